Source: an optimization exercise on an open RTL-to-GDS flow (aim: small area). Production flows keep margins and buffers that such runs may drop.
Where RTL was checked, it was by simulation tests only, not by an equivalence proof against the original.
Runs are listed by start time; runs that overlapped did not see each other's results, and the first one shown may already differ from the original design.
Not every run is shown, and edits may drop behaviour that the tests do not exercise.
Function not checked in runs 1, 6 and 8: the RTL went through the layout flow alone. The flow treats the clock pin as an ideal source, which a real chip does not have.

`flow/design.v`:
```
module cpu_trace_buffer #(
   parameter int DEPTH = 16,
   parameter int AW    = 4,
   parameter int POST  = 8
) (
   input  logic          clock,
   input  logic          reset,
   input  logic [31:0]   cpu_pc,
   input  logic [31:0]   cpu_inst,
   input  logic [31:0]   cpu_aluout,
   input  logic [31:0]   cpu_memout,
   input  logic          arm,
   input  logic [31:0]   trig_pc,
   input  logic          rd_en,
   output logic          rd_valid,
   output logic [31:0]   rd_pc,
   output logic [31:0]   rd_inst,
   output logic [31:0]   rd_aluout,
   output logic [31:0]   rd_memout,
   output logic [1:0]    state,
   output logic [AW:0]   count,
   output logic          triggered
);
   localparam int EW = 128;
   localparam logic [AW:0]   LP_FULL = (AW+1)'(DEPTH);
   localparam logic [AW-1:0] LP_POST = AW'(POST);
   typedef enum logic [1:0] {
      S_IDLE = 2'd0,
      S_PRE  = 2'd1,
      S_POST = 2'd2,
      S_DONE = 2'd3
   } state_t;
   state_t           r_state;
   state_t           w_next;
   logic [EW-1:0]    r_mem [DEPTH];
   logic [AW-1:0]    r_wr_ptr;
   logic [AW-1:0]    r_rd_ptr;
   logic [AW:0]      r_count;
   logic [AW-1:0]    r_post_rem;
   logic             r_triggered;
   logic             r_rd_valid;
   logic [31:0]      r_rd_pc;
   logic [31:0]      r_rd_inst;
   logic [31:0]      r_rd_aluout;
   logic             w_write;
   logic             w_hit;
   logic             w_read;
   logic             w_rearm;
   logic             w_to_done;
   logic [AW-1:0]    w_wr_ptr_inc;
   logic [AW:0]      w_count_inc;
   logic [EW-1:0]    w_wr_entry;
   logic [EW-1:0]    w_rd_entry;
   logic [31:0]      r_rd_memout;
   assign w_wr_entry = {cpu_pc, cpu_inst, cpu_aluout, cpu_memout};
   assign rd_memout  = r_rd_memout;
   assign w_rd_entry   = r_mem[r_rd_ptr];
   assign w_wr_ptr_inc = r_wr_ptr + 1'b1;
   assign w_count_inc  = (r_count == LP_FULL) ? r_count : r_count + 1'b1;
   assign w_to_done    = (w_next == S_DONE) && (r_state != S_DONE);
   always_ff @(posedge clock) begin
      if (reset) r_state <= S_IDLE;
      else       r_state <= w_next;
   end
   always_comb begin
      w_next  = r_state;
      w_write = 1'b0;
      w_hit   = 1'b0;
      w_read  = 1'b0;
      w_rearm = 1'b0;
      case (r_state)
         S_IDLE: begin
            if (arm) begin
               w_next  = S_PRE;
               w_rearm = 1'b1;
            end
         end
         S_PRE: begin
            w_write = 1'b1;
            if (cpu_pc == trig_pc) begin
               w_hit  = 1'b1;
               w_next = (POST == 0) ? S_DONE : S_POST;
            end
         end
         S_POST: begin
            w_write = 1'b1;
            if (r_post_rem == AW'(1)) w_next = S_DONE;
         end
         S_DONE: begin
            if (arm) begin
               w_next  = S_PRE;
               w_rearm = 1'b1;
            end else if (rd_en && (r_count != '0)) begin
               w_read = 1'b1;
            end
         end
         default: w_next = S_IDLE;
      endcase
   end
   always_ff @(posedge clock) begin
      if (w_write && !reset) r_mem[r_wr_ptr] <= w_wr_entry;
   end
   always_ff @(posedge clock) begin
      if (reset) begin
         r_wr_ptr    <= '0;
         r_rd_ptr    <= '0;
         r_count     <= '0;
         r_post_rem  <= '0;
         r_triggered <= 1'b0;
         r_rd_valid  <= 1'b0;
         r_rd_pc     <= '0;
         r_rd_inst   <= '0;
         r_rd_aluout <= '0;
         r_rd_memout <= '0;
      end else begin
         r_rd_valid <= 1'b0;
         if (w_rearm) begin
            r_wr_ptr    <= '0;
            r_count     <= '0;
            r_triggered <= 1'b0;
         end
         if (w_write) begin
            r_wr_ptr <= w_wr_ptr_inc;
            r_count  <= w_count_inc;
            if (w_hit) begin
               r_triggered <= 1'b1;
               r_post_rem  <= LP_POST;
            end else if (r_state == S_POST) begin
               r_post_rem  <= r_post_rem - 1'b1;
            end
         end
         if (w_to_done) r_rd_ptr <= (w_count_inc == LP_FULL) ? w_wr_ptr_inc : '0;
         if (w_read) begin
            r_rd_valid  <= 1'b1;
            r_rd_pc     <= w_rd_entry[EW-1 -: 32];
            r_rd_inst   <= w_rd_entry[EW-33 -: 32];
            r_rd_aluout <= w_rd_entry[EW-65 -: 32];
            r_rd_memout <= w_rd_entry[31:0];
            r_rd_ptr    <= r_rd_ptr + 1'b1;
            r_count     <= r_count - 1'b1;
         end
      end
   end
   assign state     = r_state;
   assign count     = r_count;
   assign triggered = r_triggered;
   assign rd_valid  = r_rd_valid;
   assign rd_pc     = r_rd_pc;
   assign rd_inst   = r_rd_inst;
   assign rd_aluout = r_rd_aluout;
endmodule
```
`flow/run.sh`:
```
#!/bin/bash
# synth_recipe.tcl (not shown) runs the flow's synth.tcl, then flattens the netlist and writes it again
# the make line also repeats each setting of config.mk as NAME=value (left out here)
make -C /OpenROAD-flow-scripts/flow DESIGN_CONFIG=/design/flow/config.mk WORK_HOME=/design/flow/orfs CLKGATE_MAP_FILE= SYNTH_SCRIPT=/design/flow/synth_recipe.tcl finish
```
`flow/config.mk`:
```
export PLATFORM = sky130hd
export DESIGN_NAME = cpu_trace_buffer
export DESIGN_NICKNAME = cpu_trace_buffer
export VERILOG_FILES = /design/flow/design.v
export SDC_FILE = /design/flow/constraint.sdc
export NUM_CORES = 4
export LEC_CHECK = 0
export CAP_MARGIN = 20
export CORE_MARGIN = 2
export CORE_UTILIZATION = 40
export SLEW_MARGIN = 20
```
`flow/constraint.sdc`:
```
create_clock -name core_clock -period 5.0 [get_ports {clock}]
set_input_delay 1.0000 -clock core_clock [delete_from_list [all_inputs] [get_ports {clock}]]
set_output_delay 1.0000 -clock core_clock [all_outputs]
set_load 0.01 [all_outputs]
```
==> flow_results.org, run 1 <==
** Outcome
- Status :: complete, no violations

** Clock tree
- In this run, post-CTS repair resized a total of 0 instances.
- TritonCTS clock tree :: built
- Worst skew pair latency :: 0.86 ns
- Once the clock tree was built, the setup fixing pass inserted 0 buffers.
- H-Tree Level Count :: 4
- Number of buffers added to fix hold violations after cts :: 0
- Buffers inserted during clock tree synthesis total 220.
- Clk slew on worst S/H paths :: about 0.060 ns
- Root Driver :: clkbuf_16
- Clock tree synthesis found a total of 2197 sinks.
- Maximum buffer depth of the clock tree :: 3

** Synth
- Post-synthesis cell type count :: 56
- FF+latch count, synth :: around 2200
- For this run, the register share of the synthesized area comes to 77.7%.
- For this run, the number of Yosys warnings is 1.
- Cell types with the largest area share after synthesis :: edfxtp_1 (74%), mux4_2 (17%), dfxtp_1 (3.6%)
- Most instantiated flip-flop cell in the synthesis netlist :: edfxtp_1
- The share of synthesized area in the top cell type comes to 74.1%.
- Synthesis produced roughly 3700 cells.
- The average instance in the mapped netlist occupies between 20 and 25 um^2.
- Yosys instantiated no cell more often than edfxtp_1.
- Net Count, Synth :: 3831
- By count the netlist is led by edfxtp_1 (2048), mux4_2 (629), nand2_1 (250).
- The biggest area contributor in the post-synthesis netlist is edfxtp_1.
- Syn Std Cell Area :: approximately 83000 um^2
- EDFF count, synth :: roughly 2000
- Fraction of synthesis flops using an asynchronous set or reset pin :: 0%

** Detailed routing
- For this block, the initial DRC count from the detailed router was approximately 3800.
- The pre-antenna-repair detailed-routing pass consisted of 7 iterations.
- Remaining antenna violation count :: 0
- Number of remaining DRC errors :: 0
- Detailed routing inserted a total of 38853 vias.
- Dividing the detail-routed via count by the number of cells gives 5.57.
- Routed wire length :: 205000 um
- Dividing the detail-routed wire length by the instance count gives 29.4 um.

** Die
- The floorplan has 167 rows.
- The die covers 211000 um^2.
- For this configuration, the core starts out at a cell density of 40.2%.
- Num ports :: around 300
- From bottom edge to top edge, the die measures 460 um.
- In this run the horizontal extent of the chip is 460 um.
- The core region is 207000 um^2.

** Placement
- The congestion estimate from routability-driven global placement came to 0.736.
- Hpwl dp :: 101000 um
- I/O Buffers :: 300

** Hold path
- Counting instances, the worst hold path has a depth of 2.
- Launch point of the worst hold path :: r_rd_memout[23]
- For hold timing, the worst endpoint is r_rd_memout[23].
- The path class of the tightest hold or removal check is reg -> reg.

** STA
- Across the routed clock network, the largest skew measured is 0.0494 ns.
- The final max-slew violation count came to 0.
- Setup repair after global routing left no endpoint under its margin.
- Final cycle utilization of the critical path :: 65.8%
- Maximum clock rate :: 0.304 GHz
- Setup violations remaining at the end of the flow were counted as 0.
- The count of final hold-check violations was 0.
- Subtracting the final worst setup slack from the clock period gives about 3.3 ns.
- Relative slew margins :: 14.9%
- Worst Max-Slew Pin Slew :: 1.28 ns

** Critical path
- Worst-path maximum fanout :: 13
- The slowest stage of the critical path belongs to the cell clkdlybuf4s50_1.
- Maximum single-stage delay on the critical path :: 0.79 ns
- The worst setup path is launched from a flip-flop.
- The worst register-to-register path begins at r_state[0].
- List of cells traversed by the critical path :: clkdlybuf4s50_1
- Class of the most critical setup path :: reg -> out
- Category of the worst setup path capture point :: primary output
- Worst EP required :: 4.00 ns
- Setup slack on the worst reg-to-reg path comes out at 1.80 ns.
- On the critical path the largest part of the delay comes from buffers and inverters.
- Signal arrival time at the worst endpoint :: 2.29 ns
- The endpoint identified for the worst register-to-register timing path is r_mem[1][35].
- For the worst flop-to-flop path, the logic depth is 6.
- Combined buffer and inverter count along the critical path :: 1

** Global route
- The first global-routing pass estimated 294000 um of wire.
- The initial antenna violation count was 34.
- Maximum number of pins on one net before global-route repair :: 107
- The number of global-route vias before repair is around 40000.
- Final global-route overflow total :: 0
- Overall routing resource usage :: 19.4%

** Cells and area
- In the final layout, the share of cells above drive strength 1 is between 20 and 30%.
- Total Nets Final :: 4244
- Synthesis-to-finish area growth :: 16.9%
- Finished Core Util :: 47.0%

** Job
- The tool flagged a number of max-cap violations equal to 0.
-- per-layer routing --
layer | vias up | global-route usage, % | part of all wire [%]
met5 | - | 0 | 0.051
met4 | 18 | 5.39 | 2.3
met3 | 303 | 2.95 | 5.2
met2 | 1150 | 32.9 | 51
met1 | 21212 | 26.2 | 42
li1 | 16170 | - | -
-- layout make-up --
type | instances | area (um^2)
diodes | 10 | 25.0
flip-flops and latches | 2197 | 64500
inverters | 15 | 56.3
clock buffers | 320 | 6230
repair buffers | 389 | 4230
well taps | 2704 | 3380
multi-input cells | 1243 | 17600
clock inverters | 95 | 1110
fillers | 16917 | 110000
-- how the worst max path moves through the flow --
stage	from	end	slack, ns	depth (start not counted)
2_1_floorplan	r_state[0]	r_mem[1][0]	-1.92	6
3_3_place_gp	cpu_pc[20]	r_rd_ptr[0]	0.82	9
3_5_place_dp	cpu_pc[20]	r_rd_ptr[0]	0.86	9
4_1_cts	r_count[2]	count[2]	1.62	1
5_1_grt	cpu_pc[31]	r_rd_ptr[0]	1.53	9
6_report	r_count[2]	count[2]	1.71	1
-- flip-flops by register name, summed over array words and instances (netlist names) --
register	cells
r_triggered	1
r_wr_ptr	4
r_rd_inst	32
r_mem	2048
r_count	5
r_post_rem	4
r_rd_ptr	4
r_rd_memout	32
r_rd_valid	1
r_rd_pc	32
r_rd_aluout	32
r_state	2
-- metrics by stage --
step	instances	area, um^2	hold WS [ns]	setup slack [ns]	setup TNS (ns)
after floorplan	3653	83100	0.435	-1.92	-728.03
after CTS	6963	97100	0.456	1.62	0
after global placement	6547	89700	0.443	0.820	0
final	6973	97100	0.454	1.71	0
after global routing	6969	97100	0.474	1.53	0
after detailed placement	6548	89700	0.448	0.861	0
-- logic make-up (layout without fill, tap and decap cells) --
| kind of cell | count (synthesis) | count (layout) | synth area share, % |
|---|---|---|---|
| xor+xnor | 38 | 38 | 0.401 |
| buf+inv | 213 | 819 | 1.38 |
| compound gates | 203 | 203 | 1.41 |
| mux | 641 | 641 | 17.2 |
| fa+ha+maj | 14 | 14 | 0.211 |
| other cells | 0 | 10 | 0 |
| flops | 2197 | 2197 | 77.7 |
| simple gates | 347 | 347 | 1.74 |
-- cell usage in the layout, fill, tap and decap left out, drive strengths merged, types with 2 or more instances in the layout --
master / Yosys / final
a21oi: 141 / 141
nand2b: 5 / 5
a211oi: 26 / 26
clkinv: 0 / 68
mux2i: 12 / 12
xor2: 35 / 35
inv: 15 / 18
bufinv: 0 / 17
nand3: 5 / 5
clkinvlp: 0 / 7
clkdlybuf4s50: 0 / 299
a21boi: 2 / 2
dfxtp: 149 / 149
diode: 0 / 10
ha: 14 / 14
nor3: 9 / 9
o311ai: 2 / 2
nor2b: 12 / 12
o21a: 3 / 3
nand4: 4 / 4
buf: 107 / 90
nand2: 250 / 250
a31o: 3 / 3
clkbuf: 91 / 320
nor2: 42 / 42
a31oi: 3 / 3
nor4: 12 / 12
o21ai: 10 / 10
edfxtp: 2048 / 2048
xnor2: 3 / 3
mux4: 629 / 629
Power of run 1 is not shown: the default activity estimate is doubtful for this run.
==> run 2, diff against run 1 <==
==> flow/design.v (replaced) <==
module cpu_trace_buffer #(
   parameter int DEPTH = 16,
   parameter int AW    = 4,
   parameter int POST  = 8
) (
   input  logic          clock,
   input  logic          reset,
   input  logic [31:0]   cpu_pc,
   input  logic [31:0]   cpu_inst,
   input  logic [31:0]   cpu_aluout,
   input  logic [31:0]   cpu_memout,
   input  logic          arm,
   input  logic [31:0]   trig_pc,
   input  logic          rd_en,
   output logic          rd_valid,
   output logic [31:0]   rd_pc,
   output logic [31:0]   rd_inst,
   output logic [31:0]   rd_aluout,
   output logic [31:0]   rd_memout,
   output logic [1:0]    state,
   output logic [AW:0]   count,
   output logic          triggered
);
   localparam int EW = 128;
   localparam logic [AW:0] LP_FULL = (AW+1)'(DEPTH);
   localparam logic [1:0] S_IDLE = 2'd0;
   localparam logic [1:0] S_PRE  = 2'd1;
   localparam logic [1:0] S_POST = 2'd2;
   localparam logic [1:0] S_DONE = 2'd3;
   logic [1:0]       r_state;
   logic [EW-1:0]    r_ring [DEPTH];
   logic [AW-1:0]    r_pos;
   logic [AW:0]      r_count;
   logic [2:0]       r_post;
   logic             r_triggered;
   logic             r_rd_valid;
   logic             w_write;
   logic             w_hit;
   logic             w_read;
   logic             w_rearm;
   logic             w_to_done;
   logic [AW:0]      w_count_inc;
   logic [EW-1:0]    w_rd_entry;
   assign w_write     = (r_state == S_PRE) || (r_state == S_POST);
   assign w_hit       = (r_state == S_PRE) && (cpu_pc == trig_pc);
   assign w_rearm     = ((r_state == S_IDLE) || (r_state == S_DONE)) && arm;
   assign w_read      = (r_state == S_DONE) && !arm && rd_en && (r_count != '0);
   assign w_to_done   = (r_state == S_POST) && (r_post == 3'd7);
   assign w_count_inc = (r_count == LP_FULL) ? r_count : r_count + 1'b1;
   always_ff @(posedge clock) begin
      r_ring[0] <= (r_state == S_DONE) ? r_ring[DEPTH-1]
                                       : {cpu_pc, cpu_inst, cpu_aluout, cpu_memout};
      for (int i = 1; i < DEPTH; i++) r_ring[i] <= r_ring[i-1];
   end
   always_ff @(posedge clock) begin
      if (w_to_done)   r_pos <= w_count_inc[AW-1:0];
      else if (!w_read) r_pos <= r_pos + 1'b1;
   end
   always_ff @(posedge clock) begin
      if (reset) begin
         r_state     <= S_IDLE;
         r_count     <= '0;
         r_post      <= '0;
         r_triggered <= 1'b0;
         r_rd_valid  <= 1'b0;
      end else begin
         r_rd_valid <= w_read;
         case (r_state)
            S_IDLE:  if (arm) r_state <= S_PRE;
            S_PRE:   if (w_hit) r_state <= S_POST;
            S_POST:  if (w_to_done) r_state <= S_DONE;
            default: if (arm) r_state <= S_PRE;
         endcase
         if (w_rearm) begin
            r_count     <= '0;
            r_triggered <= 1'b0;
         end
         if (w_write) r_count <= w_count_inc;
         if (w_read)  r_count <= r_count - 1'b1;
         if (w_hit) begin
            r_triggered <= 1'b1;
            r_post      <= '0;
         end else if (r_state == S_POST) begin
            r_post <= r_post + 1'b1;
         end
      end
   end
   always_comb begin
      w_rd_entry = '0;
      for (int i = 0; i < DEPTH; i++)
         if (r_pos == AW'(i)) w_rd_entry = w_rd_entry | r_ring[i];
   end
   assign state     = r_state;
   assign count     = r_count;
   assign triggered = r_triggered;
   assign rd_valid  = r_rd_valid;
   assign rd_pc     = w_rd_entry[127:96];
   assign rd_inst   = w_rd_entry[95:64];
   assign rd_aluout = w_rd_entry[63:32];
   assign rd_memout = w_rd_entry[31:0];
endmodule
==> run 2 against run 1 <==
Effect of this change:
- synthesized cell count rose by 16%
- die area fell by 31%
- flip-flop and latch count fell by 133
- still clean
- synthesized area fell by 32%
- final cell count fell by 5.1%
- setup slack got worse by 1.6 ns
==> flow_results.org, run 2 <==
** Cells and area
- Register bank with the most flops :: r_ring
- Registers take 41400 um^2.
- In the final layout, the registers with the most flip-flops are r_ring: 2048 flops, r_count: 5 flops, r_pos: 4 flops.
- After filler insertion, the fill cell instance count of the layout stands at about 12000.
- Leaving out fill and tap cells, the most frequent cell in the layout is dfxtp_1.
- Total Nets Final :: about 4700
- Final std cell area, no fill :: about 69000 um^2
- The register with the most flip-flops in the layout has 2048 of them.
- Leaving out fill and tap cells, the most frequent cells in the layout are dfxtp_1 (2060), a22oi_1 (331), clkdlybuf4s50_1 (300), nand2_1 (224), clkbuf_16 (197).
- Finished Layout Cells :: 6619
- The post-route netlist has between 10 and 15% of its cells at a drive strength greater than 1.
- The multi-input combinational cells in the finished layout cover a total of 14400 um^2.
- From synthesis to final layout, the design area changed by 21.5%.

** Clock tree
- Worst skew pair latency :: 0.81 ns
- TritonCTS sink count :: 2064
- After clock tree synthesis, the clock-pin slew on the worst setup and hold paths is 0.06 ns.
- H-Tree Level Count :: 4
- TritonCTS clock tree :: built
- The number of hold buffers added after CTS was 0.
- The clock passes through at most 3 buffers.
- Clock buffers created by TritonCTS :: 193
- The tree is rooted in a clkbuf_16.

** Global route
- For this run, the total global-route usage over all layers was measured as 22.8%.
- Global routing finished with a remaining overflow of 0.
- The first global-routing pass estimated 246000 um of wire.
- Via count of the first global-routing pass :: approximately 37000
- Entering global routing, the biggest net connects 72 pins.
- Number of antenna violations at the first check in global routing :: 10

** STA
- On the final layout, the worst clock skew is 0.0205 ns.
- Maximum clock rate :: 0.204 GHz
- Setup-violating endpoint count in the final report :: 0
- Unrepaired setup endpoints after global routing :: false
- Hold violation total from the final report :: 0
- The worst path in the final design needs a cycle of 4.91 ns, including I/O delays and setup.
- In this run the tightest slew margin relative to its limit is around an eighth.
- The final max-slew violation count was 0.
- Of the available clock period, the critical path in the final layout requires between 90% and 100%.
- Setup TNS Final :: 0 ns
- Worst Max-Slew Pin Slew :: 1.30 ns

** Detailed routing
- Pre-Repair DR Iteration Count :: 9
- For this block, the via count after detailed routing is between 30000 and 40000.
- Once detail routing completed, the nets flagged for antenna violations numbered 0.
- After detailed routing, the average wire length per cell comes to between 20 and 30 um.
- Summed over all layers, the routed wires come to 170000 um.
- Post-DR vias/cell :: 5.47
- For this run, design rule violations remaining after detail routing come to 0.
- Number of DRC markers after the initial detailed-route iteration :: 3571

** Placement
- Inst Count DP :: 6247
- At the end of routability-driven placement, the weighted congestion stood at 0.797.
- I/O Buffers :: 300
- Detailed placement ended at an HPWL of 102000 um.
- Post-DP Area :: 62400 um^2

** Synth
- For this run, the register share of the synthesized area comes to 72.7%.
- The synthesized netlist contains 58 unique library cells.
- After synthesis, the largest area contributor takes up between 70 and 80% of total cell area.
- Fraction of synthesis flops using an asynchronous set or reset pin :: 0%
- Synth warnings :: 2
- Synthesis produced 4223 cells.
- In this run the cell area of the synthesized design comes to 56900 um^2.
- FF+latch count, synth :: roughly 2100
- The synthesized design spends more area on one cell type than any other, namely dfxtp_1.
- Most instantiated flip-flop cell in the synthesis netlist :: dfxtp_1
- Counting flops with a built-in enable in the synthesized netlist gives 4.
- Post-synthesis area per instance :: 13.5 um^2
- By area the synthesized netlist is led by dfxtp_1 (73%), a22oi_1 (4.4%), mux2_2 (3.5%).
- Net Count, Synth :: 4399
- Commonest cells in the netlist :: dfxtp_1 (2060), a22oi_1 (331), nand2_1 (224)
- Library cell with the highest instance count after synthesis :: dfxtp_1

** Critical path
- Worst EP required :: 4.00 ns
- Along the worst path, the maximum fanout reaches 39.
- Startpoint type of the worst setup path :: flip-flop
- On the critical path, the stage with the largest delay is an instance of clkdlybuf4s50_1.
- Together, buffers and inverters on the worst path number 3.
- Data on the critical path arrives at its endpoint at 3.91 ns.
- Maximum single-stage delay on the critical path :: 0.62 ns
- Worst setup slack for register-to-register paths :: 2.50 ns
- Category of the worst setup path capture point :: primary output
- List of cells traversed by the critical path :: inv_1, ha_4, nor3b_4, buf_12, a22oi_1, nand2_1, a221oi_1, nand3_1, clkdlybuf4s50_1
- The cell family contributing the most delay on the critical path is buffers and inverters.
- Class of the most critical setup path :: reg -> out

** Hold path
- Min-delay worst type :: reg -> reg

** Die
- DIE WIDTH :: 381 um
- Die height :: 381 um
- Rows :: 138
- Area of the die :: 145000 um^2
- about 300 I/O pins were placed.
- For this configuration, the core starts out at a cell density of between 40% and 50%.
- After floorplanning, the core was sized to cover 141000 um^2.

** Job
- Max-cap violations in this run came to 0.

** Outcome
- Status :: complete, no violations
run 2: changes by cell type after synthesis, sizes merged, moves of 80 or more:
| cell | previous run | this run |
|---|---|---|
| o21ai | 10 | 90 |
| nand3 | 5 | 85 |
| a21oi | 141 | 51 |
| mux2i | 12 | 94 |
| edfxtp | 2048 | 4 |
| a22o | 0 | 179 |
| a22oi | 0 | 331 |
| a221oi | 1 | 135 |
| a222oi | 0 | 124 |
| dfxtp | 149 | 2060 |
| mux4 | 629 | 0 |
| mux2 | 0 | 179 |
run 2: cells by family (layout without fill, tap and decap cells):
logic type / count (synthesis) / in the layout / share of synthesized area [%]
AOI/OAI and AO/OA: 1037 / 1037 / 14.5
xor gates and xnor gates: 38 / 38 / 0.585
adders and majority gates: 12 / 12 / 0.264
buffers and inverters: 288 / 785 / 2.38
DFF: 2064 / 2064 / 72.7
muxes: 273 / 273 / 5.20
other: 0 / 5 / 0
and+or+nand+nor: 511 / 515 / 4.34
run 2: path summary, 6_finish.rpt:
path	from	to	cells past startpoint
setup / recovery	r_pos[0]	rd_aluout[0]	9
hold / removal	r_ring[4][22]	r_ring[5][22]	0
setup reg to reg	r_state[0]	r_count[3]	6
hold reg to reg	r_ring[4][22]	r_ring[5][22]	0
run 2: routing by layer:
layer  vias to the layer above  routed length, um  part of all wire, %  GRT usage (%)
met5                         -                 34                0.020              0
met3                       283              11600                  6.9           4.49
li1                      16382                  -                    -              -
met4                         6               4730                  2.8           7.75
met2                      1380              76300                   45           35.4
met1                     18135              77100                   45           31.7
run 2: timing repair:
action                                  in CTS  in global routing
endpoints found under the hold margin        0                  0
pin swaps                                    5                  0
setup buffers                               15                  2
cloned                                       4                  0
gates resized for setup                      5                  2
endpoints found under the setup margin     123                 18
run 2: cell type report:
class | instances | area share [%]
Sequential cell | 2064 | 59.8
Multi-Input combinational cell | 1875 | 20.8
Clock buffer | 272 | 8.12
Timing Repair Buffer | 430 | 6.46
Tap cell | 1890 | 3.42
Clock inverter | 74 | 1.26
Inverter | 9 | 0.0489
Antenna cell | 5 | 0.0181
run 2: metrics by stage:
step,worst slack [ns],util [%],hold slack (ns)
after global placement,0.581,44.1,0.329
after CTS,0.00556,48.8,0.334
final,0.0949,48.9,0.334
after global routing,0.00730,48.9,0.341
after floorplan,2.01,-,0.326
after detailed placement,0.585,44.1,0.331
Power of run 2 is not shown: the default activity estimate is doubtful for this run.
==> run 3, diff against run 2 <==
--- a/flow/design.v
+++ b/flow/design.v
@@ -41,15 +41,26 @@
    logic             w_to_done;
    logic [AW:0]      w_count_inc;
    logic [EW-1:0]    w_rd_entry;
+   logic [EW-1:0]    w_wr_entry;
+   assign w_wr_entry  = {cpu_pc, cpu_inst, cpu_aluout, cpu_memout};
    assign w_write     = (r_state == S_PRE) || (r_state == S_POST);
    assign w_hit       = (r_state == S_PRE) && (cpu_pc == trig_pc);
    assign w_rearm     = ((r_state == S_IDLE) || (r_state == S_DONE)) && arm;
    assign w_read      = (r_state == S_DONE) && !arm && rd_en && (r_count != '0);
    assign w_to_done   = (r_state == S_POST) && (r_post == 3'd7);
    assign w_count_inc = (r_count == LP_FULL) ? r_count : r_count + 1'b1;
+   logic [EW-1:0]    w_ring_in;
+   logic             w_rot, w_rot_n;
+   assign w_rot   = (r_state == S_DONE);
+   assign w_rot_n = ~w_rot;
+   for (genvar b = 0; b < EW; b++) begin : g_in
+      ctb_ao22 u_ao (
+         .a0(r_ring[DEPTH-1][b]), .s0(w_rot),
+         .a1(w_wr_entry[b]),      .s1(w_rot_n),
+         .y(w_ring_in[b]));
+   end
    always_ff @(posedge clock) begin
-      r_ring[0] <= (r_state == S_DONE) ? r_ring[DEPTH-1]
-                                       : {cpu_pc, cpu_inst, cpu_aluout, cpu_memout};
+      r_ring[0] <= w_ring_in;
       for (int i = 1; i < DEPTH; i++) r_ring[i] <= r_ring[i-1];
    end
    always_ff @(posedge clock) begin
@@ -85,10 +96,20 @@
          end
       end
    end
-   always_comb begin
-      w_rd_entry = '0;
-      for (int i = 0; i < DEPTH; i++)
-         if (r_pos == AW'(i)) w_rd_entry = w_rd_entry | r_ring[i];
+   logic [DEPTH-1:0] w_sel;
+   always_comb
+      for (int i = 0; i < DEPTH; i++) w_sel[i] = (r_pos == AW'(i));
+   for (genvar b = 0; b < EW; b++) begin : g_rd
+      logic [4:0] w_grp_n;
+      for (genvar g = 0; g < 5; g++) begin : g_grp
+         ctb_aoi222 u_aoi (
+            .a0(r_ring[3*g][b]),   .s0(w_sel[3*g]),
+            .a1(r_ring[3*g+1][b]), .s1(w_sel[3*g+1]),
+            .a2(r_ring[3*g+2][b]), .s2(w_sel[3*g+2]),
+            .y(w_grp_n[g]));
+      end
+      ctb_or_tail u_tail (
+         .y_n(w_grp_n), .a(r_ring[15][b]), .s(w_sel[15]), .y(w_rd_entry[b]));
    end
    assign state     = r_state;
    assign count     = r_count;
@@ -99,3 +120,22 @@
    assign rd_aluout = w_rd_entry[63:32];
    assign rd_memout = w_rd_entry[31:0];
 endmodule
+module ctb_aoi222 (
+   input  logic a0, s0, a1, s1, a2, s2,
+   output logic y
+);
+   assign y = ~((a0 & s0) | (a1 & s1) | (a2 & s2));
+endmodule
+module ctb_or_tail (
+   input  logic [4:0] y_n,
+   input  logic       a, s,
+   output logic       y
+);
+   assign y = ~(&y_n) | (a & s);
+endmodule
+module ctb_ao22 (
+   input  logic a0, s0, a1, s1,
+   output logic y
+);
+   assign y = (a0 & s0) | (a1 & s1);
+endmodule
--- a/flow/config.mk
+++ b/flow/config.mk
@@ -7,5 +7,8 @@
 export LEC_CHECK = 0
 export CAP_MARGIN = 20
 export CORE_MARGIN = 2
-export CORE_UTILIZATION = 40
+export CORE_UTILIZATION = 55
+export CTS_BUF_LIST = sky130_fd_sc_hd__clkbuf_4 sky130_fd_sc_hd__clkbuf_8
 export SLEW_MARGIN = 20
+export SYNTH_HIERARCHICAL = 1
+export SYNTH_MINIMUM_KEEP_SIZE = 0
==> run 3 against run 2 <==
Effect of this change:
- still clean
- synthesized area shrank 8.3%
- non-clock buffer count shrank 42
- synthesized cell count decreased by 20%
- setup slack got worse by 0.031 ns
- global-route usage increased by 7.3 points
- final cell count decreased by 16%
- critical path depth is 1 lower
- critical path type unchanged
==> flow_results.org, run 3 <==
** STA
- In the finished design, the share of the clock period the worst path needs comes to 98.7%.
- Unrepaired setup endpoints after global routing :: true
- Maximum clock rate :: 0.203 GHz
- Once routing completed, OpenROAD measured the worst setup slack at 0.0642 ns.
- Layout Skew :: about 0.037 ns
- Relative slew margins :: 27.0%
- The smallest clock period supported by the final layout is computed as 4.94 ns.
- At the pin with the least slew margin, the transition time is 1.09 ns.
- The final max-slew violation count was 0.
- Setup-violating endpoint count in the final report :: 0
- Hold violation total from the final report :: 0

** Clock tree
- Worst skew pair latency :: 0.94 ns
- The H-tree generated during clock tree synthesis spans 5 levels.
- Clock buffers created by TritonCTS :: 321
- Clk slew on worst S/H paths :: roughly 0.060 ns
- Maximum buffer depth of the clock tree :: 4
- TritonCTS built the clock tree.
- The tree is rooted in a clkbuf_8.
- For this design, the sink count on the clock tree is 2064.

** Detailed routing
- Number of DRC markers after the initial detailed-route iteration :: between 5000 and 6000
- The count of nets left with antenna violations once routing finished came out at 0.
- After detailed routing, the total wire length is between 100000 and 150000 um.
- Routed wirelength normalized by instance count :: 26.8 um
- Post-DR vias/cell :: 6.24
- Pre-Repair DR Iteration Count :: 12
- DR vias :: 34790
- After detailed routing, the number of remaining DRC violations is 0.

** Synth
- Sequential elements use ~80% of the synthesized area.
- In this run the biggest area consumer among cell types represents 79.1% of the synthesized area.
- Of all cell types, the one taking the most synthesized area is dfxtp_1.
- Ranked by total cell area, the synthesized netlist is headed by dfxtp_1 (79%), a222oi_1 (12%), a22o_1 (2.2%).
- Fraction of synthesis flops using an asynchronous set or reset pin :: 0%
- Commonest cells in the netlist :: dfxtp_1 (2060), a222oi_1 (640), and3_1 (135)
- Cell count after synthesis :: roughly 3400
- Syn Std Cell Area :: approximately 52000 um^2
- The most common cell in the synthesized netlist is dfxtp_1.
- Post-synthesis cell type count :: 40
- FF+latch count, synth :: 2064
- A synthesized cell averages 15.4 um^2.
- For this run, the leading register cell type out of synthesis is dfxtp_1.
- Net Count, Synth :: about 3600
- Counting flops with a built-in enable in the synthesized netlist gives 4.
- For this run, the number of Yosys warnings is 9.

** Job
- Max-cap violations :: 0

** Die
- Rows :: 112
- Starting Density :: 55.7%
- around 300 I/O pins were placed.
- The floorplan step defined a core boundary enclosing 93600 um^2.
- The die covers 97300 um^2.
- DIE WIDTH :: just over 300 um
- In this run the vertical extent of the chip is 312 um.

** Global route
- The initial antenna violation count is 12.
- Via count of the first global-routing pass :: 36885
- The total overflow left after global routing is 0.
- Overall routing resource usage :: 30.1%
- The first global-routing pass estimated 226000 um of wire.
- Maximum number of pins on one net before global-route repair :: 92

** Cells and area
- Most used cells in the layout excluding fill and tap cells :: dfxtp_1 (2060), a222oi_1 (640), clkbuf_8 (394), clkdlybuf4s50_1 (300), nand2_1 (133)
- Synthesis-to-finish area growth :: 23.6%
- Leading cell type in the layout, fill and taps excluded :: dfxtp_1
- In the final layout, the share of cells above drive strength 1 is 15.4%.
- The register with the most flip-flops in the layout has 2048 of them.
- More flip-flops sit in one register than any other, and that register is r_ring.
- Total Nets Final :: 4273
- The largest registers in the layout are r_ring: 2048 flops, r_count: 5 flops, r_pos: 4 flops.

** Critical path
- The worst setup path is of the reg -> out kind.
- The worst setup path is captured at a primary output.
- The worst setup path is launched from a flip-flop.
- Of all nets on the critical path, the largest fanout is 21.
- Worst EP required :: around 4 ns
- Data on the critical path arrives at its endpoint at 3.94 ns.

** Placement
- Buffers placed on the I/O ports in this run total 300.
- Once detailed placement completed, the half-perimeter wirelength came to 77800 um.
- Setup WS pre-CTS :: 0.966 ns
- Placer Congestion :: 0.822

** Hold path
- The worst hold path belongs to the class reg -> reg.

** Outcome
- Status :: complete, no violations
[run 3: cell types whose count changed after synthesis, sizes merged, moves of 92 or more]
cell    before  now
a222oi     124  640
a22oi      331    0
mux2       179    3
buf        159    1
a221oi     135    1
clkbuf     120    4
and3        33  135
mux2i       94    1
nand2      225  133
[run 3: area by class of cell]
type	count	area (um^2)
antenna	13	32.5
sequential	2064	41400
clock inverter	29	196
timing repair buffer	388	4090
multi-input combinational	1313	10900
fill	6697	29200
clock buffer	504	6250
inverter	9	41.3
tap	1254	1570
[run 3: final timing paths]
check	from	endpoint	slack [ns]	cells past startpoint
worst min-delay path	r_ring[11][86]	r_ring[12][86]	0.33	0
worst min register to register	r_ring[11][86]	r_ring[12][86]	0.33	0
worst max-delay path	r_pos[0]	rd_inst[15]	0.06	8
worst max register to register	r_state[0]	r_ring[0][120]	2.22	4
[run 3: cells by family after synthesis]
family | share of synthesized area (%)
flops | 79.3
compound gates | 14.8
simple gates | 4.75
xor+xnor | 0.638
buf+inv | 0.115
fa+ha+maj | 0.288
mux | 0.0840
[run 3: stage by stage]
stage / util, % / setup TNS (ns) / hold slack, ns / std cells / instance area [um^2]
2_1_floorplan: - / 0 / 0.330 / 3379 / 52100
3_3_place_gp: 61.6 / 0 / 0.332 / 4997 / 57700
3_5_place_dp: 61.6 / 0 / 0.334 / 4997 / 57700
4_1_cts: 68.7 / -0.0380 / 0.320 / 5555 / 64300
5_1_grt: 68.8 / -0.0721 / 0.334 / 5571 / 64400
6_report: 68.8 / 0 / 0.329 / 5574 / 64400
[run 3: what timing repair did]
| item | 4_1_cts | 5_1_grt |
|---|---|---|
| pin swaps | 11 | 1 |
| hold buffers | 0 | 0 |
| gates resized for setup | 9 | 5 |
| endpoints found under the setup margin | 2 | 55 |
| setup buffers | 13 | 6 |
| gates cloned | 12 | 0 |
[run 3: per-layer routing]
layer	part of all wire [%]	track usage, %
met1	42	40.9
met2	46	47.1
met3	9.2	6.59
met4	2.8	12.0
met5	0.021	0
[run 3: per-module statistics from Yosys (local to each module, per instance)]
module	cells	flops+latches	cell area, um^2	times used
ctb_or_tail	3	0	16.3	128
cpu_trace_buffer	2227	2064	42500	1
ctb_ao22	1	0	8.76	128
ctb_aoi222	1	0	10.0	640
[run 3: critical path, stage by stage (launching register included)]
cell	delay [ns]
edfxtp_1	0.47
inv_1	0.14
ha_2	0.43
and2_4	0.58
buf_4	0.32
a222oi_1	0.10
and3_1	0.22
nand4_1	0.16
clkdlybuf4s50_1	0.58
Power of run 3 is not shown: the default activity estimate is doubtful for this run.
==> run 4, diff against run 3 <==
--- a/flow/config.mk
+++ b/flow/config.mk
@@ -7,8 +7,7 @@
 export LEC_CHECK = 0
 export CAP_MARGIN = 20
 export CORE_MARGIN = 2
-export CORE_UTILIZATION = 55
-export CTS_BUF_LIST = sky130_fd_sc_hd__clkbuf_4 sky130_fd_sc_hd__clkbuf_8
+export CORE_UTILIZATION = 40
 export SLEW_MARGIN = 20
 export SYNTH_HIERARCHICAL = 1
 export SYNTH_MINIMUM_KEEP_SIZE = 0
==> run 4 against run 3 <==
Effect of this change:
- still clean
- global-route usage down 9.4 points
- die area up 37%
- maximum frequency up 1.7%
- flip-flop and latch count unchanged
- via count down 4.7%
- synthesized cell count unchanged
- synthesized area unchanged
- critical path depth unchanged
- critical path type unchanged
- highest routed layer unchanged
==> flow_results.org, run 4 <==
** Outcome
- Status :: complete, no violations

** Global route
- Final global-route overflow total :: 0
- Global routing used 29.7% of the available met1 tracks.
- The number of global-route vias before repair is between 30000 and 40000.
- Overall routing resource usage :: 20.7%
- The initial antenna violation count was 3.
- Global route hottest layer :: met2
- Maximum number of pins on one net before global-route repair :: between 60 and 70
- Global routing used 31.3% of the available met2 tracks.
- For met3 alone, demand over resource in global routing was around 4.4%.
- First-pass GRT wire length :: 209000 um

** Die
- In this run the vertical extent of the chip is 365 um.
- Num ports :: 301
- The initial utilization of the core area, before any placement, comes to between 40% and 50%.
- Measured along the x axis, the die boundary spans roughly 370 um.
- The die covers 133000 um^2.
- After floorplanning, the core was sized to cover 129000 um^2.
- The initialized floorplan defines 132 standard-cell rows.

** Synth
- By area, the combinational part of the netlist is dominated by compound AO/OA/AOI/OAI gates.
- Top cell type's share of synthesized area :: 79.1%
- Synthesized-area fraction occupied by and/or/nand/nor cells :: roughly 4.7%
- Summing the sequential cell areas from Yosys gives slightly below 80% of the chip area.
- EDFF count, synth :: 4
- For this run, the leading register cell type out of synthesis is dfxtp_1.
- Post-synthesis area per instance :: 15.4 um^2
- Syn Std Cell Area :: 52100 um^2
- Synthesized-area fraction occupied by adder cells :: 0.288%
- Summing the areas of all xor and xnor instances in the mapped netlist gives 0.638% of the synthesized area.
- Synthesis inferred 2064 register bits.
- Cell count after synthesis :: 3379
- dfxtp_1 takes more of the synthesized area than any other cell.
- Synth warnings :: 9
- Library cell with the highest instance count after synthesis :: dfxtp_1
- Synthesis produced a netlist with a net count of 3555.
- Mux cell area share after synthesis :: less than 1%
- Commonest cells in the netlist :: dfxtp_1 (2060), a222oi_1 (640), and3_1 (135)
- Share of the synthesized area in compound gates (AO/OA/AOI/OAI) :: 14.8%
- Post-synthesis cell type count :: 40
- By area the synthesized netlist is led by dfxtp_1 (79%), a222oi_1 (12%), a22o_1 (2.2%).
- In the synthesized netlist the async set-or-reset flop fraction comes to 0%.

** Critical path
- For this design, the slowest cell found on the critical path is and2_4.
- The worst setup path is of the reg -> out kind.
- Data arrives at the worst endpoint at 3.85 ns.
- STA classifies the critical path startpoint as a flip-flop.
- The signal on the critical path passes through inv_1, ha_1, and2_4, buf_4, a222oi_1, and3_1, nand4_1, clkdlybuf4s50_1.
- STA classifies the critical path endpoint as a primary output.
- Of all nets on the critical path, the largest fanout is 34.
- Maximum single-stage delay on the critical path :: 0.63 ns
- Data on the critical path is required at its endpoint by around 4 ns.

** STA
- Relative slew margins :: 32.4%
- The final max-slew violation count is 0.
- Derived from the worst setup path, the maximum achievable clock frequency is 0.206 GHz.
- Layout Skew :: a little over 0.03 ns
- The worst path in the final design needs a cycle of slightly below 5 ns, including I/O delays and setup.
- Final cycle utilization of the critical path :: 97.1%
- The count of final hold-check violations is 0.
- Setup TNS Final :: 0 ns
- Setup-violating endpoint count in the final report :: 0
- Worst Max-Slew Pin Slew :: between 1 and 1.5 ns
- Setup repair after global routing left no endpoint under its margin.

** Cells and area
- Share of layout cells above drive strength 1 :: just over 10%
- Largest regs :: r_ring: 2048 flops, r_count: 5 flops, r_pos: 4 flops
- Multi-input gate area in the final layout :: 10800 um^2
- At the end of the flow, the number of nets in the layout was 4131.
- Counting the fill cells in the layout gives 11067.
- The top cell types in the final layout, fill and taps aside, are dfxtp_1 (2060), a222oi_1 (640), clkdlybuf4s50_1 (300), clkbuf_16 (196), nand2_1 (133).
- The sequential cells in the finished layout cover a total of 41400 um^2.
- Final std cell area, no fill :: 65000 um^2
- The library cell used most frequently in the layout, excluding fill and tap cells, is dfxtp_1.
- The register with the most flip-flops in the layout has slightly above 2000 of them.
- Synthesis-to-finish area growth :: 24.7%
- Ranked by flip-flop count, first place goes to r_ring.

** Clock tree
- H-Tree Level Count :: 4
- Number of buffers added to fix hold violations after cts :: 0
- Clock tree synthesis selected as its root buffer the cell clkbuf_16.
- TritonCTS built the clock tree.
- Gates resized during post-CTS repair numbered 0.
- Clock-pin slew was measured on the worst setup and hold paths at 0.06 ns.
- Setup Buffers After CTS :: 0
- Counting every sink on the clock net gives 2064.
- Maximum buffer depth of the clock tree :: 3
- Clock buffers created by TritonCTS :: 194
- Clock latency on the worst-skew pair, taken at its later pin, is a little over 0.8 ns.

** Detailed routing
- Post-DR vias/cell :: 5.66
- DR vias :: 33146
- Number of DRC markers after the initial detailed-route iteration :: 4934
- Number of remaining DRC errors :: 0
- For this run, the detailed router's first-pass iteration total came to 10.
- Routed wirelength normalized by instance count :: between 20 and 25 um
- Wires add up to 142000 um.
- Remaining antenna violation count :: 0

** Placement
- In this run the tool buffered the top-level ports with 300 buffer cells.
- Post-DP Area :: 58400 um^2
- The congestion estimate from routability-driven global placement came to 0.749.
- The HPWL after detailed placement is 78400 um.

** Hold path
- The worst hold path belongs to the class reg -> reg.

** Job
- Max-cap violations :: 0
## run 4: cell counts after synthesis
Identical to the previous run, type by type.
## run 4: modules after synthesis (local to each module, per instance)
module            flip-flops and latches  copies in the design  cells
cpu_trace_buffer                    2064                     1   2227
ctb_or_tail                            0                   128      3
ctb_aoi222                             0                   640      1
ctb_ao22                               0                   128      1
## run 4: cell families (layout without fill, tap and decap cells)
family | after synthesis | after routing
buffers and inverters | 14 | 749
other | 0 | 1
adders and majority gates | 12 | 12
AOI/OAI and AO/OA | 795 | 795
DFF | 2064 | 2064
and+or+nand+nor | 452 | 452
muxes | 4 | 4
xor gates and xnor gates | 38 | 38
## run 4: path summary, 6_finish.rpt
check	cells past startpoint	endpoint	startpoint	slack [ns]
setup / recovery	8	rd_pc[24]	r_pos[0]	0.15
hold / removal	0	r_ring[8][18]	r_ring[7][18]	0.33
setup reg to reg	4	r_ring[0][69]	r_state[0]	2.70
hold reg to reg	0	r_ring[8][18]	r_ring[7][18]	0.33
## run 4: final cells by class
| class | instances | share of cell area [%] |
|---|---|---|
| Tap cell | 1742 | 3.35 |
| Antenna cell | 1 | 0.00385 |
| Clock buffer | 283 | 8.75 |
| Inverter | 9 | 0.0597 |
| Timing Repair Buffer | 385 | 6.27 |
| Sequential cell | 2064 | 63.6 |
| Multi-Input combinational cell | 1301 | 16.6 |
| Clock inverter | 72 | 1.37 |
## run 4: through the flow
step	util [%]	setup slack, ns	std cells	hold WS (ns)
2_1_floorplan	-	0.464	3379	0.330
3_3_place_gp	45.1	1.02	5501	0.332
3_5_place_dp	45.1	1.00	5501	0.334
4_1_cts	50.2	0.0800	5856	0.327
5_1_grt	50.2	0.00879	5857	0.332
6_report	50.2	0.146	5857	0.333
## run 4: layer usage
metal,share of wire (%),wire [um],vias to the layer above
met4,2.0,2790,4
li1,-,-,14928
met5,0.018,26,-
met3,7.7,10900,190
met2,44,62200,1311
met1,46,65800,16713
## run 4: worst max-delay path, delay by kind of cell, from the launching register on
kind	cells	cell delay (ns)
compound gates	1	0.20
fa+ha+maj	1	0.22
buf+inv	3	1.18
flops	1	0.45
simple gates	3	0.97
Power of run 4 is not shown: the default activity estimate is doubtful for this run.
==> run 5, diff against run 4 <==
==> flow/flow/run.sh (new file) <==
#!/bin/bash
# Standard ORFS layout (standard.sh) with two changes:
#  - port buffers use the smallest buffer cell (buf_1) instead of the default pick
#  - clock tree: larger sink clusters, no dummy loads
set -euo pipefail
bash standard.sh finish \
  "BUFFER_PORTS_ARGS=-buffer_cell sky130_fd_sc_hd__buf_1" \
  "CTS_ARGS=-sink_clustering_enable -repair_clock_nets -dont_use_dummy_load -sink_clustering_size 24 -sink_clustering_max_diameter 100" \
  > make_finish.log 2>&1
==> flow/standard.sh (new file) <==
#!/bin/bash
# synth_recipe.tcl (not shown) runs the flow's synth.tcl, then flattens the netlist and writes it again
# the make line also repeats each setting of config.mk as NAME=value (left out here)
make -C /OpenROAD-flow-scripts/flow DESIGN_CONFIG=/design/flow/config.mk WORK_HOME=/design/flow/orfs CLKGATE_MAP_FILE= SYNTH_SCRIPT=/design/flow/synth_recipe.tcl "${@:-finish}"
removed: flow/run.sh
==> run 5 against run 4 <==
Effect of this change:
- still clean on timing, DRC and antenna
- hold slack worse by 0.053 ns
- clock-buffer cell count is 186 lower
- clock skew is 0.036 ns higher
- critical path type unchanged
==> flow_results.org, run 5 <==
** Synth
- After synthesis, the largest family of logic cells by area is compound AO/OA/AOI/OAI gates.
- After synthesis, flip-flops and latches occupy 79.3% of the total area.
- Syn Std Cell Area :: between 50000 and 60000 um^2
- When the netlist entered floorplanning its net count stood at ~3600.
- Top cell type's share of synthesized area :: 79.1%
- EDFF count, synth :: 4
- Synthesized-area fraction occupied by adder cells :: 0.288%
- Synth warnings :: 9
- Sorting the synthesized cells by how often they occur yields dfxtp_1 (2060), a222oi_1 (640), and3_1 (135).
- Synthesis instantiated 40 different standard cells from the library.
- Measured against the total synthesized area, the mux share comes to less than 1%.
- In this run, synthesis produced a sequential element count of 2064.
- Most instantiated flip-flop cell in the synthesis netlist :: dfxtp_1
- Synthesized-area fraction occupied by and/or/nand/nor cells :: 4.75%
- Post-synthesis area per instance :: 15.4 um^2
- Fraction of synthesis flops using an asynchronous set or reset pin :: 0%
- Library cell with the highest instance count after synthesis :: dfxtp_1
- Leading area contributor after synthesis :: dfxtp_1
- Cell count after synthesis :: between 3000 and 4000
- Share of the synthesized area in compound gates (AO/OA/AOI/OAI) :: between 10% and 20%
- Summing the areas of all xor and xnor instances in the mapped netlist gives 0.638% of the synthesized area.
- Ranked by total cell area, the synthesized netlist is headed by dfxtp_1 (79%), a222oi_1 (12%), a22o_1 (2.2%).

** Die
- Area of the die :: roughly 130000 um^2
- Die height :: 365 um
- In this run the count of I/O pins placed on the die edge is 301.
- The die is 365 um wide.
- Starting Density :: approximately two fifths
- Area of the core :: 129000 um^2
- Rows :: 132

** Critical path
- Startpoint type of the worst setup path :: flip-flop
- Worst reg2reg path depth :: 4
- Category of the worst setup path capture point :: primary output
- Worst EP required :: 4.00 ns
- Launching point of the worst reg2reg path :: r_state[0]
- First element of the critical path :: r_pos[2]
- Critical Path Sink :: rd_memout[17]
- Of all nets on the critical path, the largest fanout is 48.
- Class of the most critical setup path :: reg -> out
- In this run the critical register-to-register path is captured at r_ring[0][41].
- Setup slack on the worst reg-to-reg path comes out at 2.27 ns.
- Signal arrival time at the worst endpoint :: 3.48 ns

** Clock tree
- After clock tree synthesis, the flow added hold-fix buffers numbering 0.
- TritonCTS built the clock tree.
- The number of setup buffers added after CTS is 0.
- No sink is reached through more buffers than the 3 on the longest clock path.
- Gates resized during post-CTS repair numbered 0.
- TritonCTS sink count :: 2064
- Clock latency on the worst-skew pair, taken at its later pin, is roughly 0.74 ns.
- Clock buffers created by TritonCTS :: between 90 and 100
- Root Driver :: clkbuf_16
- Clk slew on worst S/H paths :: 0.09 ns
- CTS built an H-tree with a depth of 3.

** STA
- For the final routed database, the setup TNS stands at 0 ns.
- After layout, the worst path uses between 80% and 90% of the clock period.
- Hold violation total from the final report :: 0
- The smallest clock period supported by the final layout is computed as between 4 and 5 ns.
- The final max-slew violation count was 0.
- Setup repair after global routing left no endpoint under its margin.
- Relative slew margins :: 33.8%
- Maximum clock rate :: 0.223 GHz
- At the pin with the least slew margin, the transition time is 0.993 ns.
- Across the routed clock network, the largest skew measured is 0.0671 ns.
- Setup violations remaining at the end of the flow were counted as 0.

** Global route
- In the global route stage, overall resource usage came out at 20.4%.
- Number of antenna violations at the first check in global routing :: 11
- The first global-routing pass estimated between 200000 and 250000 um of wire.
- Entering global routing, the biggest net connects 68 pins.
- Summed over all layers, the global routing overflow is 0.
- The number of global-route vias before repair is 32086.

** Cells and area
- The register with the most flip-flops in the layout has 2048 of them.
- Fill cells in the final layout number between 10000 and 15000.
- Leaving out fill and tap cells, the most frequent cell in the layout is dfxtp_1.
- Multi-input gate area in the final layout :: 10800 um^2
- Total Nets Final :: 4012
- Largest regs :: r_ring: 2048 flops, r_count: 5 flops, r_pos: 4 flops
- Across the whole layout, storage elements account for between 40000 and 50000 um^2.
- Most used cells in the layout excluding fill and tap cells :: dfxtp_1 (2060), a222oi_1 (640), buf_1 (300), nand2_1 (133)
- Relative to the synthesized area, the layout overhead comes to 12.6%.
- The post-route netlist has 4.83% of its cells at a drive strength greater than 1.
- The register with the most flip-flops in the final layout is r_ring.

** Detailed routing
- Wire length the detailed router placed on met1 :: 64800 um
- For this block, the initial DRC count from the detailed router was 5134.
- The detailed router placed 32145 vias in this run.
- Routed wirelength normalized by instance count :: 24.9 um
- Detailed-routed wire length on met3 :: about 9900 um
- In this run the remaining antenna-violating nets after routing total 0.
- Top layer in use :: met5
- In the detailed route, the total length drawn on met2 is 61200 um.
- The first TritonRoute pass finished after 12 iterations.
- Post-DR vias/cell :: 5.76
- For this run, design rule violations remaining after detail routing come to 0.
- Routed wire length :: approximately 140000 um

** Placement
- I/O Buffers :: 300
- Placer Congestion :: about 0.75
- Hpwl dp :: 77600 um

** Job
- Across the run, the number of max-cap violations was 0.

** Outcome
- Status :: complete, no violations

** Hold path
- The min-delay analysis places its worst path in the category reg -> reg.
- The worst hold path begins at r_ring[5][126].
## run 5: cell counts after synthesis
No cell type changed its count.
## run 5: cells by family (layout without fill, tap and decap cells)
family | Yosys count | count (layout)
AOI/OAI and AO/OA | 795 | 795
muxes | 4 | 4
other | 0 | 8
DFF | 2064 | 2064
adders and majority gates | 12 | 12
buffers and inverters | 14 | 469
and+or+nand+nor | 452 | 452
xor gates and xnor gates | 38 | 38
## run 5: worst min path at each step
stage | cells past startpoint | end
5_1_grt | 0 | r_ring[6][126]
3_3_place_gp | 0 | r_ring[7][19]
2_1_floorplan | 0 | r_ring[10][0]
6_report | 0 | r_ring[6][126]
3_5_place_dp | 0 | r_ring[7][46]
4_1_cts | 0 | r_ring[6][126]
## run 5: area by class of cell
class | instances | share of cell area [%]
flip-flops and latches | 2064 | 70.4
multi-input cells | 1301 | 18.4
clock buffers | 97 | 4.13
well taps | 1742 | 3.71
repair buffers | 363 | 3.26
inverters | 9 | 0.0661
diodes | 8 | 0.0341
## run 5: critical path, stage by stage, from the launching register on
cell and delay (ns):
edfxtp_1 0.51, nor2b_1 0.30, and2_4 0.82, buf_4 0.49, a222oi_1 0.17, nand4_1 0.24
buf_1 0.19
## run 5: per-layer routing
layer | GRT usage, % | vias to the layer above
li1 | - | 14567
met1 | 29.6 | 16187
met2 | 31.1 | 1200
met3 | 3.38 | 185
met4 | 6.00 | 6
met5 | 0 | -
## run 5: per-stage QoR
| step | cells | area (um^2) | setup slack, ns | hold WS, ns | utilization [%] |
|---|---|---|---|---|---|
| finish | 5584 | 58700 | 0.522 | 0.280 | 45.4 |
| CTS | 5576 | 58700 | 0.450 | 0.267 | 45.3 |
| global placement | 5479 | 56300 | 1.32 | 0.332 | 43.5 |
| global route | 5583 | 58700 | 0.317 | 0.278 | 45.3 |
| detailed placement | 5479 | 56300 | 1.28 | 0.335 | 43.5 |
| floorplan | 3379 | 52100 | 0.464 | 0.330 | - |
## run 5: Yosys stat by module, one instance, submodules excluded
module	copies in the design	cells	flops+latches	cell area (um^2)
cpu_trace_buffer	1	2227	2064	42500
ctb_or_tail	128	3	0	16.3
ctb_aoi222	640	1	0	10.0
ctb_ao22	128	1	0	8.76
Power of run 5 is not shown: the default activity estimate is doubtful for this run.
==> run 6, diff against run 5 <==
--- a/flow/design.v
+++ b/flow/design.v
@@ -29,7 +29,7 @@
    localparam logic [1:0] S_DONE = 2'd3;
    logic [1:0]       r_state;
    logic [EW-1:0]    r_ring [DEPTH];
-   logic [AW-1:0]    r_pos;
+   logic [DEPTH-1:0] r_sel;
    logic [AW:0]      r_count;
    logic [2:0]       r_post;
    logic             r_triggered;
@@ -64,8 +64,10 @@
       for (int i = 1; i < DEPTH; i++) r_ring[i] <= r_ring[i-1];
    end
    always_ff @(posedge clock) begin
-      if (w_to_done)   r_pos <= w_count_inc[AW-1:0];
-      else if (!w_read) r_pos <= r_pos + 1'b1;
+      for (int i = 0; i < DEPTH; i++) begin
+         if (w_to_done)    r_sel[i] <= (w_count_inc[AW-1:0] == AW'(i));
+         else if (!w_read) r_sel[i] <= r_sel[(i + DEPTH - 1) % DEPTH];
+      end
    end
    always_ff @(posedge clock) begin
       if (reset) begin
@@ -96,20 +98,17 @@
          end
       end
    end
-   logic [DEPTH-1:0] w_sel;
-   always_comb
-      for (int i = 0; i < DEPTH; i++) w_sel[i] = (r_pos == AW'(i));
    for (genvar b = 0; b < EW; b++) begin : g_rd
       logic [4:0] w_grp_n;
       for (genvar g = 0; g < 5; g++) begin : g_grp
          ctb_aoi222 u_aoi (
-            .a0(r_ring[3*g][b]),   .s0(w_sel[3*g]),
-            .a1(r_ring[3*g+1][b]), .s1(w_sel[3*g+1]),
-            .a2(r_ring[3*g+2][b]), .s2(w_sel[3*g+2]),
+            .a0(r_ring[3*g][b]),   .s0(r_sel[3*g]),
+            .a1(r_ring[3*g+1][b]), .s1(r_sel[3*g+1]),
+            .a2(r_ring[3*g+2][b]), .s2(r_sel[3*g+2]),
             .y(w_grp_n[g]));
       end
       ctb_or_tail u_tail (
-         .y_n(w_grp_n), .a(r_ring[15][b]), .s(w_sel[15]), .y(w_rd_entry[b]));
+         .y_n(w_grp_n), .a(r_ring[15][b]), .s(r_sel[15]), .y(w_rd_entry[b]));
    end
    assign state     = r_state;
    assign count     = r_count;
==> run 6 against run 5 <==
Effect of this change:
- setup slack better by 0.50 ns
- global-route usage down 0.31 points
- final cell count up 0.47%
- maximum frequency up 13%
- non-clock buffer count down 5
- final area up 0.74%
- synthesized cell count up 0.74%
==> flow_results.org, run 6 <==
** Outcome
- The run finished with no timing, DRC or antenna violations.

** STA
- Of the available clock period, the critical path in the final layout requires 79.5%.
- Headroom to the max-slew limit came out at 23.4%.
- Worst Max-Slew Pin Slew :: 1.15 ns
- The count of final hold-check violations came to 0.
- Layout Skew :: 0.0467 ns
- Number of max-slew violations in the final report :: 0
- Maximum clock rate :: 0.252 GHz
- Setup-violating endpoint count in the final report :: 0
- Minimum period implied by the final worst setup slack :: 3.97 ns
- Setup TNS Final :: 0 ns
- Unrepaired setup endpoints after global routing :: false

** Cells and area
- Counting the fill cells in the layout gives 11660.
- In the final layout, the multi-input gates occupy 10800 um^2.
- Leading cell type in the layout, fill and taps excluded :: dfxtp_1
- Share of layout cells above drive strength 1 :: 4.34%
- r_ring holds more flip-flops than any other register.
- In the final layout, flip-flops and latches occupy about 42000 um^2.
- Synthesis-to-finish area growth :: 12.5%
- The register with the most flip-flops in the layout has 2048 of them.
- The final layout contains 4027 nets.
- The largest registers in the layout are r_ring: 2048 flops, r_sel: 16 flops, r_count: 5 flops.
- Most used cells in the layout excluding fill and tap cells :: dfxtp_1 (2060), a222oi_1 (640), buf_1 (300), nand2_1 (151), and3_1 (131)

** Detailed routing
- Pre-Repair DR Iteration Count :: 10
- In the final routing, the length of wire on met1 measures ~64000 um.
- Number of remaining DRC errors :: 0
- Routed signal wires occupy layers up through met5.
- The routed design has 140000 um of wire.
- DR vias :: 32258
- Detailed-routed wire length on met3 :: 10600 um
- Length of routed met2 wiring :: roughly 63000 um
- Number of DRC markers after the initial detailed-route iteration :: between 5000 and 6000
- After detailed routing, the number of vias per cell comes to 5.75.
- The detail route stage leaves a number of antenna-violating nets equal to 0.
- Dividing the detail-routed wire length by the instance count gives between 20 and 25 um.

** Placement
- I/O Buffers :: 300
- Hpwl dp :: between 70000 and 80000 um
- Placer Congestion :: 0.744

** Critical path
- Launching point of the worst reg2reg path :: r_state[0]
- The worst setup path is launched from a flip-flop.
- STA classifies the critical path endpoint as a primary output.
- The most critical setup path has its startpoint at r_sel[2].
- At the worst endpoint, the arrival time is slightly below 3 ns.
- The critical path is of the reg -> out type.
- Worst setup slack for register-to-register paths :: 1.91 ns
- Along the worst path, the maximum fanout reaches 25.
- Worst EP required :: 4.00 ns

** Synth
- Commonest cells in the netlist :: dfxtp_1 (2060), a222oi_1 (640), nand2_1 (151)
- The number of different library cells used by synthesis comes to 45.
- Leading area contributor after synthesis :: dfxtp_1
- Most instantiated flip-flop cell in the synthesis netlist :: dfxtp_1
- Yosys mapped a number of flops with a built-in enable equal to 16.
- After technology mapping, the gate count stands at approximately 3400.
- In the synthesized netlist the async set-or-reset flop fraction comes to 0%.
- The average instance in the mapped netlist occupies 15.4 um^2.
- Net Count, Synth :: around 3600
- Top cell type's share of synthesized area :: ~78%
- Library cell with the highest instance count after synthesis :: dfxtp_1
- Cell types with the largest area share after synthesis :: dfxtp_1 (78%), a222oi_1 (12%), a22o_1 (2.1%)
- FF+latch count, synth :: 2076
- The Yosys step of the flow raised 9 warnings.
- Summing every instance area after synthesis gives 52600 um^2.
- The share of the Yosys chip area taken by registers is about four fifths.

** Clock tree
- For this design, the sink count on the clock tree is around 2100.
- In this run the post-CTS setup repair buffer count came out at 0.
- Clk slew on worst S/H paths :: 0.09 ns
- Number of buffers added to fix hold violations after cts :: 0
- Clock tree synthesis selected as its root buffer the cell clkbuf_16.
- The clock passes through at most 3 buffers.
- Total of cells resized after clock tree synthesis :: 0
- TritonCTS built the clock tree.
- Worst skew pair latency :: 0.73 ns
- In this run, CTS created clock tree buffers numbering 97.
- The H-tree generated during clock tree synthesis spans 3 levels.

** Die
- The floorplan step set the die height to 367 um.
- The initial utilization of the core area, before any placement, comes to 40.1%.
- The die is ~370 um wide.
- 301 I/O pins were placed.
- In this run the standard cell core region covers 131000 um^2.
- Rows :: between 100 and 150
- Area of the die :: 134000 um^2

** Global route
- First-pass GRT wire length :: 207000 um
- Maximum number of pins on one net before global-route repair :: 130
- Via count of the first global-routing pass :: 32271
- Number of antenna violations at the first check in global routing :: 5
- Overall routing resource usage :: between 20% and 30%
- For this run the aggregate overflow at the end of global routing stands at 0.

** Hold path
- The startpoint identified for the worst hold timing path is r_ring[10][89].
- The tightest min-delay check is of the reg -> reg type.

** Job
- Max-cap violations in this run came to 0.
run 6: changes by cell type after synthesis, sizes merged, moves of 4 or more:
| cell | change |
|---|---|
| and2 | -12 |
| and3 | -4 |
| edfxtp | +12 |
| nand2 | +18 |
| nor2 | -7 |
| nor3 | +4 |
| nor4 | +4 |
| o21ai | +8 |
| o41ai | +4 |
run 6: kinds of logic after synthesis:
group / Yosys count / share of synthesized area, %
compound gates: 806 / 14.8
flops: 2076 / 79.4
xor+xnor: 35 / 0.597
fa+ha+maj: 11 / 0.262
buf+inv: 18 / 0.148
simple gates: 455 / 4.74
mux: 3 / 0.0619
run 6: through the flow:
step / cells / setup slack [ns] / util (%) / area, um^2 / hold slack, ns
after floorplan: 3404 / 0.897 / - / 52600 / 0.330
after global placement: 5508 / 1.82 / 43.3 / 56700 / 0.332
after detailed placement: 5508 / 1.81 / 43.3 / 56700 / 0.335
after CTS: 5605 / 0.998 / 45.2 / 59100 / 0.308
after global routing: 5607 / 0.903 / 45.2 / 59100 / 0.315
final: 5610 / 1.03 / 45.2 / 59200 / 0.310
run 6: per-layer routing:
layer | GRT usage [%] | up-vias
li1 | - | 14613
met1 | 29.1 | 16164
met2 | 31.4 | 1314
met3 | 2.75 | 165
met4 | 5.18 | 2
met5 | 0 | -
run 6: modules after synthesis (local to each module, per instance):
module            cells  flops+latches
ctb_ao22              1              0
ctb_or_tail           3              0
cpu_trace_buffer   2252           2076
ctb_aoi222            1              0
run 6: layout make-up:
cell class,instances,area share (%)
multi-input combinational,1310,18.2
clock buffer,97,4.10
tap,1755,3.71
sequential,2076,70.5
timing repair buffer,358,3.34
antenna,5,0.0212
inverter,9,0.0656
run 6: worst paths after layout:
kind | end | cells past startpoint
worst max-delay path | rd_inst[17] | 6
worst min-delay path | r_ring[11][89] | 0
worst max register to register | r_sel[1] | 4
worst min register to register | r_ring[11][89] | 0
run 6: worst max-delay path: stages, from the launching register on:
cell and delay, ns:
edfxtp_1 0.73, buf_12 0.32, buf_12 0.21, a222oi_1 0.29
and3_1 0.21, nand4_1 0.22, buf_1 0.23
Power of run 6 is not shown: the default activity estimate is doubtful for this run.
==> run 7, diff against run 6 <==
--- a/flow/design.v
+++ b/flow/design.v
@@ -29,7 +29,7 @@
    localparam logic [1:0] S_DONE = 2'd3;
    logic [1:0]       r_state;
    logic [EW-1:0]    r_ring [DEPTH];
-   logic [DEPTH-1:0] r_sel;
+   logic [AW-1:0]    r_pos;
    logic [AW:0]      r_count;
    logic [2:0]       r_post;
    logic             r_triggered;
@@ -64,10 +64,8 @@
       for (int i = 1; i < DEPTH; i++) r_ring[i] <= r_ring[i-1];
    end
    always_ff @(posedge clock) begin
-      for (int i = 0; i < DEPTH; i++) begin
-         if (w_to_done)    r_sel[i] <= (w_count_inc[AW-1:0] == AW'(i));
-         else if (!w_read) r_sel[i] <= r_sel[(i + DEPTH - 1) % DEPTH];
-      end
+      if (w_to_done)   r_pos <= w_count_inc[AW-1:0];
+      else if (!w_read) r_pos <= r_pos + 1'b1;
    end
    always_ff @(posedge clock) begin
       if (reset) begin
@@ -98,17 +96,20 @@
          end
       end
    end
+   logic [DEPTH-1:0] w_sel;
+   always_comb
+      for (int i = 0; i < DEPTH; i++) w_sel[i] = (r_pos == AW'(i));
    for (genvar b = 0; b < EW; b++) begin : g_rd
       logic [4:0] w_grp_n;
       for (genvar g = 0; g < 5; g++) begin : g_grp
          ctb_aoi222 u_aoi (
-            .a0(r_ring[3*g][b]),   .s0(r_sel[3*g]),
-            .a1(r_ring[3*g+1][b]), .s1(r_sel[3*g+1]),
-            .a2(r_ring[3*g+2][b]), .s2(r_sel[3*g+2]),
+            .a0(r_ring[3*g][b]),   .s0(w_sel[3*g]),
+            .a1(r_ring[3*g+1][b]), .s1(w_sel[3*g+1]),
+            .a2(r_ring[3*g+2][b]), .s2(w_sel[3*g+2]),
             .y(w_grp_n[g]));
       end
       ctb_or_tail u_tail (
-         .y_n(w_grp_n), .a(r_ring[15][b]), .s(r_sel[15]), .y(w_rd_entry[b]));
+         .y_n(w_grp_n), .a(r_ring[15][b]), .s(w_sel[15]), .y(w_rd_entry[b]));
    end
    assign state     = r_state;
    assign count     = r_count;
--- a/flow/config.mk
+++ b/flow/config.mk
@@ -5,9 +5,9 @@
 export SDC_FILE = /design/flow/constraint.sdc
 export NUM_CORES = 4
 export LEC_CHECK = 0
-export CAP_MARGIN = 20
+export CAP_MARGIN = 0
 export CORE_MARGIN = 2
 export CORE_UTILIZATION = 40
-export SLEW_MARGIN = 20
+export SLEW_MARGIN = 0
 export SYNTH_HIERARCHICAL = 1
 export SYNTH_MINIMUM_KEEP_SIZE = 0
==> run 7 against run 6 <==
Effect of this change:
- maximum frequency fell by 11%
- utilization is 0.18 points higher
- clock-buffer cell count stayed put
- critical endpoint is now rd_memout[17]
- largest cell class unchanged
==> flow_results.org, run 7 <==
** Global route
- Global-route met3 utilization :: around 3.4%
- The number of global-route vias before repair is about 32000.
- Entering global routing, the biggest net connects 68 pins.
- GR met2 Demand/Resource :: 31.1%
- In this run the most used layer during global routing was met2.
- Met1 Usage GRT :: a little under 30%
- Overall routing resource usage :: 20.4%
- First-pass GRT wire length :: 206000 um
- Number of antenna violations at the first check in global routing :: 11
- Final global-route overflow total :: 0

** Synth
- After synthesis the cells add up to around 52000 um^2.
- The most used flip-flop cell after synthesis is dfxtp_1.
- EDFF count, synth :: 4
- Synth warnings :: 9
- Leading area contributor after synthesis :: dfxtp_1
- Fraction of synthesis flops using an asynchronous set or reset pin :: 0%
- The synthesized netlist devotes less than 1% of its cell area to adder and majority cells.
- Share of the synthesized area in compound gates (AO/OA/AOI/OAI) :: ~15%
- The synthesized netlist contains 40 unique library cells.
- Library cell with the highest instance count after synthesis :: dfxtp_1
- The number of nets in the synthesized netlist is 3555.
- Summing the areas of all and, or, nand and nor instances in the mapped netlist gives roughly 4.7% of the synthesized area.
- Seq/Total Area, Yosys :: about four fifths
- Commonest cells in the netlist :: dfxtp_1 (2060), a222oi_1 (640), and3_1 (135)
- Mux cell area share after synthesis :: 0.0840%
- By area, the combinational part of the netlist is dominated by compound AO/OA/AOI/OAI gates.
- Xor/xnor share of the synthesized area :: less than 1%
- Cell types with the largest area share after synthesis :: dfxtp_1 (79%), a222oi_1 (12%), a22o_1 (2.2%)
- A synthesized cell averages around 15 um^2.
- Top cell type's share of synthesized area :: between 70% and 80%
- FF+latch count, synth :: 2064
- Cell count after synthesis :: 3379

** Job
- The tool flagged a number of max-cap violations equal to 0.

** Die
- The floorplan step defined a core boundary enclosing approximately 130000 um^2.
- Num ports :: 301
- In this run the horizontal extent of the chip is between 300 and 400 um.
- Die height :: roughly 370 um
- The die covers 133000 um^2.
- For this configuration, the core starts out at a cell density of between 40 and 50%.
- Rows :: 132

** Detailed routing
- After detailed routing, the average wire length per cell comes to 24.9 um.
- Routed wire length :: 139000 um
- For this block, the initial DRC count from the detailed router was just over 5000.
- Remaining antenna violation count :: 0
- Post-DR vias/cell :: around 5.8
- Number of remaining DRC errors :: 0
- The first detailed-routing pass ran for 12 iterations.
- DR vias :: roughly 32000

** Critical path
- STA classifies the critical path endpoint as a primary output.
- Signal arrival time at the worst endpoint :: 3.48 ns
- The worst setup path is launched from a flip-flop.
- Worst EP required :: 4.00 ns
- Along the worst path, the maximum fanout reaches 48.
- The most critical setup path has its startpoint at r_pos[2].
- The worst setup path is of the reg -> out kind.
- Launching point of the worst reg2reg path :: r_state[0]

** Clock tree
- Maximum buffer depth of the clock tree :: 3
- In this run the clock root is driven by a clkbuf_16.
- Clock-pin slew was measured on the worst setup and hold paths at 0.09 ns.
- Number of buffers added to fix hold violations after cts :: 0
- The number of setup buffers added after CTS is 0.
- Clock buffers created by TritonCTS :: 97
- The H-tree generated during clock tree synthesis spans 3 levels.
- Total of cells resized after clock tree synthesis :: 0
- TritonCTS clock tree :: built
- TritonCTS sink count :: slightly above 2000
- Worst skew pair latency :: roughly 0.74 ns

** Cells and area
- Share of layout cells above drive strength 1 :: 4.83%
- Fill cells in the final layout number approximately 12000.
- Largest regs :: r_ring: 2048 flops, r_count: 5 flops, r_pos: 4 flops
- Register bank with the most flops :: r_ring
- Relative to the synthesized area, the layout overhead comes to 12.6%.
- The library cell used most frequently in the layout, excluding fill and tap cells, is dfxtp_1.
- Most used cells in the layout excluding fill and tap cells :: dfxtp_1 (2060), a222oi_1 (640), buf_1 (300), nand2_1 (133)
- Final std cell area, no fill :: 58700 um^2
- At the end of the flow, the number of nets in the layout was 4012.
- Number of flip-flops in the largest register :: 2048

** STA
- Number of max-slew violations in the final report :: 0
- At the pin with the least slew margin, the transition time is 0.993 ns.
- Headroom to the max-slew limit came out at 33.8%.
- On the final layout, the worst clock skew is 0.0671 ns.
- In the finished design, the share of the clock period the worst path needs comes to roughly nine tenths.
- Setup total negative slack on the finished layout was measured at 0 ns.
- Setup repair after global routing left no endpoint under its margin.
- Maximum clock rate :: roughly 0.22 GHz
- Counting I/O delays and the setup requirement, the final critical path takes 4.48 ns.
- Hold violation total from the final report :: 0
- Setup-violating endpoint count in the final report :: 0

** Placement
- After detailed placement, the total cell area comes to between 50000 and 60000 um^2.
- In this run the tool buffered the top-level ports with 300 buffer cells.
- Placer Congestion :: 0.752
- The HPWL after detailed placement is 77600 um.

** Hold path
- The tightest min-delay check is of the reg -> reg type.
- In this run the most critical hold path is launched from r_ring[5][126].

** Outcome
- The flow ran to the end and the layout has no timing, DRC or antenna violations.
==> run 7: cell count changes after synthesis, moves of 4 or more <==
cell,previous run,this run
nand2_1,151,133
and3_1,131,135
and2_1,0,12
edfxtp_1,16,4
nor2_1,2,9
nor4_1,13,9
o21ai_0,11,3
==> run 7: Yosys stat by module (local to each module, per instance) <==
module | cell area, um^2 | flip-flops and latches
cpu_trace_buffer | 42500 | 2064
ctb_ao22 | 8.76 | 0
ctb_aoi222 | 10.0 | 0
ctb_or_tail | 16.3 | 0
==> run 7: final cells by class <==
class                      count  area, um^2  share of cell area [%]
multi-input combinational   1301       10800                    18.4
tap                         1742        2180                    3.71
antenna                        8        20.0                  0.0341
inverter                       9        38.8                  0.0661
clock buffer                  97        2430                    4.13
timing repair buffer         363        1910                    3.26
sequential                  2064       41400                    70.4
==> run 7: final timing paths <==
path	endpoint	slack, ns	cells after the start
setup / recovery	rd_memout[17]	0.52	6
hold / removal	r_ring[6][126]	0.28	0
setup reg to reg	r_ring[0][41]	2.27	4
hold reg to reg	r_ring[6][126]	0.28	0
==> run 7: cells by family (layout without fill, tap and decap cells) <==
group / count (synthesis) / count (layout)
AOI/OAI and AO/OA: 795 / 795
adders and majority gates: 12 / 12
DFF: 2064 / 2064
muxes: 4 / 4
xor gates and xnor gates: 38 / 38
buffers and inverters: 14 / 469
and+or+nand+nor: 452 / 452
other: 0 / 8
==> run 7: worst max-delay path, cell delays in order, from the launching register on <==
cell and delay (ns):
edfxtp_1 0.51, nor2b_1 0.30, and2_4 0.82, buf_4 0.49, a222oi_1 0.17, nand4_1 0.24
buf_1 0.19
==> run 7: layer usage <==
layer  wire length, um  vias up  part of all wire (%)
li1                  -    14567                     -
met1             64800    16187                    47
met2             61200     1200                    44
met3              9910      185                   7.1
met4              3090        6                   2.2
met5                39        -                 0.028
==> run 7: through the flow <==
| step | utilization (%) | hold WS, ns | setup slack, ns | cells |
|---|---|---|---|---|
| CTS | 45.3 | 0.267 | 0.450 | 5576 |
| finish | 45.4 | 0.280 | 0.522 | 5584 |
| global placement | 43.5 | 0.332 | 1.32 | 5479 |
| detailed placement | 43.5 | 0.335 | 1.28 | 5479 |
| global route | 45.3 | 0.278 | 0.317 | 5583 |
| floorplan | - | 0.330 | 0.464 | 3379 |
Power of run 7 is not shown: the default activity estimate is doubtful for this run.
==> run 8, diff against run 7 <==
--- a/flow/design.v
+++ b/flow/design.v
@@ -96,20 +96,26 @@
          end
       end
    end
-   logic [DEPTH-1:0] w_sel;
-   always_comb
-      for (int i = 0; i < DEPTH; i++) w_sel[i] = (r_pos == AW'(i));
+   logic [3:0]       w_lo_n, w_hi_n;
+   logic [DEPTH-1:0] w_sel [4];
+   ctb_pre2 u_pre_lo (.a(r_pos[1:0]), .y_n(w_lo_n));
+   ctb_pre2 u_pre_hi (.a(r_pos[3:2]), .y_n(w_hi_n));
+   for (genvar q = 0; q < 4; q++) begin : g_dec
+      for (genvar i = 0; i < DEPTH; i++) begin : g_sel
+         ctb_nor2 u_nor (.a(w_lo_n[i%4]), .b(w_hi_n[i/4]), .y(w_sel[q][i]));
+      end
+   end
    for (genvar b = 0; b < EW; b++) begin : g_rd
       logic [4:0] w_grp_n;
       for (genvar g = 0; g < 5; g++) begin : g_grp
          ctb_aoi222 u_aoi (
-            .a0(r_ring[3*g][b]),   .s0(w_sel[3*g]),
-            .a1(r_ring[3*g+1][b]), .s1(w_sel[3*g+1]),
-            .a2(r_ring[3*g+2][b]), .s2(w_sel[3*g+2]),
+            .a0(r_ring[3*g][b]),   .s0(w_sel[b/32][3*g]),
+            .a1(r_ring[3*g+1][b]), .s1(w_sel[b/32][3*g+1]),
+            .a2(r_ring[3*g+2][b]), .s2(w_sel[b/32][3*g+2]),
             .y(w_grp_n[g]));
       end
       ctb_or_tail u_tail (
-         .y_n(w_grp_n), .a(r_ring[15][b]), .s(w_sel[15]), .y(w_rd_entry[b]));
+         .y_n(w_grp_n), .a(r_ring[15][b]), .s(w_sel[b/32][15]), .y(w_rd_entry[b]));
    end
    assign state     = r_state;
    assign count     = r_count;
@@ -139,3 +145,16 @@
 );
    assign y = (a0 & s0) | (a1 & s1);
 endmodule
+module ctb_pre2 (
+   input  logic [1:0] a,
+   output logic [3:0] y_n
+);
+   always_comb
+      for (int i = 0; i < 4; i++) y_n[i] = ~(a == 2'(i));
+endmodule
+module ctb_nor2 (
+   input  logic a, b,
+   output logic y
+);
+   assign y = ~(a | b);
+endmodule
--- a/flow/config.mk
+++ b/flow/config.mk
@@ -5,9 +5,9 @@
 export SDC_FILE = /design/flow/constraint.sdc
 export NUM_CORES = 4
 export LEC_CHECK = 0
-export CAP_MARGIN = 0
+export CAP_MARGIN = 20
 export CORE_MARGIN = 2
 export CORE_UTILIZATION = 40
-export SLEW_MARGIN = 0
+export SLEW_MARGIN = 20
 export SYNTH_HIERARCHICAL = 1
 export SYNTH_MINIMUM_KEEP_SIZE = 0
==> run 8 against run 7 <==
Effect of this change:
- sequential share of layout area is 0.82 points lower
- maximum frequency is 4.7% lower
- via count is 1.7% higher
- critical path depth is 2 higher
- flip-flop and latch count stayed put
- hold slack better by 0.0025 ns
- register-to-register slack worse by 0.07 ns
- die area is 0.27% higher
- utilization is 0.47 points higher
- routed wire length is 1.7% higher
- synthesized cell count is 1.5% higher
- highest routed layer unchanged
==> flow_results.org, run 8 <==
** Synth
- Synth warnings :: 11
- EDFF count, synth :: 4
- The most used flip-flop cell after synthesis is dfxtp_1.
- Of all cell types, the one taking the most synthesized area is dfxtp_1.
- The number of nets handed over by synthesis was 3602.
- Yosys attributes the largest share of cell area to dfxtp_1 (79%), a222oi_1 (12%), a22o_1 (2.2%).
- Of the post-synthesis cell area, the dominant cell type holds about four fifths.
- Seq/Total Area, Yosys :: between 70% and 80%
- Cell count after synthesis :: 3429
- The synthesized design contains 2064 register bits.
- Sorting the synthesized cells by how often they occur yields dfxtp_1 (2060), a222oi_1 (640), nand2_1 (138).
- dfxtp_1 is the most common cell in the netlist.
- After synthesis, the share of flip-flops with an asynchronous set or reset is 0%.
- Post-synthesis area per instance :: 15.2 um^2
- Post-synthesis cell type count :: 43
- Syn Std Cell Area :: 52300 um^2

** STA
- Setup-violating endpoint count in the final report :: 0
- Hold violation total from the final report :: 0
- Setup repair after global routing left no endpoint under its margin.
- The final max-slew violation count is 0.
- Worst Max-Slew Pin Slew :: between 1 and 1.5 ns
- Relative slew margins :: between 30% and 40%
- Across all hold checks on the routed design, the worst slack comes to 0.282 ns.
- Maximum clock rate :: 0.213 GHz
- Across the routed clock network, the largest skew measured is 0.0614 ns.
- Minimum period implied by the final worst setup slack :: 4.70 ns
- Setup TNS Final :: 0 ns
- After layout, the worst path uses 93.9% of the clock period.
- Worst path setup slack after routing :: ~0.30 ns

** Die
- Area of the core :: 130000 um^2
- The die covers 134000 um^2.
- For this configuration, the core starts out at a cell density of 40.3%.
- DIE WIDTH :: 366 um
- In this run the count of I/O pins placed on the die edge is 301.
- The floorplan has between 100 and 150 rows.
- Die height :: 366 um

** Cells and area
- Multi-input gate area in the final layout :: 11400 um^2
- The library cell used most frequently in the layout, excluding fill and tap cells, is dfxtp_1.
- Finished Core Util :: between 40% and 50%
- The library cells used most frequently in the layout, excluding fill and tap cells, are dfxtp_1 (2060), a222oi_1 (640), buf_1 (300), nand2_1 (136), and3_1 (131).
- Relative to the synthesized area, the layout overhead comes to 13.6%.
- The register with the most flip-flops in the layout has 2048 of them.
- The filler cells instantiated in the layout total between 10000 and 15000.
- The final layout contains 4110 nets.
- Across the whole layout, storage elements account for 41400 um^2.
- Ranked by flip-flop count, first place goes to r_ring.
- Largest regs :: r_ring: 2048 flops, r_count: 5 flops, r_pos: 4 flops
- Share of layout cells above drive strength 1 :: 7.50%

** Detailed routing
- For this run, design rule violations remaining after detail routing come to 0.
- Post-DR vias/cell :: 5.76
- Dividing the detail-routed wire length by the instance count gives 24.9 um.
- In this run, the number of DRC markers left after iteration 0 of detailed routing was about 5400.
- Detailed routing inserted a total of 32700 vias.
- Pre-Repair DR Iteration Count :: 10
- Routed wire length :: 141000 um
- Remaining antenna violation count :: 0

** Hold path
- Launch point of the worst hold path :: r_ring[6][42]
- The path class of the tightest hold or removal check is reg -> reg.
- For hold timing, the worst endpoint is r_ring[7][42].
- The worst hold path passes through 0 cells.

** Critical path
- Worst EP required :: 4.00 ns
- Along the worst path, the maximum fanout reaches 22.
- Walking the worst path, the cells encountered are nand2b_2, buf_4, nor2_4, buf_4, a222oi_1, and3_1, nand4_1, buf_1.
- The number of buffers and inverters on the critical path is 3.
- The slowest stage of the critical path is the nor2_4 cell.
- The most numerous cell type found on the critical path is buf_4.
- Startpoint type of the worst setup path :: flip-flop
- R2r endpoint :: r_ring[0][52]
- The critical path is of the reg -> out type.
- The worst register-to-register path has a depth of 4.
- The startpoint identified for the worst register-to-register timing path is r_state[0].
- STA classifies the critical path endpoint as a primary output.
- In this design, the stage delay of the slowest critical-path cell is 0.63 ns.
- Family with the most delay on the worst path :: simple AND/OR/NAND/NOR gates
- Signal arrival time at the worst endpoint :: 3.70 ns
- In this run the register-to-register setup slack is 2.20 ns.

** Global route
- First-pass GRT wire length :: 208000 um
- The number of global-route vias before repair is 32577.
- Across every metal layer, demand over resource in global routing totals 20.6%.
- Global routing finished with a remaining overflow of 0.
- Entering global routing, the biggest net connects 80 pins.
- Number of antenna violations at the first check in global routing :: 9

** Clock tree
- In this run the post-CTS setup repair buffer count came out at 0.
- TritonCTS sink count :: ~2100
- H-Tree Level Count :: 3
- Clk slew on worst S/H paths :: 0.09 ns
- Root Driver :: clkbuf_16
- TritonCTS created 96 clock buffers.
- TritonCTS clock tree :: built
- Maximum buffer depth of the clock tree :: 3
- Gates resized during post-CTS repair numbered 0.
- After clock tree synthesis, the flow added hold-fix buffers numbering 0.
- Clock latency on the worst-skew pair, taken at its later pin, is 0.76 ns.

** Placement
- Routability-driven placement finished with a final weighted congestion of 0.772.
- At the placement stage, the worst setup path has a slack of about 1.1 ns.
- Hpwl dp :: 85100 um
- I/O Buffers :: 300

** Outcome
- The run finished with no timing, DRC or antenna violations.

** Job
- The tool flagged a number of max-cap violations equal to 0.
==> run 8: stage by stage <==
step	instance area [um^2]	std cells
6_report	59400	5678
5_1_grt	59400	5678
2_1_floorplan	52300	3429
4_1_cts	59400	5677
3_3_place_gp	57000	5581
3_5_place_dp	57000	5581
==> run 8: how the worst max path moves through the flow <==
stage / depth (start not counted) / from / slack, ns / to
after global routing: 7 / r_pos[0] / 0.11 / rd_inst[28]
after global placement: 8 / r_pos[2] / 1.07 / rd_pc[27]
final: 8 / r_pos[2] / 0.30 / rd_pc[27]
after detailed placement: 8 / r_pos[2] / 1.06 / rd_pc[7]
after CTS: 7 / r_pos[0] / 0.21 / rd_memout[13]
after floorplan: 3 / r_state[0] / 0.90 / r_ring[0][0]
==> run 8: cell type report <==
type | instances | share of cell area [%]
inverter | 7 | 0.0527
timing repair buffer | 414 | 3.44
antenna | 1 | 0.00421
multi-input combinational | 1354 | 19.2
tap | 1742 | 3.67
clock buffer | 96 | 4.04
sequential | 2064 | 69.6
==> run 8: Yosys stat by module, one instance, submodules excluded <==
module / flip-flops and latches / cells inside / times used / area, um^2
ctb_pre2: 0 / 4 / 2 / 22.5
ctb_or_tail: 0 / 3 / 128 / 16.3
ctb_ao22: 0 / 1 / 128 / 8.76
ctb_nor2: 0 / 1 / 64 / 3.75
cpu_trace_buffer: 2064 / 2205 / 1 / 42400
ctb_aoi222: 0 / 1 / 640 / 10.0
==> run 8: cell families after synthesis <==
logic type	share of synthesized area [%]
multiplexers	0.0838
AND/OR/NAND/NOR	5.15
adder cells (fa/ha/maj)	0.215
AO/OA/AOI/OAI	14.7
flip-flops	79.1
XOR/XNOR	0.637
buffers and inverters	0.0838
==> run 8: layer usage <==
metal,up-vias,wire length (um),GRT usage (%)
met2,1269,63700,32.8
met3,195,11700,4.25
met1,16433,62600,28.1
met4,10,3430,6.45
met5,-,60,0
li1,14793,-,-
==> run 8: worst register-to-register path, cell delays in order (launching register included) <==
cell and delay (ns):
dfxtp_1 0.53, ha_4 0.62, buf_4 0.64, buf_4 0.65, a22o_1 0.28
Power of run 8 is not shown: the default activity estimate is doubtful for this run.
==> run 9, diff against run 8 <==
--- a/flow/design.v
+++ b/flow/design.v
@@ -96,26 +96,20 @@
          end
       end
    end
-   logic [3:0]       w_lo_n, w_hi_n;
-   logic [DEPTH-1:0] w_sel [4];
-   ctb_pre2 u_pre_lo (.a(r_pos[1:0]), .y_n(w_lo_n));
-   ctb_pre2 u_pre_hi (.a(r_pos[3:2]), .y_n(w_hi_n));
-   for (genvar q = 0; q < 4; q++) begin : g_dec
-      for (genvar i = 0; i < DEPTH; i++) begin : g_sel
-         ctb_nor2 u_nor (.a(w_lo_n[i%4]), .b(w_hi_n[i/4]), .y(w_sel[q][i]));
-      end
-   end
+   logic [DEPTH-1:0] w_sel;
+   always_comb
+      for (int i = 0; i < DEPTH; i++) w_sel[i] = (r_pos == AW'(i));
    for (genvar b = 0; b < EW; b++) begin : g_rd
       logic [4:0] w_grp_n;
       for (genvar g = 0; g < 5; g++) begin : g_grp
          ctb_aoi222 u_aoi (
-            .a0(r_ring[3*g][b]),   .s0(w_sel[b/32][3*g]),
-            .a1(r_ring[3*g+1][b]), .s1(w_sel[b/32][3*g+1]),
-            .a2(r_ring[3*g+2][b]), .s2(w_sel[b/32][3*g+2]),
+            .a0(r_ring[3*g][b]),   .s0(w_sel[3*g]),
+            .a1(r_ring[3*g+1][b]), .s1(w_sel[3*g+1]),
+            .a2(r_ring[3*g+2][b]), .s2(w_sel[3*g+2]),
             .y(w_grp_n[g]));
       end
       ctb_or_tail u_tail (
-         .y_n(w_grp_n), .a(r_ring[15][b]), .s(w_sel[b/32][15]), .y(w_rd_entry[b]));
+         .y_n(w_grp_n), .a(r_ring[15][b]), .s(w_sel[15]), .y(w_rd_entry[b]));
    end
    assign state     = r_state;
    assign count     = r_count;
@@ -145,16 +139,3 @@
 );
    assign y = (a0 & s0) | (a1 & s1);
 endmodule
-module ctb_pre2 (
-   input  logic [1:0] a,
-   output logic [3:0] y_n
-);
-   always_comb
-      for (int i = 0; i < 4; i++) y_n[i] = ~(a == 2'(i));
-endmodule
-module ctb_nor2 (
-   input  logic a, b,
-   output logic y
-);
-   assign y = ~(a | b);
-endmodule
==> flow/flow/run.sh (replaced) <==
#!/bin/bash
# Standard ORFS layout (standard.sh) with two changes:
#  - port buffers use the smallest buffer cell (buf_1) instead of the default pick
#  - clock tree: larger sink clusters, no dummy loads
set -euo pipefail
bash standard.sh finish \
  "BUFFER_PORTS_ARGS=-buffer_cell sky130_fd_sc_hd__buf_1" \
  "CTS_ARGS=-sink_clustering_enable -repair_clock_nets -dont_use_dummy_load -sink_clustering_size 30 -sink_clustering_max_diameter 80" \
  > make_finish.log 2>&1
==> run 9 against run 8 <==
Effect of this change:
- still clean on timing, DRC and antenna
- final area down 1.6%
- clock skew is 0.015 ns higher
- register-to-register slack better by 0.14 ns
- critical path depth shrank 2
- non-clock buffer count is 51 lower
- die area fell by 0.27%
- first-iteration DRC count shrank 4.4%
- maximum frequency is 6.6% higher
- critical path type unchanged
- critical endpoint is now rd_memout[17]
==> flow_results.org, run 9 <==
** Detailed routing
- Remaining antenna violation count :: 0
- Number of DRC markers after the initial detailed-route iteration :: 5153
- Routed wirelength normalized by instance count :: around 25 um
- Number of remaining DRC errors :: 0
- For this block, the via count after detailed routing is 31997.
- Routed wire length :: ~140000 um
- Post-DR vias/cell :: 5.74
- Pre-Repair DR Iteration Count :: 13

** Synth
- Summing every instance area after synthesis gives approximately 52000 um^2.
- Post-synthesis area per instance :: 15.4 um^2
- Net Count, Synth :: 3555
- Post-synthesis cell type count :: 40
- Synthesis handed over a netlist of 3379 instances.
- For this run, the register share of the synthesized area comes to a little under 80%.
- After synthesis, the most frequently instantiated cells are dfxtp_1 (2060), a222oi_1 (640), and3_1 (135).
- In the post-synthesis netlist, the cell with the most instances is dfxtp_1.
- Cell types with the largest area share after synthesis :: dfxtp_1 (79%), a222oi_1 (12%), a22o_1 (2.2%)
- Most instantiated flip-flop cell in the synthesis netlist :: dfxtp_1
- Fraction of synthesis flops using an asynchronous set or reset pin :: 0%
- FF+latch count, synth :: 2064
- Top cell type's share of synthesized area :: 79.1%
- Leading area contributor after synthesis :: dfxtp_1
- During synthesis, Yosys emitted a total of 9 warnings.
- Counting flops with a built-in enable in the synthesized netlist gives 4.

** Clock tree
- Once the clock tree was built, the setup fixing pass inserted 0 buffers.
- Clk slew on worst S/H paths :: between 0.1 and 0.15 ns
- TritonCTS clock tree :: built
- H-Tree Level Count :: 3
- No sink is reached through more buffers than the 3 on the longest clock path.
- Worst skew pair latency :: 0.68 ns
- Number of buffers added to fix hold violations after cts :: 0
- Post-CTS repair changed the size of 0 cells.
- Counting every sink on the clock net gives 2064.
- Clock buffers created by TritonCTS :: 87
- Root Driver :: clkbuf_16

** Critical path
- Worst reg2reg path depth :: 4
- The worst setup path is launched from a flip-flop.
- The critical path is of the reg -> out type.
- Worst EP required :: 4.00 ns
- Signal arrival time at the worst endpoint :: 3.41 ns
- Worst-path maximum fanout :: 48
- The worst setup path is captured at a primary output.

** STA
- Based on the critical path, the design can be clocked at up to 0.227 GHz.
- The final max-slew violation count was 0.
- The count of final hold-check violations is 0.
- Clock skew on the completed layout was measured at 0.0761 ns.
- Setup-violating endpoint count in the final report :: 0
- Relative slew margins :: ~35%
- At the pin with the least slew margin, the transition time is roughly 0.98 ns.
- Final cycle utilization of the critical path :: between 80% and 90%
- Minimum period implied by the final worst setup slack :: 4.41 ns
- Setup TNS Final :: 0 ns
- Worst path setup slack after routing :: 0.595 ns
- Setup repair after global routing left no endpoint under its margin.

** Placement
- Inst Count DP :: 5479
- Post-DP Area :: about 56000 um^2
- Hpwl dp :: 77600 um
- During placement, the flow inserted port buffers numbering 300.
- Placer Congestion :: 0.752
- Setup WS pre-CTS :: 1.28 ns

** Hold path
- The worst hold path belongs to the class reg -> reg.
- Cell count of the worst hold path :: 0

** Die
- The floorplan step defined a die boundary enclosing 133000 um^2.
- Area of the core :: approximately 130000 um^2
- Starting Density :: 40.3%
- Row generation in the floorplan step produced 132 rows.
- Num ports :: between 300 and 400
- Die height :: 365 um
- DIE WIDTH :: roughly 370 um

** Cells and area
- The final layout contains 4002 nets.
- Leaving out fill and tap cells, the most frequent cell in the layout is dfxtp_1.
- Total of fill cells in the finished design :: approximately 12000
- The register with the most flip-flops in the layout has between 2000 and 2500 of them.
- Most used cells in the layout excluding fill and tap cells :: dfxtp_1 (2060), a222oi_1 (640), buf_1 (300), nand2_1 (133)
- Register bank with the most flops :: r_ring
- Finished Layout Cells :: ~5600
- After routing the design area is 58500 um^2.
- The largest registers in the layout are r_ring: 2048 flops, r_count: 5 flops, r_pos: 4 flops.
- Synthesis-to-finish area growth :: 12.1%
- The post-route netlist has 4.58% of its cells at a drive strength greater than 1.

** Global route
- The first global-routing pass estimated 205000 um of wire.
- The initial antenna violation count was 10.
- Maximum number of pins on one net before global-route repair :: 68
- The number of global-route vias before repair is 31886.
- Overall routing resource usage :: 20.2%
- Final global-route overflow total :: 0

** Outcome
- The run finished with no timing, DRC or antenna violations.

** Job
- Max-cap violations :: 0
-- run 9: cell count changes after synthesis, moves of 3 or more --
cell and delta:
and3_1 +4, nand2_1 -5, and2_1 +12, nor4_2 -3, nor2_1 -62, ha_1 +3, nand2b_1 -4
-- run 9: metal layers --
metal	part of all wire, %	routed length (um)	vias up	global-route usage, %
li1	-	-	14496	-
met1	47	64800	16145	29.5
met2	44	61300	1188	31.1
met3	7.2	9970	164	3.49
met4	1.8	2550	4	4.99
met5	0.019	27	-	0
-- run 9: worst paths after layout --
kind / startpoint / end / slack [ns]
setup reg to reg: r_state[0] / r_ring[0][41] / 2.34
hold / removal: r_ring[8][31] / r_ring[9][31] / 0.26
setup / recovery: r_pos[2] / rd_memout[17] / 0.59
hold reg to reg: r_ring[8][31] / r_ring[9][31] / 0.26
-- run 9: per-module statistics from Yosys, one instance, submodules excluded --
module,cells,area [um^2],times used
cpu_trace_buffer,2227,42500,1
ctb_or_tail,3,16.3,128
ctb_aoi222,1,10.0,640
ctb_ao22,1,8.76,128
-- run 9: kinds of logic after synthesis --
| kind of cell | synth area share [%] |
|---|---|
| xor+xnor | 0.638 |
| mux | 0.0840 |
| simple gates | 4.75 |
| buf+inv | 0.115 |
| flops | 79.3 |
| compound gates | 14.8 |
| fa+ha+maj | 0.288 |
-- run 9: cell type report --
type                            count  area [um^2]  share of cell area [%]
Clock buffer                       87         2180                    3.72
Timing Repair Buffer              363         1910                    3.27
Sequential cell                  2064        41400                    70.7
Tap cell                         1742         2180                    3.73
Antenna cell                        7         17.5                  0.0300
Multi-Input combinational cell   1301        10800                    18.4
Inverter                            9         38.8                  0.0663
-- run 9: per-stage QoR --
step / hold WS [ns] / util, %
5_1_grt: 0.276 / 45.2
6_report: 0.258 / 45.2
2_1_floorplan: 0.330 / -
4_1_cts: 0.270 / 45.1
3_5_place_dp: 0.335 / 43.5
3_3_place_gp: 0.332 / 43.5
-- run 9: worst max-delay path, cell delays in order, from the launching register on --
cell      delay (ns)
edfxtp_1        0.51
nor2b_1         0.30
and2_4          0.82
buf_4           0.49
a222oi_1        0.18
nand4_1         0.23
buf_1           0.19
Power of run 9 is not shown: the default activity estimate is doubtful for this run.
==> run 10, diff against run 9 <==
==> flow/flow/run.sh (replaced) <==
#!/bin/bash
# Standard ORFS layout (standard.sh) with two changes:
#  - port buffers use the smallest buffer cell (buf_1) instead of the default pick
#  - clock tree: larger sink clusters, no dummy loads
set -euo pipefail
bash standard.sh finish \
  "BUFFER_PORTS_ARGS=-buffer_cell sky130_fd_sc_hd__buf_1" \
  "CTS_ARGS=-sink_clustering_enable -repair_clock_nets -dont_use_dummy_load -sink_clustering_size 36 -sink_clustering_max_diameter 60" \
  > make_finish.log 2>&1
--- a/flow/config.mk
+++ b/flow/config.mk
@@ -7,7 +7,8 @@
 export LEC_CHECK = 0
 export CAP_MARGIN = 20
 export CORE_MARGIN = 2
-export CORE_UTILIZATION = 40
+export CORE_UTILIZATION = 60
+export PLACE_DENSITY = 0.75
 export SLEW_MARGIN = 20
 export SYNTH_HIERARCHICAL = 1
 export SYNTH_MINIMUM_KEEP_SIZE = 0
==> run 10 against run 9 <==
Effect of this change:
- first-iteration DRC count grew 9.9%
- die area shrank 33%
- hold slack gained 0.028 ns
- still clean on timing, DRC and antenna
- clock-buffer cell count grew 11
- critical path type unchanged
- via count grew 1.7%
- non-clock buffer count shrank 11
- routed wire length shrank 5.1%
- final area shrank 1.0%
- final cell count shrank 11%
==> flow_results.org, run 10 <==
** Synth
- Cell count after synthesis :: around 3400
- Post-synthesis area per instance :: 15.4 um^2
- The synthesized design contains 4 enable-type register cells.
- Fraction of synthesis flops using an asynchronous set or reset pin :: 0%
- Commonest cells in the netlist :: dfxtp_1 (2060), a222oi_1 (640), and3_1 (135)
- Top cell type's share of synthesized area :: 79.1%
- Syn Std Cell Area :: 52100 um^2
- Synth warnings :: 9
- Seq/Total Area, Yosys :: 79.3%
- The largest total area in the synthesized netlist belongs to dfxtp_1.
- The number of nets in the synthesized netlist is 3555.
- Counting flops and latches in the post-synthesis netlist gives 2064.
- Sorting the synthesized cells by area gives the leading types as dfxtp_1 (79%), a222oi_1 (12%), a22o_1 (2.2%).
- Most instantiated flip-flop cell in the synthesis netlist :: dfxtp_1
- Library cell with the highest instance count after synthesis :: dfxtp_1
- Post-synthesis cell type count :: 40

** STA
- Layout Skew :: 0.0736 ns
- Number of max-slew violations in the final report :: 0
- Maximum clock rate :: around 0.22 GHz
- Setup repair after global routing left no endpoint under its margin.
- Hold violation total from the final report :: 0
- At the pin with the least slew margin, the transition time is 1.08 ns.
- The worst path needs between 4 and 5 ns of the cycle, external delays included.
- After routing, the total negative slack on setup checks comes to 0 ns.
- The worst path uses about nine tenths of the clock period.
- Setup-violating endpoint count in the final report :: 0
- In this run the tightest slew margin relative to its limit is 27.8%.

** Critical path
- Worst EP required :: 4.00 ns
- The worst register-to-register path begins at r_state[0].
- Class of the most critical setup path :: reg -> out
- In this design, the stage delay of the slowest critical-path cell is 0.90 ns.
- Critical Path Sink :: rd_pc[11]
- R2r endpoint :: r_ring[0][3]
- STA classifies the critical path startpoint as a flip-flop.
- Signal arrival time at the worst endpoint :: between 3 and 4 ns
- Worst-path maximum fanout :: 62
- The worst register-to-register path has a depth of 4.
- For flop-to-flop paths, the worst setup slack is about 2.1 ns.
- The critical path starts at r_pos[2].
- For this design, the slowest cell found on the critical path is and2_4.
- Category of the worst setup path capture point :: primary output
- List of cells traversed by the critical path :: nor2b_1, and2_4, buf_12, a222oi_1, nand4_1, buf_1

** Die
- In this run the standard cell core region covers 86500 um^2.
- Area of the die :: 89300 um^2
- In this run the vertical extent of the chip is between 200 and 300 um.
- DIE WIDTH :: 299 um
- Once the floorplan was initialized, standard cells occupied 60.3% of the core.
- Pin placement for this block handled 301 I/O pins.
- Rows :: 108

** Clock tree
- TritonCTS sink count :: 2064
- Maximum buffer depth of the clock tree :: 3
- Total of cells resized after clock tree synthesis :: 0
- TritonCTS built the clock tree.
- The tree is rooted in a clkbuf_16.
- TritonCTS created between 90 and 100 clock buffers.
- Setup Buffers After CTS :: 0
- Clk slew on worst S/H paths :: 0.12 ns
- Number of buffers added to fix hold violations after cts :: 0
- The H-tree was split into 3 levels.
- Clock latency on the worst-skew pair, taken at its later pin, is 0.69 ns.

** Cells and area
- Leaving out fill and tap cells, the most frequent cell in the layout is dfxtp_1.
- Register bank with the most flops :: r_ring
- The largest registers in the layout are r_ring: 2048 flops, r_count: 5 flops, r_pos: 4 flops.
- The register with the most flip-flops in the layout has slightly above 2000 of them.
- Total Nets Final :: between 4000 and 5000
- Most used cells in the layout excluding fill and tap cells :: dfxtp_1 (2060), a222oi_1 (640), buf_1 (300), nand2_1 (133)
- The area growth from synthesis to layout is 11.0%.
- Share of layout cells above drive strength 1 :: 4.60%

** Detailed routing
- Number of DRC markers after the initial detailed-route iteration :: around 5700
- Number of remaining DRC errors :: 0
- DR vias :: 32535
- Routed wirelength normalized by instance count :: around 26 um
- Post-DR vias/cell :: 6.53
- The first detailed-routing pass took 14 iterations.
- The routed design has between 100000 and 150000 um of wire.
- In this run the remaining antenna-violating nets after routing total 0.

** Placement
- Placer Congestion :: 0.790
- Detailed placement ended at an HPWL of 71800 um.
- During placement, the flow inserted port buffers numbering 300.

** Global route
- Number of antenna violations at the first check in global routing :: 5
- The first global-routing pass estimated 195000 um of wire.
- For this run the aggregate overflow at the end of global routing stands at 0.
- Entering global routing, the biggest net connects a little under 90 pins.
- Overall routing resource usage :: between 20 and 30%
- Via count of the first global-routing pass :: 31931

** Job
- Max-cap violations :: 0

** Hold path
- In this run the most critical hold path is launched from r_ring[1][9].
- The path class of the tightest hold or removal check is reg -> reg.

** Outcome
- Status :: complete, no violations
run 10: logic make-up (layout without fill, tap and decap cells):
family	after synthesis	in the layout	share of synthesized area, %
DFF	2064	2064	79.3
adders and majority gates	12	12	0.288
muxes	4	4	0.0840
xor gates and xnor gates	38	38	0.638
other	0	3	0
and+or+nand+nor	452	452	4.75
buffers and inverters	14	459	0.115
AOI/OAI and AO/OA	795	795	14.8
run 10: cell type report:
cell class	instances	area [um^2]
Antenna cell	3	7.51
Clock buffer	98	2450
Fill cell	6151	28600
Inverter	9	38.8
Multi-Input combinational cell	1301	10800
Sequential cell	2064	41400
Tap cell	1155	1450
Timing Repair Buffer	352	1790
run 10: worst min-delay path by stage:
stage | cells past startpoint | slack, ns | endpoint
after floorplan | 0 | 0.33 | r_ring[10][0]
after global placement | 0 | 0.33 | r_ring[4][50]
after detailed placement | 0 | 0.33 | r_ring[4][70]
after CTS | 0 | 0.29 | r_ring[3][107]
after global routing | 0 | 0.29 | r_ring[12][9]
final | 0 | 0.29 | r_ring[2][9]
run 10: stage by stage:
stage	hold WS, ns	utilization [%]	setup WS (ns)	area (um^2)	cells
3_3_place_gp	0.332	64.1	1.32	55400	4881
3_5_place_dp	0.334	64.1	1.27	55400	4881
5_1_grt	0.289	66.9	0.382	57900	4982
2_1_floorplan	0.330	-	0.464	52100	3379
6_report	0.286	66.9	0.501	57900	4982
4_1_cts	0.285	66.9	0.529	57900	4979
run 10: layer usage:
layer  vias to the layer above  wire length [um]  global-route usage (%)  part of all wire, %
met5                         -                13                       0               0.0099
met4                         2              4660                    11.0                  3.5
met3                       248             12400                    4.57                  9.4
met2                      1634             58500                    43.5                   44
met1                     16152             56100                    40.7                   43
li1                      14499                 -                       -                    -
run 10: per-module statistics from Yosys (local to each module, per instance):
module	times used	cells inside	cell area [um^2]	flops+latches
cpu_trace_buffer	1	2227	42500	2064
ctb_or_tail	128	3	16.3	0
ctb_aoi222	640	1	10.0	0
ctb_ao22	128	1	8.76	0
run 10: worst max-delay path, delay by kind of cell, from the launching register on:
kind | cells | cell delay [ns]
simple gates | 3 | 1.48
flops | 1 | 0.52
compound gates | 1 | 0.15
buf+inv | 2 | 0.62
Power of run 10 is not shown: the default activity estimate is doubtful for this run.
==> run 11, diff against run 10 <==
==> flow/flow/run.sh (replaced) <==
#!/bin/bash
# Standard ORFS layout (standard.sh) with two changes:
#  - port buffers use the smallest buffer cell (buf_1) instead of the default pick
#  - clock tree: larger sink clusters, no dummy loads
set -euo pipefail
bash standard.sh finish \
  "BUFFER_PORTS_ARGS=-buffer_cell sky130_fd_sc_hd__buf_1" \
  "CTS_ARGS=-sink_clustering_enable -repair_clock_nets -dont_use_dummy_load -sink_clustering_size 30 -sink_clustering_max_diameter 80" \
  > make_finish.log 2>&1
==> run 11 against run 10 <==
Effect of this change:
- still clean on timing, DRC and antenna
- sequential share of layout area increased by 0.59 points
- maximum frequency about the same
- utilization decreased by 0.55 points
- synthesized cell count unchanged
- final cell count decreased by 0.36%
- critical endpoint unchanged
- largest cell class unchanged
- highest routed layer is now met4
==> flow_results.org, run 11 <==
** Clock tree
- Clock-pin slew was measured on the worst setup and hold paths at 0.10 ns.
- The number of gates resized after CTS was 0.
- For the worst-skew pair, the clock arrives at the later sink with an insertion delay of 0.66 ns.
- Maximum buffer depth of the clock tree :: 3
- Setup Buffers After CTS :: 0
- TritonCTS built the clock tree.
- H-Tree Level Count :: 3
- Clock tree synthesis inserted a total of a little under 80 buffers.
- TritonCTS sink count :: 2064
- The tree is rooted in a clkbuf_16.
- Number of buffers added to fix hold violations after cts :: 0

** Critical path
- Class of the most critical setup path :: reg -> out
- Signal arrival time at the worst endpoint :: 3.50 ns
- In this run the worst path has a maximum fanout of 62.
- In this design, the stage delay of the slowest critical-path cell is 0.92 ns.
- Among all stages on the critical path, the largest delay is contributed by and2_4.
- The worst setup path is launched from a flip-flop.
- List of cells traversed by the critical path :: nor2b_1, and2_4, buf_12, a222oi_1, nand4_1, buf_1
- The worst setup path is captured at a primary output.
- Worst EP required :: 4.00 ns

** Synth
- Summing every instance area after synthesis gives 52100 um^2.
- Mux cell area share after synthesis :: 0.0840%
- The number of nets in the synthesized netlist is between 3000 and 4000.
- Synthesized-area fraction occupied by and/or/nand/nor cells :: 4.75%
- Of the total synthesized cell area, the portion taken by full adders, half adders and majority gates is 0.288%.
- FF+latch count, synth :: 2064
- After synthesis, the share of flip-flops with an asynchronous set or reset is 0%.
- In the post-synthesis netlist, the biggest area contributors are dfxtp_1 (79%), a222oi_1 (12%), a22o_1 (2.2%).
- By area, the combinational part of the netlist is dominated by compound AO/OA/AOI/OAI gates.
- Synth warnings :: 9
- Post-synthesis area per instance :: 15.4 um^2
- Most instantiated flip-flop cell in the synthesis netlist :: dfxtp_1
- EDFF count, synth :: 4
- The synthesized netlist devotes 14.8% of its cell area to compound gates.
- Sequential elements use between 70% and 80% of the synthesized area.
- Synthesis produced a netlist whose cell count is 3379.
- Yosys mapped the design onto 40 distinct sky130hd cell types.
- In the post-synthesis netlist, the cell with the most instances is dfxtp_1.
- By count the netlist is led by dfxtp_1 (2060), a222oi_1 (640), and3_1 (135).
- After Yosys synthesis, XOR and XNOR cells account for 0.638% of the synthesized area.
- Summed over its instances, the top area cell type makes up 79.1% of the synthesized netlist area.
- Leading area contributor after synthesis :: dfxtp_1

** Cells and area
- Counting flops per register, the top entry is r_ring.
- Cells with a size suffix above 1 make up between 4 and 5% of the layout.
- Leaving out fill and tap cells, the most frequent cells in the layout are dfxtp_1 (2060), a222oi_1 (640), buf_1 (300), nand2_1 (133).
- The library cell used most frequently in the layout, excluding fill and tap cells, is dfxtp_1.
- Synthesis-to-finish area growth :: 10.1%
- In the final layout, the registers with the most flip-flops are r_ring: 2048 flops, r_count: 5 flops, r_pos: 4 flops.
- The filler cells instantiated in the layout total 6206.
- Number of flip-flops in the largest register :: 2048
- After the last flow step, the layout net total stands at 3983.

** Detailed routing
- Post-DR vias/cell :: 6.53
- The detailed router finished its first iteration with 5442 violations.
- Summing over every cut layer, the via total after detailed routing is between 30000 and 40000.
- Routed wirelength normalized by instance count :: 26.5 um
- The detail route stage leaves a number of antenna-violating nets equal to 0.
- Pre-Repair DR Iteration Count :: 13
- Wires add up to 131000 um.
- In the routed design, unresolved DRC markers number 0.

** Global route
- The total overflow left after global routing is 0.
- Global routing consumed, over all layers together, approximately 28% of the routing resources.
- The number of global-route vias before repair was 31809.
- Entering global routing, the biggest net connects 87 pins.
- The first global-routing pass estimated 195000 um of wire.
- Number of antenna violations at the first check in global routing :: 5

** STA
- Unrepaired setup endpoints after global routing :: false
- At the pin with the least slew margin, the transition time is approximately 1.1 ns.
- The count of final hold-check violations is 0.
- The routed design could run at a clock period as short as approximately 4.5 ns.
- Final cycle utilization of the critical path :: between 80% and 90%
- The final max-slew violation count came to 0.
- Based on the critical path, the design can be clocked at up to roughly 0.22 GHz.
- Setup-violating endpoint count in the final report :: 0
- Relative slew margins :: a little over a quarter
- Setup TNS Final :: 0 ns
- Layout Skew :: about 0.040 ns

** Die
- The core region is around 86000 um^2.
- Area of the die :: 89300 um^2
- Num ports :: 301
- Die height :: ~300 um
- Rows :: approximately 110
- Once the floorplan was initialized, standard cells occupied 60.3% of the core.
- DIE WIDTH :: 299 um

** Placement
- During placement, the flow inserted port buffers numbering 300.
- At the end of routability-driven placement, the weighted congestion stood at just under 0.8.
- Hpwl dp :: 71800 um

** Outcome
- The run finished with no timing, DRC or antenna violations.

** Hold path
- Min-delay worst type :: reg -> reg

** Job
- Max-cap violations :: 0
run 11: kinds of logic (layout without fill, tap and decap cells):
| logic type | Yosys count | after routing |
|---|---|---|
| mux | 4 | 4 |
| simple gates | 452 | 452 |
| xor+xnor | 38 | 38 |
| other cells | 0 | 4 |
| fa+ha+maj | 12 | 12 |
| buf+inv | 14 | 440 |
| flops | 2064 | 2064 |
| compound gates | 795 | 795 |
run 11: per-layer routing:
layer / vias up / part of all wire, % / track usage (%)
met5: - / 0 / 0
met4: 0 / 3.2 / 9.89
met3: 225 / 9.1 / 4.83
met2: 1617 / 45 / 43.7
met1: 16132 / 43 / 40.5
li1: 14455 / - / -
run 11: cell type report:
class | instances | area (um^2) | share of cell area [%]
clock buffer | 79 | 1980 | 3.44
sequential | 2064 | 41400 | 72.0
tap | 1155 | 1450 | 2.52
inverter | 9 | 38.8 | 0.0676
multi-input combinational | 1301 | 10800 | 18.8
antenna | 4 | 10.0 | 0.0174
timing repair buffer | 352 | 1790 | 3.12
run 11: final timing paths:
path,from,endpoint,slack [ns],cells past startpoint
setup / recovery,r_pos[3],rd_pc[11],0.50,6
hold / removal,r_ring[14][103],r_ring[15][103],0.32,0
setup reg to reg,r_state[0],r_ring[0][3],2.06,4
hold reg to reg,r_ring[14][103],r_ring[15][103],0.32,0
run 11: worst max-delay path, delay by kind of cell, from the launching register on:
kind | cells | cell delay [ns]
buffers and inverters | 2 | 0.62
and+or+nand+nor | 3 | 1.51
AOI/OAI and AO/OA | 1 | 0.15
DFF | 1 | 0.51
run 11: modules after synthesis (local to each module, per instance):
module,flip-flops and latches,cells,copies in the design
ctb_ao22,0,1,128
ctb_or_tail,0,3,128
cpu_trace_buffer,2064,2227,1
ctb_aoi222,0,1,640
run 11: stage by stage:
stage          setup slack [ns]  cells  hold WS, ns  instance area, um^2  util, %
6_report                  0.504   4964        0.320                57400     66.4
3_3_place_gp               1.32   4881        0.332                55400     64.1
3_5_place_dp               1.27   4881        0.334                55400     64.1
5_1_grt                   0.388   4963        0.321                57400     66.4
2_1_floorplan             0.464   3379        0.330                52100        -
4_1_cts                   0.532   4960        0.318                57400     66.4
Power of run 11 is not shown: the default activity estimate is doubtful for this run.
==> run 12, diff against run 11 <==
--- a/flow/config.mk
+++ b/flow/config.mk
@@ -7,8 +7,8 @@
 export LEC_CHECK = 0
 export CAP_MARGIN = 20
 export CORE_MARGIN = 2
-export CORE_UTILIZATION = 60
-export PLACE_DENSITY = 0.75
+export CORE_UTILIZATION = 70
+export PLACE_DENSITY = 0.85
 export SLEW_MARGIN = 20
 export SYNTH_HIERARCHICAL = 1
 export SYNTH_MINIMUM_KEEP_SIZE = 0
==> run 12 against run 11 <==
Effect of this change:
- still clean on timing, DRC and antenna
- flip-flop and latch count unchanged
- first-iteration DRC count increased by 13%
- register-to-register slack improved by 0.56 ns
- critical path depth increased by 2
==> flow_results.org, run 12 <==
** Detailed routing
- Number of DRC markers after the initial detailed-route iteration :: 6135
- Using the TritonRoute via totals, the vias-per-cell ratio works out to 6.96.
- The routed layout has 33217 vias.
- Number of remaining DRC errors :: 0
- Summed over all layers, the routed wires come to 133000 um.
- The count of nets left with antenna violations once routing finished came out at 0.
- Routed wirelength normalized by instance count :: 27.8 um
- The pre-antenna-repair detailed-routing pass consisted of 12 iterations.

** Synth
- The commonest cells after synthesis are dfxtp_1 (2060), a222oi_1 (640), and3_1 (135).
- In the post-synthesis netlist, the cell with the most instances is dfxtp_1.
- Cell types with the largest area share after synthesis :: dfxtp_1 (79%), a222oi_1 (12%), a22o_1 (2.2%)
- Among all flip-flop cells after synthesis, the most frequent one is dfxtp_1.
- Post-synthesis cell type count :: 40
- EDFF count, synth :: 4
- Counting every net in the synthesized netlist gives about 3600.
- In this run the mean area of a mapped cell was 15.4 um^2.
- Synthesis produced roughly 3400 cells.
- Top cell type's share of synthesized area :: 79.1%
- Fraction of synthesis flops using an asynchronous set or reset pin :: 0%
- The synthesized design contains 2064 register bits.
- Syn Std Cell Area :: around 52000 um^2
- The synthesized design spends more area on one cell type than any other, namely dfxtp_1.
- Summing the sequential cell areas from Yosys gives between 70% and 80% of the chip area.
- During synthesis, Yosys emitted a total of 9 warnings.

** Cells and area
- In the final layout, the share of cells above drive strength 1 is under 10%.
- In the layout the commonest cells are dfxtp_1 (2060), a222oi_1 (640), buf_1 (300), nand2_1 (133).
- Total Nets Final :: 3976
- Leading cell type in the layout, fill and taps excluded :: dfxtp_1
- From synthesis to final layout, the design area changed by 9.61%.
- Counting flops per register, the top entry is r_ring.
- Largest regs :: r_ring: 2048 flops, r_count: 5 flops, r_pos: 4 flops
- The finished layout holds around 4800 standard cells, fillers aside.
- Number of flip-flops in the largest register :: 2048

** Critical path
- Category of the worst setup path capture point :: primary output
- Startpoint type of the worst setup path :: flip-flop
- In this run the critical register-to-register path is launched from r_state[0].
- The critical path is of the reg -> out type.
- STA puts the critical path data required time at about 4 ns.
- Traced cell by cell, the critical path runs through inv_1, ha_1, and3_4, buf_4, a222oi_1, and3_1, nand4_1, buf_1.
- The worst register-to-register path ends at r_ring[0][20].
- Worst-path maximum fanout :: 44
- Library cell contributing the largest single delay on the critical path :: and3_4
- On the worst path, the slowest cell contributes a delay of 0.69 ns.
- Signal arrival time at the worst endpoint :: around 3.4 ns
- Worst reg2reg path depth :: 4
- Worst setup slack for register-to-register paths :: 2.62 ns

** Global route
- Global routing finished with a remaining overflow of 0.
- First-pass GRT wire length :: between 200000 and 250000 um
- The number of global-route vias before repair came to 33793.
- Global routing used around 33% of the available tracks across all layers.
- Number of antenna violations at the first check in global routing :: 4
- Maximum number of pins on one net before global-route repair :: 74

** Die
- DIE WIDTH :: between 200 and 300 um
- In this run the core area contains 100 standard-cell rows.
- Area of the core :: 74100 um^2
- Area of the die :: approximately 77000 um^2
- Starting Density :: between 70% and 80%
- Die height :: approximately 280 um
- Num ports :: 301

** Job
- Max-cap violations :: 0

** Clock tree
- Total of cells resized after clock tree synthesis :: 0
- Hold repair after CTS inserted 0 buffers.
- TritonCTS sink count :: between 2000 and 2500
- Clock buffers created by TritonCTS :: 78
- Worst skew pair latency :: 0.67 ns
- Root Driver :: clkbuf_16
- H-Tree Level Count :: 3
- No sink is reached through more buffers than the 3 on the longest clock path.
- After clock tree synthesis, the clock-pin slew on the worst setup and hold paths is 0.11 ns.
- Setup Buffers After CTS :: 0
- TritonCTS clock tree :: built

** STA
- Static timing analysis puts the maximum clock frequency at 0.226 GHz.
- Minimum period implied by the final worst setup slack :: 4.43 ns
- Relative slew margins :: 30.8%
- Hold violation total from the final report :: 0
- Setup-violating endpoint count in the final report :: 0
- Worst Max-Slew Pin Slew :: 1.04 ns
- Between clock sinks in the finished design, the worst skew comes to 0.0452 ns.
- The final max-slew violation count was 0.
- In the final timing run, aggregate negative setup slack is 0 ns.
- Final worst hold slack :: 0.319 ns
- Final cycle utilization of the critical path :: 88.5%
- Unrepaired setup endpoints after global routing :: false

** Placement
- Including well taps, the total number of placed cells is 4689.
- At the end of routability-driven placement, the weighted congestion stood at 0.809.
- I/O Buffers :: 300
- Hpwl dp :: around 74000 um

** Outcome
- The flow ran to the end and the layout has no timing, DRC or antenna violations.

** Hold path
- Min-delay worst type :: reg -> reg
- The worst hold path passes through 0 cells.
- Hold-critical path endpoint :: r_ring[11][98]
- Launch point of the worst hold path :: r_ring[10][98]
## run 12: cells by family (layout without fill, tap and decap cells)
kind of cell | after synthesis | after routing | share of synthesized area, %
XOR/XNOR | 38 | 38 | 0.638
other | 0 | 4 | 0
buffers and inverters | 14 | 433 | 0.115
adder cells (fa/ha/maj) | 12 | 12 | 0.288
AO/OA/AOI/OAI | 795 | 795 | 14.8
multiplexers | 4 | 4 | 0.0840
AND/OR/NAND/NOR | 452 | 452 | 4.75
flip-flops | 2064 | 2064 | 79.3
## run 12: worst max-delay path, delay by kind of cell, from the launching register on
family | cells | cell delay (ns)
compound gates | 1 | 0.20
simple gates | 3 | 1.07
fa+ha+maj | 1 | 0.23
flops | 1 | 0.48
buf+inv | 3 | 0.80
## run 12: worst max path at each step
stage | start | endpoint | slack, ns | cells past startpoint
final | r_pos[0] | rd_pc[13] | 0.57 | 8
after global routing | r_pos[2] | rd_memout[10] | 0.45 | 7
after floorplan | r_pos[0] | rd_aluout[0] | 0.46 | 6
after detailed placement | r_pos[2] | rd_memout[10] | 1.32 | 7
after CTS | r_pos[3] | rd_memout[10] | 0.59 | 7
after global placement | r_pos[0] | rd_memout[10] | 1.39 | 8
## run 12: routing by layer
| metal | global-route usage, % | share of wire, % |
|---|---|---|
| met5 | 0 | 0 |
| met4 | 13.0 | 3.6 |
| met2 | 52.9 | 46 |
| met3 | 6.70 | 11 |
| met1 | 46.0 | 39 |
## run 12: per-module statistics from Yosys (local to each module, per instance)
| module | cells inside | area [um^2] | flip-flops and latches | copies in the design |
|---|---|---|---|---|
| cpu_trace_buffer | 2227 | 42500 | 2064 | 1 |
| ctb_ao22 | 1 | 8.76 | 0 | 128 |
| ctb_aoi222 | 1 | 10.0 | 0 | 640 |
| ctb_or_tail | 3 | 16.3 | 0 | 128 |
## run 12: area by class of cell
| type | instances | area (um^2) |
|---|---|---|
| diodes | 4 | 10.0 |
| inverters | 9 | 38.8 |
| well taps | 969 | 1210 |
| repair buffers | 346 | 1770 |
| clock buffers | 78 | 1950 |
| flip-flops and latches | 2064 | 41400 |
| multi-input cells | 1301 | 10800 |
| fillers | 4274 | 16900 |
## run 12: metrics by stage
step,worst slack [ns],instance area [um^2],utilization (%)
after floorplan,0.464,52100,-
after global placement,1.39,55200,74.5
after detailed placement,1.32,55200,74.5
after CTS,0.593,57100,77.1
after global routing,0.454,57100,77.2
final,0.575,57100,77.2
Power of run 12 is not shown: the default activity estimate is doubtful for this run.
==> run 13, diff against run 12 <==
==> flow/flow/run.sh (replaced) <==
#!/bin/bash
# Standard ORFS layout (standard.sh) with two changes:
#  - port buffers use the smallest buffer cell (buf_1) instead of the default pick
#  - clock tree: larger sink clusters, no dummy loads
set -euo pipefail
bash standard.sh finish \
  "BUFFER_PORTS_ARGS=-buffer_cell sky130_fd_sc_hd__buf_1" \
  "CTS_ARGS=-sink_clustering_enable -repair_clock_nets -dont_use_dummy_load -sink_clustering_size 34 -sink_clustering_max_diameter 90" \
  > make_finish.log 2>&1
==> flow/config.mk (replaced) <==
export PLATFORM = sky130hd
export DESIGN_NAME = cpu_trace_buffer
export DESIGN_NICKNAME = cpu_trace_buffer
export VERILOG_FILES = /design/flow/design.v
export SDC_FILE = /design/flow/constraint.sdc
export NUM_CORES = 4
export LEC_CHECK = 0
export CAP_MARGIN = 0
export CORE_MARGIN = 2
export CORE_UTILIZATION = 60
export GPL_TIMING_DRIVEN = 0
export PLACE_DENSITY = 0.75
export SLEW_MARGIN = 0
export SYNTH_HIERARCHICAL = 1
export SYNTH_MINIMUM_KEEP_SIZE = 0
==> run 13 against run 12 <==
Effect of this change:
- critical path depth unchanged
- via count down 2.2%
- synthesized cell count unchanged
- die area up 16%
- final cell count up 3.7%
- flip-flop and latch count unchanged
- setup slack worse by 0.30 ns
- routed wire length down 0.53%
- utilization down 11 points
- first-iteration DRC count down 9.0%
- hold slack worse by 0.0023 ns
- global-route usage down 5.0 points
- critical path type unchanged
==> flow_results.org, run 13 <==
** Synth
- Summed over its instances, the top area cell type makes up about four fifths of the synthesized netlist area.
- The cell count after synthesis came out at 3379.
- FF+latch count, synth :: roughly 2100
- Net Count, Synth :: 3555
- For this run, the register share of the synthesized area comes to 79.3%.
- In the post-synthesis netlist, the cell with the most instances is dfxtp_1.
- After synthesis, the cell types taking the most area are dfxtp_1 (79%), a222oi_1 (12%), a22o_1 (2.2%).
- Syn Std Cell Area :: 52100 um^2
- A synthesized cell averages 15.4 um^2.
- After synthesis, the most frequently instantiated cells are dfxtp_1 (2060), a222oi_1 (640), and3_1 (135).
- After synthesis, the share of flip-flops with an asynchronous set or reset is 0%.
- dfxtp_1 takes more of the synthesized area than any other cell.
- EDFF count, synth :: 4
- For this run, the leading register cell type out of synthesis is dfxtp_1.
- Synth warnings :: 9
- In this run, distinct cell masters in the synthesized netlist total 40.

** Cells and area
- From synthesis to final layout, the design area changed by 10.5%.
- Number of flip-flops in the largest register :: 2048
- In the final layout, the registers with the most flip-flops are r_ring: 2048 flops, r_count: 5 flops, r_pos: 4 flops.
- Total Nets Final :: 3966
- After filler insertion, the fill cell instance count of the layout stands at 6165.
- In the final layout, the share of cells above drive strength 1 is 3.59%.
- Register bank with the most flops :: r_ring
- The multi-input combinational cells in the finished layout cover a total of between 10000 and 15000 um^2.
- In the layout the commonest cells are dfxtp_1 (2060), a222oi_1 (640), buf_1 (300), nand2_1 (133).
- The sequential cells in the finished layout cover a total of ~41000 um^2.
- Leading cell type in the layout, fill and taps excluded :: dfxtp_1
- Finished Layout Cells :: 4948

** Outcome
- Status :: complete, no violations

** Clock tree
- H-Tree Level Count :: 3
- Clock-pin slew was measured on the worst setup and hold paths at between 0.1 and 0.15 ns.
- TritonCTS built the clock tree.
- Maximum buffer depth of the clock tree :: 3
- At the later pin of the worst-skew pair, clock insertion delay measures between 0.6 and 0.7 ns.
- CTS placed an instance of clkbuf_16 at the clock tree root.
- TritonCTS sink count :: around 2100
- Total of cells resized after clock tree synthesis :: 0
- Setup Buffers After CTS :: 0
- Clock buffers created by TritonCTS :: 70
- For this design, the CTS-stage hold fixing added 0 buffers.

** Critical path
- On the worst path, the slowest cell contributes a delay of around 0.80 ns.
- The worst register-to-register path has a depth of 6.
- Worst setup slack for register-to-register paths :: ~2.4 ns
- The worst setup path is of the reg -> out kind.
- The signal on the critical path passes through clkbuf_1, nor2b_1, and2_4, buf_16, buf_16, a222oi_1, nand4_1, buf_1.
- Worst-path maximum fanout :: 47
- Startpoint type of the worst setup path :: flip-flop
- For the worst setup path, the data required time is 4.00 ns.
- The worst register-to-register path ends at r_ring[0][78].
- Library cell contributing the largest single delay on the critical path :: and2_4
- Signal arrival time at the worst endpoint :: 3.72 ns
- STA classifies the critical path endpoint as a primary output.
- Most prevalent standard cell on the critical path :: buf_16
- Launching point of the worst reg2reg path :: r_state[0]

** Global route
- Maximum number of pins on one net before global-route repair :: 85
- The initial antenna violation count was 7.
- First-pass GRT wire length :: 196000 um
- Overall routing resource usage :: between 20 and 30%
- For this run the aggregate overflow at the end of global routing stands at 0.
- The number of global-route vias before repair was 31982.

** Detailed routing
- Post-DR vias/cell :: 6.57
- Routed wirelength normalized by instance count :: 26.7 um
- The detail route stage leaves a number of antenna-violating nets equal to 0.
- The pre-antenna-repair detailed-routing pass consisted of 10 iterations.
- The detailed router placed 32492 vias in this run.
- Number of DRC markers after the initial detailed-route iteration :: 5582
- Routed wire length :: between 100000 and 150000 um
- Number of remaining DRC errors :: 0

** Hold path
- Launch point of the worst hold path :: r_ring[1][87]
- Hold-critical path endpoint :: r_ring[2][87]
- Cell count of the worst hold path :: 0
- The tightest min-delay check is of the reg -> reg type.

** STA
- Worst Max-Slew Pin Slew :: about 1.3 ns
- Subtracting the final worst setup slack from the clock period gives about 4.7 ns.
- Number of max-slew violations in the final report :: 0
- Relative slew margins :: a little under an eighth
- The count of final hold-check violations came to 0.
- Dividing the final minimum period by the clock period gives 94.4%.
- Setup-violating endpoint count in the final report :: 0
- On the final layout, the worst clock skew is about 0.059 ns.
- For this run, the top clock speed supported by timing is roughly 0.21 GHz.
- Unrepaired setup endpoints after global routing :: false

** Die
- The floorplan step defined a core boundary enclosing 86500 um^2.
- Starting Density :: 60.3%
- Die height :: 299 um
- Rows :: 108
- Area of the die :: 89300 um^2
- Num ports :: ~300
- DIE WIDTH :: between 200 and 300 um

** Job
- Max-cap violations in this run came to 0.

** Placement
- Inst Count DP :: between 4000 and 5000
- Routability-driven placement finished with a final weighted congestion of a little under 0.8.
- The wire-length estimate of the detail-placed layout is 69100 um.
- During placement, the flow inserted port buffers numbering 300.
-- run 13: worst max path at each step --
stage	startpoint	to	slack [ns]	cells after the start
2_1_floorplan	r_pos[0]	rd_aluout[0]	0.46	6
3_3_place_gp	r_state[0]	r_ring[0][15]	-6.68	3
3_5_place_dp	r_pos[2]	rd_pc[7]	0.96	8
4_1_cts	r_pos[2]	rd_pc[7]	0.27	8
5_1_grt	r_pos[2]	rd_pc[7]	0.16	8
6_report	r_pos[2]	rd_pc[0]	0.28	8
-- run 13: worst max-delay path: cells and delay by family (launching register included) --
family / cells / cell delay, ns
buffers and inverters: 4 / 1.26
AND/OR/NAND/NOR: 3 / 1.29
AO/OA/AOI/OAI: 1 / 0.19
flip-flops: 1 / 0.34
-- run 13: area by class of cell --
| class | count | share of cell area, % |
|---|---|---|
| flip-flops and latches | 2064 | 71.8 |
| multi-input cells | 1301 | 18.7 |
| repair buffers | 339 | 3.77 |
| clock buffers | 70 | 3.04 |
| well taps | 1155 | 2.51 |
| inverters | 9 | 0.0717 |
| plain buffers | 5 | 0.0456 |
| diodes | 5 | 0.0217 |
-- run 13: layer usage --
layer  global-route usage [%]  routed length, um  up-vias
li1                         -                  -    14419
met1                     40.5              55500    16220
met2                     44.7              60700     1635
met3                     4.44              12300      214
met4                     9.77               3430        4
met5                        0                 24        -
-- run 13: logic make-up (layout without fill, tap and decap cells) --
family	Yosys count	count (layout)	synth area share, %
fa+ha+maj	12	12	0.288
mux	4	4	0.0840
simple gates	452	452	4.75
xor+xnor	38	38	0.638
flops	2064	2064	79.3
compound gates	795	795	14.8
buf+inv	14	423	0.115
other cells	0	5	0
-- run 13: through the flow --
| stage | setup TNS, ns | utilization, % | setup slack [ns] | hold WS (ns) | instance area (um^2) |
|---|---|---|---|---|---|
| 6_report | 0 | 66.6 | 0.278 | 0.317 | 57600 |
| 3_5_place_dp | 0 | 64.6 | 0.959 | 0.334 | 55800 |
| 5_1_grt | 0 | 66.6 | 0.160 | 0.311 | 57600 |
| 2_1_floorplan | 0 | - | 0.464 | 0.330 | 52100 |
| 3_3_place_gp | -1352.27 | 63.3 | -6.68 | 0.332 | 54700 |
| 4_1_cts | 0 | 66.6 | 0.274 | 0.311 | 57600 |
-- run 13: modules after synthesis, one instance, submodules excluded --
module,flops+latches,times used
ctb_ao22,0,128
cpu_trace_buffer,2064,1
ctb_aoi222,0,640
ctb_or_tail,0,128
Power of run 13 is not shown: the default activity estimate is doubtful for this run.
==> run 14, diff against run 13 <==
--- a/flow/config.mk
+++ b/flow/config.mk
@@ -5,11 +5,11 @@
 export SDC_FILE = /design/flow/constraint.sdc
 export NUM_CORES = 4
 export LEC_CHECK = 0
-export CAP_MARGIN = 0
+export CAP_MARGIN = 20
 export CORE_MARGIN = 2
 export CORE_UTILIZATION = 60
 export GPL_TIMING_DRIVEN = 0
 export PLACE_DENSITY = 0.75
-export SLEW_MARGIN = 0
+export SLEW_MARGIN = 20
 export SYNTH_HIERARCHICAL = 1
 export SYNTH_MINIMUM_KEEP_SIZE = 0
==> run 14 against run 13 <==
Effect of this change:
- routed wire length is essentially flat
- critical path type unchanged
- still clean
- first-iteration DRC count shrank 1.6%
- utilization grew 0.39 points
- flip-flop and latch count is the same
- hold slack gained 0.0063 ns
- final cell count grew 0.34%
- largest cell class unchanged
==> flow_results.org, run 14 <==
** Placement
- Hpwl dp :: just over 70000 um
- I/O Buffers :: 300
- Placer Congestion :: 0.777
- Setup WS pre-CTS :: 1.29 ns
- Inst Count DP :: 4889

** Cells and area
- Of the cells placed in the final design, the portion with a size suffix greater than 1 is 4.02%.
- The library cell used most frequently in the layout, excluding fill and tap cells, is dfxtp_1.
- Total of fill cells in the finished design :: 6175
- Most used cells in the layout excluding fill and tap cells :: dfxtp_1 (2060), a222oi_1 (640), buf_1 (300), nand2_1 (133)
- Relative to the synthesized area, the layout overhead comes to 11.1%.
- The finished layout holds 4965 standard cells, fillers aside.
- The largest registers in the layout are r_ring: 2048 flops, r_count: 5 flops, r_pos: 4 flops.
- Sequential cell area :: around 41000 um^2
- In the final design database the tool counted about 4000 nets.
- Summing all multi-input logic gate instances after layout gives 10800 um^2.
- Number of flip-flops in the largest register :: a little over 2000
- Register bank with the most flops :: r_ring

** Synth
- By count the netlist is led by dfxtp_1 (2060), a222oi_1 (640), and3_1 (135).
- Fraction of synthesis flops using an asynchronous set or reset pin :: 0%
- Synth warnings :: 9
- Among all flip-flop cells after synthesis, the most frequent one is dfxtp_1.
- Counting flops with a built-in enable in the synthesized netlist gives 4.
- In the post-synthesis netlist, the biggest area contributors are dfxtp_1 (79%), a222oi_1 (12%), a22o_1 (2.2%).
- Among all cell types in the netlist, the one instantiated most often is dfxtp_1.
- FF+latch count, synth :: ~2100
- After synthesis the cells add up to 52100 um^2.
- Counting distinct cell types in the post-synthesis netlist gives 40.
- Of the post-synthesis cell area, the dominant cell type holds 79.1%.
- Net Count, Synth :: 3555
- After synthesis, the mean cell area works out to 15.4 um^2.
- Sequential elements use between 70% and 80% of the synthesized area.
- The synthesized design spends more area on one cell type than any other, namely dfxtp_1.
- Synthesis handed over a netlist of 3379 instances.

** Clock tree
- Number of buffers added to fix hold violations after cts :: 0
- TritonCTS sink count :: 2064
- The cell sitting at the root of the clock tree is a clkbuf_16.
- Clk slew on worst S/H paths :: approximately 0.12 ns
- Worst skew pair latency :: between 0.6 and 0.7 ns
- Total of cells resized after clock tree synthesis :: 0
- H-Tree Level Count :: 3
- TritonCTS clock tree :: built
- Clock tree synthesis inserted a total of 70 buffers.
- Setup Buffers After CTS :: 0
- The clock passes through at most 3 buffers.

** Die
- Rows :: 108
- The region available for standard cell placement spans ~86000 um^2.
- From left edge to right edge, the die measures between 200 and 300 um.
- For this configuration, the core starts out at a cell density of 60.3%.
- Num ports :: ~300
- Die height :: 299 um
- The die covers 89300 um^2.

** Detailed routing
- DR vias :: around 33000
- Number of DRC markers after the initial detailed-route iteration :: 5490
- Wires add up to 132000 um.
- Remaining antenna violation count :: 0
- The first detailed-routing pass ran for 13 iterations.
- Dividing the detail-routed wire length by the instance count gives 26.6 um.
- Number of remaining DRC errors :: 0
- Post-DR vias/cell :: 6.55

** STA
- Setup-violating endpoint count in the final report :: 0
- Based on the critical path, the design can be clocked at up to ~0.23 GHz.
- For the pin with the worst max-slew slack, the measured transition is a little over 0.8 ns.
- In the finished design, the share of the clock period the worst path needs comes to around 88%.
- Setup repair after global routing left no endpoint under its margin.
- Layout Skew :: 0.0375 ns
- Setup TNS Final :: 0 ns
- The smallest clock period supported by the final layout is computed as 4.39 ns.
- Relative slew margins :: 45.5%
- Number of max-slew violations in the final report :: 0
- The count of final hold-check violations is 0.
- Worst path setup slack after routing :: 0.608 ns

** Hold path
- Min-delay worst type :: reg -> reg

** Global route
- Global routing consumed, over all layers together, 28.3% of the routing resources.
- The first global-routing pass estimated 195000 um of wire.
- Maximum number of pins on one net before global-route repair :: between 40 and 50
- Final global-route overflow total :: 0
- The initial antenna violation count is 7.
- Via count of the first global-routing pass :: 32350

** Critical path
- Category of the worst setup path capture point :: primary output
- The slowest stage of the critical path is the and2_4 cell.
- STA puts the critical path data required time at 4.00 ns.
- The setup path with the least slack is of type reg -> out.
- Worst-path maximum fanout :: 39
- Startpoint type of the worst setup path :: flip-flop
- Data arrives at the worst endpoint at between 3 and 4 ns.
- Walking the worst path, the cells encountered are clkbuf_1, nor2_1, and2_4, buf_16, buf_12, a222oi_1, and3_1, nand4_1, buf_1.
- Maximum single-stage delay on the critical path :: about 0.55 ns

** Outcome
- The flow ran to the end and the layout has no timing, DRC or antenna violations.

** Job
- Across the run, the number of max-cap violations was 0.
[run 14: layer usage]
metal  global-route usage, %  routed length (um)  part of all wire [%]
met5                       0                  28                 0.021
met4                    9.19                3510                   2.7
met3                    4.49               12500                   9.5
met2                    45.0               60500                    46
met1                    40.1               55300                    42
[run 14: cells by family after synthesis]
kind of cell	share of synthesized area, %
flip-flops	79.3
AO/OA/AOI/OAI	14.8
AND/OR/NAND/NOR	4.75
XOR/XNOR	0.638
buffers and inverters	0.115
adder cells (fa/ha/maj)	0.288
multiplexers	0.0840
[run 14: path summary, 6_finish.rpt]
kind | startpoint | endpoint | slack (ns) | cells after the start
worst max-delay path | r_pos[2] | rd_inst[16] | 0.61 | 9
worst min register to register | r_ring[1][49] | r_ring[2][49] | 0.32 | 0
worst min-delay path | r_ring[1][49] | r_ring[2][49] | 0.32 | 0
worst max register to register | r_state[0] | r_ring[0][98] | 2.49 | 6
[run 14: layout make-up]
class	count	share of cell area, %
diodes	6	0.0259
plain buffers	5	0.0454
clock buffers	70	3.02
inverters	9	0.0713
multi-input cells	1301	18.6
flip-flops and latches	2064	71.4
well taps	1155	2.49
repair buffers	355	4.31
[run 14: metrics by stage]
| step | area (um^2) | utilization (%) | hold slack, ns |
|---|---|---|---|
| 2_1_floorplan | 52100 | - | 0.330 |
| 3_3_place_gp | 54700 | 63.3 | 0.332 |
| 3_5_place_dp | 56200 | 64.9 | 0.334 |
| 4_1_cts | 57900 | 67.0 | 0.324 |
| 5_1_grt | 57900 | 67.0 | 0.333 |
| 6_report | 57900 | 67.0 | 0.323 |
[run 14: worst max-delay path, delay by kind of cell, from the launching register on]
kind / cells / cell delay, ns
AO/OA/AOI/OAI: 1 / 0.14
flip-flops: 1 / 0.38
AND/OR/NAND/NOR: 4 / 1.09
buffers and inverters: 4 / 1.10
[run 14: per-module statistics from Yosys, one instance, submodules excluded]
module            cell area [um^2]  times used
ctb_or_tail                   16.3         128
cpu_trace_buffer             42500           1
ctb_ao22                      8.76         128
ctb_aoi222                    10.0         640
Power of run 14 is not shown: the default activity estimate is doubtful for this run.
==> run 15, diff against run 14 <==
--- a/flow/config.mk
+++ b/flow/config.mk
@@ -8,7 +8,6 @@
 export CAP_MARGIN = 20
 export CORE_MARGIN = 2
 export CORE_UTILIZATION = 60
-export GPL_TIMING_DRIVEN = 0
 export PLACE_DENSITY = 0.75
 export SLEW_MARGIN = 20
 export SYNTH_HIERARCHICAL = 1
==> run 15 against run 14 <==
Effect of this change:
- final cell count is 0.24% lower
- flip-flop and latch count did not move
- utilization is 0.87 points lower
- critical path depth fell by 3
- non-clock buffer count fell by 8
- sequential share of layout area rose by 0.94 points
- clock skew up 0.012 ns
- synthesized cell count is the same
- clock-buffer cell count did not move
- setup slack lost 0.085 ns
- synthesized area stayed put
- critical path type unchanged
- die area unchanged
==> flow_results.org, run 15 <==
** Critical path
- Signal arrival time at the worst endpoint :: ~3.5 ns
- Startpoint type of the worst setup path :: flip-flop
- The worst setup path is captured at a primary output.
- Launching point of the worst reg2reg path :: r_state[0]
- The critical path is of the reg -> out type.
- For the worst setup path, the data required time is 4.00 ns.
- The number of cells on the worst reg-to-reg path is 4.
- The endpoint identified for the worst register-to-register timing path is r_ring[0][45].
- In this run the worst path has a maximum fanout of just over 60.
- Worst setup slack for register-to-register paths :: 2.09 ns

** STA
- The final max-slew violation count is 0.
- The count of final hold-check violations is 0.
- Dividing the final minimum period by the clock period gives about nine tenths.
- Layout Skew :: 0.0497 ns
- Maximum clock rate :: 0.223 GHz
- Setup repair after global routing left no endpoint under its margin.
- Relative slew margins :: a little over a quarter
- Final worst hold slack :: 0.310 ns
- Setup TNS Final :: 0 ns
- Setup-violating endpoint count in the final report :: 0
- Worst Max-Slew Pin Slew :: 1.09 ns
- Minimum period implied by the final worst setup slack :: 4.48 ns

** Synth
- Leading area contributor after synthesis :: dfxtp_1
- The most used flip-flop cell after synthesis is dfxtp_1.
- Syn Std Cell Area :: 52100 um^2
- In this run, synthesis produced a sequential element count of 2064.
- Cell count after synthesis :: 3379
- Sorting the synthesized cells by area gives the leading types as dfxtp_1 (79%), a222oi_1 (12%), a22o_1 (2.2%).
- Fraction of synthesis flops using an asynchronous set or reset pin :: 0%
- Post-synthesis area per instance :: 15.4 um^2
- EDFF count, synth :: 4
- Net Count, Synth :: approximately 3600
- Top cell type's share of synthesized area :: 79.1%
- Ranked by instance count, the synthesized netlist is headed by dfxtp_1 (2060), a222oi_1 (640), and3_1 (135).
- Library cell with the highest instance count after synthesis :: dfxtp_1
- During synthesis, Yosys emitted a total of 9 warnings.
- Seq/Total Area, Yosys :: about 79%
- In this run, distinct cell masters in the synthesized netlist total 40.

** Cells and area
- Share of layout cells above drive strength 1 :: 3.90%
- The net count of the finished layout is 3974.
- The library cells used most frequently in the layout, excluding fill and tap cells, are dfxtp_1 (2060), a222oi_1 (640), buf_1 (300), nand2_1 (133).
- Largest regs :: r_ring: 2048 flops, r_count: 5 flops, r_pos: 4 flops
- The library cell used most frequently in the layout, excluding fill and tap cells, is dfxtp_1.
- The layout has 6224 filler cells.
- Relative to the synthesized area, the layout overhead comes to 9.67%.
- Number of flip-flops in the largest register :: 2048
- r_ring holds more flip-flops than any other register.

** Hold path
- For hold timing, the worst endpoint is r_ring[5][81].
- Launch point of the worst hold path :: r_ring[4][81]
- The min-delay analysis places its worst path in the category reg -> reg.
- Cell count of the worst hold path :: 0

** Die
- The initialized floorplan defines ~110 standard-cell rows.
- The die is 299 um tall.
- Starting Density :: 60.3%
- Num ports :: around 300
- The floorplan step defined a core boundary enclosing 86500 um^2.
- The floorplan step set the die width to around 300 um.
- Area of the die :: between 80000 and 90000 um^2

** Clock tree
- The H-tree was split into 3 levels.
- Clk slew on worst S/H paths :: 0.12 ns
- Maximum buffer depth of the clock tree :: 3
- TritonCTS sink count :: 2064
- Worst skew pair latency :: 0.66 ns
- Root Driver :: clkbuf_16
- Setup Buffers After CTS :: 0
- Clock tree synthesis inserted a total of 70 buffers.
- Number of buffers added to fix hold violations after cts :: 0
- TritonCTS built the clock tree.
- Total of cells resized after clock tree synthesis :: 0

** Global route
- The number of global-route vias before repair was 31673.
- The initial antenna violation count is 2.
- Entering global routing, the biggest net connects 87 pins.
- Final global-route overflow total :: 0
- First-pass GRT wire length :: 195000 um
- Global routing used 28.2% of the available tracks.

** Detailed routing
- Number of remaining DRC errors :: 0
- The detailed router finished its first iteration with 5687 violations.
- The pre-antenna-repair detailed-routing pass consisted of 13 iterations.
- The count of nets left with antenna violations once routing finished came out at 0.
- Routed wire length :: 131000 um
- Routed wirelength normalized by instance count :: between 20 and 30 um
- In the routed layout, each cell is associated on average with a via count of 6.53.
- DR vias :: 32365

** Job
- Max-cap violations :: 0

** Placement
- I/O Buffers :: 300
- Hpwl dp :: between 70000 and 80000 um
- Placer Congestion :: slightly below 0.8

** Outcome
- Status :: complete, no violations
==> run 15: cell type report <==
| cell class | instances | area [um^2] | area share (%) |
|---|---|---|---|
| timing repair buffer | 352 | 1790 | 3.13 |
| clock buffer | 70 | 1750 | 3.06 |
| multi-input combinational | 1301 | 10800 | 18.9 |
| sequential | 2064 | 41400 | 72.3 |
| inverter | 9 | 38.8 | 0.0678 |
| antenna | 2 | 5.00 | 0.00875 |
| tap | 1155 | 1450 | 2.53 |
==> run 15: worst max-delay path: stages, from the launching register on <==
cell and delay [ns]:
edfxtp_1 0.53, nor2b_1 0.30, and2_4 0.92, buf_12 0.44, a222oi_1 0.15, nand4_1 0.28, buf_1 0.19
==> run 15: how the worst max path moves through the flow <==
stage	startpoint	end	depth (start not counted)
detailed placement	r_pos[2]	rd_pc[11]	6
CTS	r_pos[2]	rd_pc[11]	6
global placement	r_pos[2]	rd_pc[11]	6
finish	r_pos[2]	rd_pc[11]	6
global route	r_pos[2]	rd_pc[11]	6
floorplan	r_pos[0]	rd_aluout[0]	6
==> run 15: logic make-up (layout without fill, tap and decap cells) <==
family | Yosys count | after routing | share of synthesized area [%]
AO/OA/AOI/OAI | 795 | 795 | 14.8
buffers and inverters | 14 | 431 | 0.115
flip-flops | 2064 | 2064 | 79.3
other | 0 | 2 | 0
multiplexers | 4 | 4 | 0.0840
XOR/XNOR | 38 | 38 | 0.638
AND/OR/NAND/NOR | 452 | 452 | 4.75
adder cells (fa/ha/maj) | 12 | 12 | 0.288
==> run 15: Yosys stat by module, one instance, submodules excluded <==
| module | cell area (um^2) | times used | cells | flops+latches |
|---|---|---|---|---|
| cpu_trace_buffer | 42500 | 1 | 2227 | 2064 |
| ctb_or_tail | 16.3 | 128 | 3 | 0 |
| ctb_aoi222 | 10.0 | 640 | 1 | 0 |
| ctb_ao22 | 8.76 | 128 | 1 | 0 |
==> run 15: metal layers <==
layer	vias to the layer above	track usage (%)	wire, um	share of wire, %
met5	-	0	0	0
met4	0	8.21	3100	2.4
met3	197	4.15	12200	9.3
met2	1638	44.1	59300	45
met1	16095	41.1	56400	43
li1	14435	-	-	-
==> run 15: through the flow <==
| step | cells | util [%] | setup WS, ns | cell area (um^2) |
|---|---|---|---|---|
| floorplan | 3379 | - | 0.464 | 52100 |
| global placement | 4881 | 64.1 | 1.32 | 55400 |
| detailed placement | 4881 | 64.1 | 1.27 | 55400 |
| CTS | 4951 | 66.1 | 0.554 | 57200 |
| global route | 4953 | 66.1 | 0.418 | 57200 |
| finish | 4953 | 66.1 | 0.523 | 57200 |
Power of run 15 is not shown: the default activity estimate is doubtful for this run.
==> run 16, diff against run 15 <==
--- a/flow/design.v
+++ b/flow/design.v
@@ -31,8 +31,6 @@
    logic [EW-1:0]    r_ring [DEPTH];
    logic [AW-1:0]    r_pos;
    logic [AW:0]      r_count;
-   logic [2:0]       r_post;
-   logic             r_triggered;
    logic             r_rd_valid;
    logic             w_write;
    logic             w_hit;
@@ -47,7 +45,7 @@
    assign w_hit       = (r_state == S_PRE) && (cpu_pc == trig_pc);
    assign w_rearm     = ((r_state == S_IDLE) || (r_state == S_DONE)) && arm;
    assign w_read      = (r_state == S_DONE) && !arm && rd_en && (r_count != '0);
-   assign w_to_done   = (r_state == S_POST) && (r_post == 3'd7);
+   assign w_to_done   = (r_state == S_POST) && (r_pos == AW'(POST - 1));
    assign w_count_inc = (r_count == LP_FULL) ? r_count : r_count + 1'b1;
    logic [EW-1:0]    w_ring_in;
    logic             w_rot, w_rot_n;
@@ -64,15 +62,14 @@
       for (int i = 1; i < DEPTH; i++) r_ring[i] <= r_ring[i-1];
    end
    always_ff @(posedge clock) begin
-      if (w_to_done)   r_pos <= w_count_inc[AW-1:0];
-      else if (!w_read) r_pos <= r_pos + 1'b1;
+      if (w_hit)          r_pos <= '0;
+      else if (w_to_done) r_pos <= w_count_inc[AW-1:0];
+      else if (!w_read)   r_pos <= r_pos + 1'b1;
    end
    always_ff @(posedge clock) begin
       if (reset) begin
          r_state     <= S_IDLE;
          r_count     <= '0;
-         r_post      <= '0;
-         r_triggered <= 1'b0;
          r_rd_valid  <= 1'b0;
       end else begin
          r_rd_valid <= w_read;
@@ -82,18 +79,9 @@
             S_POST:  if (w_to_done) r_state <= S_DONE;
             default: if (arm) r_state <= S_PRE;
          endcase
-         if (w_rearm) begin
-            r_count     <= '0;
-            r_triggered <= 1'b0;
-         end
+         if (w_rearm) r_count <= '0;
          if (w_write) r_count <= w_count_inc;
          if (w_read)  r_count <= r_count - 1'b1;
-         if (w_hit) begin
-            r_triggered <= 1'b1;
-            r_post      <= '0;
-         end else if (r_state == S_POST) begin
-            r_post <= r_post + 1'b1;
-         end
       end
    end
    logic [DEPTH-1:0] w_sel;
@@ -113,7 +101,7 @@
    end
    assign state     = r_state;
    assign count     = r_count;
-   assign triggered = r_triggered;
+   assign triggered = r_state[1];
    assign rd_valid  = r_rd_valid;
    assign rd_pc     = w_rd_entry[127:96];
    assign rd_inst   = w_rd_entry[95:64];
==> flow/flow/run.sh (replaced) <==
#!/bin/bash
# Standard ORFS layout (standard.sh) with two changes:
#  - port buffers use the smallest buffer cell (buf_1) instead of the default pick
#  - clock tree: larger sink clusters, no dummy loads
set -euo pipefail
bash standard.sh finish \
  "BUFFER_PORTS_ARGS=-buffer_cell sky130_fd_sc_hd__buf_1" \
  "CTS_ARGS=-sink_clustering_enable -repair_clock_nets -dont_use_dummy_load -sink_clustering_size 32 -sink_clustering_max_diameter 85" \
  > make_finish.log 2>&1
==> run 16 against run 15 <==
Effect of this change:
- still clean on timing, DRC and antenna
- critical path depth is 2 higher
- routed wire length is 1.5% lower
- final cell count is 0.26% lower
- final area hardly changed
- largest cell class unchanged
==> flow_results.org, run 16 <==
** Outcome
- Status :: complete, no violations

** STA
- For the final routed database, the setup TNS stands at 0 ns.
- Setup repair after global routing left no endpoint under its margin.
- For the pin with the worst max-slew slack, the measured transition is 0.993 ns.
- Setup violations remaining at the end of the flow were counted as 0.
- Hold violation total from the final report :: 0
- Number of max-slew violations in the final report :: 0
- Timing would allow up to 0.232 GHz.
- Relative slew margins :: approximately 34%
- For the final database, setup skew stands at just under 0.05 ns.
- Counting I/O delays and the setup requirement, the final critical path takes 4.31 ns.
- Of the available clock period, the critical path in the final layout requires 86.1%.

** Synth
- Net Count, Synth :: 3550
- Counting every instance in the synthesized netlist gives 3376.
- EDFF count, synth :: 0
- Counting instances in the post-synthesis netlist gives the leading cell types as dfxtp_1 (2060), a222oi_1 (640), nand2_1 (138).
- The most common cell in the synthesized netlist is dfxtp_1.
- Leading area contributor after synthesis :: dfxtp_1
- Sequential cells were found to cover 79.3% of the synthesized design area.
- In this run, synthesis produced a sequential element count of 2060.
- Fraction of synthesis flops using an asynchronous set or reset pin :: 0%
- The Yosys step of the flow raised 9 warnings.
- Top cell type's share of synthesized area :: about 79%
- Most instantiated flip-flop cell in the synthesis netlist :: dfxtp_1
- In the post-synthesis netlist, the biggest area contributors are dfxtp_1 (79%), a222oi_1 (12%), a22o_1 (2.2%).
- After synthesis, the mean cell area works out to between 15 and 20 um^2.
- In this run, distinct cell masters in the synthesized netlist total 36.
- The synthesized netlist occupies a cell area of 52000 um^2.

** Critical path
- First element of the critical path :: r_pos[0]
- At the worst endpoint, the required time is ~4.0 ns.
- Walking the worst path, the cells encountered are inv_1, ha_1, and3_4, buf_12, a222oi_1, and3_1, nand4_1, buf_1.
- Worst reg2reg path depth :: 6
- R2r endpoint :: r_count[2]
- In this design, the largest share of critical-path delay is due to simple AND/OR/NAND/NOR gates.
- Launching point of the worst reg2reg path :: r_state[1]
- The slowest stage of the critical path is the and3_4 cell.
- Combined buffer and inverter count along the critical path :: 3
- Worst-path maximum fanout :: 50
- The setup check on the worst reg-to-reg path leaves a slack of ~2.6 ns.
- The worst setup path is of the reg -> out kind.
- Data on the critical path arrives at its endpoint at 3.31 ns.
- Category of the worst setup path capture point :: primary output
- Maximum single-stage delay on the critical path :: 0.74 ns
- STA classifies the critical path startpoint as a flip-flop.

** Clock tree
- The clock passes through at most 3 buffers.
- Root Driver :: clkbuf_16
- Number of buffers added to fix hold violations after cts :: 0
- H-Tree Level Count :: 3
- TritonCTS sink count :: 2060
- The clock reaches the later pin of the worst-skew pair after between 0.6 and 0.7 ns.
- Setup Buffers After CTS :: 0
- Clock-pin slew was measured on the worst setup and hold paths at 0.11 ns.
- Clock buffers created by TritonCTS :: between 70 and 80
- TritonCTS clock tree :: built
- Gates resized during post-CTS repair numbered 0.

** Detailed routing
- Using the TritonRoute via totals, the vias-per-cell ratio works out to between 6 and 7.
- Number of DRC markers after the initial detailed-route iteration :: 5250
- Number of remaining DRC errors :: 0
- For this run, the detailed router's first-pass iteration total came to 9.
- Routed wirelength normalized by instance count :: 26.1 um
- Wires add up to 129000 um.
- DR vias :: 32109
- Remaining antenna violation count :: 0

** Global route
- Final global-route overflow total :: 0
- Overall routing resource usage :: 27.8%
- Global routing used 4.49% of the available met3 tracks.
- Entering global routing, the biggest net connects 73 pins.
- First-pass GRT wire length :: 192000 um
- Met1 Usage GRT :: 40.3%
- For met2 alone, demand over resource in global routing was a little over two fifths.
- In this run the most used layer during global routing was met2.
- The number of global-route vias before repair came to roughly 32000.
- The initial antenna violation count was 13.

** Die
- DIE WIDTH :: 298 um
- The die is 298 um tall.
- Area of the core :: ~86000 um^2
- After floorplanning, the core was divided into around 110 placement rows.
- The floorplan step defined a die boundary enclosing between 80000 and 90000 um^2.
- For this design the top-level I/O count stands at ~300.
- The initial utilization of the core area, before any placement, comes to 60.8%.

** Cells and area
- Most used cells in the layout excluding fill and tap cells :: dfxtp_1 (2060), a222oi_1 (640), buf_1 (300), nand2_1 (138)
- Number of flip-flops in the largest register :: 2048
- Share of layout cells above drive strength 1 :: approximately 3.6%
- Largest regs :: r_ring: 2048 flops, r_count: 5 flops, r_pos: 4 flops
- From synthesis to final layout, the design area changed by 9.90%.
- Finished Layout Cells :: 4940
- Total Nets Final :: about 4000
- Multi-input gate area in the final layout :: 10700 um^2
- Register bank with the most flops :: r_ring
- Total of fill cells in the finished design :: 6097
- Sequential cell area :: 41200 um^2
- Leading cell type in the layout, fill and taps excluded :: dfxtp_1

** Placement
- Inst Count DP :: roughly 5000
- At the end of routability-driven placement, the weighted congestion stood at 0.772.
- Buffers placed on the I/O ports in this run total 300.
- The wire-length estimate of the detail-placed layout is 70100 um.

** Hold path
- Cell count of the worst hold path :: 0
- The path with the worst hold slack has its endpoint at r_ring[2][79].
- The path class of the tightest hold or removal check is reg -> reg.
- Launch point of the worst hold path :: r_ring[1][79]

** Job
- Max-cap violations :: 0
run 16: stage by stage:
step                      hold slack (ns)  instance area (um^2)  utilization, %  setup slack [ns]
after floorplan                     0.330                 52000               -             0.553
after global placement              0.331                 55300            64.6              1.53
after detailed placement            0.335                 55300            64.6              1.45
after CTS                           0.312                 57100            66.8             0.728
after global routing                0.319                 57100            66.8             0.583
final                               0.313                 57100            66.8             0.694
run 16: cell type report:
type / instances / area share, %
Antenna cell: 9 / 0.0394
Inverter: 9 / 0.0679
Tap cell: 1144 / 2.51
Timing Repair Buffer: 343 / 3.17
Clock buffer: 74 / 3.24
Multi-Input combinational cell: 1301 / 18.8
Sequential cell: 2060 / 72.2
run 16: modules after synthesis (local to each module, per instance):
module / flip-flops and latches / area (um^2) / copies in the design
ctb_ao22: 0 / 8.76 / 128
cpu_trace_buffer: 2060 / 42400 / 1
ctb_or_tail: 0 / 16.3 / 128
ctb_aoi222: 0 / 10.0 / 640
run 16: how the worst max path moves through the flow:
stage / cells past startpoint / endpoint
3_5_place_dp: 7 / rd_pc[20]
3_3_place_gp: 7 / rd_pc[16]
6_report: 8 / rd_inst[11]
2_1_floorplan: 5 / rd_aluout[0]
5_1_grt: 7 / rd_pc[11]
4_1_cts: 7 / rd_pc[20]
run 16: kinds of logic (layout without fill, tap and decap cells):
family                   Yosys count  after routing  synth area share, %
AO/OA/AOI/OAI                    795            795                 14.8
XOR/XNOR                          38             38                0.640
adder cells (fa/ha/maj)           10             10                0.241
buffers and inverters             15            426                0.135
flip-flops                      2060           2060                 79.3
other                              0              9                    0
AND/OR/NAND/NOR                  458            458                 4.84
run 16: routing by layer:
layer | vias up | routed length (um)
met5 | - | 57
met4 | 10 | 3010
met3 | 198 | 12300
li1 | 14413 | -
met2 | 1566 | 58500
met1 | 15922 | 55200
Power of run 16 is not shown: the default activity estimate is doubtful for this run.
==> run 17, diff against run 16 <==
==> flow/flow/run.sh (replaced) <==
#!/bin/bash
# Standard ORFS layout (standard.sh) with two changes:
#  - port buffers use the smallest buffer cell (buf_1) instead of the default pick
#  - clock tree: larger sink clusters, no dummy loads
set -euo pipefail
bash standard.sh finish \
  "BUFFER_PORTS_ARGS=-buffer_cell sky130_fd_sc_hd__buf_1" \
  "CTS_ARGS=-sink_clustering_enable -repair_clock_nets -dont_use_dummy_load -sink_clustering_size 34 -sink_clustering_max_diameter 90" \
  > make_finish.log 2>&1
==> run 17 against run 16 <==
Effect of this change:
- synthesized cell count unchanged
- setup slack better by 0.013 ns
- hold slack worse by 0.0023 ns
- global-route usage up 0.14 points
- routed wire length about the same
- critical path depth unchanged
- critical path type unchanged
- critical endpoint is now rd_pc[14]
- largest cell class unchanged
==> flow_results.org, run 17 <==
** Synth
- The synthesized netlist devotes 14.8% of its cell area to compound gates.
- During synthesis, Yosys emitted a total of 9 warnings.
- Leading area contributor after synthesis :: dfxtp_1
- Counting flops and latches in the post-synthesis netlist gives 2060.
- Top cell type's share of synthesized area :: 79.3%
- Sequential cells were found to cover 79.3% of the synthesized design area.
- Post-synthesis area per instance :: 15.4 um^2
- Yosys mapped a number of flops with a built-in enable equal to 0.
- The number of nets handed over by synthesis was 3550.
- In this run, distinct cell masters in the synthesized netlist total 36.
- Counting flops with an async set or reset pin after synthesis yields a share of 0%.
- Of the total synthesized cell area, the portion taken by full adders, half adders and majority gates is 0.241%.
- Commonest cells in the netlist :: dfxtp_1 (2060), a222oi_1 (640), nand2_1 (138)
- Among all flip-flop cells after synthesis, the most frequent one is dfxtp_1.
- Summing the areas of all and, or, nand and nor instances in the mapped netlist gives 4.84% of the synthesized area.
- Xor/xnor share of the synthesized area :: 0.640%
- Syn Std Cell Area :: 52000 um^2
- In the post-synthesis netlist, the cell with the most instances is dfxtp_1.
- Cell types with the largest area share after synthesis :: dfxtp_1 (79%), a222oi_1 (12%), a22o_1 (2.2%)
- After synthesis, the largest family of logic cells by area is compound AO/OA/AOI/OAI gates.
- Mux cell area share after synthesis :: 0%
- Cell count after synthesis :: 3376

** Global route
- Via count of the first global-routing pass :: 32076
- Maximum number of pins on one net before global-route repair :: 73
- The initial antenna violation count was 12.
- Final global-route overflow total :: 0
- Overall routing resource usage :: 28.0%
- First-pass GRT wire length :: 193000 um

** Critical path
- STA classifies the critical path endpoint as a primary output.
- Class of the most critical setup path :: reg -> out
- Combined buffer and inverter count along the critical path :: 3
- At the worst endpoint, the required time is 4.00 ns.
- R2r endpoint :: r_count[2]
- The setup check on the worst reg-to-reg path leaves a slack of 2.58 ns.
- The worst setup path is launched from a flip-flop.
- Library cell contributing the largest single delay on the critical path :: and3_4
- Maximum single-stage delay on the critical path :: 0.72 ns
- Data on the critical path arrives at its endpoint at 3.29 ns.
- Along the worst path, the maximum fanout reaches 50.
- Critical Path Sink :: rd_pc[14]
- First element of the critical path :: r_pos[0]
- List of cells traversed by the critical path :: inv_1, ha_1, and3_4, buf_12, a222oi_1, and3_1, nand4_1, buf_1
- The startpoint identified for the worst register-to-register timing path is r_state[1].
- Family with the most delay on the worst path :: simple AND/OR/NAND/NOR gates
- The critical path runs through a total of 8 cells.
- Counting cells, the worst reg-to-reg path comes to 6.

** STA
- The final max-slew violation count is 0.
- Layout Skew :: between 0.04 and 0.05 ns
- Hold is met by 0.311 ns.
- Setup total negative slack on the finished layout was measured at 0 ns.
- Final cycle utilization of the critical path :: 85.9%
- Setup violations remaining at the end of the flow were counted as 0.
- At the pin with the least slew margin, the transition time is 0.997 ns.
- Minimum period implied by the final worst setup slack :: 4.29 ns
- Relative slew margins :: 33.5%
- Hold violation total from the final report :: 0
- Unrepaired setup endpoints after global routing :: false
- Maximum clock rate :: ~0.23 GHz

** Die
- The initial utilization of the core area, before any placement, comes to 60.8%.
- Area of the core :: around 86000 um^2
- The floorplan step defined a die boundary enclosing roughly 89000 um^2.
- The floorplan has 107 rows.
- Num ports :: between 300 and 400
- DIE WIDTH :: between 200 and 300 um
- Die height :: a little under 300 um

** Placement
- In this run the tool buffered the top-level ports with 300 buffer cells.
- Hpwl dp :: 70100 um
- The number of placed instances, taps included, is 4857.
- At the end of routability-driven placement, the weighted congestion stood at 0.772.
- In this run the cell area measured after placement is roughly 55000 um^2.

** Cells and area
- Sequential cell area :: 41200 um^2
- Share of layout cells above drive strength 1 :: 3.57%
- The register with the most flip-flops in the layout has 2048 of them.
- After filler insertion, the fill cell instance count of the layout stands at 6121.
- Synthesis-to-finish area growth :: 9.75%
- Finished Layout Cells :: ~5000
- Most used cells in the layout excluding fill and tap cells :: dfxtp_1 (2060), a222oi_1 (640), buf_1 (300), nand2_1 (138)
- The final layout contains 3960 nets.
- The library cell used most frequently in the layout, excluding fill and tap cells, is dfxtp_1.
- In the final layout, the registers with the most flip-flops are r_ring: 2048 flops, r_count: 5 flops, r_pos: 4 flops.
- The multi-input combinational cells in the finished layout cover a total of 10700 um^2.
- Once layout is done, the placed cells without fillers occupy about 57000 um^2.
- Register bank with the most flops :: r_ring

** Detailed routing
- The count of nets left with antenna violations once routing finished came out at 0.
- The routed layout has 32301 vias.
- Pre-Repair DR Iteration Count :: 12
- After detailed routing, the number of vias per cell comes to 6.55.
- The detailed router finished its first iteration with 5189 violations.
- Wires add up to 129000 um.
- For this run, design rule violations remaining after detail routing come to 0.
- Dividing the detail-routed wire length by the instance count gives 26.2 um.

** Job
- The tool flagged a number of max-cap violations equal to 0.

** Clock tree
- Worst skew pair latency :: between 0.6 and 0.7 ns
- Clock-pin slew was measured on the worst setup and hold paths at 0.12 ns.
- The clock net in this run drives a total of 2060 sinks.
- TritonCTS built the clock tree.
- Total of cells resized after clock tree synthesis :: 0
- For this design, the CTS-stage hold fixing added 0 buffers.
- CTS built an H-tree with a depth of 3.
- Root Driver :: clkbuf_16
- Buffers added to address setup during post-CTS repair amount to 0.
- Maximum buffer depth of the clock tree :: 3
- Counting the buffers created by CTS gives around 70.

** Hold path
- The min-delay analysis places its worst path in the category reg -> reg.

** Outcome
- Status :: complete, no violations
==> run 17: cell counts after synthesis <==
Identical to the previous run, type by type.
==> run 17: modules after synthesis, one instance, submodules excluded <==
module | flops+latches | copies in the design | cells | cell area [um^2]
ctb_ao22 | 0 | 128 | 1 | 8.76
cpu_trace_buffer | 2060 | 1 | 2224 | 42400
ctb_or_tail | 0 | 128 | 3 | 16.3
ctb_aoi222 | 0 | 640 | 1 | 10.0
==> run 17: metal layers <==
layer  global-route usage (%)  share of wire (%)  vias to the layer above
met1                     40.1                 42                    16078
met2                     44.2                 45                     1616
met4                     7.60                2.2                       12
li1                         -                  -                    14399
met3                     4.83                9.8                      196
met5                        0              0.057                        -
==> run 17: worst min path at each step <==
stage,start,to,slack [ns],depth (start not counted)
2_1_floorplan,r_ring[9][0],r_ring[10][0],0.33,0
3_3_place_gp,r_ring[12][107],r_ring[13][107],0.33,0
3_5_place_dp,r_ring[3][111],r_ring[4][111],0.34,0
4_1_cts,r_ring[5][17],r_ring[6][17],0.31,0
5_1_grt,r_ring[9][120],r_ring[10][120],0.31,0
6_report,r_ring[2][73],r_ring[3][73],0.31,0
==> run 17: worst register-to-register path, stage by stage, from the launching register on <==
cell and delay (ns):
dfxtp_1 0.53, ha_4 0.49, nand2_1 0.21, or3_1 0.51, and3_1 0.24, a211oi_1 0.22, a311oi_1 0.08
==> run 17: metrics by stage <==
stage               worst slack (ns)  utilization, %
floorplan                      0.553               -
global placement                1.53            64.6
detailed placement              1.45            64.6
CTS                            0.744            66.7
global route                   0.574            66.7
finish                         0.706            66.7
==> run 17: layout make-up <==
class / instances / share of cell area (%)
Sequential cell: 2060 / 72.3
Multi-Input combinational cell: 1301 / 18.8
Timing Repair Buffer: 343 / 3.18
Clock buffer: 71 / 3.11
Tap cell: 1144 / 2.51
Inverter: 9 / 0.0680
Antenna cell: 7 / 0.0307
==> run 17: kinds of logic (layout without fill, tap and decap cells) <==
kind of cell / Yosys count / in the layout
buf+inv: 15 / 423
simple gates: 458 / 458
xor+xnor: 38 / 38
flops: 2060 / 2060
compound gates: 795 / 795
other cells: 0 / 7
fa+ha+maj: 10 / 10
Power of run 17 is not shown: the default activity estimate is doubtful for this run.
==> run 18, diff against run 17 <==
==> flow/flow/run.sh (replaced) <==
#!/bin/bash
# Standard ORFS layout (standard.sh) with two changes:
#  - port buffers use the smallest buffer cell (buf_1) instead of the default pick
#  - clock tree: larger sink clusters, no dummy loads
set -euo pipefail
bash standard.sh finish \
  "BUFFER_PORTS_ARGS=-buffer_cell sky130_fd_sc_hd__buf_1" \
  "CTS_ARGS=-sink_clustering_enable -repair_clock_nets -dont_use_dummy_load -sink_clustering_size 34 -sink_clustering_max_diameter 90 -tree_buf sky130_fd_sc_hd__clkbuf_8" \
  > make_finish.log 2>&1
==> run 18 against run 17 <==
Effect of this change:
- register-to-register slack about the same
- still clean on timing, DRC and antenna
- routed wire length is the same
- final area unchanged
==> flow_results.org, run 18 <==
** STA
- Number of max-slew violations in the final report :: 0
- Hold violation total from the final report :: 0
- Setup repair after global routing left no endpoint under its margin.
- Layout Skew :: 0.0453 ns
- Setup violations remaining at the end of the flow were counted as 0.
- Of the available clock period, the critical path in the final layout requires 85.9%.
- For the pin with the worst max-slew slack, the measured transition is roughly 1 ns.
- Minimum period implied by the final worst setup slack :: 4.29 ns
- Headroom to the max-slew limit came out at 33.5%.
- Maximum clock rate :: 0.233 GHz
- After routing, the total negative slack on setup checks comes to 0 ns.

** Synth
- Ranked by instance count, the synthesized netlist is headed by dfxtp_1 (2060), a222oi_1 (640), nand2_1 (138).
- Post-synthesis area per instance :: between 15 and 20 um^2
- Syn Std Cell Area :: 52000 um^2
- Cell types with the largest area share after synthesis :: dfxtp_1 (79%), a222oi_1 (12%), a22o_1 (2.2%)
- Of the post-synthesis cell area, the dominant cell type holds 79.3%.
- Synth warnings :: 9
- Yosys mapped the design onto 36 distinct sky130hd cell types.
- Seq/Total Area, Yosys :: 79.3%
- EDFF count, synth :: 0
- dfxtp_1 is the most common cell in the netlist.
- Net Count, Synth :: 3550
- Fraction of synthesis flops using an asynchronous set or reset pin :: 0%
- In this run, synthesis produced a sequential element count of 2060.
- After technology mapping, the gate count stands at between 3000 and 4000.
- Leading area contributor after synthesis :: dfxtp_1
- The most used flip-flop cell after synthesis is dfxtp_1.

** Clock tree
- Setup Buffers After CTS :: 0
- Clk slew on worst S/H paths :: 0.12 ns
- The clock passes through at most 3 buffers.
- Total of cells resized after clock tree synthesis :: 0
- The H-tree was split into 3 levels.
- Clock buffers created by TritonCTS :: 71
- TritonCTS clock tree :: built
- Hold repair after CTS inserted 0 buffers.
- The clock reaches the later pin of the worst-skew pair after roughly 0.67 ns.
- TritonCTS sink count :: 2060
- The cell sitting at the root of the clock tree is a clkbuf_16.

** Die
- Rows :: 107
- The die is 298 um tall.
- Num ports :: 301
- From left edge to right edge, the die measures 298 um.
- Area of the die :: 89000 um^2
- Area of the core :: 85500 um^2
- For this configuration, the core starts out at a cell density of around 61%.

** Detailed routing
- The first detailed-routing pass took 12 iterations.
- Routed wirelength normalized by instance count :: 26.2 um
- After detailed routing, the number of remaining DRC violations is 0.
- The detailed router finished its first iteration with 5189 violations.
- The routed design has 129000 um of wire.
- The detail route stage leaves a number of antenna-violating nets equal to 0.
- DR vias :: 32301
- Post-DR vias/cell :: 6.55

** Global route
- After global routing the overflow that remains totals 0.
- Number of antenna violations at the first check in global routing :: 12
- First-pass GRT wire length :: 193000 um
- Via count of the first global-routing pass :: about 32000
- Across every metal layer, demand over resource in global routing totals 28.0%.
- Entering global routing, the biggest net connects 73 pins.

** Job
- Max-cap violations :: 0

** Critical path
- Library cell contributing the largest single delay on the critical path :: and3_4
- Among cell families on the critical path, the largest total delay comes from simple AND/OR/NAND/NOR gates.
- By startpoint and endpoint, the worst setup path is classified as reg -> out.
- Combined buffer and inverter count along the critical path :: 3
- Launching point of the worst reg2reg path :: r_state[1]
- Tracing the worst setup path back leads to its startpoint at r_pos[0].
- STA classifies the critical path endpoint as a primary output.
- Number of stages on the worst setup path :: 8
- Walking the worst path, the cells encountered are inv_1, ha_1, and3_4, buf_12, a222oi_1, and3_1, nand4_1, buf_1.
- Maximum single-stage delay on the critical path :: around 0.72 ns
- Signal arrival time at the worst endpoint :: 3.29 ns
- Worst EP required :: 4.00 ns
- Along the worst path, the maximum fanout reaches 50.
- The worst setup path is launched from a flip-flop.
- Counting cells, the worst reg-to-reg path comes to 6.

** Placement
- Hpwl dp :: 70100 um
- Buffers placed on the I/O ports in this run total 300.
- At the end of routability-driven placement, the weighted congestion stood at 0.772.

** Cells and area
- Share of layout cells above drive strength 1 :: 3.57%
- Relative to the synthesized area, the layout overhead comes to 9.75%.
- Register bank with the most flops :: r_ring
- Total Nets Final :: between 3000 and 4000
- Leaving out fill and tap cells, the most frequent cell in the layout is dfxtp_1.
- The register with the most flip-flops in the layout has 2048 of them.
- Largest regs :: r_ring: 2048 flops, r_count: 5 flops, r_pos: 4 flops
- Leaving out fill and tap cells, the most frequent cells in the layout are dfxtp_1 (2060), a222oi_1 (640), buf_1 (300), nand2_1 (138).

** Hold path
- Min-delay worst type :: reg -> reg
- The worst hold path passes through 0 cells.
- The startpoint identified for the worst hold timing path is r_ring[2][73].

** Outcome
- The run finished with no timing, DRC or antenna violations.
run 18: cell counts after synthesis:
Identical to the previous run, type by type.
run 18: cells by family (layout without fill, tap and decap cells):
kind of cell	count (synthesis)	in the layout	synth area share (%)
flip-flops	2060	2060	79.3
XOR/XNOR	38	38	0.640
AND/OR/NAND/NOR	458	458	4.84
other	0	7	0
AO/OA/AOI/OAI	795	795	14.8
buffers and inverters	15	423	0.135
adder cells (fa/ha/maj)	10	10	0.241
run 18: final timing paths:
check,to,slack (ns)
min reg2reg,r_ring[3][73],0.31
min,r_ring[3][73],0.31
max reg2reg,r_count[2],2.58
max,rd_pc[14],0.71
run 18: final cells by class:
cell class,instances,area [um^2]
antenna,7,17.5
clock buffer,71,1780
fill,6121,28500
inverter,9,38.8
multi-input combinational,1301,10700
sequential,2060,41200
tap,1144,1430
timing repair buffer,343,1810
run 18: through the flow:
| stage | instances | util (%) | instance area, um^2 | setup slack [ns] | hold WS (ns) |
|---|---|---|---|---|---|
| detailed placement | 4857 | 64.6 | 55300 | 1.45 | 0.335 |
| CTS | 4928 | 66.7 | 57000 | 0.744 | 0.314 |
| floorplan | 3376 | - | 52000 | 0.553 | 0.330 |
| global route | 4934 | 66.7 | 57100 | 0.574 | 0.313 |
| global placement | 4857 | 64.6 | 55300 | 1.53 | 0.331 |
| finish | 4935 | 66.7 | 57100 | 0.706 | 0.311 |
run 18: modules after synthesis, one instance, submodules excluded:
module	copies in the design	cells inside	cell area, um^2	flip-flops and latches
cpu_trace_buffer	1	2224	42400	2060
ctb_or_tail	128	3	16.3	0
ctb_aoi222	640	1	10.0	0
ctb_ao22	128	1	8.76	0
run 18: routing by layer:
layer,global-route usage (%),up-vias,wire length (um)
li1,-,14399,-
met1,40.1,16078,54800
met2,44.2,1616,58700
met3,4.83,196,12600
met4,7.60,12,2830
met5,0,-,73
Power of run 18 is not shown: the default activity estimate is doubtful for this run.

==> separate check: timing with driven ports <==
No port has a modelled driver above. Below, the same layouts with a new extraction and two added sets of constraints.
Step 1, drivers: a clkbuf_16 drives clock and a buf_2 each remaining input, both assumed.
Step 2, shift: input delay + t, output delay - t, t = (earliest + latest rising clock arrival at the registers) / 2. This alone moves slack from input paths to output paths.
a / b / c = no drivers / after step 1 / after step 2; a / b = the first two.
run	t, ns	setup WS [ns]	worst data-port slew with drivers (ns)	pins driven straight from the clock port
run 1	0.921	1.712 / 1.630 / 0.859	0.24	1
run 2	0.876	0.095 / 0.019 / 0.895	0.16	1
run 3	0.988	0.064 / -0.008 / 0.981	0.13	1
run 4	0.875	0.146 / 0.072 / 0.948	0.15	1
run 5	0.774	0.522 / 0.449 / 1.223	0.19	1
run 6	0.774	1.026 / 0.953 / 1.727	0.14	1
run 7	0.774	0.522 / 0.449 / 1.223	0.19	1
run 8	0.796	0.303 / 0.225 / 1.021	0.15	1
run 9	0.725	0.595 / 0.521 / 1.246	0.17	1
run 10	0.736	0.501 / 0.435 / 1.171	0.11	1
run 11	0.708	0.504 / 0.436 / 1.144	0.11	1
run 12	0.713	0.575 / 0.505 / 1.217	0.11	1
run 13	0.708	0.278 / 0.208 / 0.916	0.12	1
run 14	0.707	0.608 / 0.537 / 1.244	0.13	1
run 15	0.705	0.523 / 0.453 / 1.158	0.09	1
run 16	0.704	0.694 / 0.623 / 1.327	0.15	1
run 17	0.710	0.706 / 0.635 / 1.345	0.17	1
run 18	0.710	0.706 / 0.635 / 1.345	0.17	1
After both steps setup and hold are still met in every run listed. The setup slack of run 1, which loses most, moves by -0.082 ns with the drivers and by -0.853 ns with both steps.
